Source: an optimization exercise on an open RTL-to-GDS flow (aim: small area, a short achievable clock period and few clock cycles per item). Production flows keep margins and buffers that such runs may drop.
Where RTL was checked, it was by simulation tests only, not by an equivalence proof against the original.
The runs stand in the order in which they began. Some may have run side by side, so a run need not build on the results above it, and the first need not be the original design.
Some runs may be left out. An edit can pass the tests and still lose a function that they never use.
The RTL of runs 2, 3 and 6 to 10 was laid out without a check of its function.

**design/flow/config.mk**
```make
export PLATFORM = sky130hd
export DESIGN_NAME = compute_core
export DESIGN_NICKNAME = compute_core
export VERILOG_FILES = /design/flow/design.v
export SDC_FILE = /design/flow/constraint.sdc
export NUM_CORES = 4
export LEC_CHECK = 0
export CAP_MARGIN = 20
export CELL_PAD_IN_SITES_DETAIL_PLACEMENT = 1
export CELL_PAD_IN_SITES_GLOBAL_PLACEMENT = 2
export CORE_MARGIN = 2
export CORE_UTILIZATION = 25
export PLACE_DENSITY = 0.5
export SLEW_MARGIN = 20
```
**design/flow/constraint.sdc**
```tcl
create_clock -name core_clock -period 13.0 [get_ports {clk}]
set_input_delay 2.6000 -clock core_clock [delete_from_list [all_inputs] [get_ports {clk}]]
set_output_delay 2.6000 -clock core_clock [all_outputs]
set_load 0.01 [all_outputs]
```
**design/flow/design.v**
```verilog
`timescale 1ns/1ns
module compute_core (
    input  logic         clk,
    input  logic         reset,
    input  logic         start,
    input  logic [15:0]  block_id,
    input  logic [7:0]   base_address,
    input  logic [2:0]   num_warps,
    input  logic [3:0]   imem_ready,
    input  logic [127:0] imem_data,
    output logic [3:0]   imem_req_valid,
    output logic [31:0]  imem_req_addr,
    input  logic         dmem_ready,
    output logic         dmem_store_valid,
    output logic [1:0]   dmem_store_warp,
    output logic [31:0]  dmem_store_addr,
    output logic [63:0]  dmem_store_data,
    output logic         done
);
    logic        run;         
    logic        done_q;
    logic [1:0]  cw;          
    logic [1:0]  lastw;       
    logic [2:0]  nw_q;
    logic [15:0] bid_q;
    logic [7:0]  base_q;
    logic [7:0]  pc;
    logic        ir_alu;      
    logic        ir_st;       
    logic        ir_mul, ir_sub, ir_addi, ir_const;
    logic [3:0]  ir_rd, ir_rs1, ir_rs2;
    logic [15:0] ir_imm;
    logic [13*64-1:0] regs;
    logic [12:0] wr_q;
    logic [31:0] fword;
    logic        fvalid, stall, accept, f_halt;
    logic [3:0]  fop;
    assign fword  = imem_data[cw*32 +: 32];
    assign fvalid = run && imem_ready[cw];
    assign stall  = ir_st && !dmem_ready;
    assign accept = fvalid && !stall;
    assign fop    = fword[31:28];
    assign f_halt = (fop == 4'hf);
    always_comb begin
        for (int k = 0; k < 4; k++) begin
            imem_req_valid[k] = run && (cw == 2'(k));
            imem_req_addr[k*8 +: 8] = pc;
        end
    end
    always_ff @(posedge clk) begin
        if (reset) begin
            run <= 1'b0;
            done_q <= 1'b0;
            cw <= '0;
            ir_alu <= 1'b0;
            ir_st <= 1'b0;
        end else if (start && !run && !done_q) begin
            run <= (num_warps != 3'd0);
            done_q <= (num_warps == 3'd0);
            cw <= '0;
            pc <= base_address;
            base_q <= base_address;
            nw_q <= num_warps;
            bid_q <= block_id;
            lastw <= (num_warps >= 3'd4) ? 2'd3 : 2'(num_warps - 3'd1);
            ir_alu <= 1'b0;
            ir_st <= 1'b0;
        end else if (!stall) begin
            ir_alu <= 1'b0;
            ir_st <= 1'b0;
            if (accept) begin
                if (f_halt) begin
                    if (cw == lastw) begin
                        run <= 1'b0;
                        done_q <= 1'b1;
                    end else begin
                        cw <= cw + 2'd1;
                        pc <= base_q;
                    end
                end else begin
                    pc <= pc + 8'd1;
                    ir_alu <= (fop >= 4'h1 && fop <= 4'h5) && (fword[27:24] < 4'd13);
                    ir_st <= (fop == 4'h6);
                end
            end
        end
    end
    always_ff @(posedge clk) begin
        if (accept) begin
            ir_mul <= (fop == 4'h3);
            ir_sub <= (fop == 4'h2);
            ir_addi <= (fop == 4'h4) || (fop == 4'h6);
            ir_const <= (fop == 4'h5);
            ir_rd <= fword[27:24];
            ir_rs1 <= fword[23:20];
            ir_rs2 <= fword[19:16];
            ir_imm <= fword[15:0];
        end
    end
    assign done = done_q;
    logic [63:0] a, b, res;
    function automatic logic [63:0] rd_port(input logic [3:0] idx, input logic [13*64-1:0] r,
                                            input logic [12:0] wr, input logic [1:0] w,
                                            input logic [15:0] bid, input logic [2:0] nw);
        logic [63:0] v;
        v = '0;
        case (idx)
            4'd15: for (int l = 0; l < 4; l++) v[l*16 +: 16] = {12'd0, w, 2'(l)};
            4'd14: v = {4{bid}};
            4'd13: for (int l = 0; l < 4; l++) v[l*16 +: 16] = {11'd0, nw, 2'd0};
            default: if (wr[idx]) v = r[idx*64 +: 64];
        endcase
        rd_port = v;
    endfunction
    assign a = rd_port(ir_rs1, regs, wr_q, cw, bid_q, nw_q);
    assign b = rd_port(ir_rs2, regs, wr_q, cw, bid_q, nw_q);
    always_comb begin
        for (int l = 0; l < 4; l++) begin
            logic [15:0] x, y;
            x = a[l*16 +: 16];
            y = b[l*16 +: 16];
            if (ir_mul)        res[l*16 +: 16] = x * y;
            else if (ir_const) res[l*16 +: 16] = ir_imm;
            else if (ir_sub)   res[l*16 +: 16] = x - y;
            else if (ir_addi)  res[l*16 +: 16] = x + ir_imm;
            else               res[l*16 +: 16] = x + y;
        end
    end
    always_ff @(posedge clk) begin
        if (reset) begin
            wr_q <= '0;
        end else if ((start && !run && !done_q) || (accept && f_halt)) begin
            wr_q <= '0;
        end else if (ir_alu) begin
            wr_q[ir_rd] <= 1'b1;
        end
    end
    always_ff @(posedge clk) begin
        for (int r = 0; r < 13; r++) begin
            if (ir_alu && ir_rd == 4'(r)) regs[r*64 +: 64] <= res;
        end
    end
    assign dmem_store_valid = ir_st;
    assign dmem_store_warp = cw;
    always_comb begin
        for (int l = 0; l < 4; l++) begin
            dmem_store_addr[l*8 +: 8] = a[l*16 +: 8] + ir_imm[7:0];
            dmem_store_data[l*16 +: 16] = b[l*16 +: 16];
        end
    end
endmodule
```
**design/flow/run.sh**
```bash
#!/bin/bash
# synth_recipe.tcl (not shown) runs the flow's synth.tcl, then flattens the netlist and writes it again
# the make line also repeats each setting of config.mk as NAME=value (left out here)
make -C /OpenROAD-flow-scripts/flow DESIGN_CONFIG=/design/flow/config.mk WORK_HOME=/design/flow/orfs CLKGATE_MAP_FILE= SYNTH_SCRIPT=/design/flow/synth_recipe.tcl finish
```
==> impl_metrics.toml, run 1 <==
[synth]
synth_edf_count = 901
synth_seq_cells = 920
syn_avg_cell_area_um2 = 11.6
ys.flop_type = "edfxtp_1"
async_flop_share_pct = 0
ys_types = 122
synth_area_leaders = "edfxtp_1 (40%), fa_1 (9.8%), mux4_2 (8.7%)"
synth_nets = 6591
synth_area_um2 = 67300
synthCells = 5801
synth_area_leader_cell = "edfxtp_1"
ys_seq_area_share_pct = 40.8
yosys_warnings = 1
netlist.area_leader.share_pct = 40.2

[grt]
grt_max_degree = 117
grtUsageTotal_pct = 24.1
antenna_found_initial = 13
grt_pass1_vias = 53818
grt_overflow_total = 0
grt_pass1_wl_um = 457000

[die]
fp.dieArea_um2 = 273000
core_um2 = 268000
ioPinCount = 299
fp.dieW_um = 523
row_count = 190
start_util_pct = 25.1
fp.dieH_um = 523

[routing]
vias = 51354
final_antenna_net_count = 0
drc = 0
drt-initial-drc-count = 4424
avgViaCountPerCell = 5.25
routed_wl_um = 334000
drtPass1Iterations = 5
wire_per_inst_um = 34.2

[flow_run]
maxCapViolCount = 0

[sta]
tns_ps = 0
rsz0062_at_grt = "no"
drv_slew = 0
worst_pin_slew_ps = 1230
fin_skew_ps = 53.0
hold_slack_ps = 534
fmax_mhz = 98.8
setup_viol = 0
relSlewSlack_pct = 17.7
post-route-min-period_ps = 10130
hold_viol = 0
period_share_pct = 77.9

[clocking]
clkTransAtPathRegs_ps = 60
cts_root_buf = "clkbuf_16"
holdBufCountCts = 0
cts_sinks = 920
htree_levels = 3
cts_tree = "built"
cts_made_buffers = 106
cts_buffer_depth = 3
post-cts-setup-buffers = 0
cts_resized = 0
clk_latency_ps = 770

[cells_and_area]
multi_input_comb_area_um2 = 36100
num-fill-cells = 29437
drive_gt1_share_pct = 14.7
final_util_pct = 29.4
seq_area_um2 = 27400
area_growth_pct = 17.2
nets = 6920
fin_area_um2 = 78800

[placed_design]
hpwl_um = 241000
post_dp_cell_area_um2 = 75200
globalplace.congestion = 0.870
io_buffers = 298

[setup_path]
cp.required_ps = 13400
startpoint_type = "flop"
critical_path.max_fanout = 34
cp.arrival_ps = 10530
endpoint_kind = "flop"
critical_path.max_stage_delay_ps = 820
crit_slowest_cell = "o21ai_1"
r2r_setup_slack_ps = 2870
crit_path_frequent_cell = "inv_1"
crit_type = "reg -> reg"

[worst_hold_path]
worst_hold_path_type = "reg -> reg"

[run_status]
status = "complete, no violations"
-- critical path: cells and delay by family, from the launching register on --
kind | cells | cell delay, ps
xor gates and xnor gates | 1 | 300
and+or+nand+nor | 3 | 830
AOI/OAI and AO/OA | 10 | 3320
adders and majority gates | 7 | 2560
buffers and inverters | 10 | 2230
DFF | 1 | 450
-- flip-flops by register name, summed over array words and instances (netlist names), 3 cells and up --
name	cells
ir_rs2	4
pc	8
ir_rd	4
nw_q	3
bid_q	16
ir_rs1	4
ir_imm	16
wr_q	13
base_q	8
regs	832
-- routing by layer --
layer	vias to the layer above	GRT usage (%)	part of all wire, %
met4	2	6.37	2.8
li1	21651	-	-
met1	27748	33.8	46
met3	327	2.73	4.9
met5	-	0	0.0033
met2	1626	39.2	47
-- metrics by stage --
stage / setup WS [ps] / instances
after floorplan: 4890 / 5801
after global routing: 2420 / 9774
after detailed placement: 2960 / 9573
final: 2870 / 9779
after CTS: 2900 / 9773
after global placement: 2970 / 9570
-- synthesized netlist by cell type, types with 45 or more instances --
cell        n
nor2b_1    48
edfxtp_1  901
fa_1      328
a22oi_1    51
inv_1     576
mux2_2     63
o21ai_0   208
buf_2      78
a21o_1     45
buf_4      68
o22ai_1    70
mux4_2    261
a21oi_1   317
xnor2_1   186
clkbuf_1  126
nand2_1   491
nor2_1    526
ha_1      299
mux2i_1   219
xor2_1     80
a221oi_1   48
nor3_1     64
-- final timing paths --
check / from / endpoint / depth (start not counted)
min reg2reg: wr_q[1] / wr_q[1] / 2
max reg2reg: ir_rs2[2] / regs[383] / 31
min: wr_q[1] / wr_q[1] / 2
max: ir_rs2[2] / regs[383] / 31
-- cells by family after synthesis --
| kind of cell | count (synthesis) | share of synthesized area, % |
|---|---|---|
| AO/OA/AOI/OAI | 1097 | 10.8 |
| flip-flops | 920 | 40.8 |
| buffers and inverters | 934 | 6.26 |
| XOR/XNOR | 274 | 3.73 |
| multiplexers | 566 | 13.9 |
| adder cells (fa/ha/maj) | 627 | 15.3 |
| AND/OR/NAND/NOR | 1383 | 9.15 |
-- placed cells by master (no fill, tap or decap), types with 51 or more instances in the layout --
cell	instances
ha_1	299
inv_1	574
nand2_1	491
a21oi_1	296
o22ai_1	70
mux2_2	63
xnor2_1	186
edfxtp_1	901
fa_1	328
nor2_1	512
o21ai_0	204
xor2_1	80
nor3_1	56
a22oi_1	51
buf_4	252
mux2i_1	218
mux4_2	261
clkdlybuf4s50_1	298
clkbuf_16	106
-- final cells by class --
| cell class | instances | area share, % |
|---|---|---|
| timing repair buffer | 559 | 6.39 |
| multi-input combinational | 3947 | 45.8 |
| clock buffer | 123 | 3.45 |
| antenna | 5 | 0.0159 |
| sequential | 920 | 34.8 |
| tap | 3552 | 5.64 |
| clock inverter | 77 | 1.05 |
| inverter | 596 | 2.84 |
Testbench counts, summed over its fixed seeds: cycles 18,406, kernels 192.
Power of run 1 is not shown: the default activity estimate is doubtful for this run.
==> run 2, diff against run 1 <==
==> design/flow/design.v (replaced) <==
`timescale 1ns/1ns
module compute_core (
    input  logic         clk,
    input  logic         reset,
    input  logic         start,
    input  logic [15:0]  block_id,
    input  logic [7:0]   base_address,
    input  logic [2:0]   num_warps,
    input  logic [3:0]   imem_ready,
    input  logic [127:0] imem_data,
    output logic [3:0]   imem_req_valid,
    output logic [31:0]  imem_req_addr,
    input  logic         dmem_ready,
    output logic         dmem_store_valid,
    output logic [1:0]   dmem_store_warp,
    output logic [31:0]  dmem_store_addr,
    output logic [63:0]  dmem_store_data,
    output logic         done
);
    logic        run;         
    logic        fin;         
    logic        fresh;       
    logic        done_q;
    logic [1:0]  cw;          
    logic [1:0]  lastw;       
    logic [2:0]  nw_q;
    logic [15:0] bid_q;
    logic [7:0]  base_q;
    logic [7:0]  pc;
    logic        ir_alu;      
    logic        ir_st;       
    logic        ir_first;    
    logic        ir_v;        
    logic        ir_mul, ir_sub, ir_m1, ir_cb, ir_ci;
    logic [1:0]  ir_w;
    logic [3:0]  ir_rd, ir_rs1, ir_rs2;
    logic [15:0] ir_imm;
    logic        ex_alu, ex_st;
    logic        ex_mul, ex_sub, ex_m1, ex_cb, ex_ci;
    logic [1:0]  ex_w;
    logic [3:0]  ex_rd;
    logic [15:0] ex_imm;
    logic [63:0] ex_a, ex_b, res;
    logic [13*64-1:0] regs;
    logic [12:0]      wr_q;
    logic stall;
    assign stall = ex_st && !dmem_ready;
    logic [1:0]  nw1;
    logic        has_next;
    logic [31:0] fword, nword;
    logic        fvalid, nvalid, accept, f_halt, n_take;
    logic [31:0] iword;
    logic        ivalid;
    assign nw1      = cw + 2'd1;
    assign has_next = (cw != lastw);
    assign fword    = imem_data[cw*32 +: 32];
    assign nword    = imem_data[nw1*32 +: 32];
    assign fvalid   = run && imem_ready[cw];
    assign nvalid   = run && has_next && imem_ready[nw1] && (imem_data[nw1*32 + 28 +: 4] != 4'hf);
    assign accept   = fvalid && !stall;
    assign f_halt   = (fword[31:28] == 4'hf);
    assign n_take   = f_halt && nvalid;
    assign iword    = f_halt ? nword : fword;
    assign ivalid   = accept && (!f_halt || nvalid);
    always_comb begin
        for (int k = 0; k < 4; k++) begin
            imem_req_valid[k] = run && ((cw == 2'(k)) || (has_next && nw1 == 2'(k)));
            imem_req_addr[k*8 +: 8] = (cw == 2'(k)) ? pc : base_q;
        end
    end
    always_ff @(posedge clk) begin
        if (reset) begin
            run <= 1'b0;
            fin <= 1'b0;
            done_q <= 1'b0;
            ir_alu <= 1'b0;
            ir_st <= 1'b0;
            ir_v <= 1'b0;
        end else if (start && !run && !fin && !done_q) begin
            run <= (num_warps != 3'd0);
            done_q <= (num_warps == 3'd0);
            fresh <= 1'b1;
            cw <= '0;
            pc <= base_address;
            base_q <= base_address;
            nw_q <= num_warps;
            bid_q <= block_id;
            lastw <= (num_warps >= 3'd4) ? 2'd3 : 2'(num_warps - 3'd1);
            ir_alu <= 1'b0;
            ir_st <= 1'b0;
            ir_v <= 1'b0;
        end else begin
            if (fin && !ir_v && !stall) done_q <= 1'b1;
            if (!stall) begin
                ir_alu <= 1'b0;
                ir_st <= 1'b0;
                ir_v <= 1'b0;
                if (accept) begin
                    if (f_halt) begin
                        if (!has_next) begin
                            run <= 1'b0;
                            fin <= 1'b1;
                        end else begin
                            cw <= nw1;
                            pc <= n_take ? base_q + 8'd1 : base_q;
                            fresh <= !n_take;
                        end
                    end else begin
                        pc <= pc + 8'd1;
                        fresh <= 1'b0;
                    end
                end
                if (ivalid) begin
                    ir_alu <= (iword[31:28] >= 4'h1 && iword[31:28] <= 4'h5) && (iword[27:24] < 4'd13);
                    ir_st <= (iword[31:28] == 4'h6);
                    ir_v <= 1'b1;
                end
            end
        end
    end
    always_ff @(posedge clk) begin
        if (!stall) begin
            ir_first <= f_halt || fresh;
            ir_w <= f_halt ? nw1 : cw;
            ir_mul <= (iword[31:28] == 4'h3);
            ir_sub <= (iword[31:28] == 4'h2);
            ir_m1 <= (iword[31:28] == 4'h1) || (iword[31:28] == 4'h2) || (iword[31:28] == 4'h4);
            ir_cb <= (iword[31:28] == 4'h1) || (iword[31:28] == 4'h2);
            ir_ci <= (iword[31:28] == 4'h4) || (iword[31:28] == 4'h5);
            ir_rd <= iword[27:24];
            ir_rs1 <= iword[23:20];
            ir_rs2 <= iword[19:16];
            ir_imm <= iword[15:0];
        end
    end
    assign done = done_q;
    logic [12:0] rmask;
    logic [63:0] a, b;
    assign rmask = ir_first ? 13'd0 : wr_q;
    function automatic logic [63:0] rd_port(input logic [3:0] idx, input logic [13*64-1:0] r,
                                            input logic [12:0] m, input logic [1:0] w,
                                            input logic [15:0] bid, input logic [2:0] nw,
                                            input logic fwd, input logic [63:0] fv);
        logic [63:0] v;
        v = '0;
        case (idx)
            4'd15: for (int l = 0; l < 4; l++) v[l*16 +: 16] = {12'd0, w, 2'(l)};
            4'd14: v = {4{bid}};
            4'd13: for (int l = 0; l < 4; l++) v[l*16 +: 16] = {11'd0, nw, 2'd0};
            default: if (fwd) v = fv; else if (m[idx]) v = r[idx*64 +: 64];
        endcase
        rd_port = v;
    endfunction
    logic fwd1, fwd2;
    assign fwd1 = ex_alu && !ir_first && (ex_rd == ir_rs1);
    assign fwd2 = ex_alu && !ir_first && (ex_rd == ir_rs2);
    assign a = rd_port(ir_rs1, regs, rmask, ir_w, bid_q, nw_q, fwd1, res);
    assign b = rd_port(ir_rs2, regs, rmask, ir_w, bid_q, nw_q, fwd2, res);
    always_ff @(posedge clk) begin
        if (reset) begin
            ex_alu <= 1'b0;
            ex_st <= 1'b0;
        end else if (start && !run && !fin && !done_q) begin
            ex_alu <= 1'b0;
            ex_st <= 1'b0;
        end else if (!stall) begin
            ex_alu <= ir_alu;
            ex_st <= ir_st;
        end
    end
    always_ff @(posedge clk) begin
        if (!stall) begin
            ex_mul <= ir_mul;
            ex_sub <= ir_sub;
            ex_m1 <= ir_m1;
            ex_cb <= ir_cb;
            ex_ci <= ir_ci;
            ex_w <= ir_w;
            ex_rd <= ir_rd;
            ex_imm <= ir_imm;
            ex_a <= a;
            ex_b <= b;
        end
    end
    always_ff @(posedge clk) begin
        if (!stall && ir_first && ir_v) begin
            wr_q <= '0;
        end else if (ex_alu) begin
            wr_q[ex_rd] <= 1'b1;
        end
    end
    always_comb begin
        for (int l = 0; l < 4; l++) begin
            logic [15:0] x, y, m, c;
            x = ex_a[l*16 +: 16];
            y = ex_b[l*16 +: 16];
            m = ex_mul ? y : {15'd0, ex_m1};
            c = ex_cb ? (ex_sub ? ~y : y) : (ex_ci ? ex_imm : 16'd0);
            res[l*16 +: 16] = x * m + c + {15'd0, ex_sub};
        end
    end
    always_ff @(posedge clk) begin
        for (int r = 0; r < 13; r++) begin
            if (ex_alu && ex_rd == 4'(r)) regs[r*64 +: 64] <= res;
        end
    end
    assign dmem_store_valid = ex_st;
    assign dmem_store_warp = ex_w;
    always_comb begin
        for (int l = 0; l < 4; l++) begin
            dmem_store_addr[l*8 +: 8] = ex_a[l*16 +: 8] + ex_imm[7:0];
            dmem_store_data[l*16 +: 16] = ex_b[l*16 +: 16];
        end
    end
endmodule
==> run 2 against run 1 <==
Still clean; critical path depth is 11 lower; sequential share of layout area is 3.9 points higher; via count is 6.9% lower; count of clock-buffer cells in the layout is 21 higher; critical path type unchanged; largest cell class unchanged.
==> impl_metrics.toml, run 2 <==
[run_status]
status = "complete, no violations"

[synth]
synth_seq_cells = 1084
yosys_warnings = 1
netlist.area_leader.share_pct = 44.6
synth_area_leader_cell = "edfxtp_1"
synthCells = 5395
synth.most_common_cell = "edfxtp_1"
ys.flop_type = "edfxtp_1"
syn_avg_cell_area_um2 = 13.3
ys_seq_area_share_pct = 45.1
synth_nets = 6202
synth_area_um2 = 71600
async_flop_share_pct = 0
synth_edf_count = 1063
synth_area_leaders = "edfxtp_1 (45%), mux4_2 (14%), fa_1 (11%)"
ys_top_cells_by_count = "edfxtp_1 (1063), inv_1 (620), mux4_2 (446)"
ys_types = 72

[routing]
final_antenna_net_count = 0
wire_per_inst_um = 31.3
routed_wl_um = 298000
drtPass1Iterations = 5
drc = 0
avgViaCountPerCell = 5.03
drt-initial-drc-count = 3561
vias = 47832

[clocking]
cts_made_buffers = 120
clk_latency_ps = 750
clkTransAtPathRegs_ps = 70
post-cts-setup-buffers = 0
holdBufCountCts = 0
htree_levels = 3
cts_tree = "built"
cts_root_buf = "clkbuf_16"
cts_resized = 0
cts_sinks = 1084
cts_buffer_depth = 3

[cells_and_area]
layoutNonFillerInstCount = 9501
largest_reg_flops = 832
drive_gt1_share_pct = 16.4
area_growth_pct = 16.6
nets = 6436
regMostFlops = "regs"
final_common_cell = "edfxtp_1"
final_cell_mix = "edfxtp_1 (1063), inv_1 (619), mux4_2 (446), fa_1 (380), nand2_1 (337)"
num-fill-cells = 30471
reg.largest.list = "regs x832, ex_a x64, ex_b x64"

[flow_run]
maxCapViolCount = 0

[sta]
drv_slew = 0
setup_viol = 0
layout_setup_ws_ps = 5200
tns_ps = 0
fmax_mhz = 128
hold_slack_ps = 414
fin_skew_ps = 24.3
relSlewSlack_pct = 20.5
hold_viol = 0
rsz0062_at_grt = "no"
worst_pin_slew_ps = 1190
period_share_pct = 60.0
post-route-min-period_ps = 7800

[grt]
grtUsageTotal_pct = 20.1
antenna_found_initial = 19
grt_max_degree = 175
grt_pass1_vias = 51557
grt_pass1_wl_um = 417000
grt_overflow_total = 0

[setup_path]
cp.arrival_ps = 8180
endpoint_kind = "flop"
startpoint_type = "flop"
cp.required_ps = 13390
critical_path.max_fanout = 174
crit_type = "reg -> reg"

[placed_design]
place_ws_ps = 5300
hpwl_um = 202000
io_buffers = 298
dp_cells = 9268
globalplace.congestion = 0.789

[die]
fp.dieW_um = 539
ioPinCount = 299
start_util_pct = 25.1
row_count = 196
core_um2 = 285000
fp.dieArea_um2 = 291000
fp.dieH_um = 539

[worst_hold_path]
worst_hold_path_type = "reg -> reg"
run 2: cell families (layout without fill, tap and decap cells):
| kind of cell | count (synthesis) | count (layout) | synth area share [%] |
|---|---|---|---|
| flip-flops | 1084 | 1084 | 45.1 |
| AND/OR/NAND/NOR | 987 | 987 | 6.76 |
| buffers and inverters | 983 | 1321 | 5.53 |
| AO/OA/AOI/OAI | 783 | 783 | 6.95 |
| adder cells (fa/ha/maj) | 644 | 644 | 15.2 |
| multiplexers | 636 | 636 | 16.8 |
| XOR/XNOR | 278 | 278 | 3.55 |
| other | 0 | 6 | 0 |
run 2: area by class of cell:
cell class | count | area [µm²] | area share (%)
multi-input combinational | 3328 | 35700 | 42.7
sequential | 1084 | 32300 | 38.7
tap | 3762 | 4710 | 5.63
timing repair buffer | 475 | 4420 | 5.29
clock buffer | 144 | 3140 | 3.75
inverter | 620 | 2330 | 2.79
clock inverter | 82 | 953 | 1.14
antenna | 6 | 15.0 | 0.0180
run 2: critical path: stages (launching register included):
cell      delay (ps)
edfxtp_1         350
buf_4            380
buf_12           460
and2_1           500
nand2_1          140
fa_1             500
fa_1             550
inv_1             60
fa_1             480
fa_1             530
fa_1             510
inv_1             60
fa_1             490
inv_1             60
ha_1             290
inv_1             80
o31ai_1          370
a21o_1           170
a21oi_1          110
xnor2_1          690
inv_1            410
run 2: per-stage QoR:
stage | instance area, µm² | util, %
after global routing | 83600 | 29.3
final | 83600 | 29.3
after CTS | 83500 | 29.3
after floorplan | 71600 | -
after detailed placement | 79400 | 27.8
after global placement | 79400 | 27.8
run 2: path summary, 6_finish.rpt:
check             startpoint  slack (ps)  cells past startpoint          to
setup reg to reg      ex_mul        5200                     20    regs[47]
setup / recovery      ex_mul        5200                     20    regs[47]
hold reg to reg   ir_imm[12]         410                      0  ex_imm[12]
hold / removal    ir_imm[12]         410                      0  ex_imm[12]
run 2: metal layers:
metal  share of wire, %  global-route usage, %  vias to the layer above
met5                  0                      0                        -
met2                 48                   33.8                     1117
met3                3.7                   1.61                      286
met1                 46                   28.1                    26157
li1                   -                      -                    20272
met4                2.6                   4.95                        0
Power of run 2 is not shown: the default activity estimate is doubtful for this run.
==> run 3, diff against run 2 <==
==> design/flow/design.v (replaced) <==
module mac_tree (input logic [15:0] x, input logic [15:0] m, input logic [15:0] c, input logic cin, output logic [31:0] rows);
    wire bn1 = m[1];
    wire bo2 = m[0] ^ 1'b0;
    wire bt3 = (m[1] & ~m[0] & ~1'b0) | (~m[1] & m[0] & 1'b0);
    wire pp4 = (((x[0] & bo2) | (1'b0 & bt3)) ^ bn1);
    wire pp5 = (((x[1] & bo2) | (x[0] & bt3)) ^ bn1);
    wire pp6 = (((x[2] & bo2) | (x[1] & bt3)) ^ bn1);
    wire pp7 = (((x[3] & bo2) | (x[2] & bt3)) ^ bn1);
    wire pp8 = (((x[4] & bo2) | (x[3] & bt3)) ^ bn1);
    wire pp9 = (((x[5] & bo2) | (x[4] & bt3)) ^ bn1);
    wire pp10 = (((x[6] & bo2) | (x[5] & bt3)) ^ bn1);
    wire pp11 = (((x[7] & bo2) | (x[6] & bt3)) ^ bn1);
    wire pp12 = (((x[8] & bo2) | (x[7] & bt3)) ^ bn1);
    wire pp13 = (((x[9] & bo2) | (x[8] & bt3)) ^ bn1);
    wire pp14 = (((x[10] & bo2) | (x[9] & bt3)) ^ bn1);
    wire pp15 = (((x[11] & bo2) | (x[10] & bt3)) ^ bn1);
    wire pp16 = (((x[12] & bo2) | (x[11] & bt3)) ^ bn1);
    wire pp17 = (((x[13] & bo2) | (x[12] & bt3)) ^ bn1);
    wire pp18 = (((x[14] & bo2) | (x[13] & bt3)) ^ bn1);
    wire pp19 = (((x[15] & bo2) | (x[14] & bt3)) ^ bn1);
    wire bn20 = m[3];
    wire bo21 = m[2] ^ m[1];
    wire bt22 = (m[3] & ~m[2] & ~m[1]) | (~m[3] & m[2] & m[1]);
    wire pp23 = (((x[0] & bo21) | (1'b0 & bt22)) ^ bn20);
    wire pp24 = (((x[1] & bo21) | (x[0] & bt22)) ^ bn20);
    wire pp25 = (((x[2] & bo21) | (x[1] & bt22)) ^ bn20);
    wire pp26 = (((x[3] & bo21) | (x[2] & bt22)) ^ bn20);
    wire pp27 = (((x[4] & bo21) | (x[3] & bt22)) ^ bn20);
    wire pp28 = (((x[5] & bo21) | (x[4] & bt22)) ^ bn20);
    wire pp29 = (((x[6] & bo21) | (x[5] & bt22)) ^ bn20);
    wire pp30 = (((x[7] & bo21) | (x[6] & bt22)) ^ bn20);
    wire pp31 = (((x[8] & bo21) | (x[7] & bt22)) ^ bn20);
    wire pp32 = (((x[9] & bo21) | (x[8] & bt22)) ^ bn20);
    wire pp33 = (((x[10] & bo21) | (x[9] & bt22)) ^ bn20);
    wire pp34 = (((x[11] & bo21) | (x[10] & bt22)) ^ bn20);
    wire pp35 = (((x[12] & bo21) | (x[11] & bt22)) ^ bn20);
    wire pp36 = (((x[13] & bo21) | (x[12] & bt22)) ^ bn20);
    wire bn37 = m[5];
    wire bo38 = m[4] ^ m[3];
    wire bt39 = (m[5] & ~m[4] & ~m[3]) | (~m[5] & m[4] & m[3]);
    wire pp40 = (((x[0] & bo38) | (1'b0 & bt39)) ^ bn37);
    wire pp41 = (((x[1] & bo38) | (x[0] & bt39)) ^ bn37);
    wire pp42 = (((x[2] & bo38) | (x[1] & bt39)) ^ bn37);
    wire pp43 = (((x[3] & bo38) | (x[2] & bt39)) ^ bn37);
    wire pp44 = (((x[4] & bo38) | (x[3] & bt39)) ^ bn37);
    wire pp45 = (((x[5] & bo38) | (x[4] & bt39)) ^ bn37);
    wire pp46 = (((x[6] & bo38) | (x[5] & bt39)) ^ bn37);
    wire pp47 = (((x[7] & bo38) | (x[6] & bt39)) ^ bn37);
    wire pp48 = (((x[8] & bo38) | (x[7] & bt39)) ^ bn37);
    wire pp49 = (((x[9] & bo38) | (x[8] & bt39)) ^ bn37);
    wire pp50 = (((x[10] & bo38) | (x[9] & bt39)) ^ bn37);
    wire pp51 = (((x[11] & bo38) | (x[10] & bt39)) ^ bn37);
    wire bn52 = m[7];
    wire bo53 = m[6] ^ m[5];
    wire bt54 = (m[7] & ~m[6] & ~m[5]) | (~m[7] & m[6] & m[5]);
    wire pp55 = (((x[0] & bo53) | (1'b0 & bt54)) ^ bn52);
    wire pp56 = (((x[1] & bo53) | (x[0] & bt54)) ^ bn52);
    wire pp57 = (((x[2] & bo53) | (x[1] & bt54)) ^ bn52);
    wire pp58 = (((x[3] & bo53) | (x[2] & bt54)) ^ bn52);
    wire pp59 = (((x[4] & bo53) | (x[3] & bt54)) ^ bn52);
    wire pp60 = (((x[5] & bo53) | (x[4] & bt54)) ^ bn52);
    wire pp61 = (((x[6] & bo53) | (x[5] & bt54)) ^ bn52);
    wire pp62 = (((x[7] & bo53) | (x[6] & bt54)) ^ bn52);
    wire pp63 = (((x[8] & bo53) | (x[7] & bt54)) ^ bn52);
    wire pp64 = (((x[9] & bo53) | (x[8] & bt54)) ^ bn52);
    wire bn65 = m[9];
    wire bo66 = m[8] ^ m[7];
    wire bt67 = (m[9] & ~m[8] & ~m[7]) | (~m[9] & m[8] & m[7]);
    wire pp68 = (((x[0] & bo66) | (1'b0 & bt67)) ^ bn65);
    wire pp69 = (((x[1] & bo66) | (x[0] & bt67)) ^ bn65);
    wire pp70 = (((x[2] & bo66) | (x[1] & bt67)) ^ bn65);
    wire pp71 = (((x[3] & bo66) | (x[2] & bt67)) ^ bn65);
    wire pp72 = (((x[4] & bo66) | (x[3] & bt67)) ^ bn65);
    wire pp73 = (((x[5] & bo66) | (x[4] & bt67)) ^ bn65);
    wire pp74 = (((x[6] & bo66) | (x[5] & bt67)) ^ bn65);
    wire pp75 = (((x[7] & bo66) | (x[6] & bt67)) ^ bn65);
    wire bn76 = m[11];
    wire bo77 = m[10] ^ m[9];
    wire bt78 = (m[11] & ~m[10] & ~m[9]) | (~m[11] & m[10] & m[9]);
    wire pp79 = (((x[0] & bo77) | (1'b0 & bt78)) ^ bn76);
    wire pp80 = (((x[1] & bo77) | (x[0] & bt78)) ^ bn76);
    wire pp81 = (((x[2] & bo77) | (x[1] & bt78)) ^ bn76);
    wire pp82 = (((x[3] & bo77) | (x[2] & bt78)) ^ bn76);
    wire pp83 = (((x[4] & bo77) | (x[3] & bt78)) ^ bn76);
    wire pp84 = (((x[5] & bo77) | (x[4] & bt78)) ^ bn76);
    wire bn85 = m[13];
    wire bo86 = m[12] ^ m[11];
    wire bt87 = (m[13] & ~m[12] & ~m[11]) | (~m[13] & m[12] & m[11]);
    wire pp88 = (((x[0] & bo86) | (1'b0 & bt87)) ^ bn85);
    wire pp89 = (((x[1] & bo86) | (x[0] & bt87)) ^ bn85);
    wire pp90 = (((x[2] & bo86) | (x[1] & bt87)) ^ bn85);
    wire pp91 = (((x[3] & bo86) | (x[2] & bt87)) ^ bn85);
    wire bn92 = m[15];
    wire bo93 = m[14] ^ m[13];
    wire bt94 = (m[15] & ~m[14] & ~m[13]) | (~m[15] & m[14] & m[13]);
    wire pp95 = (((x[0] & bo93) | (1'b0 & bt94)) ^ bn92);
    wire pp96 = (((x[1] & bo93) | (x[0] & bt94)) ^ bn92);
    wire s97 = pp18 ^ pp35;
    wire k98 = pp18 & pp35;
    wire s99 = pp19 ^ pp36;
    wire k100 = pp19 & pp36;
    wire s101 = pp12 ^ pp29;
    wire k102 = pp12 & pp29;
    wire s103 = pp13 ^ pp30;
    wire k104 = pp13 & pp30;
    wire s105 = pp14 ^ pp31 ^ pp46;
    wire k106 = (pp14 & pp31) | (pp14 & pp46) | (pp31 & pp46);
    wire s107 = pp59 ^ pp70;
    wire k108 = pp59 & pp70;
    wire s109 = pp15 ^ pp32 ^ pp47;
    wire k110 = (pp15 & pp32) | (pp15 & pp47) | (pp32 & pp47);
    wire s111 = pp60 ^ pp71;
    wire k112 = pp60 & pp71;
    wire s113 = pp16 ^ pp33 ^ pp48;
    wire k114 = (pp16 & pp33) | (pp16 & pp48) | (pp33 & pp48);
    wire s115 = pp61 ^ pp72 ^ pp81;
    wire k116 = (pp61 & pp72) | (pp61 & pp81) | (pp72 & pp81);
    wire s117 = pp88 ^ bn85;
    wire k118 = pp88 & bn85;
    wire s119 = pp17 ^ pp34 ^ pp49;
    wire k120 = (pp17 & pp34) | (pp17 & pp49) | (pp34 & pp49);
    wire s121 = pp62 ^ pp73 ^ pp82;
    wire k122 = (pp62 & pp73) | (pp62 & pp82) | (pp73 & pp82);
    wire s123 = pp89 ^ c[13];
    wire k124 = pp89 & c[13];
    wire s125 = pp50 ^ pp63 ^ pp74;
    wire k126 = (pp50 & pp63) | (pp50 & pp74) | (pp63 & pp74);
    wire s127 = pp83 ^ pp90 ^ pp95;
    wire k128 = (pp83 & pp90) | (pp83 & pp95) | (pp90 & pp95);
    wire s129 = bn92 ^ c[14] ^ s97;
    wire k130 = (bn92 & c[14]) | (bn92 & s97) | (c[14] & s97);
    wire s131 = pp51 ^ pp64 ^ pp75;
    wire k132 = (pp51 & pp64) | (pp51 & pp75) | (pp64 & pp75);
    wire s133 = pp84 ^ pp91 ^ pp96;
    wire k134 = (pp84 & pp91) | (pp84 & pp96) | (pp91 & pp96);
    wire s135 = c[15] ^ s99 ^ k98;
    wire k136 = (c[15] & s99) | (c[15] & k98) | (s99 & k98);
    wire s137 = pp8 ^ pp25;
    wire k138 = pp8 & pp25;
    wire s139 = pp9 ^ pp26;
    wire k140 = pp9 & pp26;
    wire s141 = pp10 ^ pp27 ^ pp42;
    wire k142 = (pp10 & pp27) | (pp10 & pp42) | (pp27 & pp42);
    wire s143 = pp55 ^ bn52;
    wire k144 = pp55 & bn52;
    wire s145 = pp11 ^ pp28 ^ pp43;
    wire k146 = (pp11 & pp28) | (pp11 & pp43) | (pp28 & pp43);
    wire s147 = pp56 ^ c[7];
    wire k148 = pp56 & c[7];
    wire s149 = pp44 ^ pp57 ^ pp68;
    wire k150 = (pp44 & pp57) | (pp44 & pp68) | (pp57 & pp68);
    wire s151 = bn65 ^ c[8] ^ s101;
    wire k152 = (bn65 & c[8]) | (bn65 & s101) | (c[8] & s101);
    wire s153 = pp45 ^ pp58 ^ pp69;
    wire k154 = (pp45 & pp58) | (pp45 & pp69) | (pp58 & pp69);
    wire s155 = c[9] ^ s103 ^ k102;
    wire k156 = (c[9] & s103) | (c[9] & k102) | (s103 & k102);
    wire s157 = pp79 ^ bn76 ^ c[10];
    wire k158 = (pp79 & bn76) | (pp79 & c[10]) | (bn76 & c[10]);
    wire s159 = s105 ^ s107 ^ k104;
    wire k160 = (s105 & s107) | (s105 & k104) | (s107 & k104);
    wire s161 = pp80 ^ c[11] ^ s109;
    wire k162 = (pp80 & c[11]) | (pp80 & s109) | (c[11] & s109);
    wire s163 = s111 ^ k106 ^ k108;
    wire k164 = (s111 & k106) | (s111 & k108) | (k106 & k108);
    wire s165 = c[12] ^ s113 ^ s115;
    wire k166 = (c[12] & s113) | (c[12] & s115) | (s113 & s115);
    wire s167 = s117 ^ k110 ^ k112;
    wire k168 = (s117 & k110) | (s117 & k112) | (k110 & k112);
    wire s169 = s119 ^ s121 ^ s123;
    wire k170 = (s119 & s121) | (s119 & s123) | (s121 & s123);
    wire s171 = k114 ^ k116 ^ k118;
    wire k172 = (k114 & k116) | (k114 & k118) | (k116 & k118);
    wire s173 = s125 ^ s127 ^ s129;
    wire k174 = (s125 & s127) | (s125 & s129) | (s127 & s129);
    wire s175 = k120 ^ k122 ^ k124;
    wire k176 = (k120 & k122) | (k120 & k124) | (k122 & k124);
    wire s177 = s131 ^ s133 ^ s135;
    wire k178 = (s131 & s133) | (s131 & s135) | (s133 & s135);
    wire s179 = k126 ^ k128 ^ k130;
    wire k180 = (k126 & k128) | (k126 & k130) | (k128 & k130);
    wire s181 = pp4 ^ bn1;
    wire k182 = pp4 & bn1;
    wire s183 = pp6 ^ pp23;
    wire k184 = pp6 & pp23;
    wire s185 = pp7 ^ pp24;
    wire k186 = pp7 & pp24;
    wire s187 = pp40 ^ bn37 ^ c[4];
    wire k188 = (pp40 & bn37) | (pp40 & c[4]) | (bn37 & c[4]);
    wire s189 = pp41 ^ c[5] ^ s139;
    wire k190 = (pp41 & c[5]) | (pp41 & s139) | (c[5] & s139);
    wire s191 = c[6] ^ s141 ^ s143;
    wire k192 = (c[6] & s141) | (c[6] & s143) | (s141 & s143);
    wire s193 = s145 ^ s147 ^ k142;
    wire k194 = (s145 & s147) | (s145 & k142) | (s147 & k142);
    wire s195 = s149 ^ s151 ^ k146;
    wire k196 = (s149 & s151) | (s149 & k146) | (s151 & k146);
    wire s197 = s153 ^ s155 ^ k150;
    wire k198 = (s153 & s155) | (s153 & k150) | (s155 & k150);
    wire s199 = s157 ^ s159 ^ k154;
    wire k200 = (s157 & s159) | (s157 & k154) | (s159 & k154);
    wire s201 = s161 ^ s163 ^ k158;
    wire k202 = (s161 & s163) | (s161 & k158) | (s163 & k158);
    wire s203 = s165 ^ s167 ^ k162;
    wire k204 = (s165 & s167) | (s165 & k162) | (s167 & k162);
    wire s205 = s169 ^ s171 ^ k166;
    wire k206 = (s169 & s171) | (s169 & k166) | (s171 & k166);
    wire s207 = s173 ^ s175 ^ k170;
    wire k208 = (s173 & s175) | (s173 & k170) | (s175 & k170);
    wire s209 = s177 ^ s179 ^ k174;
    wire k210 = (s177 & s179) | (s177 & k174) | (s179 & k174);
    wire s211 = c[0] ^ cin;
    wire k212 = c[0] & cin;
    wire s213 = pp5 ^ c[1] ^ k182;
    wire k214 = (pp5 & c[1]) | (pp5 & k182) | (c[1] & k182);
    wire s215 = bn20 ^ c[2] ^ s183;
    wire k216 = (bn20 & c[2]) | (bn20 & s183) | (c[2] & s183);
    wire s217 = c[3] ^ s185 ^ k184;
    wire k218 = (c[3] & s185) | (c[3] & k184) | (s185 & k184);
    wire s219 = s137 ^ s187 ^ k186;
    wire k220 = (s137 & s187) | (s137 & k186) | (s187 & k186);
    wire s221 = k138 ^ s189 ^ k188;
    wire k222 = (k138 & s189) | (k138 & k188) | (s189 & k188);
    wire s223 = k140 ^ s191 ^ k190;
    wire k224 = (k140 & s191) | (k140 & k190) | (s191 & k190);
    wire s225 = k144 ^ s193 ^ k192;
    wire k226 = (k144 & s193) | (k144 & k192) | (s193 & k192);
    wire s227 = k148 ^ s195 ^ k194;
    wire k228 = (k148 & s195) | (k148 & k194) | (s195 & k194);
    wire s229 = k152 ^ s197 ^ k196;
    wire k230 = (k152 & s197) | (k152 & k196) | (s197 & k196);
    wire s231 = k156 ^ s199 ^ k198;
    wire k232 = (k156 & s199) | (k156 & k198) | (s199 & k198);
    wire s233 = k160 ^ s201 ^ k200;
    wire k234 = (k160 & s201) | (k160 & k200) | (s201 & k200);
    wire s235 = k164 ^ s203 ^ k202;
    wire k236 = (k164 & s203) | (k164 & k202) | (s203 & k202);
    wire s237 = k168 ^ s205 ^ k204;
    wire k238 = (k168 & s205) | (k168 & k204) | (s205 & k204);
    wire s239 = k172 ^ s207 ^ k206;
    wire k240 = (k172 & s207) | (k172 & k206) | (s207 & k206);
    wire s241 = k176 ^ s209 ^ k208;
    wire k242 = (k176 & s209) | (k176 & k208) | (s209 & k208);
    assign rows[15:0] = {s241, s239, s237, s235, s233, s231, s229, s227, s225, s223, s221, s219, s217, s215, s213, s181};
    assign rows[31:16] = {k240, k238, k236, k234, k232, k230, k228, k226, k224, k222, k220, k218, k216, k214, k212, s211};
endmodule
`timescale 1ns/1ns
module compute_core (
    input  logic         clk,
    input  logic         reset,
    input  logic         start,
    input  logic [15:0]  block_id,
    input  logic [7:0]   base_address,
    input  logic [2:0]   num_warps,
    input  logic [3:0]   imem_ready,
    input  logic [127:0] imem_data,
    output logic [3:0]   imem_req_valid,
    output logic [31:0]  imem_req_addr,
    input  logic         dmem_ready,
    output logic         dmem_store_valid,
    output logic [1:0]   dmem_store_warp,
    output logic [31:0]  dmem_store_addr,
    output logic [63:0]  dmem_store_data,
    output logic         done
);
    logic        run;         
    logic        fin;         
    logic        fresh;       
    logic        done_q;
    logic [1:0]  cw;          
    logic [1:0]  lastw;       
    logic [2:0]  nw_q;
    logic [15:0] bid_q;
    logic [7:0]  base_q;
    logic [7:0]  pc;
    logic        go;          
    assign go = start && !run && !fin && !done_q;
    logic        ir_v;        
    logic        ir_alu;      
    logic        ir_st;       
    logic        ir_first;    
    logic        ir_u1, ir_u2;   
    logic        ir_mul, ir_sub, ir_m1, ir_cb, ir_ci;
    logic [1:0]  ir_w;
    logic [3:0]  ir_rd, ir_rs1, ir_rs2;
    logic [15:0] ir_imm;
    logic        ex1_alu, ex1_st;
    logic        ex1_mul, ex1_sub, ex1_m1, ex1_cb, ex1_ci;
    logic [1:0]  ex1_w;
    logic [3:0]  ex1_rd;
    logic [15:0] ex1_imm;
    logic [63:0] ex1_a, ex1_b;
    logic        ex2_alu;
    logic [1:0]  ex2_w;
    logic [3:0]  ex2_rd;
    logic [127:0] ex2_rows;   
    logic [63:0] res;
    logic [13*64-1:0] regs;
    logic [12:0]      wr_q;
    logic st_stall, dep, hold;
    assign st_stall = ex1_st && !dmem_ready;
    assign dep = ir_v && ex1_alu && (ex1_w == ir_w) &&
                 ((ir_u1 && ex1_rd == ir_rs1) || (ir_u2 && ex1_rd == ir_rs2));
    assign hold = st_stall || dep;
    logic [1:0]  nw1;
    logic        has_next;
    logic [31:0] fword, nword, iword;
    logic        fvalid, nvalid, accept, f_halt, n_take, ivalid;
    logic [3:0]  iop;
    assign nw1      = cw + 2'd1;
    assign has_next = (cw != lastw);
    assign fword    = imem_data[cw*32 +: 32];
    assign nword    = imem_data[nw1*32 +: 32];
    assign fvalid   = run && imem_ready[cw];
    assign nvalid   = run && has_next && imem_ready[nw1] && (nword[31:28] != 4'hf);
    assign accept   = fvalid && !hold;
    assign f_halt   = (fword[31:28] == 4'hf);
    assign n_take   = f_halt && nvalid;
    assign iword    = f_halt ? nword : fword;
    assign ivalid   = accept && (!f_halt || nvalid);
    assign iop      = iword[31:28];
    always_comb begin
        for (int k = 0; k < 4; k++) begin
            imem_req_valid[k] = run && ((cw == 2'(k)) || (has_next && nw1 == 2'(k)));
            imem_req_addr[k*8 +: 8] = (cw == 2'(k)) ? pc : base_q;
        end
    end
    always_ff @(posedge clk) begin
        if (reset) begin
            run <= 1'b0;
            fin <= 1'b0;
            done_q <= 1'b0;
            ir_v <= 1'b0;
            ir_alu <= 1'b0;
            ir_st <= 1'b0;
        end else if (go) begin
            run <= (num_warps != 3'd0);
            done_q <= (num_warps == 3'd0);
            fresh <= 1'b1;
            cw <= '0;
            pc <= base_address;
            base_q <= base_address;
            nw_q <= num_warps;
            bid_q <= block_id;
            lastw <= (num_warps >= 3'd4) ? 2'd3 : 2'(num_warps - 3'd1);
            ir_v <= 1'b0;
            ir_alu <= 1'b0;
            ir_st <= 1'b0;
        end else begin
            if (fin && !ir_v && !st_stall) done_q <= 1'b1;
            if (!hold) begin
                ir_v <= ivalid;
                ir_alu <= ivalid && (iop >= 4'h1 && iop <= 4'h5) && (iword[27:24] < 4'd13);
                ir_st <= ivalid && (iop == 4'h6);
                if (accept) begin
                    if (f_halt) begin
                        if (!has_next) begin
                            run <= 1'b0;
                            fin <= 1'b1;
                        end else begin
                            cw <= nw1;
                            pc <= n_take ? base_q + 8'd1 : base_q;
                            fresh <= !n_take;
                        end
                    end else begin
                        pc <= pc + 8'd1;
                        fresh <= 1'b0;
                    end
                end
            end
        end
    end
    always_ff @(posedge clk) begin
        if (!hold && ivalid) begin
            ir_first <= f_halt || fresh;
            ir_w <= f_halt ? nw1 : cw;
            ir_u1 <= (iop >= 4'h1 && iop <= 4'h4) || (iop == 4'h6);
            ir_u2 <= (iop >= 4'h1 && iop <= 4'h3) || (iop == 4'h6);
            ir_mul <= (iop == 4'h3);
            ir_sub <= (iop == 4'h2);
            ir_m1 <= (iop == 4'h1) || (iop == 4'h2) || (iop == 4'h4);
            ir_cb <= (iop == 4'h1) || (iop == 4'h2);
            ir_ci <= (iop == 4'h4) || (iop == 4'h5);
            ir_rd <= iword[27:24];
            ir_rs1 <= iword[23:20];
            ir_rs2 <= iword[19:16];
            ir_imm <= iword[15:0];
        end
    end
    assign done = done_q;
    logic [12:0] rmask;
    logic [63:0] a, b;
    logic        fwd1, fwd2;
    assign rmask = ir_first ? 13'd0 : wr_q;
    assign fwd1 = ex2_alu && (ex2_w == ir_w) && (ex2_rd == ir_rs1);
    assign fwd2 = ex2_alu && (ex2_w == ir_w) && (ex2_rd == ir_rs2);
    function automatic logic [63:0] rd_port(input logic [3:0] idx, input logic [13*64-1:0] r,
                                            input logic [12:0] m, input logic [1:0] w,
                                            input logic [15:0] bid, input logic [2:0] nw,
                                            input logic fwd, input logic [63:0] fv);
        logic [63:0] v;
        v = '0;
        case (idx)
            4'd15: for (int l = 0; l < 4; l++) v[l*16 +: 16] = {12'd0, w, 2'(l)};
            4'd14: v = {4{bid}};
            4'd13: for (int l = 0; l < 4; l++) v[l*16 +: 16] = {11'd0, nw, 2'd0};
            default: if (fwd) v = fv; else if (m[idx]) v = r[idx*64 +: 64];
        endcase
        rd_port = v;
    endfunction
    assign a = rd_port(ir_rs1, regs, rmask, ir_w, bid_q, nw_q, fwd1, res);
    assign b = rd_port(ir_rs2, regs, rmask, ir_w, bid_q, nw_q, fwd2, res);
    always_ff @(posedge clk) begin
        if (reset || go) begin
            ex1_alu <= 1'b0;
            ex1_st <= 1'b0;
        end else if (!st_stall) begin
            ex1_alu <= ir_alu && !dep;
            ex1_st <= ir_st && !dep;
        end
    end
    always_ff @(posedge clk) begin
        if (!st_stall) begin
            ex1_w <= ir_w;
            ex1_b <= b;
            ex1_imm[7:0] <= ir_imm[7:0];
            for (int l = 0; l < 4; l++) ex1_a[l*16 +: 8] <= a[l*16 +: 8];
        end
    end
    always_ff @(posedge clk) begin
        ex1_mul <= ir_mul;
        ex1_sub <= ir_sub;
        ex1_m1 <= ir_m1;
        ex1_cb <= ir_cb;
        ex1_ci <= ir_ci;
        ex1_rd <= ir_rd;
        ex1_imm[15:8] <= ir_imm[15:8];
        for (int l = 0; l < 4; l++) ex1_a[l*16 + 8 +: 8] <= a[l*16 + 8 +: 8];
    end
    always_ff @(posedge clk) begin
        if (!hold && ir_v && ir_first) begin
            wr_q <= '0;
        end else if (ex2_alu && ex2_w == ir_w) begin
            wr_q[ex2_rd] <= 1'b1;
        end
    end
    for (genvar l = 0; l < 4; l++) begin : g_lane
        logic [15:0] y, m, c;
        logic [31:0] rows;
        assign y = ex1_b[l*16 +: 16];
        assign m = ex1_mul ? y : {15'd0, ex1_m1};
        assign c = ex1_cb ? (ex1_sub ? ~y : y) : (ex1_ci ? ex1_imm : 16'd0);
        mac_tree u_tree (.x(ex1_a[l*16 +: 16]), .m(m), .c(c), .cin(ex1_sub), .rows(rows));
        always_ff @(posedge clk) ex2_rows[l*32 +: 32] <= rows;
        assign res[l*16 +: 16] = ex2_rows[l*32 +: 16] + ex2_rows[l*32 + 16 +: 16];
    end
    always_ff @(posedge clk) begin
        if (reset || go) ex2_alu <= 1'b0;
        else ex2_alu <= ex1_alu;
        ex2_w <= ex1_w;
        ex2_rd <= ex1_rd;
    end
    always_ff @(posedge clk) begin
        for (int r = 0; r < 13; r++) begin
            if (ex2_alu && ex2_rd == 4'(r)) regs[r*64 +: 64] <= res;
        end
    end
    assign dmem_store_valid = ex1_st;
    assign dmem_store_warp = ex1_w;
    always_comb begin
        for (int l = 0; l < 4; l++) begin
            dmem_store_addr[l*8 +: 8] = ex1_a[l*16 +: 8] + ex1_imm[7:0];
            dmem_store_data[l*16 +: 16] = ex1_b[l*16 +: 16];
        end
    end
endmodule
==> design/flow/flow/run.sh (new file) <==
#!/bin/bash
# The standard layout (standard.sh, unchanged synthesis), with the
# setup repair aimed at a shorter period than the SDC's: each repair_timing
# call works until every path has this much slack left at the SDC's period.
export SETUP_SLACK_MARGIN=8.5
cp standard.sh standard_sh.log
bash standard.sh > standard.log 2>&1
==> design/flow/standard.sh (new file) <==
#!/bin/bash
# synth_recipe.tcl (not shown) runs the flow's synth.tcl, then flattens the netlist and writes it again
# the make line also repeats each setting of config.mk as NAME=value (left out here)
make -C /OpenROAD-flow-scripts/flow DESIGN_CONFIG=/design/flow/config.mk WORK_HOME=/design/flow/orfs CLKGATE_MAP_FILE= SYNTH_SCRIPT=/design/flow/synth_recipe.tcl "${@:-finish}"
removed: design/flow/run.sh
==> run 3 against run 2 <==
Flip-flop and latch count grew 137; fmax grew 36%; highest routed layer unchanged; largest cell class unchanged; utilization grew 1.4 points.
==> impl_metrics.toml, run 3 <==
[clocking]
htree_levels = 4
cts_buffer_depth = 3
clk_latency_ps = 830
cts_made_buffers = 150
cts_tree = "built"
cts_sinks = 1221
cts_root_buf = "clkbuf_16"
clkTransAtPathRegs_ps = 70
holdBufCountCts = 0

[die]
core_um2 = 298000
row_count = 200
start_util_pct = 25.2
ioPinCount = 299
fp.dieH_um = 551
fp.dieArea_um2 = 304000
fp.dieW_um = 551

[cells_and_area]
final_cell_mix = "edfxtp_1 (1016), nand2_1 (453), mux4_2 (443), a21oi_1 (398), o21ai_0 (362)"
fin_area_um2 = 91200
largest_reg_flops = 832
reg.largest.list = "regs x832, ex2_rows x128"
nets = 7072
layoutNonFillerInstCount = 10626
drive_gt1_share_pct = 21.0
final_common_cell = "edfxtp_1"
regMostFlops = "regs"
area_growth_pct = 21.8

[setup_path]
rr_startpoint = "ir_rs2[3]"
startpoint_type = "flop"
cp.arrival_ps = 3120
endpoint_kind = "output pin"
rr_worst_depth = 10
cp-startpoint = "ex1_imm[1]"
r2r_setup_slack_ps = 8560
crit_type = "reg -> out"
cp.required_ps = 10400
worst_r2r_endpoint = "ex1_b[24]"
cp-endpoint = "dmem_store_addr[30]"
critical_path.max_fanout = 4

[sta]
layout_setup_ws_ps = 7280
fin_skew_ps = 47.3
hold_viol = 0
drv_slew = 0
worst_pin_slew_ps = 1110
tns_ps = 0
relSlewSlack_pct = 25.5
fmax_mhz = 175
post-route-min-period_ps = 5720
setup_viol = 0
period_share_pct = 44.0
rsz0062_at_grt = "yes"

[routing]
vias = 56301
final_antenna_net_count = 0
drt-initial-drc-count = 5174
routed_wl_um = 345000
drtPass1Iterations = 6
avgViaCountPerCell = 5.30
drc = 0
wire_per_inst_um = 32.5

[worst_hold_path]
worst_hold_path_type = "reg -> reg"
min-delay-start = "ir_mul"

[synth]
ys_types = 77
synth_nets = 6739
ys_top_cells_by_count = "edfxtp_1 (1016), nand2_1 (461), mux4_2 (443)"
ys.flop_type = "edfxtp_1"
synth_area_um2 = 74900
synth_seq_cells = 1221
synth.most_common_cell = "edfxtp_1"
ys_seq_area_share_pct = 46.2
syn_avg_cell_area_um2 = 12.0
synthCells = 6216
synth_area_leader_cell = "edfxtp_1"
netlist.area_leader.share_pct = 40.7
synth_edf_count = 1016
yosys_warnings = 1
synth_area_leaders = "edfxtp_1 (41%), mux4_2 (13%), dfxtp_1 (5.5%)"
async_flop_share_pct = 0

[run_status]
status = "complete, no violations"

[grt]
antenna_found_initial = 20
grt_overflow_total = 0
grt_pass1_vias = 58219
grt_pass1_wl_um = 477000
grt_max_degree = 89
grtUsageTotal_pct = 22.3

[placed_design]
hpwl_um = 230000
post_dp_cell_area_um2 = 82800
io_buffers = 298
place_ws_ps = 6850
dp_cells = 10146
globalplace.congestion = 0.818

[flow_run]
maxCapViolCount = 0
==> run 3: cell families (layout without fill, tap and decap cells) <==
| kind of cell | after synthesis | after routing | synth area share (%) |
|---|---|---|---|
| other | 0 | 14 | 0 |
| AND/OR/NAND/NOR | 1246 | 1246 | 7.70 |
| adder cells (fa/ha/maj) | 399 | 399 | 8.54 |
| buffers and inverters | 849 | 1306 | 4.49 |
| XOR/XNOR | 307 | 307 | 3.70 |
| flip-flops | 1221 | 1221 | 46.2 |
| multiplexers | 556 | 556 | 14.9 |
| AO/OA/AOI/OAI | 1638 | 1638 | 14.4 |
==> run 3: how the worst min path moves through the flow <==
stage,to,slack [ps],cells past startpoint
final,ex1_mul,320,0
after global routing,ex1_mul,330,0
after detailed placement,ex1_mul,330,0
after global placement,ex1_rd[1],330,0
after CTS,ex1_mul,320,0
after floorplan,ex1_cb,320,0
==> run 3: area by class of cell <==
type / instances / area (µm²)
diodes: 14 / 35.0
multi-input cells: 4146 / 37900
fillers: 31917 / 206000
repair buffers: 719 / 7560
clock inverters: 80 / 766
well taps: 3939 / 4930
clock buffers: 196 / 4130
inverters: 311 / 1220
flip-flops and latches: 1221 / 34600
==> run 3: critical path, cell delays in order (launching register included) <==
cell and delay (ps):
edfxtp_1 460, buf_12 160, clkinvlp_4 80, buf_8 140
buf_4 140, fa_2 390, inv_2 80, a21oi_4 70
o21bai_4 210, a21o_1 170, a21oi_2 60, xnor2_1 180
buf_2 160
==> run 3: timing repair <==
| action | CTS | global route |
|---|---|---|
| cloned | 18 | 0 |
| resized for setup | 682 | 94 |
| setup endpoints to repair | 287 | 134 |
| setup buffers | 128 | 44 |
| pin swaps | 55 | 36 |
==> run 3: metrics by stage <==
step / utilization, % / hold slack, ps
6_report: 30.7 / 323
3_3_place_gp: 27.8 / 329
4_1_cts: 30.4 / 320
2_1_floorplan: - / 323
3_5_place_dp: 27.8 / 328
5_1_grt: 30.6 / 332
==> run 3: layer usage <==
layer	part of all wire (%)	wire (µm)	global-route usage (%)	vias up
li1	-	-	-	24263
met3	4.3	14800	2.20	332
met1	46	157000	31.3	30166
met4	3.0	10400	6.56	0
met2	47	163000	36.4	1540
met5	0	0	0	-
Power of run 3 is not shown: the default activity estimate is doubtful for this run.
==> run 4, diff against run 3 <==
--- a/design/flow/design.v
+++ b/design/flow/design.v
@@ -1,2 +1,2 @@
-module mac_tree (input logic [15:0] x, input logic [15:0] m, input logic [15:0] c, input logic cin, output logic [31:0] rows);
+module mac_tree (input logic [15:0] x, input logic [15:0] m, input logic [15:0] c, input logic cin, output logic [47:0] rows);
     wire bn1 = m[1];
@@ -211,36 +211,5 @@
     wire k210 = (s177 & s179) | (s177 & k174) | (s179 & k174);
-    wire s211 = c[0] ^ cin;
-    wire k212 = c[0] & cin;
-    wire s213 = pp5 ^ c[1] ^ k182;
-    wire k214 = (pp5 & c[1]) | (pp5 & k182) | (c[1] & k182);
-    wire s215 = bn20 ^ c[2] ^ s183;
-    wire k216 = (bn20 & c[2]) | (bn20 & s183) | (c[2] & s183);
-    wire s217 = c[3] ^ s185 ^ k184;
-    wire k218 = (c[3] & s185) | (c[3] & k184) | (s185 & k184);
-    wire s219 = s137 ^ s187 ^ k186;
-    wire k220 = (s137 & s187) | (s137 & k186) | (s187 & k186);
-    wire s221 = k138 ^ s189 ^ k188;
-    wire k222 = (k138 & s189) | (k138 & k188) | (s189 & k188);
-    wire s223 = k140 ^ s191 ^ k190;
-    wire k224 = (k140 & s191) | (k140 & k190) | (s191 & k190);
-    wire s225 = k144 ^ s193 ^ k192;
-    wire k226 = (k144 & s193) | (k144 & k192) | (s193 & k192);
-    wire s227 = k148 ^ s195 ^ k194;
-    wire k228 = (k148 & s195) | (k148 & k194) | (s195 & k194);
-    wire s229 = k152 ^ s197 ^ k196;
-    wire k230 = (k152 & s197) | (k152 & k196) | (s197 & k196);
-    wire s231 = k156 ^ s199 ^ k198;
-    wire k232 = (k156 & s199) | (k156 & k198) | (s199 & k198);
-    wire s233 = k160 ^ s201 ^ k200;
-    wire k234 = (k160 & s201) | (k160 & k200) | (s201 & k200);
-    wire s235 = k164 ^ s203 ^ k202;
-    wire k236 = (k164 & s203) | (k164 & k202) | (s203 & k202);
-    wire s237 = k168 ^ s205 ^ k204;
-    wire k238 = (k168 & s205) | (k168 & k204) | (s205 & k204);
-    wire s239 = k172 ^ s207 ^ k206;
-    wire k240 = (k172 & s207) | (k172 & k206) | (s207 & k206);
-    wire s241 = k176 ^ s209 ^ k208;
-    wire k242 = (k176 & s209) | (k176 & k208) | (s209 & k208);
-    assign rows[15:0] = {s241, s239, s237, s235, s233, s231, s229, s227, s225, s223, s221, s219, s217, s215, s213, s181};
-    assign rows[31:16] = {k240, k238, k236, k234, k232, k230, k228, k226, k224, k222, k220, k218, k216, k214, k212, s211};
+    assign rows[15:0] = {k176, k172, k168, k164, k160, k156, k152, k148, k144, k140, k138, s137, c[3], bn20, pp5, c[0]};
+    assign rows[31:16] = {s209, s207, s205, s203, s201, s199, s197, s195, s193, s191, s189, s187, s185, c[2], c[1], cin};
+    assign rows[47:32] = {k208, k206, k204, k202, k200, k198, k196, k194, k192, k190, k188, k186, k184, s183, k182, s181};
 endmodule
@@ -275,4 +244,8 @@
     logic [7:0]  pc;
+    logic        idle;        
     logic        go;          
-    assign go = start && !run && !fin && !done_q;
+    logic [3:0]  rv;          
+    logic [31:0] ra;          
+    assign idle = !run && !fin && !done_q;
+    assign go = start && idle;
     logic        ir_v;        
@@ -292,2 +265,3 @@
     logic [63:0] ex1_a, ex1_b;
+    logic [31:0] ex1_sa;      
     logic        ex2_alu;
@@ -295,3 +269,3 @@
     logic [3:0]  ex2_rd;
-    logic [127:0] ex2_rows;   
+    logic [191:0] ex2_rows;   
     logic [63:0] res;
@@ -321,8 +295,38 @@
     assign iop      = iword[31:28];
+    logic        run_n, has_next_n;
+    logic [1:0]  cw_n;
+    logic [7:0]  pc_n;
     always_comb begin
-        for (int k = 0; k < 4; k++) begin
-            imem_req_valid[k] = run && ((cw == 2'(k)) || (has_next && nw1 == 2'(k)));
-            imem_req_addr[k*8 +: 8] = (cw == 2'(k)) ? pc : base_q;
+        run_n = run;
+        cw_n = cw;
+        pc_n = pc;
+        if (accept) begin
+            if (f_halt) begin
+                if (!has_next) begin
+                    run_n = 1'b0;
+                end else begin
+                    cw_n = nw1;
+                    pc_n = n_take ? base_q + 8'd1 : base_q;
+                end
+            end else begin
+                pc_n = pc + 8'd1;
+            end
+        end
+        has_next_n = (cw_n != lastw);
+    end
+    always_ff @(posedge clk) begin
+        if (reset) begin
+            rv <= '0;
+        end else if (go) begin
+            rv <= {2'b0, num_warps >= 3'd2, num_warps != 3'd0};
+            ra <= {4{base_address}};
+        end else begin
+            for (int k = 0; k < 4; k++) begin
+                rv[k] <= run_n && ((cw_n == 2'(k)) || (has_next_n && cw_n + 2'd1 == 2'(k)));
+                ra[k*8 +: 8] <= (cw_n == 2'(k)) ? pc_n : base_q;
+            end
         end
     end
+    assign imem_req_valid = rv;
+    assign imem_req_addr = ra;
     always_ff @(posedge clk) begin
@@ -341,6 +345,2 @@
             pc <= base_address;
-            base_q <= base_address;
-            nw_q <= num_warps;
-            bid_q <= block_id;
-            lastw <= (num_warps >= 3'd4) ? 2'd3 : 2'(num_warps - 3'd1);
             ir_v <= 1'b0;
@@ -354,14 +354,10 @@
                 ir_st <= ivalid && (iop == 4'h6);
+                run <= run_n;
+                cw <= cw_n;
+                pc <= pc_n;
                 if (accept) begin
                     if (f_halt) begin
-                        if (!has_next) begin
-                            run <= 1'b0;
-                            fin <= 1'b1;
-                        end else begin
-                            cw <= nw1;
-                            pc <= n_take ? base_q + 8'd1 : base_q;
-                            fresh <= !n_take;
-                        end
+                        if (!has_next) fin <= 1'b1;
+                        else fresh <= !n_take;
                     end else begin
-                        pc <= pc + 8'd1;
                         fresh <= 1'b0;
@@ -373,2 +369,10 @@
     always_ff @(posedge clk) begin
+        if (idle) begin
+            base_q <= base_address;
+            nw_q <= num_warps;
+            bid_q <= block_id;
+            lastw <= (num_warps >= 3'd4) ? 2'd3 : 2'(num_warps - 3'd1);
+        end
+    end
+    always_ff @(posedge clk) begin
         if (!hold && ivalid) begin
@@ -376,2 +380,6 @@
             ir_w <= f_halt ? nw1 : cw;
+        end
+    end
+    always_ff @(posedge clk) begin
+        if (!hold) begin
             ir_u1 <= (iop >= 4'h1 && iop <= 4'h4) || (iop == 4'h6);
@@ -425,4 +433,3 @@
             ex1_b <= b;
-            ex1_imm[7:0] <= ir_imm[7:0];
-            for (int l = 0; l < 4; l++) ex1_a[l*16 +: 8] <= a[l*16 +: 8];
+            for (int l = 0; l < 4; l++) ex1_sa[l*8 +: 8] <= a[l*16 +: 8] + ir_imm[7:0];
         end
@@ -436,4 +443,4 @@
         ex1_rd <= ir_rd;
-        ex1_imm[15:8] <= ir_imm[15:8];
-        for (int l = 0; l < 4; l++) ex1_a[l*16 + 8 +: 8] <= a[l*16 + 8 +: 8];
+        ex1_imm <= ir_imm;
+        ex1_a <= a;
     end
@@ -448,3 +455,3 @@
         logic [15:0] y, m, c;
-        logic [31:0] rows;
+        logic [47:0] rows;
         assign y = ex1_b[l*16 +: 16];
@@ -453,4 +460,4 @@
         mac_tree u_tree (.x(ex1_a[l*16 +: 16]), .m(m), .c(c), .cin(ex1_sub), .rows(rows));
-        always_ff @(posedge clk) ex2_rows[l*32 +: 32] <= rows;
-        assign res[l*16 +: 16] = ex2_rows[l*32 +: 16] + ex2_rows[l*32 + 16 +: 16];
+        always_ff @(posedge clk) ex2_rows[l*48 +: 48] <= rows;
+        assign res[l*16 +: 16] = ex2_rows[l*48 +: 16] + ex2_rows[l*48 + 16 +: 16] + ex2_rows[l*48 + 32 +: 16];
     end
@@ -471,3 +478,3 @@
         for (int l = 0; l < 4; l++) begin
-            dmem_store_addr[l*8 +: 8] = ex1_a[l*16 +: 8] + ex1_imm[7:0];
+            dmem_store_addr[l*8 +: 8] = ex1_sa[l*8 +: 8];
             dmem_store_data[l*16 +: 16] = ex1_b[l*16 +: 16];
--- a/design/flow/flow/run.sh
+++ b/design/flow/flow/run.sh
@@ -4,3 +4,3 @@
 # call works until every path has this much slack left at the SDC's period.
-export SETUP_SLACK_MARGIN=8.5
+export SETUP_SLACK_MARGIN=8.7
 cp standard.sh standard_sh.log
--- a/design/flow/config.mk
+++ b/design/flow/config.mk
@@ -11,4 +11,4 @@
 export CORE_MARGIN = 2
-export CORE_UTILIZATION = 25
-export PLACE_DENSITY = 0.5
+export CORE_UTILIZATION = 50
+export PLACE_DENSITY = 0.65
 export SLEW_MARGIN = 20
==> run 4 against run 3 <==
Still clean on timing, DRC and antenna; count of clock-buffer cells in the layout rose by 6; worst hold slack improved by 25 ps; register-to-register slack improved by 80 ps; largest cell class unchanged.
==> impl_metrics.toml, run 4 <==
[run_status]
status = "complete, no violations"

[grt]
grt_max_degree = 109
grt_pass1_vias = 61977
grt_pass1_wl_um = 455000
grtUsageTotal_pct = 40.0
grt_overflow_total = 0
antenna_found_initial = 25

[routing]
drt-initial-drc-count = 8866
drc = 0
avgViaCountPerCell = 6.94
final_antenna_net_count = 0
drtPass1Iterations = 10
vias = 61981
routed_wl_um = 324000
wire_per_inst_um = 36.2

[sta]
worst_pin_slew_ps = 1270
drv_slew = 0
period_share_pct = 33.5
hold_viol = 0
post-route-min-period_ps = 4360
fin_skew_ps = 59.0
relSlewSlack_pct = 14.8
fmax_mhz = 230
setup_viol = 0
tns_ps = 0
rsz0062_at_grt = "yes"

[synth]
ys_top_cells_by_count = "edfxtp_1 (1040), nand2_1 (503), a21oi_1 (493)"
async_flop_share_pct = 0
syn_avg_cell_area_um2 = 12.1
synth_area_um2 = 78100
netlist.area_leader.share_pct = 40.0
synthCells = 6459
synth_nets = 6977
synth_area_leader_cell = "edfxtp_1"
ys.flop_type = "edfxtp_1"
synth_area_leaders = "edfxtp_1 (40%), mux4_2 (12%), dfxtp_1 (7.9%)"
ys_types = 83
synth_seq_cells = 1350
synth.most_common_cell = "edfxtp_1"
ys_seq_area_share_pct = 47.9
yosys_warnings = 1
synth_edf_count = 1040

[cells_and_area]
drive_gt1_share_pct = 18.1
area_growth_pct = 18.0
final_common_cell = "edfxtp_1"
final_cell_mix = "edfxtp_1 (1040), nand2_1 (489), a21oi_1 (485), mux4_2 (407), dfxtp_1 (306)"
reg.largest.list = "regs x832, ex2_rows x189"
fin_area_um2 = 92200
regMostFlops = "regs"
nets = 7258
largest_reg_flops = 832

[setup_path]
critical_path.max_fanout = 39
cp.arrival_ps = 4860
cp.buffers_inverters = 4
path_delay_family = "buffers and inverters"
crit_chain = "buf_6, nor3_2, buf_4, a221oi_1, a2111oi_4, buf_4, buf_6, a32oi_1, o21ai_0"
endpoint_kind = "flop"
crit_type = "reg -> reg"
crit_slowest_cell = "o21ai_0"
cp.required_ps = 13500
startpoint_type = "flop"
critical_path.max_stage_delay_ps = 600

[die]
fp.dieW_um = 399
fp.dieH_um = 399
fp.dieArea_um2 = 159000
core_um2 = 156000
ioPinCount = 299
row_count = 145
start_util_pct = 50.2

[placed_design]
globalplace.congestion = 0.894
io_buffers = 298
post_dp_cell_area_um2 = 83400
hpwl_um = 201000

[flow_run]
maxCapViolCount = 0

[clocking]
cts_made_buffers = 151
cts_buffer_depth = 3
cts_sinks = 1350
htree_levels = 4
clk_latency_ps = 820
cts_tree = "built"
clkTransAtPathRegs_ps = 60
cts_root_buf = "clkbuf_16"

[worst_hold_path]
worst_hold_path_type = "reg -> reg"
## run 4: cell count changes in the layout (fill, tap and decap cells not counted), sizes merged, moves of 42 or more
cell,before,now
a21oi,420,493
buf,470,371
dfxtp,205,310
dlygate4sd2,58,112
inv,305,192
maj3,39,96
mux2,63,3
mux2i,50,108
nand2,461,503
nand3,39,126
nor2,337,258
## run 4: through the flow
step                setup WS, ps  std cells  hold WS, ps  util, %
floorplan                   7140       6459          323        -
global placement            7190       8423          325     53.6
detailed placement          7060       8425          336     53.6
CTS                         8670       8882          350     58.7
global route                8530       8928          358     59.2
finish                      8640       8932          348     59.2
## run 4: layout make-up
| cell class | instances | area, µm² |
|---|---|---|
| timing repair buffer | 707 | 7660 |
| inverter | 196 | 779 |
| sequential | 1350 | 37500 |
| multi-input combinational | 4332 | 38600 |
| fill | 15322 | 63500 |
| timing repair inverter | 2 | 10.0 |
| clock inverter | 81 | 905 |
| antenna | 4 | 10.0 |
| tap | 2058 | 2570 |
| clock buffer | 202 | 4160 |
## run 4: cells by family after synthesis
logic type / count (synthesis) / share of synthesized area (%)
flops: 1350 / 47.9
compound gates: 1685 / 14.4
mux: 518 / 13.2
simple gates: 1354 / 8.20
fa+ha+maj: 451 / 8.88
buf+inv: 778 / 3.78
xor+xnor: 323 / 3.62
## run 4: routing by layer
| layer | wire length (µm) | track usage, % |
|---|---|---|
| met1 | 122000 | 54.0 |
| met2 | 147000 | 60.8 |
| met3 | 36500 | 9.50 |
| met4 | 18700 | 20.0 |
| met5 | 144 | 0 |
## run 4: final timing paths
check	from	endpoint	slack, ps	depth (start not counted)
max	ir_rs2[1]	ex1_b[50]	8640	9
min	ir_mul	ex1_mul	350	0
max reg2reg	ir_rs2[1]	ex1_b[50]	8640	9
min reg2reg	ir_mul	ex1_mul	350	0
## run 4: repair_timing
item | CTS | global route
setup endpoints to repair | 376 | 123
pin swaps | 20 | 16
hold buffers | 0 | 0
setup buffers | 134 | 38
hold endpoints to repair | 0 | 0
cloned | 40 | 8
resized for setup | 393 | 92
Testbench counts for the RTL of run 4, summed over its fixed seeds: cycles 19,173, kernels 192.
Power of run 4 is not shown: the default activity estimate is doubtful for this run.
==> run 5, diff against run 4 <==
--- a/design/flow/config.mk
+++ b/design/flow/config.mk
@@ -11,4 +11,4 @@
 export CORE_MARGIN = 2
-export CORE_UTILIZATION = 50
-export PLACE_DENSITY = 0.65
+export CORE_UTILIZATION = 25
+export PLACE_DENSITY = 0.5
 export SLEW_MARGIN = 20
==> run 5 against run 4 <==
Critical path type is now reg -> out; first-iteration DRC count is 33% lower; count of clock-buffer cells in the layout grew 22; via count shrank 3.2%; sequential share of layout area down 1.6 points; largest cell class unchanged; area after synthesis unchanged; cell count grew 24%; wire length grew 15%; non-clock buffer count rose by 63; die area up 99%; critical path depth is 6 lower; register-to-register slack better by 90 ps; design area grew 4.2%.
==> impl_metrics.toml, run 5 <==
[grt]
grt_pass1_wl_um = 513000
met3_usage_pct = 2.76
grt.busiest_layer = "met2"
grtUsageTotal_pct = 22.8
grt_pass1_vias = 61784
grt_use_met2_pct = 37.3
antenna_found_initial = 37
grt_use_met1_pct = 32.1
grt_max_degree = 79
grt_overflow_total = 0

[synth]
synth_seq_cells = 1350
synth.most_common_cell = "edfxtp_1"
ys_top_cells_by_count = "edfxtp_1 (1040), nand2_1 (503), a21oi_1 (493)"
async_flop_share_pct = 0
synth_area_leaders = "edfxtp_1 (40%), mux4_2 (12%), dfxtp_1 (7.9%)"
ys_types = 83
synth_area_um2 = 78100
ys.flop_type = "edfxtp_1"
synth_nets = 6977
yosys_warnings = 1
synth_area_leader_cell = "edfxtp_1"
synthCells = 6459
ys_seq_area_share_pct = 47.9
netlist.area_leader.share_pct = 40.0
synth_edf_count = 1040
syn_avg_cell_area_um2 = 12.1

[cells_and_area]
num-fill-cells = 33655
area_growth_pct = 22.9
largest_reg_flops = 832
drive_gt1_share_pct = 19.8
reg.largest.list = "regs x832, ex2_rows x189"
regMostFlops = "regs"
nets = 7340
final_common_cell = "edfxtp_1"
final_cell_mix = "edfxtp_1 (1040), nand2_1 (495), a21oi_1 (478), mux4_2 (407), buf_4 (340)"

[routing]
drt-initial-drc-count = 5948
wire_per_inst_um = 33.4
routed_wl_um = 371000
drc = 0
avgViaCountPerCell = 5.40
drtPass1Iterations = 9
vias = 60002
final_antenna_net_count = 0

[setup_path]
path_delay_family = "buffers and inverters"
endpoint_kind = "output pin"
critical_path.max_fanout = 2
crit_slowest_cell = "edfxtp_1"
cp.required_ps = 10400
crit_chain = "buf_12, buf_16, buf_6"
startpoint_type = "flop"
cp.buffers_inverters = 3
cp.arrival_ps = 1680
critical_path.max_stage_delay_ps = 410
crit_type = "reg -> out"

[clocking]
cts_sinks = 1350
cts_made_buffers = 171
clkTransAtPathRegs_ps = 60
htree_levels = 4
cts_root_buf = "clkbuf_16"
holdBufCountCts = 0
cts_buffer_depth = 4
cts_tree = "built"
clk_latency_ps = 870

[placed_design]
io_buffers = 298
globalplace.congestion = 0.806
hpwl_um = 234000

[sta]
tns_ps = 0
fin_skew_ps = 61.8
hold_viol = 0
worst_pin_slew_ps = 1200
period_share_pct = 32.9
setup_viol = 0
relSlewSlack_pct = 20.3
post-route-min-period_ps = 4280
rsz0062_at_grt = "yes"
drv_slew = 0
fmax_mhz = 234

[flow_run]
maxCapViolCount = 0

[run_status]
status = "complete, no violations"

[die]
start_util_pct = 25.1
fp.dieW_um = 563
row_count = 205
fp.dieH_um = 563
core_um2 = 311000
ioPinCount = 299
fp.dieArea_um2 = 317000

[worst_hold_path]
worst_hold_path_type = "reg -> reg"
-- run 5: final cells by class --
class | count | area (µm²) | area share, %
Sequential cell | 1350 | 37500 | 39.0
Antenna cell | 16 | 40.0 | 0.0417
Timing Repair Buffer | 770 | 8390 | 8.74
Inverter | 196 | 771 | 0.803
Clock inverter | 84 | 850 | 0.885
Multi-Input combinational cell | 4333 | 38700 | 40.3
Clock buffer | 224 | 4590 | 4.79
Tap cell | 4140 | 5180 | 5.40
-- run 5: kinds of logic after synthesis --
| group | synth area share, % |
|---|---|
| flops | 47.9 |
| xor+xnor | 3.62 |
| simple gates | 8.20 |
| mux | 13.2 |
| compound gates | 14.4 |
| fa+ha+maj | 8.88 |
| buf+inv | 3.78 |
-- run 5: path summary, 6_finish.rpt --
kind	slack, ps	startpoint	endpoint	cells past startpoint
max	8720	ex1_b[51]	dmem_store_data[51]	3
min	350	ir_rd[1]	ex1_rd[1]	0
max reg2reg	8730	ir_rs1[3]	ex1_sa[15]	17
min reg2reg	350	ir_rd[1]	ex1_rd[1]	0
-- run 5: timing repair --
action | in CTS | in global routing
endpoints found under the setup margin | 470 | 78
cloned | 50 | 6
setup buffers | 156 | 30
pin swaps | 19 | 23
resized for setup | 597 | 89
-- run 5: through the flow --
step | instances | instance area, µm² | worst slack (ps) | hold slack [ps] | util (%)
final | 11113 | 96000 | 8720 | 345 | 30.8
after global routing | 11106 | 96000 | 8520 | 363 | 30.8
after CTS | 11061 | 95200 | 8580 | 349 | 30.6
after detailed placement | 10547 | 86400 | 6510 | 332 | 27.7
after global placement | 10547 | 86400 | 6680 | 338 | 27.7
after floorplan | 6459 | 78400 | 7140 | 323 | -
-- run 5: routing by layer --
layer | routed length [µm] | part of all wire, %
met1 | 168000 | 45
met2 | 173000 | 47
met3 | 19300 | 5.2
met4 | 10600 | 2.9
met5 | 41 | 0.011
Power of run 5 is not shown: the default activity estimate is doubtful for this run.
==> run 6, diff against run 5 <==
--- a/design/flow/design.v
+++ b/design/flow/design.v
@@ -1,2 +1,2 @@
-module mac_tree (input logic [15:0] x, input logic [15:0] m, input logic [15:0] c, input logic cin, output logic [47:0] rows);
+module mul_tree (input logic [15:0] x, input logic [15:0] m, output logic [47:0] rows);
     wire bn1 = m[1];
@@ -97,119 +97,89 @@
     wire pp96 = (((x[1] & bo93) | (x[0] & bt94)) ^ bn92);
-    wire s97 = pp18 ^ pp35;
-    wire k98 = pp18 & pp35;
-    wire s99 = pp19 ^ pp36;
-    wire k100 = pp19 & pp36;
-    wire s101 = pp12 ^ pp29;
-    wire k102 = pp12 & pp29;
-    wire s103 = pp13 ^ pp30;
-    wire k104 = pp13 & pp30;
-    wire s105 = pp14 ^ pp31 ^ pp46;
-    wire k106 = (pp14 & pp31) | (pp14 & pp46) | (pp31 & pp46);
-    wire s107 = pp59 ^ pp70;
-    wire k108 = pp59 & pp70;
-    wire s109 = pp15 ^ pp32 ^ pp47;
-    wire k110 = (pp15 & pp32) | (pp15 & pp47) | (pp32 & pp47);
-    wire s111 = pp60 ^ pp71;
-    wire k112 = pp60 & pp71;
-    wire s113 = pp16 ^ pp33 ^ pp48;
-    wire k114 = (pp16 & pp33) | (pp16 & pp48) | (pp33 & pp48);
-    wire s115 = pp61 ^ pp72 ^ pp81;
-    wire k116 = (pp61 & pp72) | (pp61 & pp81) | (pp72 & pp81);
-    wire s117 = pp88 ^ bn85;
-    wire k118 = pp88 & bn85;
-    wire s119 = pp17 ^ pp34 ^ pp49;
-    wire k120 = (pp17 & pp34) | (pp17 & pp49) | (pp34 & pp49);
-    wire s121 = pp62 ^ pp73 ^ pp82;
-    wire k122 = (pp62 & pp73) | (pp62 & pp82) | (pp73 & pp82);
-    wire s123 = pp89 ^ c[13];
-    wire k124 = pp89 & c[13];
-    wire s125 = pp50 ^ pp63 ^ pp74;
-    wire k126 = (pp50 & pp63) | (pp50 & pp74) | (pp63 & pp74);
-    wire s127 = pp83 ^ pp90 ^ pp95;
-    wire k128 = (pp83 & pp90) | (pp83 & pp95) | (pp90 & pp95);
-    wire s129 = bn92 ^ c[14] ^ s97;
-    wire k130 = (bn92 & c[14]) | (bn92 & s97) | (c[14] & s97);
-    wire s131 = pp51 ^ pp64 ^ pp75;
-    wire k132 = (pp51 & pp64) | (pp51 & pp75) | (pp64 & pp75);
-    wire s133 = pp84 ^ pp91 ^ pp96;
-    wire k134 = (pp84 & pp91) | (pp84 & pp96) | (pp91 & pp96);
-    wire s135 = c[15] ^ s99 ^ k98;
-    wire k136 = (c[15] & s99) | (c[15] & k98) | (s99 & k98);
-    wire s137 = pp8 ^ pp25;
-    wire k138 = pp8 & pp25;
-    wire s139 = pp9 ^ pp26;
-    wire k140 = pp9 & pp26;
-    wire s141 = pp10 ^ pp27 ^ pp42;
-    wire k142 = (pp10 & pp27) | (pp10 & pp42) | (pp27 & pp42);
-    wire s143 = pp55 ^ bn52;
-    wire k144 = pp55 & bn52;
-    wire s145 = pp11 ^ pp28 ^ pp43;
-    wire k146 = (pp11 & pp28) | (pp11 & pp43) | (pp28 & pp43);
-    wire s147 = pp56 ^ c[7];
-    wire k148 = pp56 & c[7];
-    wire s149 = pp44 ^ pp57 ^ pp68;
-    wire k150 = (pp44 & pp57) | (pp44 & pp68) | (pp57 & pp68);
-    wire s151 = bn65 ^ c[8] ^ s101;
-    wire k152 = (bn65 & c[8]) | (bn65 & s101) | (c[8] & s101);
-    wire s153 = pp45 ^ pp58 ^ pp69;
-    wire k154 = (pp45 & pp58) | (pp45 & pp69) | (pp58 & pp69);
-    wire s155 = c[9] ^ s103 ^ k102;
-    wire k156 = (c[9] & s103) | (c[9] & k102) | (s103 & k102);
-    wire s157 = pp79 ^ bn76 ^ c[10];
-    wire k158 = (pp79 & bn76) | (pp79 & c[10]) | (bn76 & c[10]);
-    wire s159 = s105 ^ s107 ^ k104;
-    wire k160 = (s105 & s107) | (s105 & k104) | (s107 & k104);
-    wire s161 = pp80 ^ c[11] ^ s109;
-    wire k162 = (pp80 & c[11]) | (pp80 & s109) | (c[11] & s109);
-    wire s163 = s111 ^ k106 ^ k108;
-    wire k164 = (s111 & k106) | (s111 & k108) | (k106 & k108);
-    wire s165 = c[12] ^ s113 ^ s115;
-    wire k166 = (c[12] & s113) | (c[12] & s115) | (s113 & s115);
-    wire s167 = s117 ^ k110 ^ k112;
-    wire k168 = (s117 & k110) | (s117 & k112) | (k110 & k112);
-    wire s169 = s119 ^ s121 ^ s123;
-    wire k170 = (s119 & s121) | (s119 & s123) | (s121 & s123);
-    wire s171 = k114 ^ k116 ^ k118;
-    wire k172 = (k114 & k116) | (k114 & k118) | (k116 & k118);
-    wire s173 = s125 ^ s127 ^ s129;
-    wire k174 = (s125 & s127) | (s125 & s129) | (s127 & s129);
-    wire s175 = k120 ^ k122 ^ k124;
-    wire k176 = (k120 & k122) | (k120 & k124) | (k122 & k124);
-    wire s177 = s131 ^ s133 ^ s135;
-    wire k178 = (s131 & s133) | (s131 & s135) | (s133 & s135);
-    wire s179 = k126 ^ k128 ^ k130;
-    wire k180 = (k126 & k128) | (k126 & k130) | (k128 & k130);
-    wire s181 = pp4 ^ bn1;
-    wire k182 = pp4 & bn1;
-    wire s183 = pp6 ^ pp23;
-    wire k184 = pp6 & pp23;
-    wire s185 = pp7 ^ pp24;
-    wire k186 = pp7 & pp24;
-    wire s187 = pp40 ^ bn37 ^ c[4];
-    wire k188 = (pp40 & bn37) | (pp40 & c[4]) | (bn37 & c[4]);
-    wire s189 = pp41 ^ c[5] ^ s139;
-    wire k190 = (pp41 & c[5]) | (pp41 & s139) | (c[5] & s139);
-    wire s191 = c[6] ^ s141 ^ s143;
-    wire k192 = (c[6] & s141) | (c[6] & s143) | (s141 & s143);
-    wire s193 = s145 ^ s147 ^ k142;
-    wire k194 = (s145 & s147) | (s145 & k142) | (s147 & k142);
-    wire s195 = s149 ^ s151 ^ k146;
-    wire k196 = (s149 & s151) | (s149 & k146) | (s151 & k146);
-    wire s197 = s153 ^ s155 ^ k150;
-    wire k198 = (s153 & s155) | (s153 & k150) | (s155 & k150);
-    wire s199 = s157 ^ s159 ^ k154;
-    wire k200 = (s157 & s159) | (s157 & k154) | (s159 & k154);
-    wire s201 = s161 ^ s163 ^ k158;
-    wire k202 = (s161 & s163) | (s161 & k158) | (s163 & k158);
-    wire s203 = s165 ^ s167 ^ k162;
-    wire k204 = (s165 & s167) | (s165 & k162) | (s167 & k162);
-    wire s205 = s169 ^ s171 ^ k166;
-    wire k206 = (s169 & s171) | (s169 & k166) | (s171 & k166);
-    wire s207 = s173 ^ s175 ^ k170;
-    wire k208 = (s173 & s175) | (s173 & k170) | (s175 & k170);
-    wire s209 = s177 ^ s179 ^ k174;
-    wire k210 = (s177 & s179) | (s177 & k174) | (s179 & k174);
-    assign rows[15:0] = {k176, k172, k168, k164, k160, k156, k152, k148, k144, k140, k138, s137, c[3], bn20, pp5, c[0]};
-    assign rows[31:16] = {s209, s207, s205, s203, s201, s199, s197, s195, s193, s191, s189, s187, s185, c[2], c[1], cin};
-    assign rows[47:32] = {k208, k206, k204, k202, k200, k198, k196, k194, k192, k190, k188, k186, k184, s183, k182, s181};
+    wire s97 = pp14 ^ pp31;
+    wire k98 = pp14 & pp31;
+    wire s99 = pp15 ^ pp32;
+    wire k100 = pp15 & pp32;
+    wire s101 = pp16 ^ pp33 ^ pp48;
+    wire k102 = (pp16 & pp33) | (pp16 & pp48) | (pp33 & pp48);
+    wire s103 = pp61 ^ pp72;
+    wire k104 = pp61 & pp72;
+    wire s105 = pp17 ^ pp34 ^ pp49;
+    wire k106 = (pp17 & pp34) | (pp17 & pp49) | (pp34 & pp49);
+    wire s107 = pp62 ^ pp73;
+    wire k108 = pp62 & pp73;
+    wire s109 = pp18 ^ pp35 ^ pp50;
+    wire k110 = (pp18 & pp35) | (pp18 & pp50) | (pp35 & pp50);
+    wire s111 = pp63 ^ pp74 ^ pp83;
+    wire k112 = (pp63 & pp74) | (pp63 & pp83) | (pp74 & pp83);
+    wire s113 = pp90 ^ pp95;
+    wire k114 = pp90 & pp95;
+    wire s115 = pp19 ^ pp36 ^ pp51;
+    wire k116 = (pp19 & pp36) | (pp19 & pp51) | (pp36 & pp51);
+    wire s117 = pp64 ^ pp75 ^ pp84;
+    wire k118 = (pp64 & pp75) | (pp64 & pp84) | (pp75 & pp84);
+    wire s119 = pp91 ^ pp96;
+    wire k120 = pp91 & pp96;
+    wire s121 = pp10 ^ pp27;
+    wire k122 = pp10 & pp27;
+    wire s123 = pp11 ^ pp28;
+    wire k124 = pp11 & pp28;
+    wire s125 = pp12 ^ pp29 ^ pp44;
+    wire k126 = (pp12 & pp29) | (pp12 & pp44) | (pp29 & pp44);
+    wire s127 = pp57 ^ pp68;
+    wire k128 = pp57 & pp68;
+    wire s129 = pp13 ^ pp30 ^ pp45;
+    wire k130 = (pp13 & pp30) | (pp13 & pp45) | (pp30 & pp45);
+    wire s131 = pp58 ^ pp69;
+    wire k132 = pp58 & pp69;
+    wire s133 = pp46 ^ pp59 ^ pp70;
+    wire k134 = (pp46 & pp59) | (pp46 & pp70) | (pp59 & pp70);
+    wire s135 = pp79 ^ bn76 ^ s97;
+    wire k136 = (pp79 & bn76) | (pp79 & s97) | (bn76 & s97);
+    wire s137 = pp47 ^ pp60 ^ pp71;
+    wire k138 = (pp47 & pp60) | (pp47 & pp71) | (pp60 & pp71);
+    wire s139 = pp80 ^ s99 ^ k98;
+    wire k140 = (pp80 & s99) | (pp80 & k98) | (s99 & k98);
+    wire s141 = pp81 ^ pp88 ^ bn85;
+    wire k142 = (pp81 & pp88) | (pp81 & bn85) | (pp88 & bn85);
+    wire s143 = s101 ^ s103 ^ k100;
+    wire k144 = (s101 & s103) | (s101 & k100) | (s103 & k100);
+    wire s145 = pp82 ^ pp89 ^ s105;
+    wire k146 = (pp82 & pp89) | (pp82 & s105) | (pp89 & s105);
+    wire s147 = s107 ^ k102 ^ k104;
+    wire k148 = (s107 & k102) | (s107 & k104) | (k102 & k104);
+    wire s149 = bn92 ^ s109 ^ s111;
+    wire k150 = (bn92 & s109) | (bn92 & s111) | (s109 & s111);
+    wire s151 = s113 ^ k106 ^ k108;
+    wire k152 = (s113 & k106) | (s113 & k108) | (k106 & k108);
+    wire s153 = s115 ^ s117 ^ s119;
+    wire k154 = (s115 & s117) | (s115 & s119) | (s117 & s119);
+    wire s155 = k110 ^ k112 ^ k114;
+    wire k156 = (k110 & k112) | (k110 & k114) | (k112 & k114);
+    wire s157 = pp8 ^ pp25;
+    wire k158 = pp8 & pp25;
+    wire s159 = pp9 ^ pp26;
+    wire k160 = pp9 & pp26;
+    wire s161 = pp42 ^ pp55 ^ bn52;
+    wire k162 = (pp42 & pp55) | (pp42 & bn52) | (pp55 & bn52);
+    wire s163 = pp43 ^ pp56 ^ s123;
+    wire k164 = (pp43 & pp56) | (pp43 & s123) | (pp56 & s123);
+    wire s165 = bn65 ^ s125 ^ s127;
+    wire k166 = (bn65 & s125) | (bn65 & s127) | (s125 & s127);
+    wire s167 = s129 ^ s131 ^ k126;
+    wire k168 = (s129 & s131) | (s129 & k126) | (s131 & k126);
+    wire s169 = s133 ^ s135 ^ k130;
+    wire k170 = (s133 & s135) | (s133 & k130) | (s135 & k130);
+    wire s171 = s137 ^ s139 ^ k134;
+    wire k172 = (s137 & s139) | (s137 & k134) | (s139 & k134);
+    wire s173 = s141 ^ s143 ^ k138;
+    wire k174 = (s141 & s143) | (s141 & k138) | (s143 & k138);
+    wire s175 = s145 ^ s147 ^ k142;
+    wire k176 = (s145 & s147) | (s145 & k142) | (s147 & k142);
+    wire s177 = s149 ^ s151 ^ k146;
+    wire k178 = (s149 & s151) | (s149 & k146) | (s151 & k146);
+    wire s179 = s153 ^ s155 ^ k150;
+    wire k180 = (s153 & s155) | (s153 & k150) | (s155 & k150);
+    assign rows[15:0] = {k152, k148, k144, k140, k136, k132, k128, k124, k122, s121, pp41, pp40, pp7, pp6, pp5, pp4};
+    assign rows[31:16] = {s179, s177, s175, s173, s171, s169, s167, s165, s163, s161, s159, bn37, pp24, pp23, 1'b0, bn1};
+    assign rows[47:32] = {k178, k176, k174, k172, k170, k168, k166, k164, k162, k160, k158, s157, 1'b0, bn20, 1'b0, 1'b0};
 endmodule
@@ -270,2 +240,3 @@
     logic [191:0] ex2_rows;   
+    logic [63:0] fast;        
     logic [63:0] res;
@@ -275,3 +246,3 @@
     assign st_stall = ex1_st && !dmem_ready;
-    assign dep = ir_v && ex1_alu && (ex1_w == ir_w) &&
+    assign dep = ir_v && ex1_alu && ex1_mul && (ex1_w == ir_w) &&
                  ((ir_u1 && ex1_rd == ir_rs1) || (ir_u2 && ex1_rd == ir_rs2));
@@ -349,3 +320,4 @@
         end else begin
-            if (fin && !ir_v && !st_stall) done_q <= 1'b1;
+            if ((fin && !ir_v && !st_stall) ||
+                (accept && f_halt && !has_next && !ir_st)) done_q <= 1'b1;
             if (!hold) begin
@@ -400,4 +372,6 @@
     logic [63:0] a, b;
-    logic        fwd1, fwd2;
+    logic        fwd1, fwd2, ffwd1, ffwd2;
     assign rmask = ir_first ? 13'd0 : wr_q;
+    assign ffwd1 = ex1_alu && !ex1_mul && (ex1_w == ir_w) && (ex1_rd == ir_rs1);
+    assign ffwd2 = ex1_alu && !ex1_mul && (ex1_w == ir_w) && (ex1_rd == ir_rs2);
     assign fwd1 = ex2_alu && (ex2_w == ir_w) && (ex2_rd == ir_rs1);
@@ -407,2 +381,3 @@
                                             input logic [15:0] bid, input logic [2:0] nw,
+                                            input logic ffwd, input logic [63:0] ffv,
                                             input logic fwd, input logic [63:0] fv);
@@ -414,3 +389,3 @@
             4'd13: for (int l = 0; l < 4; l++) v[l*16 +: 16] = {11'd0, nw, 2'd0};
-            default: if (fwd) v = fv; else if (m[idx]) v = r[idx*64 +: 64];
+            default: if (ffwd) v = ffv; else if (fwd) v = fv; else if (m[idx]) v = r[idx*64 +: 64];
         endcase
@@ -418,4 +393,4 @@
     endfunction
-    assign a = rd_port(ir_rs1, regs, rmask, ir_w, bid_q, nw_q, fwd1, res);
-    assign b = rd_port(ir_rs2, regs, rmask, ir_w, bid_q, nw_q, fwd2, res);
+    assign a = rd_port(ir_rs1, regs, rmask, ir_w, bid_q, nw_q, ffwd1, fast, fwd1, res);
+    assign b = rd_port(ir_rs2, regs, rmask, ir_w, bid_q, nw_q, ffwd2, fast, fwd2, res);
     always_ff @(posedge clk) begin
@@ -454,9 +429,11 @@
     for (genvar l = 0; l < 4; l++) begin : g_lane
-        logic [15:0] y, m, c;
+        logic [15:0] x, y, c;
         logic [47:0] rows;
+        assign x = ex1_a[l*16 +: 16];
         assign y = ex1_b[l*16 +: 16];
-        assign m = ex1_mul ? y : {15'd0, ex1_m1};
         assign c = ex1_cb ? (ex1_sub ? ~y : y) : (ex1_ci ? ex1_imm : 16'd0);
-        mac_tree u_tree (.x(ex1_a[l*16 +: 16]), .m(m), .c(c), .cin(ex1_sub), .rows(rows));
-        always_ff @(posedge clk) ex2_rows[l*48 +: 48] <= rows;
+        assign fast[l*16 +: 16] = (ex1_m1 ? x : 16'd0) + c + {15'd0, ex1_sub};
+        mul_tree u_tree (.x(x), .m(y), .rows(rows));
+        always_ff @(posedge clk)
+            ex2_rows[l*48 +: 48] <= ex1_mul ? rows : {32'd0, fast[l*16 +: 16]};
         assign res[l*16 +: 16] = ex2_rows[l*48 +: 16] + ex2_rows[l*48 + 16 +: 16] + ex2_rows[l*48 + 32 +: 16];
--- a/design/flow/config.mk
+++ b/design/flow/config.mk
@@ -12,2 +12,4 @@
 export CORE_UTILIZATION = 25
+export CTS_CLUSTER_DIAMETER = 100
+export CTS_CLUSTER_SIZE = 30
 export PLACE_DENSITY = 0.5
==> run 6 against run 5 <==
Still clean on timing, DRC and antenna; worst hold slack better by 13 ps; register-to-register slack worse by 30 ps; critical path depth is 16 higher; area after synthesis is 3.7% higher; die area is 3.7% higher; fmax is 0.34% lower; flip-flop and latch count is 13 lower; clock skew is 7.7 ps lower; largest cell class unchanged.
==> impl_metrics.toml, run 6 <==
[sta]
rsz0062_at_grt = "yes"
post-route-min-period_ps = 4300
period_share_pct = 33.0
relSlewSlack_pct = 14.5
tns_ps = 0
worst_pin_slew_ps = 1270
fin_skew_ps = 54.1
setup_viol = 0
hold_viol = 0
drv_slew = 0
fmax_mhz = 233

[synth]
yosys_warnings = 1
synth.most_common_cell = "edfxtp_1"
synthCells = 7150
synth_area_um2 = 81000
netlist.area_leader.share_pct = 38.6
synth_area_leaders = "edfxtp_1 (39%), mux4_2 (11%), dfxtp_1 (7.3%)"
ys_seq_area_share_pct = 45.9
synth_seq_cells = 1337
syn_avg_cell_area_um2 = 11.3
ys.flop_type = "edfxtp_1"
ys_types = 92
synth_area_leader_cell = "edfxtp_1"
async_flop_share_pct = 0
synth_edf_count = 1040
ys_top_cells_by_count = "edfxtp_1 (1040), nand2_1 (659), a21oi_1 (545)"
synth_nets = 7662

[clocking]
cts_made_buffers = 80
clkTransAtPathRegs_ps = 110
cts_tree = "built"
htree_levels = 3
cts_root_buf = "clkbuf_16"
cts_buffer_depth = 3
cts_sinks = 1337
clk_latency_ps = 780

[setup_path]
crit_type = "reg -> reg"
r2r_setup_slack_ps = 8700
cp-startpoint = "ex1_sub"
critical_path.max_fanout = 18
cp-endpoint = "ex1_sa[15]"
cp.buffers_inverters = 4
cp.required_ps = 13520
cp_num_cells = 19
cp.arrival_ps = 4820
critical_path.max_stage_delay_ps = 380
crit_path_frequent_cell = "xnor2_1"
path_delay_family = "compound AO/OA/AOI/OAI gates"
crit_slowest_cell = "dfxtp_4"
rr_worst_depth = 19
crit_chain = "buf_12, buf_16, xnor2_1, a21o_2, inv_1, ha_1, a21o_1, a21oi_1, xor2_1, a21oi_1, nor2_1, nor2_1, ha_1, inv_1, o21bai_1, a21oi_2, o21ai_0, xnor2_1, xnor2_1"
startpoint_type = "flop"
worst_r2r_endpoint = "ex1_sa[15]"
endpoint_kind = "flop"
rr_startpoint = "ex1_sub"

[cells_and_area]
drive_gt1_share_pct = 18.9
num-fill-cells = 35288
largest_reg_flops = 832
nets = 7968
final_common_cell = "edfxtp_1"
regMostFlops = "regs"
final_cell_mix = "edfxtp_1 (1040), nand2_1 (651), a21oi_1 (517), nor2_1 (474), mux4_2 (411)"
area_growth_pct = 20.8
reg.largest.list = "regs x832, ex2_rows x176"

[grt]
grtUsageTotal_pct = 23.3
grt_max_degree = 79
grt_pass1_vias = 64835
grt_pass1_wl_um = 544000
antenna_found_initial = 41
grt_overflow_total = 0

[die]
core_um2 = 323000
row_count = 209
fp.dieH_um = 573
ioPinCount = 299
fp.dieArea_um2 = 329000
start_util_pct = 25.1
fp.dieW_um = 573

[routing]
drc = 0
drt-initial-drc-count = 6021
wire_per_inst_um = 33.3
avgViaCountPerCell = 5.39
routed_wl_um = 395000
drtPass1Iterations = 5
vias = 63912
final_antenna_net_count = 0
dr_wl_met3_um = 18700
wl_met2_um = 181000
top_layer = "met5"
met1Wirelength_um = 184000

[worst_hold_path]
min-delay-start = "ir_imm[13]"
worst_hold_path_type = "reg -> reg"

[run_status]
status = "complete, no violations"

[flow_run]
maxCapViolCount = 0

[placed_design]
io_buffers = 298
hpwl_um = 258000
globalplace.congestion = 0.855
run 6: final cells by class:
| type | count | area, µm² | area share [%] |
|---|---|---|---|
| Clock inverter | 67 | 888 | 0.908 |
| Multi-Input combinational cell | 5061 | 42300 | 43.2 |
| Sequential cell | 1337 | 37200 | 38.0 |
| Clock buffer | 81 | 2020 | 2.06 |
| Tap cell | 4325 | 5410 | 5.53 |
| Timing Repair Buffer | 825 | 9440 | 9.64 |
| Inverter | 150 | 571 | 0.583 |
| Timing Repair inverter | 1 | 7.51 | 0.00767 |
| Antenna cell | 11 | 27.5 | 0.0281 |
run 6: worst min path at each step:
stage	to	slack, ps	cells after the start
floorplan	ex1_cb	320	0
global placement	ex1_rd[2]	340	0
detailed placement	ex1_imm[13]	340	0
CTS	ex1_imm[13]	360	0
global route	ex1_imm[13]	360	0
finish	ex1_imm[13]	360	0
run 6: layer usage:
metal | global-route usage (%) | vias up
met1 | 33.7 | 34182
li1 | - | 27631
met2 | 37.2 | 1756
met5 | 0 | -
met3 | 2.26 | 331
met4 | 5.75 | 12
run 6: worst register-to-register path: cells and delay by family (launching register included):
family | cells | cell delay [ps]
xor+xnor | 4 | 1030
flops | 1 | 380
compound gates | 7 | 1400
fa+ha+maj | 2 | 630
buf+inv | 4 | 460
simple gates | 2 | 190
run 6: cells by family (layout without fill, tap and decap cells):
kind of cell | Yosys count | after routing | synth area share (%)
buffers and inverters | 754 | 1124 | 3.72
adder cells (fa/ha/maj) | 397 | 397 | 7.36
flip-flops | 1337 | 1337 | 45.9
XOR/XNOR | 393 | 393 | 4.27
AND/OR/NAND/NOR | 1745 | 1747 | 9.76
multiplexers | 620 | 620 | 14.0
other | 0 | 11 | 0
AO/OA/AOI/OAI | 1904 | 1904 | 15.0
run 6: timing repair:
item	CTS	global route
pin swaps	32	36
gates cloned	59	5
setup buffers	186	39
hold buffers	0	0
setup endpoints to repair	489	103
resized for setup	557	136
run 6: through the flow:
| step | instances | hold WS, ps | utilization, % | worst slack [ps] | cell area, µm² |
|---|---|---|---|---|---|
| after CTS | 11803 | 359 | 30.0 | 8420 | 96900 |
| final | 11858 | 358 | 30.3 | 8700 | 97800 |
| after global placement | 11410 | 336 | 27.7 | 6830 | 89500 |
| after detailed placement | 11410 | 336 | 27.7 | 6700 | 89500 |
| after floorplan | 7150 | 323 | - | 7220 | 81400 |
| after global routing | 11851 | 361 | 30.3 | 8420 | 97800 |
Power of run 6 is not shown: the default activity estimate is doubtful for this run.
==> run 7, diff against run 6 <==
--- a/design/flow/config.mk
+++ b/design/flow/config.mk
@@ -12,4 +12,2 @@
 export CORE_UTILIZATION = 25
-export CTS_CLUSTER_DIAMETER = 100
-export CTS_CLUSTER_SIZE = 30
 export PLACE_DENSITY = 0.5
==> run 7 against run 6 <==
Wire length grew 0.65%; synthesized cell count is the same; design area grew 2.4%; non-clock buffer count shrank 4; still clean on timing, DRC and antenna; largest cell class unchanged; setup slack lost 79 ps; register-to-register slack lost 30 ps; utilization grew 0.72 points.
==> impl_metrics.toml, run 7 <==
[placed_design]
io_buffers = 298
hpwl_um = 258000
globalplace.congestion = 0.855

[setup_path]
r2r_setup_slack_ps = 8670
crit_slowest_cell = "edfxtp_1"
cp-startpoint = "ex1_b[17]"
startpoint_type = "flop"
critical_path.max_stage_delay_ps = 430
cp.arrival_ps = 1780
rr_worst_depth = 9
cp.buffers_inverters = 4
path_delay_family = "buffers and inverters"
critical_path.max_fanout = 2
worst_r2r_endpoint = "ex1_b[20]"
cp.required_ps = 10400
cp-endpoint = "dmem_store_data[17]"
cp_num_cells = 4
rr_startpoint = "ir_rs2[2]"
endpoint_kind = "output pin"
crit_type = "reg -> out"
crit_chain = "buf_12, buf_6, buf_12, buf_6"

[synth]
netlist.area_leader.share_pct = 38.6
ys_seq_area_share_pct = 45.9
synth_area_um2 = 81000
synthCells = 7150
ys_types = 92
async_flop_share_pct = 0
syn_avg_cell_area_um2 = 11.3
synth.most_common_cell = "edfxtp_1"
synth_nets = 7662
synth_area_leaders = "edfxtp_1 (39%), mux4_2 (11%), dfxtp_1 (7.3%)"
synth_edf_count = 1040
synth_area_leader_cell = "edfxtp_1"
ys.flop_type = "edfxtp_1"
ys_top_cells_by_count = "edfxtp_1 (1040), nand2_1 (659), a21oi_1 (545)"
synth_seq_cells = 1337
yosys_warnings = 1

[clocking]
htree_levels = 4
cts_made_buffers = 172
cts_root_buf = "clkbuf_16"
clkTransAtPathRegs_ps = 60
cts_tree = "built"
cts_sinks = 1337
clk_latency_ps = 870
cts_buffer_depth = 4
holdBufCountCts = 0

[sta]
drv_slew = 0
fin_skew_ps = 65.6
hold_viol = 0
post-route-min-period_ps = 4380
worst_pin_slew_ps = 1380
rsz0062_at_grt = "yes"
setup_viol = 0
period_share_pct = 33.7
fmax_mhz = 229
relSlewSlack_pct = 6.65
tns_ps = 0

[grt]
grt_pass1_vias = 65778
grtUsageTotal_pct = 23.5
grt_max_degree = 79
grt_pass1_wl_um = 548000
grt_overflow_total = 0
antenna_found_initial = 41

[routing]
final_antenna_net_count = 0
vias = 64769
wire_per_inst_um = 33.1
drtPass1Iterations = 6
avgViaCountPerCell = 5.39
routed_wl_um = 398000
drc = 0
drt-initial-drc-count = 6043

[cells_and_area]
reg.largest.list = "regs x832, ex2_rows x176"
nets = 8056
largest_reg_flops = 832
final_cell_mix = "edfxtp_1 (1040), nand2_1 (651), a21oi_1 (519), nor2_1 (474), mux4_2 (411)"
final_common_cell = "edfxtp_1"
regMostFlops = "regs"
seq_area_um2 = 37200
multi_input_comb_area_um2 = 42300
num-fill-cells = 35178
area_growth_pct = 23.6
drive_gt1_share_pct = 20.3

[run_status]
status = "complete, no violations"

[die]
start_util_pct = 25.1
ioPinCount = 299
fp.dieH_um = 573
fp.dieArea_um2 = 329000
core_um2 = 323000
fp.dieW_um = 573
row_count = 209

[flow_run]
maxCapViolCount = 0

[worst_hold_path]
min-delay-start = "ir_imm[13]"
worst_hold_path_type = "reg -> reg"
run 7: cell counts after synthesis:
No cell type changed its count.
run 7: repair_timing:
action | 4_1_cts | 5_1_grt
gates cloned | 59 | 4
setup endpoints to repair | 476 | 95
resized for setup | 663 | 124
setup buffers | 178 | 42
pin swaps | 27 | 36
run 7: layer usage:
| metal | up-vias | wire [µm] | global-route usage (%) |
|---|---|---|---|
| met5 | - | 48 | 0 |
| met4 | 8 | 12500 | 6.84 |
| met3 | 434 | 20600 | 2.54 |
| met2 | 1959 | 181000 | 37.1 |
| met1 | 34476 | 183000 | 33.6 |
| li1 | 27892 | - | - |
run 7: cell type report:
| cell class | count | share of cell area (%) |
|---|---|---|
| multi-input combinational | 5061 | 42.2 |
| sequential | 1337 | 37.1 |
| timing repair buffer | 821 | 9.24 |
| tap | 4325 | 5.40 |
| clock buffer | 211 | 4.55 |
| clock inverter | 94 | 0.856 |
| inverter | 150 | 0.570 |
| antenna | 10 | 0.0250 |
| timing repair inverter | 1 | 0.00750 |
run 7: cells by family after synthesis:
logic type / Yosys count / synth area share (%)
AO/OA/AOI/OAI: 1904 / 15.0
XOR/XNOR: 393 / 4.27
AND/OR/NAND/NOR: 1745 / 9.76
multiplexers: 620 / 14.0
buffers and inverters: 754 / 3.72
flip-flops: 1337 / 45.9
adder cells (fa/ha/maj): 397 / 7.36
run 7: worst min path at each step:
stage | to | slack (ps) | cells after the start
floorplan | ex1_cb | 320 | 0
global placement | ex1_rd[2] | 340 | 0
detailed placement | ex1_imm[13] | 340 | 0
CTS | ex1_imm[13] | 320 | 0
global route | ex1_imm[13] | 330 | 0
finish | ex1_imm[13] | 330 | 0
run 7: stage by stage:
| stage | util, % | worst slack, ps | std cells | hold slack (ps) | area, µm² |
|---|---|---|---|---|---|
| 4_1_cts | 30.7 | 8440 | 11952 | 324 | 99200 |
| 3_3_place_gp | 27.7 | 6830 | 11410 | 336 | 89500 |
| 2_1_floorplan | - | 7220 | 7150 | 323 | 81400 |
| 3_5_place_dp | 27.7 | 6700 | 11410 | 336 | 89500 |
| 6_report | 31.0 | 8620 | 12010 | 327 | 100000 |
| 5_1_grt | 31.0 | 8470 | 12003 | 329 | 100000 |
Power of run 7 is not shown: the default activity estimate is doubtful for this run.
==> run 8, diff against run 7 <==
--- a/design/flow/config.mk
+++ b/design/flow/config.mk
@@ -7,2 +7,3 @@
 export LEC_CHECK = 0
+export ABC_AREA = 1
 export CAP_MARGIN = 20
==> run 8 against run 7 <==
Count of clock-buffer cells in the layout up 40; largest cell class is now registers; first-iteration DRC count up 3.9%; global-route usage up 3.8 points; still clean on timing, DRC and antenna; area after synthesis down 2.9%; die area down 2.9%; clock skew down 8.8 ps; cell count up 14%; sequential share of layout area up 1.3 points; wire length up 13%; synthesized cell count up 26%; critical path depth down 3; critical path type unchanged.
==> impl_metrics.toml, run 8 <==
[sta]
fin_skew_ps = 56.9
relSlewSlack_pct = 15.9
period_share_pct = 34.0
rsz0062_at_grt = "yes"
tns_ps = 0
hold_viol = 0
fmax_mhz = 226
setup_viol = 0
drv_slew = 0
worst_pin_slew_ps = 1260
post-route-min-period_ps = 4420

[routing]
drc = 0
vias = 72157
drt-initial-drc-count = 6278
wire_per_inst_um = 32.9
avgViaCountPerCell = 5.28
routed_wl_um = 449000
drtPass1Iterations = 6
final_antenna_net_count = 0

[cells_and_area]
seq_area_um2 = 37200
num-fill-cells = 35912
reg.largest.list = "regs x832, ex2_rows x176"
largest_reg_flops = 832
multi_input_comb_area_um2 = 37200
drive_gt1_share_pct = 11.8
regMostFlops = "regs"
final_common_cell = "nand2_1"
nets = 9870
area_growth_pct = 22.9
final_cell_mix = "nand2_1 (2039), edfxtp_1 (1040), inv_1 (918), o22ai_1 (672), nor2_1 (469)"

[clocking]
cts_sinks = 1337
clk_latency_ps = 890
cts_made_buffers = 179
clkTransAtPathRegs_ps = 70
cts_root_buf = "clkbuf_16"
cts_tree = "built"
htree_levels = 4
cts_buffer_depth = 4

[synth]
synth_area_leader_cell = "edfxtp_1"
yosys_warnings = 1
ys.flop_type = "edfxtp_1"
ys_types = 63
synth_seq_cells = 1337
synth_edf_count = 1040
synth_area_um2 = 78600
ys_seq_area_share_pct = 47.3
ys_top_cells_by_count = "nand2_1 (2096), edfxtp_1 (1040), inv_1 (930)"
synthCells = 8979
netlist.area_leader.share_pct = 39.7
async_flop_share_pct = 0
synth.most_common_cell = "nand2_1"
synth_area_leaders = "edfxtp_1 (40%), nand2_1 (10%), dfxtp_1 (7.6%)"
syn_avg_cell_area_um2 = 8.76
synth_nets = 9491

[die]
row_count = 205
ioPinCount = 299
start_util_pct = 25.2
fp.dieW_um = 565
core_um2 = 312000
fp.dieH_um = 565
fp.dieArea_um2 = 319000

[grt]
grt_pass1_wl_um = 611000
antenna_found_initial = 43
grt_pass1_vias = 74741
grt_overflow_total = 0
grt_max_degree = 84
grtUsageTotal_pct = 27.2

[setup_path]
endpoint_kind = "output pin"
rr_worst_depth = 15
crit_type = "reg -> out"
critical_path.max_fanout = 1
cp.required_ps = 10400
crit_slowest_cell = "edfxtp_1"
path_delay_family = "flip-flops"
cp.arrival_ps = 1820
r2r_setup_slack_ps = 8730
cp.buffers_inverters = 1
startpoint_type = "flop"
rr_startpoint = "ir_rs2[0]"
critical_path.max_stage_delay_ps = 720
crit_chain = "buf_2"
worst_r2r_endpoint = "ex1_b[42]"

[placed_design]
hpwl_um = 292000
io_buffers = 298
globalplace.congestion = 0.867

[worst_hold_path]
min-delay-start = "ir_imm[12]"
worst_hold_path_type = "reg -> reg"
hold_depth = 0
holdPathEnd = "ex1_imm[12]"

[run_status]
status = "complete, no violations"

[flow_run]
maxCapViolCount = 0
## run 8: cell count changes after synthesis, sizes merged, moves of 98 or more
cell	change
mux4	-411
a221oi	-177
nand2	+1449
a21oi	-146
a22oi	-98
nand4	+106
xor2	+194
o22ai	+566
xnor2	-166
and2	-187
mux2i	-161
inv	+803
nand3	+287
## run 8: layout make-up
class / count / share of cell area, %
clock inverter: 73 / 0.629
multi-input combinational: 6142 / 38.5
clock buffer: 251 / 5.22
sequential: 1337 / 38.5
inverter: 978 / 3.97
timing repair buffer: 719 / 7.87
timing repair inverter: 1 / 0.00776
antenna: 14 / 0.0362
tap: 4140 / 5.36
## run 8: kinds of logic after synthesis
| group | after synthesis | synth area share, % |
|---|---|---|
| compound gates | 1991 | 15.5 |
| xor+xnor | 422 | 4.73 |
| fa+ha+maj | 349 | 6.96 |
| buf+inv | 1507 | 7.53 |
| flops | 1337 | 47.3 |
| mux | 25 | 0.318 |
| simple gates | 3348 | 17.7 |
## run 8: worst max path at each step
stage,to,cells after the start,startpoint,slack [ps]
finish,dmem_store_addr[14],1,ex1_sa[14],8580
global route,ex1_sa[7],25,ex1_sub,8540
CTS,ex1_sa[30],19,ir_rs1[1],8550
detailed placement,ex1_sa[30],21,ir_rs1[1],6040
global placement,ex1_sa[30],21,ir_rs1[1],5980
floorplan,wr_q[12],8,dmem_ready,7300
## run 8: repair_timing
action | 4_1_cts | 5_1_grt
setup buffers | 132 | 63
gates cloned | 18 | 15
gates resized for setup | 627 | 153
hold buffers | 0 | 0
setup endpoints to repair | 484 | 101
pin swaps | 26 | 51
## run 8: per-stage QoR
| stage | hold slack (ps) | setup WS, ps | utilization, % | cells | area (µm²) |
|---|---|---|---|---|---|
| finish | 339 | 8580 | 31.0 | 13655 | 96700 |
| global route | 350 | 8540 | 30.9 | 13645 | 96700 |
| floorplan | 323 | 7300 | - | 8979 | 79000 |
| CTS | 339 | 8550 | 30.4 | 13562 | 95100 |
| global placement | 326 | 5980 | 27.8 | 13085 | 86900 |
| detailed placement | 328 | 6040 | 27.8 | 13088 | 86900 |
## run 8: per-layer routing
layer  global-route usage [%]  routed length [µm]
met3                     3.16               23200
met5                        0                  74
met1                     36.6              200000
met2                     44.8              206000
met4                     10.2               19500
Power of run 8 is not shown: the default activity estimate is doubtful for this run.
==> run 9, diff against run 8 <==
--- a/design/flow/design.v
+++ b/design/flow/design.v
@@ -1,2 +1,2 @@
-module mul_tree (input logic [15:0] x, input logic [15:0] m, output logic [47:0] rows);
+module mul_tree (input logic [15:0] x, input logic [15:0] m, output logic [31:0] rows);
     wire bn1 = m[1];
@@ -181,5 +181,32 @@
     wire k180 = (s153 & s155) | (s153 & k150) | (s155 & k150);
-    assign rows[15:0] = {k152, k148, k144, k140, k136, k132, k128, k124, k122, s121, pp41, pp40, pp7, pp6, pp5, pp4};
-    assign rows[31:16] = {s179, s177, s175, s173, s171, s169, s167, s165, s163, s161, s159, bn37, pp24, pp23, 1'b0, bn1};
-    assign rows[47:32] = {k178, k176, k174, k172, k170, k168, k166, k164, k162, k160, k158, s157, 1'b0, bn20, 1'b0, 1'b0};
+    wire s181 = pp6 ^ pp23;
+    wire k182 = pp6 & pp23;
+    wire s183 = pp7 ^ pp24;
+    wire k184 = pp7 & pp24;
+    wire s185 = pp40 ^ bn37 ^ s157;
+    wire k186 = (pp40 & bn37) | (pp40 & s157) | (bn37 & s157);
+    wire s187 = pp41 ^ s159 ^ k158;
+    wire k188 = (pp41 & s159) | (pp41 & k158) | (s159 & k158);
+    wire s189 = s121 ^ s161 ^ k160;
+    wire k190 = (s121 & s161) | (s121 & k160) | (s161 & k160);
+    wire s191 = k122 ^ s163 ^ k162;
+    wire k192 = (k122 & s163) | (k122 & k162) | (s163 & k162);
+    wire s193 = k124 ^ s165 ^ k164;
+    wire k194 = (k124 & s165) | (k124 & k164) | (s165 & k164);
+    wire s195 = k128 ^ s167 ^ k166;
+    wire k196 = (k128 & s167) | (k128 & k166) | (s167 & k166);
+    wire s197 = k132 ^ s169 ^ k168;
+    wire k198 = (k132 & s169) | (k132 & k168) | (s169 & k168);
+    wire s199 = k136 ^ s171 ^ k170;
+    wire k200 = (k136 & s171) | (k136 & k170) | (s171 & k170);
+    wire s201 = k140 ^ s173 ^ k172;
+    wire k202 = (k140 & s173) | (k140 & k172) | (s173 & k172);
+    wire s203 = k144 ^ s175 ^ k174;
+    wire k204 = (k144 & s175) | (k144 & k174) | (s175 & k174);
+    wire s205 = k148 ^ s177 ^ k176;
+    wire k206 = (k148 & s177) | (k148 & k176) | (s177 & k176);
+    wire s207 = k152 ^ s179 ^ k178;
+    wire k208 = (k152 & s179) | (k152 & k178) | (s179 & k178);
+    assign rows[15:0] = {s207, s205, s203, s201, s199, s197, s195, s193, s191, s189, s187, s185, s183, bn20, pp5, pp4};
+    assign rows[31:16] = {k206, k204, k202, k200, k198, k196, k194, k192, k190, k188, k186, k184, k182, s181, 1'b0, bn1};
 endmodule
@@ -239,3 +266,3 @@
     logic [3:0]  ex2_rd;
-    logic [191:0] ex2_rows;   
+    logic [127:0] ex2_rows;   
     logic [63:0] fast;        
@@ -430,3 +457,3 @@
         logic [15:0] x, y, c;
-        logic [47:0] rows;
+        logic [31:0] rows;
         assign x = ex1_a[l*16 +: 16];
@@ -437,4 +464,4 @@
         always_ff @(posedge clk)
-            ex2_rows[l*48 +: 48] <= ex1_mul ? rows : {32'd0, fast[l*16 +: 16]};
-        assign res[l*16 +: 16] = ex2_rows[l*48 +: 16] + ex2_rows[l*48 + 16 +: 16] + ex2_rows[l*48 + 32 +: 16];
+            ex2_rows[l*32 +: 32] <= ex1_mul ? rows : {16'd0, fast[l*16 +: 16]};
+        assign res[l*16 +: 16] = ex2_rows[l*32 +: 16] + ex2_rows[l*32 + 16 +: 16];
     end
--- a/design/flow/config.mk
+++ b/design/flow/config.mk
@@ -7,3 +7,2 @@
 export LEC_CHECK = 0
-export ABC_AREA = 1
 export CAP_MARGIN = 20
@@ -13,2 +12,4 @@
 export CORE_UTILIZATION = 25
+export CTS_CLUSTER_DIAMETER = 80
+export CTS_CLUSTER_SIZE = 24
 export PLACE_DENSITY = 0.5
==> run 9 against run 8 <==
Register-to-register slack worse by 20 ps; sequential share of layout area fell by 2.1 points; highest routed layer unchanged; critical path type unchanged; utilization grew 0.32 points; setup slack improved by 40 ps; synthesized cell count shrank 19%.
==> impl_metrics.toml, run 9 <==
[run_status]
status = "complete, no violations"

[synth]
synth_edf_count = 1040
synth_seq_cells = 1285
synth_area_leaders = "edfxtp_1 (39%), mux4_2 (11%), dfxtp_1 (6.1%)"
synth_nets = 7770
synth_area_um2 = 80000
ys.flop_type = "edfxtp_1"
async_flop_share_pct = 0
ys_top_cells_by_count = "edfxtp_1 (1040), nand2_1 (818), a21oi_1 (569)"
synth_area_leader_cell = "edfxtp_1"
syn_avg_cell_area_um2 = 11.0
yosys_warnings = 1
ys_seq_area_share_pct = 45.1
netlist.area_leader.share_pct = 39.0
ys_types = 92
synthCells = 7263
synth.most_common_cell = "edfxtp_1"

[clocking]
cts_sinks = 1285
clkTransAtPathRegs_ps = 80
htree_levels = 3
cts_tree = "built"
cts_buffer_depth = 3
clk_latency_ps = 820
cts_made_buffers = 110
cts_root_buf = "clkbuf_16"
holdBufCountCts = 0

[sta]
hold_slack_ps = 343
hold_viol = 0
setup_viol = 0
layout_setup_ws_ps = 8610
fmax_mhz = 228
drv_slew = 0
relSlewSlack_pct = 18.2
post-route-min-period_ps = 4390
worst_pin_slew_ps = 1220
fin_skew_ps = 70.6
rsz0062_at_grt = "yes"
period_share_pct = 33.7
tns_ps = 0

[die]
fp.dieH_um = 570
core_um2 = 318000
start_util_pct = 25.1
ioPinCount = 299
row_count = 207
fp.dieArea_um2 = 325000
fp.dieW_um = 570

[routing]
wire_per_inst_um = 33.3
drtPass1Iterations = 5
drt-initial-drc-count = 5669
vias = 65473
drc = 0
routed_wl_um = 400000
avgViaCountPerCell = 5.45
final_antenna_net_count = 0

[cells_and_area]
regMostFlops = "regs"
nets = 8221
area_growth_pct = 24.3
largest_reg_flops = 832
reg.largest.list = "regs x832, ex2_rows x124"
final_common_cell = "edfxtp_1"
final_cell_mix = "edfxtp_1 (1040), nand2_1 (800), a21oi_1 (526), buf_4 (469), o21ai_0 (392)"
drive_gt1_share_pct = 22.3

[setup_path]
path_delay_family = "buffers and inverters"
endpoint_kind = "output pin"
cp.required_ps = 10400
crit_type = "reg -> out"
r2r_setup_slack_ps = 8710
crit_slowest_cell = "edfxtp_1"
critical_path.max_fanout = 3
crit_chain = "buf_12, buf_4, clkdlybuf4s15_2"
cp.buffers_inverters = 3
cp.arrival_ps = 1790
critical_path.max_stage_delay_ps = 440
cp_num_cells = 3
startpoint_type = "flop"
rr_worst_depth = 9

[worst_hold_path]
hold_depth = 0
worst_hold_path_type = "reg -> reg"

[grt]
grt_pass1_wl_um = 550000
grtUsageTotal_pct = 23.9
grt_overflow_total = 0
grt_pass1_vias = 66127
grt_max_degree = 105
antenna_found_initial = 50

[placed_design]
place_ws_ps = 6770
globalplace.congestion = 0.839
io_buffers = 298
hpwl_um = 256000

[flow_run]
maxCapViolCount = 0
-- run 9: worst reg2reg max path, stage by stage, from the launching register on --
cell	delay (ps)
edfxtp_1	450
clkbuf_8	370
buf_16	390
nor2_2	480
a221oi_1	140
or3_2	530
buf_4	310
o221ai_1	1020
o21ai_0	220
o21ai_0	230
-- run 9: worst paths after layout --
check,start,end
setup / recovery,ex1_b[55],dmem_store_data[55]
hold / removal,ir_imm[11],ex1_imm[11]
setup reg to reg,ir_rs2[0],ex1_b[10]
hold reg to reg,ir_imm[11],ex1_imm[11]
-- run 9: layer usage --
| metal | global-route usage, % | wire, µm | share of wire (%) | vias to the layer above |
|---|---|---|---|---|
| met5 | 0 | 31 | 0.0078 | - |
| met1 | 33.7 | 181000 | 45 | 34760 |
| met3 | 3.05 | 22100 | 5.5 | 387 |
| met2 | 38.2 | 184000 | 46 | 1931 |
| li1 | - | - | - | 28391 |
| met4 | 6.78 | 12900 | 3.2 | 4 |
-- run 9: per-stage QoR --
stage               instances  utilization (%)  area, µm²
floorplan                7263                -      80400
global placement        11380             27.8      88400
detailed placement      11384             27.8      88500
CTS                     11876             30.6      97300
global route            11998             31.3      99500
finish                  12005             31.3      99500
-- run 9: cell type report --
cell class              count  area (µm²)
multi-input cells        5160       42600
well taps                4180        5230
fillers                 34593      219000
repair buffers            972       10800
inverters                 184         723
diodes                     16        40.0
flip-flops and latches   1285       36200
clock inverters            86        1040
clock buffers             121        2870
repair inverters            1        7.51
-- run 9: cell families after synthesis --
group / count (synthesis) / synth area share (%)
flip-flops: 1285 / 45.1
multiplexers: 539 / 12.9
XOR/XNOR: 385 / 4.23
AND/OR/NAND/NOR: 1846 / 10.4
AO/OA/AOI/OAI: 1979 / 15.8
adder cells (fa/ha/maj): 409 / 7.50
buffers and inverters: 820 / 4.10
-- run 9: timing repair --
action                     in CTS  in global routing
pin swaps                      40                113
setup endpoints to repair     429                103
hold endpoints to repair        0                  0
setup buffers                 226                101
resized for setup             677                287
cloned                         59                 12
Power of run 9 is not shown: the default activity estimate is doubtful for this run.
==> run 10, diff against run 9 <==
==> design/flow/flow/run.sh (replaced) <==
#!/bin/bash
# The standard layout (standard.sh, unchanged synthesis), with two
# changes to how it is made:
# - the setup repair aims at a shorter period than the SDC's: each
#   repair_timing call works until every path has this much slack left at
#   the SDC's period;
# - the port buffers are buf_2 cells rather than the delay cells buffer_ports
#   picks by default (every port still gets its buffer).
export SETUP_SLACK_MARGIN=8.7
export BUFFER_PORTS_ARGS="-buffer_cell sky130_fd_sc_hd__buf_2"
cp standard.sh standard_sh.log
bash standard.sh > standard.log 2>&1
--- a/design/flow/config.mk
+++ b/design/flow/config.mk
@@ -7,2 +7,3 @@
 export LEC_CHECK = 0
+export ABC_AREA = 1
 export CAP_MARGIN = 20
==> run 10 against run 9 <==
Clock skew increased by 16 ps; worst hold slack improved by 1.2 ps; via count increased by 10%; die area decreased by 2.2%; count of clock-buffer cells in the layout increased by 7; area after synthesis decreased by 2.2%; sequential share of layout area increased by 2.6 points; fmax decreased by 3.4%; cell count increased by 13%.
==> impl_metrics.toml, run 10 <==
[run_status]
status = "complete, no violations"

[worst_hold_path]
worst_hold_path_type = "reg -> reg"

[clocking]
cts_sinks = 1285
cts_made_buffers = 119
clkTransAtPathRegs_ps = 70
cts_buffer_depth = 4
cts_tree = "built"
clk_latency_ps = 940
htree_levels = 3
cts_root_buf = "clkbuf_16"
holdBufCountCts = 0

[synth]
ys_top_cells_by_count = "nand2_1 (2092), edfxtp_1 (1040), inv_1 (926)"
ys_types = 66
ys_seq_area_share_pct = 46.2
syn_avg_cell_area_um2 = 8.66
async_flop_share_pct = 0
synth.most_common_cell = "nand2_1"
synthCells = 9044
synth_area_um2 = 78300
ys.flop_type = "edfxtp_1"
synth_nets = 9551
netlist.area_leader.share_pct = 39.9
synth_edf_count = 1040
synth_seq_cells = 1285
synth_area_leader_cell = "edfxtp_1"
synth_area_leaders = "edfxtp_1 (40%), nand2_1 (10%), dfxtp_1 (6.3%)"
yosys_warnings = 1

[setup_path]
cp.buffers_inverters = 1
critical_path.max_fanout = 1
crit_type = "reg -> out"
endpoint_kind = "output pin"
path_delay_family = "flip-flops"
startpoint_type = "flop"
critical_path.max_stage_delay_ps = 790
cp.required_ps = 10400
cp.arrival_ps = 1940
crit_chain = "buf_2"
crit_slowest_cell = "edfxtp_1"

[grt]
grt_overflow_total = 0
grt_pass1_wl_um = 616000
grt_pass1_vias = 74368
antenna_found_initial = 55
grtUsageTotal_pct = 27.6
grt_max_degree = 98

[cells_and_area]
nets = 9857
final_common_cell = "nand2_1"
final_cell_mix = "nand2_1 (2032), edfxtp_1 (1040), inv_1 (906), o22ai_1 (500), nand3_1 (498)"
regMostFlops = "regs"
drive_gt1_share_pct = 14.1
largest_reg_flops = 832
reg.largest.list = "regs x832, ex2_rows x124"
area_growth_pct = 18.7

[placed_design]
hpwl_um = 302000
globalplace.congestion = 0.885
io_buffers = 298

[sta]
period_share_pct = 34.9
rsz0062_at_grt = "yes"
fmax_mhz = 220
setup_viol = 0
hold_viol = 0
worst_pin_slew_ps = 1240
relSlewSlack_pct = 17.1
fin_skew_ps = 87.0
tns_ps = 0
post-route-min-period_ps = 4540
drv_slew = 0

[routing]
routed_wl_um = 453000
final_antenna_net_count = 0
vias = 72217
drc = 0
avgViaCountPerCell = 5.31
drtPass1Iterations = 5
wire_per_inst_um = 33.3
drt-initial-drc-count = 5817

[flow_run]
maxCapViolCount = 0

[die]
fp.dieW_um = 564
start_util_pct = 25.1
fp.dieArea_um2 = 318000
core_um2 = 312000
fp.dieH_um = 564
row_count = 205
ioPinCount = 299
run 10: cell types whose count changed after synthesis, sizes merged, moves of 91 or more:
cell     change
a21oi      -141
a221oi     -176
and2       -150
clkbuf     -175
inv        +771
mux4       -388
nand2     +1295
nand3      +394
nor2       +125
o2111ai     +93
o22ai      +414
or2         +91
xnor2      -161
xor2       +202
run 10: final timing paths:
check / from / end / slack (ps) / cells after the start
max reg2reg: ex1_sub / ex1_sa[15] / 8740 / 24
max: ex1_sa[11] / dmem_store_addr[11] / 8460 / 1
min: ir_imm[14] / ex1_imm[14] / 340 / 0
min reg2reg: ir_imm[14] / ex1_imm[14] / 340 / 0
run 10: per-stage QoR:
stage | instance area [µm²] | hold WS (ps) | instances | utilization (%) | setup WS [ps]
after CTS | 91400 | 345 | 13514 | 29.3 | 8460
after global routing | 92900 | 354 | 13592 | 29.8 | 8470
after global placement | 84600 | 330 | 13151 | 27.2 | 7280
after detailed placement | 84700 | 329 | 13153 | 27.2 | 7300
final | 92900 | 344 | 13609 | 29.8 | 8460
after floorplan | 78400 | 323 | 9044 | - | 7310
run 10: final cells by class:
| cell class | instances | area [µm²] |
|---|---|---|
| timing repair buffer | 695 | 5990 |
| sequential | 1285 | 36200 |
| multi-input combinational | 6261 | 37500 |
| tap | 4140 | 5180 |
| clock inverter | 91 | 1050 |
| antenna | 21 | 52.6 |
| fill | 36034 | 219000 |
| clock buffer | 128 | 3100 |
| timing repair inverter | 1 | 5.00 |
| inverter | 987 | 3920 |
run 10: kinds of logic after synthesis:
group | after synthesis | synth area share, %
fa+ha+maj | 344 | 6.84
simple gates | 3428 | 18.3
flops | 1285 | 46.2
mux | 18 | 0.230
buf+inv | 1504 | 7.67
compound gates | 2040 | 16.1
xor+xnor | 425 | 4.75
run 10: timing repair:
item	4_1_cts	5_1_grt
resized for setup	284	182
gates cloned	18	11
setup buffers	124	62
setup endpoints to repair	294	99
pin swaps	16	52
run 10: metal layers:
metal	vias up	wire length (µm)	global-route usage [%]
met5	-	156	0
met1	37507	201000	36.9
li1	31929	-	-
met4	26	18800	9.99
met3	557	23800	3.43
met2	2198	209000	45.6
Power of run 10 is not shown: the default activity estimate is doubtful for this run.
==> run 11, diff against run 10 <==
--- a/design/flow/design.v
+++ b/design/flow/design.v
@@ -273,4 +273,5 @@
     assign st_stall = ex1_st && !dmem_ready;
-    assign dep = ir_v && ex1_alu && ex1_mul && (ex1_w == ir_w) &&
-                 ((ir_u1 && ex1_rd == ir_rs1) || (ir_u2 && ex1_rd == ir_rs2));
+    assign dep = ir_v && ex1_alu && (ex1_w == ir_w) &&
+                 ((ex1_mul && ((ir_u1 && ex1_rd == ir_rs1) || (ir_u2 && ex1_rd == ir_rs2))) ||
+                  (ir_st && ex1_rd == ir_rs1));
     assign hold = st_stall || dep;
@@ -317,2 +318,3 @@
             rv <= '0;
+            ra <= '0;
         end else if (go) begin
@@ -408,3 +410,2 @@
                                             input logic [15:0] bid, input logic [2:0] nw,
-                                            input logic ffwd, input logic [63:0] ffv,
                                             input logic fwd, input logic [63:0] fv);
@@ -416,3 +417,3 @@
             4'd13: for (int l = 0; l < 4; l++) v[l*16 +: 16] = {11'd0, nw, 2'd0};
-            default: if (ffwd) v = ffv; else if (fwd) v = fv; else if (m[idx]) v = r[idx*64 +: 64];
+            default: if (fwd) v = fv; else if (m[idx]) v = r[idx*64 +: 64];
         endcase
@@ -420,4 +421,6 @@
     endfunction
-    assign a = rd_port(ir_rs1, regs, rmask, ir_w, bid_q, nw_q, ffwd1, fast, fwd1, res);
-    assign b = rd_port(ir_rs2, regs, rmask, ir_w, bid_q, nw_q, ffwd2, fast, fwd2, res);
+    logic [63:0] a_rf;
+    assign a_rf = rd_port(ir_rs1, regs, rmask, ir_w, bid_q, nw_q, fwd1, res);
+    assign a = ffwd1 ? fast : a_rf;
+    assign b = ffwd2 ? fast : rd_port(ir_rs2, regs, rmask, ir_w, bid_q, nw_q, fwd2, res);
     always_ff @(posedge clk) begin
@@ -435,3 +438,3 @@
             ex1_b <= b;
-            for (int l = 0; l < 4; l++) ex1_sa[l*8 +: 8] <= a[l*16 +: 8] + ir_imm[7:0];
+            for (int l = 0; l < 4; l++) ex1_sa[l*8 +: 8] <= a_rf[l*16 +: 8] + ir_imm[7:0];
         end
--- a/design/flow/config.mk
+++ b/design/flow/config.mk
@@ -13,4 +13,4 @@
 export CORE_UTILIZATION = 25
-export CTS_CLUSTER_DIAMETER = 80
-export CTS_CLUSTER_SIZE = 24
+export CTS_CLUSTER_DIAMETER = 90
+export CTS_CLUSTER_SIZE = 28
 export PLACE_DENSITY = 0.5
==> run 11 against run 10 <==
Critical endpoint is now dmem_store_addr[10]; clock skew is 22 ps lower; setup slack gained 120 ps; still clean on timing, DRC and antenna; fmax rose by 2.7%; largest cell class unchanged; highest routed layer unchanged.
==> impl_metrics.toml, run 11 <==
[sta]
tns_ps = 0
worst_pin_slew_ps = 1230
relSlewSlack_pct = 17.7
drv_slew = 0
post-route-min-period_ps = 4420
rsz0062_at_grt = "yes"
period_share_pct = 34.0
fmax_mhz = 226
setup_viol = 0
fin_skew_ps = 65.4
hold_viol = 0

[synth]
synth_nets = 9307
synth_compound_area_share_pct = 16.4
synth_area_um2 = 77100
yosys-mux-area-fraction_pct = 0.350
ys.flop_type = "edfxtp_1"
async_flop_share_pct = 0
netlist.area_leader.share_pct = 39.2
synth-xor-area-share_pct = 4.95
ys_top_cells_by_count = "nand2_1 (1924), edfxtp_1 (1008), inv_1 (869)"
synth-simple-area-share_pct = 17.5
synth.most_common_cell = "nand2_1"
ys_types = 65
synthAdderAreaFrac_pct = 6.96
synth_comb_area_leader = "simple AND/OR/NAND/NOR gates"
synth_edf_count = 1008
synth_seq_cells = 1285
synthCells = 8799
synth_area_leader_cell = "edfxtp_1"
ys_seq_area_share_pct = 46.4
syn_avg_cell_area_um2 = 8.76
yosys_warnings = 1
synth_area_leaders = "edfxtp_1 (39%), nand2_1 (9.4%), dfxtp_1 (7.2%)"

[grt]
grt_overflow_total = 0
grt_max_degree = 109
grt_pass1_vias = 72454
grtUsageTotal_pct = 26.8
antenna_found_initial = 59
grt_pass1_wl_um = 595000

[setup_path]
path_delay_family = "flip-flops"
cp.arrival_ps = 1820
endpoint_kind = "output pin"
startpoint_type = "flop"
critical_path.max_fanout = 1
crit_chain = "buf_2"
r2r_setup_slack_ps = 8680
critical_path.max_stage_delay_ps = 740
crit_slowest_cell = "edfxtp_1"
cp.buffers_inverters = 1
cp.required_ps = 10400
crit_type = "reg -> out"

[placed_design]
io_buffers = 298
globalplace.congestion = 0.854
post_dp_cell_area_um2 = 83400
hpwl_um = 286000

[clocking]
cts_sinks = 1285
cts_made_buffers = 99
clkTransAtPathRegs_ps = 100
clk_latency_ps = 810
holdBufCountCts = 0
cts_buffer_depth = 3
cts_root_buf = "clkbuf_16"
htree_levels = 3
cts_tree = "built"

[cells_and_area]
num-fill-cells = 35384
fin_area_um2 = 90800
final_util_pct = 29.6
reg.largest.list = "regs x832, ex2_rows x124"
regMostFlops = "regs"
area_growth_pct = 17.8
nets = 9556
drive_gt1_share_pct = 13.3
final_common_cell = "nand2_1"
largest_reg_flops = 832
final_cell_mix = "nand2_1 (1858), edfxtp_1 (1008), inv_1 (842), o22ai_1 (647), nor2_1 (520)"

[die]
ioPinCount = 299
fp.dieH_um = 559
row_count = 203
core_um2 = 306000
fp.dieArea_um2 = 313000
start_util_pct = 25.2
fp.dieW_um = 559

[routing]
drc = 0
vias = 70715
avgViaCountPerCell = 5.34
wire_per_inst_um = 32.9
routed_wl_um = 436000
drt-initial-drc-count = 5930
final_antenna_net_count = 0
drtPass1Iterations = 6

[worst_hold_path]
worst_hold_path_type = "reg -> reg"

[run_status]
status = "complete, no violations"

[flow_run]
maxCapViolCount = 0
-- run 11: changes by cell type after synthesis, sizes merged, moves of 38 or more --
cell	change
a31oi	-38
o21ai	-91
o311ai	+67
o22ai	+152
nand2	-169
inv	-66
-- run 11: stage by stage --
| stage | instances | worst slack [ps] | hold slack, ps |
|---|---|---|---|
| 2_1_floorplan | 8799 | 8660 | 323 |
| 3_3_place_gp | 12864 | 6980 | 325 |
| 3_5_place_dp | 12866 | 7230 | 328 |
| 4_1_cts | 13160 | 8560 | 337 |
| 5_1_grt | 13237 | 8490 | 355 |
| 6_report | 13251 | 8580 | 332 |
-- run 11: final timing paths --
check                  start                   to  depth (start not counted)
setup / recovery  ex1_sa[10]  dmem_store_addr[10]                          1
hold / removal         ir_m1               ex1_m1                          0
setup reg to reg      ex1_cb            ex1_b[63]                         16
hold reg to reg        ir_m1               ex1_m1                          0
-- run 11: layout make-up --
cell class	count	area, µm²	share of cell area [%]
Timing Repair inverter	1	7.51	0.00827
Clock buffer	105	2550	2.81
Clock inverter	82	1150	1.27
Inverter	916	3610	3.97
Antenna cell	17	42.5	0.0468
Multi-Input combinational cell	6085	36900	40.6
Tap cell	4100	5130	5.65
Sequential cell	1285	35800	39.5
Timing Repair Buffer	660	5590	6.16
-- run 11: kinds of logic after synthesis --
group,Yosys count
buffers and inverters,1439
flip-flops,1285
multiplexers,27
AND/OR/NAND/NOR,3242
XOR/XNOR,434
AO/OA/AOI/OAI,2027
adder cells (fa/ha/maj),345
-- run 11: what timing repair did --
item	4_1_cts	5_1_grt
setup buffers	85	65
gates resized for setup	238	163
pin swaps	22	44
endpoints found under the setup margin	253	94
gates cloned	22	9
-- run 11: layer usage --
metal / vias up / track usage (%) / share of wire (%)
li1: 31228 / - / -
met1: 36736 / 36.5 / 45
met2: 2268 / 44.1 / 46
met3: 467 / 2.99 / 5.1
met4: 16 / 8.36 / 3.5
met5: - / 0 / 0.022
Testbench counts for the RTL of run 11, summed over its fixed seeds: cycles 18,350, kernels 192.
Power of run 11 is not shown: the default activity estimate is doubtful for this run.
==> run 12, diff against run 11 <==
--- a/design/flow/design.v
+++ b/design/flow/design.v
@@ -255,2 +255,3 @@
     logic [3:0]  ir_rd, ir_rs1, ir_rs2;
+    logic [3:0]  ir_s1lo, ir_s1hi, ir_s2lo, ir_s2hi;   
     logic [15:0] ir_imm;
@@ -284,6 +285,14 @@
     assign has_next = (cw != lastw);
-    assign fword    = imem_data[cw*32 +: 32];
-    assign nword    = imem_data[nw1*32 +: 32];
-    assign fvalid   = run && imem_ready[cw];
-    assign nvalid   = run && has_next && imem_ready[nw1] && (nword[31:28] != 4'hf);
+    logic [3:0]  cw_oh, nw_oh;
+    assign nw_oh = {cw_oh[2:0], cw_oh[3]};
+    always_comb begin
+        fword = '0;
+        nword = '0;
+        for (int k = 0; k < 4; k++) begin
+            fword = fword | (imem_data[k*32 +: 32] & {32{cw_oh[k]}});
+            nword = nword | (imem_data[k*32 +: 32] & {32{nw_oh[k]}});
+        end
+    end
+    assign fvalid   = run && |(imem_ready & cw_oh);
+    assign nvalid   = run && has_next && |(imem_ready & nw_oh) && (nword[31:28] != 4'hf);
     assign accept   = fvalid && !hold;
@@ -344,2 +353,3 @@
             cw <= '0;
+            cw_oh <= 4'b0001;
             pc <= base_address;
@@ -357,2 +367,3 @@
                 cw <= cw_n;
+                if (accept && f_halt && has_next) cw_oh <= nw_oh;
                 pc <= pc_n;
@@ -395,2 +406,6 @@
             ir_rs2 <= iword[19:16];
+            ir_s1lo <= 4'b0001 << iword[21:20];
+            ir_s1hi <= 4'b0001 << iword[23:22];
+            ir_s2lo <= 4'b0001 << iword[17:16];
+            ir_s2hi <= 4'b0001 << iword[19:18];
             ir_imm <= iword[15:0];
@@ -407,3 +422,4 @@
     assign fwd2 = ex2_alu && (ex2_w == ir_w) && (ex2_rd == ir_rs2);
-    function automatic logic [63:0] rd_port(input logic [3:0] idx, input logic [13*64-1:0] r,
+    function automatic logic [63:0] rd_port(input logic [3:0] lo, input logic [3:0] hi,
+                                            input logic [13*64-1:0] r,
                                             input logic [12:0] m, input logic [1:0] w,
@@ -412,9 +428,12 @@
         logic [63:0] v;
-        v = '0;
-        case (idx)
-            4'd15: for (int l = 0; l < 4; l++) v[l*16 +: 16] = {12'd0, w, 2'(l)};
-            4'd14: v = {4{bid}};
-            4'd13: for (int l = 0; l < 4; l++) v[l*16 +: 16] = {11'd0, nw, 2'd0};
-            default: if (fwd) v = fv; else if (m[idx]) v = r[idx*64 +: 64];
-        endcase
+        logic [15:0] sel;
+        for (int i = 0; i < 16; i++) sel[i] = hi[i / 4] && lo[i % 4];
+        v = fwd ? fv : 64'd0;
+        for (int i = 0; i < 13; i++)
+            if (sel[i] && m[i] && !fwd) v = v | r[i*64 +: 64];
+        for (int l = 0; l < 4; l++) begin
+            if (sel[15]) v[l*16 +: 16] = v[l*16 +: 16] | {12'd0, w, 2'(l)};
+            if (sel[14]) v[l*16 +: 16] = v[l*16 +: 16] | bid;
+            if (sel[13]) v[l*16 +: 16] = v[l*16 +: 16] | {11'd0, nw, 2'd0};
+        end
         rd_port = v;
@@ -422,5 +441,5 @@
     logic [63:0] a_rf;
-    assign a_rf = rd_port(ir_rs1, regs, rmask, ir_w, bid_q, nw_q, fwd1, res);
+    assign a_rf = rd_port(ir_s1lo, ir_s1hi, regs, rmask, ir_w, bid_q, nw_q, fwd1, res);
     assign a = ffwd1 ? fast : a_rf;
-    assign b = ffwd2 ? fast : rd_port(ir_rs2, regs, rmask, ir_w, bid_q, nw_q, fwd2, res);
+    assign b = ffwd2 ? fast : rd_port(ir_s2lo, ir_s2hi, regs, rmask, ir_w, bid_q, nw_q, fwd2, res);
     always_ff @(posedge clk) begin
--- a/design/flow/config.mk
+++ b/design/flow/config.mk
@@ -12,6 +12,6 @@
 export CORE_MARGIN = 2
-export CORE_UTILIZATION = 25
+export CORE_UTILIZATION = 35
 export CTS_CLUSTER_DIAMETER = 90
 export CTS_CLUSTER_SIZE = 28
-export PLACE_DENSITY = 0.5
+export PLACE_DENSITY = 0.55
 export SLEW_MARGIN = 20
==> run 12 against run 11 <==
Still clean on timing, DRC and antenna; area after synthesis decreased by 2.5%; synthesized cell count decreased by 3.7%; critical path depth grew 13; sequential share of layout area grew 2.1 points; critical path type is now reg -> reg.
==> impl_metrics.toml, run 12 <==
[setup_path]
endpoint_kind = "flop"
cp-startpoint = "ir_w[1]"
startpoint_type = "flop"
crit_type = "reg -> reg"
rr_startpoint = "ir_w[1]"
critical_path.max_fanout = 37
cp.required_ps = 13480
cp.arrival_ps = 4930
rr_worst_depth = 14
cp-endpoint = "ex1_b[33]"
worst_r2r_endpoint = "ex1_b[33]"
r2r_setup_slack_ps = 8560

[synth]
ys_types = 64
synth.most_common_cell = "nand2_1"
synth_nets = 8979
ys_seq_area_share_pct = 48.4
synth_area_leaders = "edfxtp_1 (41%), nand2_1 (8.2%), dfxtp_1 (7.4%)"
syn_avg_cell_area_um2 = 8.88
yosys_warnings = 1
netlist.area_leader.share_pct = 41.1
ys_top_cells_by_count = "nand2_1 (1644), inv_1 (1329), edfxtp_1 (1028)"
async_flop_share_pct = 0
synth_area_um2 = 75200
synth_edf_count = 1028
synthCells = 8472
ys.flop_type = "edfxtp_1"
synth_seq_cells = 1305
synth_area_leader_cell = "edfxtp_1"

[routing]
final_antenna_net_count = 0
drtPass1Iterations = 6
wire_per_inst_um = 33.7
routed_wl_um = 398000
avgViaCountPerCell = 5.75
vias = 68096
drt-initial-drc-count = 7258
drc = 0

[clocking]
clkTransAtPathRegs_ps = 100
cts_root_buf = "clkbuf_16"
cts_made_buffers = 90
holdBufCountCts = 0
cts_buffer_depth = 3
clk_latency_ps = 790
cts_tree = "built"
htree_levels = 3
cts_sinks = 1305

[cells_and_area]
drive_gt1_share_pct = 13.7
reg.largest.list = "regs x832, ex2_rows x124"
final_util_pct = 41.0
regMostFlops = "regs"
final_cell_mix = "nand2_1 (1578), inv_1 (1313), edfxtp_1 (1028), o22ai_1 (709), nor2_1 (646)"
fin_area_um2 = 87800
nets = 9409
area_growth_pct = 16.7
largest_reg_flops = 832
final_common_cell = "nand2_1"

[die]
row_count = 170
ioPinCount = 299
start_util_pct = 35.1
fp.dieW_um = 468
fp.dieH_um = 468
core_um2 = 214000
fp.dieArea_um2 = 219000

[grt]
met3_usage_pct = 5.29
antenna_found_initial = 50
grt_pass1_wl_um = 541000
grtUsageTotal_pct = 35.3
grt_max_degree = 74
grt_overflow_total = 0
grt_use_met1_pct = 46.3
grt_pass1_vias = 67925
grt.busiest_layer = "met2"
grt_use_met2_pct = 57.6

[worst_hold_path]
worst_hold_path_type = "reg -> reg"

[sta]
hold_viol = 0
post-route-min-period_ps = 4440
period_share_pct = 34.2
fmax_mhz = 225
worst_pin_slew_ps = 1270
rsz0062_at_grt = "yes"
layout_setup_ws_ps = 8560
relSlewSlack_pct = 14.8
tns_ps = 0
drv_slew = 0
fin_skew_ps = 63.9
setup_viol = 0

[placed_design]
post_dp_cell_area_um2 = 80400
globalplace.congestion = 0.909
place_ws_ps = 6980
io_buffers = 298
hpwl_um = 269000

[run_status]
status = "complete, no violations"

[flow_run]
maxCapViolCount = 0
==> run 12: cell types whose count changed in the layout (fill, tap and decap cells not counted), sizes merged, moves of 44 or more <==
cell | before | now
nor2 | 557 | 670
or2 | 91 | 21
o311ai | 108 | 0
nand2 | 1953 | 1680
nand3 | 527 | 228
inv | 916 | 1410
buf | 642 | 696
o22ai | 666 | 727
o2111ai | 84 | 17
nand4 | 54 | 107
o211ai | 105 | 31
a21oi | 393 | 285
o21ai | 429 | 473
==> run 12: layout make-up <==
class | instances | area [µm²]
tap | 2838 | 3550
clock inverter | 73 | 958
inverter | 1399 | 5440
multi-input combinational | 5395 | 33200
antenna | 18 | 45.0
timing repair buffer | 711 | 5780
sequential | 1305 | 36400
clock buffer | 96 | 2340
fill | 24734 | 126000
==> run 12: cells by family after synthesis <==
logic type,Yosys count,share of synthesized area (%)
adder cells (fa/ha/maj),344,7.12
buffers and inverters,1780,9.41
AND/OR/NAND/NOR,2794,15.2
multiplexers,1,0.0133
flip-flops,1305,48.4
AO/OA/AOI/OAI,1777,14.3
XOR/XNOR,471,5.49
==> run 12: worst max-delay path: stages (launching register included) <==
cell	delay (ps)
edfxtp_1	450
inv_2	110
o21ai_1	100
nor3_4	340
buf_4	190
nand2_2	110
buf_6	320
nand2_2	140
buf_4	390
buf_6	620
o22ai_1	150
nor2_1	140
nand2_1	60
nor2_1	780
a21oi_1	100
==> run 12: routing by layer <==
metal | share of wire [%] | vias to the layer above
li1 | - | 29463
met3 | 8.2 | 661
met2 | 46 | 3175
met1 | 40 | 34771
met4 | 5.4 | 26
met5 | 0.059 | -
==> run 12: how the worst min path moves through the flow <==
stage / startpoint / endpoint / cells past startpoint
global route: ir_rd[3] / ex1_rd[3] / 0
floorplan: ir_cb / ex1_cb / 0
global placement: ir_mul / ex1_mul / 0
finish: ir_rd[2] / ex1_rd[2] / 0
CTS: ir_rd[3] / ex1_rd[3] / 0
detailed placement: ir_rd[2] / ex1_rd[2] / 0
==> run 12: per-stage QoR <==
step                std cells  hold WS [ps]
floorplan                8472           323
global placement        11420           325
detailed placement      11420           329
CTS                     11698           348
global route            11821           358
finish                  11835           346
==> run 12: repair_timing <==
action	4_1_cts	5_1_grt
pin swaps	22	54
setup endpoints to repair	274	86
gates cloned	13	10
setup buffers	96	109
resized for setup	217	217
Testbench counts for the RTL of run 12, summed over its fixed seeds: cycles 18,350, kernels 192.
Power of run 12 is not shown: the default activity estimate is doubtful for this run.
==> run 13, diff against run 12 <==
--- a/design/flow/design.v
+++ b/design/flow/design.v
@@ -255,3 +255,2 @@
     logic [3:0]  ir_rd, ir_rs1, ir_rs2;
-    logic [3:0]  ir_s1lo, ir_s1hi, ir_s2lo, ir_s2hi;   
     logic [15:0] ir_imm;
@@ -406,6 +405,2 @@
             ir_rs2 <= iword[19:16];
-            ir_s1lo <= 4'b0001 << iword[21:20];
-            ir_s1hi <= 4'b0001 << iword[23:22];
-            ir_s2lo <= 4'b0001 << iword[17:16];
-            ir_s2hi <= 4'b0001 << iword[19:18];
             ir_imm <= iword[15:0];
@@ -422,4 +417,3 @@
     assign fwd2 = ex2_alu && (ex2_w == ir_w) && (ex2_rd == ir_rs2);
-    function automatic logic [63:0] rd_port(input logic [3:0] lo, input logic [3:0] hi,
-                                            input logic [13*64-1:0] r,
+    function automatic logic [63:0] rd_port(input logic [3:0] idx, input logic [13*64-1:0] r,
                                             input logic [12:0] m, input logic [1:0] w,
@@ -428,12 +422,9 @@
         logic [63:0] v;
-        logic [15:0] sel;
-        for (int i = 0; i < 16; i++) sel[i] = hi[i / 4] && lo[i % 4];
-        v = fwd ? fv : 64'd0;
-        for (int i = 0; i < 13; i++)
-            if (sel[i] && m[i] && !fwd) v = v | r[i*64 +: 64];
-        for (int l = 0; l < 4; l++) begin
-            if (sel[15]) v[l*16 +: 16] = v[l*16 +: 16] | {12'd0, w, 2'(l)};
-            if (sel[14]) v[l*16 +: 16] = v[l*16 +: 16] | bid;
-            if (sel[13]) v[l*16 +: 16] = v[l*16 +: 16] | {11'd0, nw, 2'd0};
-        end
+        v = '0;
+        case (idx)
+            4'd15: for (int l = 0; l < 4; l++) v[l*16 +: 16] = {12'd0, w, 2'(l)};
+            4'd14: v = {4{bid}};
+            4'd13: for (int l = 0; l < 4; l++) v[l*16 +: 16] = {11'd0, nw, 2'd0};
+            default: if (fwd) v = fv; else if (m[idx]) v = r[idx*64 +: 64];
+        endcase
         rd_port = v;
@@ -441,5 +432,5 @@
     logic [63:0] a_rf;
-    assign a_rf = rd_port(ir_s1lo, ir_s1hi, regs, rmask, ir_w, bid_q, nw_q, fwd1, res);
+    assign a_rf = rd_port(ir_rs1, regs, rmask, ir_w, bid_q, nw_q, fwd1, res);
     assign a = ffwd1 ? fast : a_rf;
-    assign b = ffwd2 ? fast : rd_port(ir_s2lo, ir_s2hi, regs, rmask, ir_w, bid_q, nw_q, fwd2, res);
+    assign b = ffwd2 ? fast : rd_port(ir_rs2, regs, rmask, ir_w, bid_q, nw_q, fwd2, res);
     always_ff @(posedge clk) begin
==> run 13 against run 12 <==
Worst hold slack worse by 15 ps; highest routed layer unchanged; utilization is 1.1 points lower; area after synthesis increased by 1.5%; die area rose by 1.5%; largest cell class unchanged; non-clock buffer count is 111 lower.
==> impl_metrics.toml, run 13 <==
[run_status]
status = "complete, no violations"

[clocking]
cts_tree = "built"
cts_sinks = 1289
htree_levels = 3
cts_made_buffers = 92
clkTransAtPathRegs_ps = 100
holdBufCountCts = 0
cts_root_buf = "clkbuf_16"
cts_buffer_depth = 3
clk_latency_ps = 810

[routing]
vias = 69914
drc = 0
avgViaCountPerCell = 5.96
drt-initial-drc-count = 6786
drtPass1Iterations = 5
wire_per_inst_um = 32.7
final_antenna_net_count = 0
routed_wl_um = 384000

[cells_and_area]
nets = 9300
regMostFlops = "regs"
final_common_cell = "nand2_1"
num-fill-cells = 25012
largest_reg_flops = 832
area_growth_pct = 13.4
reg.largest.list = "regs x832, ex2_rows x124"
final_cell_mix = "nand2_1 (1786), edfxtp_1 (1012), inv_1 (782), o22ai_1 (758), o21ai_0 (501)"
drive_gt1_share_pct = 11.9
fin_area_um2 = 86600

[grt]
grtUsageTotal_pct = 33.3
grt_max_degree = 68
grt_pass1_wl_um = 533000
grt_overflow_total = 0
antenna_found_initial = 39
grt_pass1_vias = 69667

[sta]
hold_viol = 0
layout_setup_ws_ps = 8590
fin_skew_ps = 56.6
post-route-min-period_ps = 4410
hold_slack_ps = 331
rsz0062_at_grt = "yes"
period_share_pct = 33.9
setup_viol = 0
tns_ps = 0
fmax_mhz = 227
relSlewSlack_pct = 16.8
drv_slew = 0
worst_pin_slew_ps = 1250

[synth]
synth_area_um2 = 76400
ys_types = 70
ys_top_cells_by_count = "nand2_1 (1834), edfxtp_1 (1012), inv_1 (801)"
ys.flop_type = "edfxtp_1"
synth_nets = 9111
synthCells = 8603
synth_area_leader_cell = "edfxtp_1"
ys_seq_area_share_pct = 47.1
synth_area_leaders = "edfxtp_1 (40%), nand2_1 (9.0%), dfxtp_1 (7.3%)"
syn_avg_cell_area_um2 = 8.88
synth_seq_cells = 1289
async_flop_share_pct = 0
netlist.area_leader.share_pct = 39.8
synth_edf_count = 1012
synth.most_common_cell = "nand2_1"
yosys_warnings = 1

[die]
row_count = 171
ioPinCount = 299
core_um2 = 217000
start_util_pct = 35.2
fp.dieW_um = 471
fp.dieH_um = 471
fp.dieArea_um2 = 222000

[placed_design]
io_buffers = 298
hpwl_um = 259000
place_ws_ps = 7490
post_dp_cell_area_um2 = 80800
globalplace.congestion = 0.912

[setup_path]
cp.required_ps = 13540
rr_startpoint = "ir_rs2[3]"
crit_slowest_cell = "o31ai_1"
crit_type = "reg -> reg"
critical_path.max_stage_delay_ps = 940
worst_r2r_endpoint = "ex1_b[56]"
cp.arrival_ps = 4950
crit_path_frequent_cell = "nand2_1"
critical_path.max_fanout = 40
r2r_setup_slack_ps = 8590
endpoint_kind = "flop"
startpoint_type = "flop"
rr_worst_depth = 12
crit_chain = "buf_4, clkinv_2, buf_6, buf_8, o21ai_0, nor3_1, o31ai_1, inv_1, nand2_1, nand2_1, nand3_1, a21oi_1"

[flow_run]
maxCapViolCount = 0

[worst_hold_path]
min-delay-start = "ir_m1"
hold_depth = 0
holdPathEnd = "ex1_m1"
worst_hold_path_type = "reg -> reg"
-- run 13: changes by cell type after synthesis, sizes merged, moves of 64 or more --
cell / previous run / this run
a21oi: 285 / 378
buf: 216 / 289
inv: 1373 / 821
nand2: 1672 / 1854
nand3: 228 / 448
nor2: 670 / 518
o311ai: 0 / 64
-- run 13: cell families after synthesis --
family          after synthesis  synth area share, %
compound gates             2130                 17.0
buf+inv                    1362                 7.28
xor+xnor                    431                 4.98
mux                           4               0.0524
flops                      1289                 47.1
fa+ha+maj                   345                 7.03
simple gates               3042                 16.5
-- run 13: timing repair --
item | CTS | global route
setup buffers | 42 | 70
gates cloned | 10 | 11
endpoints found under the setup margin | 190 | 91
gates resized for setup | 137 | 132
pin swaps | 8 | 29
-- run 13: worst max path at each step --
stage / slack, ps / end / from / depth (start not counted)
after global placement: 7520 / ex1_sa[31] / ir_rs1[1] / 26
after floorplan: 8680 / wr_q[2] / dmem_ready / 8
final: 8590 / ex1_b[56] / ir_rs2[3] / 12
after detailed placement: 7490 / ex1_sa[31] / ir_rs1[1] / 26
after CTS: 8560 / ex1_b[57] / ir_rs2[0] / 12
after global routing: 8540 / ex1_sa[31] / ir_rs1[0] / 27
-- run 13: layout make-up --
class | instances | area, µm² | share of cell area (%)
clock inverters | 76 | 1070 | 1.24
multi-input cells | 5961 | 35800 | 41.3
diodes | 7 | 17.5 | 0.0202
well taps | 2854 | 3570 | 4.12
inverters | 847 | 3310 | 3.83
repair buffers | 600 | 4470 | 5.16
flip-flops and latches | 1289 | 35900 | 41.5
clock buffers | 98 | 2390 | 2.76
repair inverters | 1 | 7.51 | 0.00867
-- run 13: worst max-delay path: cells and delay by family (launching register included) --
family,cells,cell delay [ps]
AND/OR/NAND/NOR,4,440
AO/OA/AOI/OAI,3,1160
buffers and inverters,5,2130
flip-flops,1,340
-- run 13: metal layers --
metal	up-vias	track usage (%)	wire [µm]	share of wire, %
met4	14	12.7	17600	4.6
met1	36070	45.8	166000	43
met3	542	4.50	26100	6.8
li1	30522	-	-	-
met5	-	0	85	0.022
met2	2766	53.1	173000	45
-- run 13: through the flow --
stage	instances	utilization, %
5_1_grt	11728	39.9
3_5_place_dp	11419	37.3
2_1_floorplan	8603	-
6_report	11733	39.9
3_3_place_gp	11416	37.2
4_1_cts	11645	39.3
Testbench counts for the RTL of run 13, summed over its fixed seeds: cycles 18,350, kernels 192.
Power of run 13 is not shown: the default activity estimate is doubtful for this run.
==> run 14, diff against run 13 <==
--- a/design/flow/design.v
+++ b/design/flow/design.v
@@ -255,2 +255,3 @@
     logic [3:0]  ir_rd, ir_rs1, ir_rs2;
+    logic [3:0]  ir_s1lo, ir_s1hi, ir_s2lo, ir_s2hi;   
     logic [15:0] ir_imm;
@@ -405,2 +406,6 @@
             ir_rs2 <= iword[19:16];
+            ir_s1lo <= 4'b0001 << iword[21:20];
+            ir_s1hi <= 4'b0001 << iword[23:22];
+            ir_s2lo <= 4'b0001 << iword[17:16];
+            ir_s2hi <= 4'b0001 << iword[19:18];
             ir_imm <= iword[15:0];
@@ -417,3 +422,4 @@
     assign fwd2 = ex2_alu && (ex2_w == ir_w) && (ex2_rd == ir_rs2);
-    function automatic logic [63:0] rd_port(input logic [3:0] idx, input logic [13*64-1:0] r,
+    function automatic logic [63:0] rd_port(input logic [3:0] lo, input logic [3:0] hi,
+                                            input logic [13*64-1:0] r,
                                             input logic [12:0] m, input logic [1:0] w,
@@ -422,9 +428,12 @@
         logic [63:0] v;
-        v = '0;
-        case (idx)
-            4'd15: for (int l = 0; l < 4; l++) v[l*16 +: 16] = {12'd0, w, 2'(l)};
-            4'd14: v = {4{bid}};
-            4'd13: for (int l = 0; l < 4; l++) v[l*16 +: 16] = {11'd0, nw, 2'd0};
-            default: if (fwd) v = fv; else if (m[idx]) v = r[idx*64 +: 64];
-        endcase
+        logic [15:0] sel;
+        for (int i = 0; i < 16; i++) sel[i] = hi[i / 4] && lo[i % 4];
+        v = fwd ? fv : 64'd0;
+        for (int i = 0; i < 13; i++)
+            if (sel[i] && m[i] && !fwd) v = v | r[i*64 +: 64];
+        for (int l = 0; l < 4; l++) begin
+            if (sel[15]) v[l*16 +: 16] = v[l*16 +: 16] | {12'd0, w, 2'(l)};
+            if (sel[14]) v[l*16 +: 16] = v[l*16 +: 16] | bid;
+            if (sel[13]) v[l*16 +: 16] = v[l*16 +: 16] | {11'd0, nw, 2'd0};
+        end
         rd_port = v;
@@ -432,5 +441,5 @@
     logic [63:0] a_rf;
-    assign a_rf = rd_port(ir_rs1, regs, rmask, ir_w, bid_q, nw_q, fwd1, res);
+    assign a_rf = rd_port(ir_s1lo, ir_s1hi, regs, rmask, ir_w, bid_q, nw_q, fwd1, res);
     assign a = ffwd1 ? fast : a_rf;
-    assign b = ffwd2 ? fast : rd_port(ir_rs2, regs, rmask, ir_w, bid_q, nw_q, fwd2, res);
+    assign b = ffwd2 ? fast : rd_port(ir_s2lo, ir_s2hi, regs, rmask, ir_w, bid_q, nw_q, fwd2, res);
     always_ff @(posedge clk) begin
--- a/design/flow/config.mk
+++ b/design/flow/config.mk
@@ -12,6 +12,6 @@
 export CORE_MARGIN = 2
-export CORE_UTILIZATION = 35
+export CORE_UTILIZATION = 40
 export CTS_CLUSTER_DIAMETER = 90
 export CTS_CLUSTER_SIZE = 28
-export PLACE_DENSITY = 0.55
+export PLACE_DENSITY = 0.6
 export SLEW_MARGIN = 20
==> run 14 against run 13 <==
Die area down 14%; area after synthesis is 1.5% lower; still clean on timing, DRC and antenna; register-to-register slack better by 60 ps; fmax increased by 1.2%; flip-flop and latch count grew 16; highest routed layer unchanged; cell count down 2.5%; clock skew grew 7.6 ps; critical path depth shrank 9; first-iteration DRC count grew 25%; global-route usage is 5.1 points higher; count of clock-buffer cells in the layout shrank 13.
==> impl_metrics.toml, run 14 <==
[run_status]
status = "complete, no violations"

[sta]
period_share_pct = 33.5
relSlewSlack_pct = 14.5
drv_slew = 0
layout_setup_ws_ps = 8640
hold_slack_ps = 346
fmax_mhz = 229
tns_ps = 0
worst_pin_slew_ps = 1280
hold_viol = 0
rsz0062_at_grt = "yes"
fin_skew_ps = 64.2
setup_viol = 0
post-route-min-period_ps = 4360

[grt]
grt_overflow_total = 0
grt_pass1_wl_um = 520000
grtUsageTotal_pct = 38.4
grt_pass1_vias = 68204
antenna_found_initial = 33
grt_max_degree = 70

[synth]
synth_area_leader_cell = "edfxtp_1"
synth_seq_cells = 1305
ys.flop_type = "edfxtp_1"
netlist.area_leader.share_pct = 41.1
ys_types = 64
ys_top_cells_by_count = "nand2_1 (1644), inv_1 (1329), edfxtp_1 (1028)"
synth.most_common_cell = "nand2_1"
synth_area_leaders = "edfxtp_1 (41%), nand2_1 (8.2%), dfxtp_1 (7.4%)"
synth_area_um2 = 75200
synthCells = 8472
synth_nets = 8979
syn_avg_cell_area_um2 = 8.88
ys_seq_area_share_pct = 48.4
async_flop_share_pct = 0
yosys_warnings = 1
synth_edf_count = 1028

[cells_and_area]
drive_gt1_share_pct = 13.0
layoutNonFillerInstCount = 11445
final_common_cell = "nand2_1"
reg.largest.list = "regs x832, ex2_rows x124"
largest_reg_flops = 832
num-fill-cells = 21596
regMostFlops = "regs"
final_cell_mix = "nand2_1 (1584), inv_1 (1318), edfxtp_1 (1028), o22ai_1 (715), nor2_1 (643)"
nets = 9377
area_growth_pct = 15.2

[setup_path]
critical_path.max_fanout = 3
cp.required_ps = 10400
crit_type = "reg -> out"
rr_startpoint = "ir_w[1]"
endpoint_kind = "output pin"
r2r_setup_slack_ps = 8650
rr_worst_depth = 11
worst_r2r_endpoint = "ex1_a[41]"
cp-startpoint = "ex1_b[16]"
startpoint_type = "flop"
cp.arrival_ps = 1760

[clocking]
cts_buffer_depth = 3
cts_sinks = 1305
cts_tree = "built"
htree_levels = 3
cts_root_buf = "clkbuf_16"
cts_made_buffers = 80
clk_latency_ps = 800
clkTransAtPathRegs_ps = 100
holdBufCountCts = 0

[routing]
avgViaCountPerCell = 6.01
drt-initial-drc-count = 8457
drc = 0
wire_per_inst_um = 33.5
drtPass1Iterations = 6
vias = 68832
routed_wl_um = 383000
final_antenna_net_count = 0

[worst_hold_path]
min-delay-start = "ir_imm[9]"
hold_depth = 0
holdPathEnd = "ex1_imm[9]"
worst_hold_path_type = "reg -> reg"

[flow_run]
maxCapViolCount = 0

[die]
fp.dieH_um = 438
fp.dieW_um = 438
fp.dieArea_um2 = 191000
row_count = 159
start_util_pct = 40.2
core_um2 = 187000
ioPinCount = 299

[placed_design]
globalplace.congestion = 0.927
io_buffers = 298
hpwl_um = 256000
place_ws_ps = 6810
dp_cells = 11073
## run 14: cell types whose count changed after synthesis, sizes merged, moves of 64 or more
cell    before   now
nand3      448   228
a21oi      378   285
o311ai      64     0
nand2     1854  1672
buf        289   216
nor2       518   670
inv        821  1373
## run 14: cells by family (layout without fill, tap and decap cells)
logic type,after synthesis,in the layout,synth area share [%]
AO/OA/AOI/OAI,1777,1777,14.3
XOR/XNOR,471,471,5.49
adder cells (fa/ha/maj),344,344,7.12
buffers and inverters,1780,2232,9.41
flip-flops,1305,1305,48.4
multiplexers,1,1,0.0133
other,0,15,0
AND/OR/NAND/NOR,2794,2805,15.2
## run 14: final cells by class
type                            instances  area (µm²)  share of cell area [%]
Multi-Input combinational cell       5398       33100                    38.3
Antenna cell                           15        37.5                  0.0433
Timing Repair inverter                  1        5.00                 0.00578
Sequential cell                      1305       36400                    42.0
Clock buffer                           85        2050                    2.37
Clock inverter                         62         851                   0.982
Tap cell                             2495        3120                    3.60
Inverter                             1399        5420                    6.26
Timing Repair Buffer                  685        5580                    6.44
## run 14: how the worst max path moves through the flow
stage	slack, ps	cells after the start	to
6_report	8640	3	dmem_store_data[16]
5_1_grt	8570	26	ex1_sa[15]
4_1_cts	8540	24	ex1_sa[31]
3_5_place_dp	6810	13	ra[16]
3_3_place_gp	6870	13	ra[20]
2_1_floorplan	7040	8	wr_q[10]
## run 14: repair_timing
item,4_1_cts,5_1_grt
setup buffers,62,116
endpoints found under the setup margin,297,115
gates resized for setup,193,201
pin swaps,13,50
gates cloned,12,20
## run 14: routing by layer
layer	routed length [µm]	vias up	track usage, %
li1	-	29411	-
met4	25900	20	22.0
met5	146	-	0
met2	172000	3857	61.1
met3	39000	859	7.72
met1	147000	34685	48.7
## run 14: critical path: stages, from the launching register on
cell and delay (ps):
edfxtp_1 530, buf_4 190, buf_6 120, buf_2 130
## run 14: through the flow
step | util (%) | instance area [µm²]
3_3_place_gp | 42.6 | 79800
4_1_cts | 45.1 | 84400
6_report | 46.3 | 86600
3_5_place_dp | 42.7 | 79900
5_1_grt | 46.3 | 86600
2_1_floorplan | - | 75300
Testbench counts for the RTL of run 14, summed over its fixed seeds: cycles 18,350, kernels 192.
Power of run 14 is not shown: the default activity estimate is doubtful for this run.

==> what the ideal ports hide <==
No port has a modelled driver above. Below, the same layouts with a new extraction and two added sets of constraints. Step 1: set_driving_cell puts a clkbuf_16 on clk and a buf_2 on each other input, an assumption about the parent block. Step 2 adds t to the input delays and takes it off the output delays; t is the mean of the earliest and latest rising clock arrival at the registers after step 1. Input paths then give back, and output paths get back, about the clock's delay inside the block. Three values: ideal, step 1, step 2; two values: the first two.
run	t (ns)	slack for setup (ns)	worst setup path at the end	slew at the worst register clock pin (ns)	pins driven straight from the clock port
run 1	0.829	2.873 / 2.873 / 2.873	register to register	0.07 / 0.07	1
run 2	0.827	5.204 / 5.204 / 5.204	register to register	0.07 / 0.07	1
run 3	0.898	7.276 / 7.184 / 7.802	input to register	0.07 / 0.07	1
run 4	0.877	8.643 / 8.596 / 7.860	input to register	0.07 / 0.07	1
run 5	0.956	8.718 / 8.606 / 7.876	input to register	0.06 / 0.06	1
run 6	0.846	8.704 / 8.641 / 7.950	input to register	0.12 / 0.12	1
run 7	0.928	8.624 / 8.534 / 7.875	input to register	0.07 / 0.07	1
run 8	0.975	8.575 / 8.462 / 7.878	input to register	0.07 / 0.07	1
run 9	0.874	8.615 / 8.526 / 7.867	input to register	0.10 / 0.10	1
run 10	1.009	8.462 / 8.353 / 8.011	input to register	0.09 / 0.09	1
run 11	0.891	8.584 / 8.475 / 8.072	input to register	0.12 / 0.12	1
run 12	0.866	8.556 / 8.556 / 8.130	input to register	0.12 / 0.12	1
run 13	0.879	8.588 / 8.588 / 8.189	input to register	0.12 / 0.12	1
run 14	0.870	8.640 / 8.542 / 8.072	input to register	0.12 / 0.12	1
After both steps every run listed still meets setup and hold. For run 5, which loses most, drivers alone change the setup slack by -0.112 ns; drivers and shift together by -0.842 ns.
